What follows belongs to an exercise in optimizing a design on an open flow for small area, a short achievable clock period and few clock cycles per item; a production flow would make more cautious choices. At most, simulation tests tie the RTL to the original design; equivalence was not proved. The runs stand in the order in which they began. Some may have run side by side, so a run need not build on the results above it, and the first need not be the original design. Not every run is shown, and edits may drop behaviour that the tests do not exercise. No functional check of the RTL was part of runs 4, 5, 7, 13, 14, 16 and 18. No activity file was given, so power comes from the tool's default toggle rates.

[flow/design.v]
package me_pkg;
    localparam int BLOCK_DIM    = 4;
    localparam int BLOCK_PIX    = BLOCK_DIM * BLOCK_DIM;
    localparam int AREA_DIM     = 8;
    localparam int SEARCH_DIM   = AREA_DIM - BLOCK_DIM + 1;
    localparam int NUM_CAND     = SEARCH_DIM * SEARCH_DIM;
    localparam int SEARCH_RANGE = 2;
    localparam int PIXEL_W = 8;
    localparam int SAD_W   = 12;
    localparam int COORD_W = 3;
    localparam int MV_W    = 3;
    localparam int LINE_LEN = 24;
    typedef logic [PIXEL_W-1:0] pixel_t;
    typedef logic [SAD_W-1:0] sad_t;
    typedef logic [COORD_W-1:0] coord_t;
    typedef logic [BLOCK_PIX*PIXEL_W-1:0] block_flat_t;
    typedef logic [LINE_LEN*PIXEL_W-1:0] line_flat_t;
    typedef logic signed [MV_W-1:0] mv_t;
endpackage
`timescale 1ns/1ns
module block_buffer (
    input  logic                clk,
    input  logic                block_valid,
    input  me_pkg::pixel_t      in_data,
    output me_pkg::block_flat_t block
);
    always_ff @(posedge clk) begin
        if (block_valid) begin
            block <= {in_data, block[me_pkg::BLOCK_PIX*me_pkg::PIXEL_W-1:me_pkg::PIXEL_W]};
        end
    end
endmodule
`timescale 1ns/1ns
module sad_cell #(
    parameter int IN_W  = 12,
    parameter int OUT_W = 12
) (
    input  logic [IN_W-1:0]           acc,
    input  logic [4*me_pkg::PIXEL_W-1:0] a,
    input  logic [4*me_pkg::PIXEL_W-1:0] b,
    output logic [OUT_W-1:0]          sum
);
    localparam int W = me_pkg::PIXEL_W;
    logic [W-1:0] m [4];
    logic [3:0]   s;
    always_comb begin
        for (int k = 0; k < 4; k++) begin
            {s[k], m[k]} = {1'b0, a[k*W +: W]} + {1'b0, ~b[k*W +: W]};
            m[k] = m[k] ^ {W{~s[k]}};
        end
    end
    assign sum = OUT_W'(acc) + OUT_W'(m[0]) + OUT_W'(m[1]) + OUT_W'(m[2]) + OUT_W'(m[3])
               + OUT_W'(s[0]) + OUT_W'(s[1]) + OUT_W'(s[2]) + OUT_W'(s[3]);
endmodule
`timescale 1ns/1ns
module sad_array (
    input  logic                clk,
    input  logic                rst_n,
    input  logic                block_valid,
    input  logic                area_valid,
    input  me_pkg::pixel_t      in_data,
    input  me_pkg::block_flat_t block,
    output me_pkg::sad_t        sad,
    output logic                sad_valid,
    output me_pkg::coord_t      cand_row,
    output me_pkg::coord_t      cand_col
);
    localparam int W = me_pkg::PIXEL_W;
    me_pkg::coord_t area_row;
    me_pkg::coord_t area_col;
    logic           win_end;
    always_ff @(posedge clk or negedge rst_n) begin
        if (!rst_n) begin
            area_row <= '0;
            area_col <= '0;
        end else if (block_valid) begin
            area_row <= '0;
            area_col <= '0;
        end else if (area_valid) begin
            area_col <= area_col + 1'b1;
            if (area_col == me_pkg::coord_t'(me_pkg::AREA_DIM - 1)) begin
                area_row <= area_row + 1'b1;
            end
        end
    end
    assign win_end = area_valid && (area_row >= me_pkg::coord_t'(me_pkg::BLOCK_DIM - 1)) &&
                     (area_col >= me_pkg::coord_t'(me_pkg::BLOCK_DIM - 1));
    always_ff @(posedge clk or negedge rst_n) begin
        if (!rst_n) begin
            sad_valid <= 1'b0;
        end else begin
            sad_valid <= win_end;
        end
    end
    assign cand_col = area_col ^ 3'b100;
    assign cand_row = (area_col == '0) ? area_row - 3'd4 : area_row - 3'd3;
    me_pkg::line_flat_t line;
    always_ff @(posedge clk) begin
        if (area_valid) begin
            line <= {line[(me_pkg::LINE_LEN-1)*W-1:0], in_data};
        end
    end
    function automatic logic [4*W-1:0] taps(input int first);
        for (int k = 0; k < 4; k++) begin
            taps[k*W +: W] = line[(first-k)*W +: W];
        end
    endfunction
    logic [9:0]  part0, part0_d;
    logic [10:0] part1, part1_d;
    logic [11:0] part2, part2_d;
    me_pkg::sad_t sad_d;
    sad_cell #(.IN_W(1),  .OUT_W(10)) i_row0 (
        .acc (1'b0),
        .a   (taps(23)),
        .b   (block[0*4*W +: 4*W]),
        .sum (part0_d)
    );
    sad_cell #(.IN_W(10), .OUT_W(11)) i_row1 (
        .acc (part0),
        .a   (taps(16)),
        .b   (block[1*4*W +: 4*W]),
        .sum (part1_d)
    );
    sad_cell #(.IN_W(11), .OUT_W(12)) i_row2 (
        .acc (part1),
        .a   (taps(9)),
        .b   (block[2*4*W +: 4*W]),
        .sum (part2_d)
    );
    sad_cell #(.IN_W(12), .OUT_W(12)) i_row3 (
        .acc (part2),
        .a   ({in_data, line[0 +: W], line[W +: W], line[2*W +: W]}),
        .b   (block[3*4*W +: 4*W]),
        .sum (sad_d)
    );
    always_ff @(posedge clk) begin
        if (area_valid) begin
            part0 <= part0_d;
            part1 <= part1_d;
            part2 <= part2_d;
            sad   <= sad_d;
        end
    end
endmodule
`timescale 1ns/1ns
module min_search (
    input  logic           clk,
    input  logic           rst_n,
    input  me_pkg::sad_t   sad,
    input  logic           sad_valid,
    input  me_pkg::coord_t cand_row,
    input  me_pkg::coord_t cand_col,
    output logic           out_valid,
    output me_pkg::mv_t    out_vector
);
    me_pkg::sad_t min_sad;
    me_pkg::mv_t  best_x;
    me_pkg::mv_t  best_y;
    logic         first;
    logic         last;
    logic         less;
    logic         y_cycle;
    assign first = (cand_row == '0) && (cand_col == '0);
    assign last  = sad_valid && (cand_row == 3'd4) && (cand_col == 3'd4);
    assign less  = sad < min_sad;
    always_ff @(posedge clk) begin
        if (sad_valid && (first || less)) begin
            min_sad <= sad;
            best_x  <= me_pkg::mv_t'(cand_col - 3'd2);
            best_y  <= me_pkg::mv_t'(3'd2 - cand_row);
        end
    end
    always_ff @(posedge clk or negedge rst_n) begin
        if (!rst_n) begin
            y_cycle <= 1'b0;
        end else begin
            y_cycle <= last;
        end
    end
    assign out_valid  = last || y_cycle;
    assign out_vector = last    ? (less ? me_pkg::mv_t'(3'sd2) : best_x) :
                        y_cycle ? best_y : '0;
endmodule
`timescale 1ns/1ns
module me_top (
    input  logic           clk,
    input  logic           rst_n,
    input  logic           block_valid,
    input  logic           area_valid,
    input  me_pkg::pixel_t in_data,
    output logic           out_valid,
    output me_pkg::mv_t    out_vector
);
    me_pkg::block_flat_t block;
    me_pkg::sad_t        sad;
    logic                sad_valid;
    me_pkg::coord_t      cand_row;
    me_pkg::coord_t      cand_col;
    block_buffer i_block_buffer (
        .clk         (clk),
        .block_valid (block_valid),
        .in_data     (in_data),
        .block       (block)
    );
    sad_array i_sad_array (
        .clk         (clk),
        .rst_n       (rst_n),
        .block_valid (block_valid),
        .area_valid  (area_valid),
        .in_data     (in_data),
        .block       (block),
        .sad         (sad),
        .sad_valid   (sad_valid),
        .cand_row    (cand_row),
        .cand_col    (cand_col)
    );
    min_search i_min_search (
        .clk        (clk),
        .rst_n      (rst_n),
        .sad        (sad),
        .sad_valid  (sad_valid),
        .cand_row   (cand_row),
        .cand_col   (cand_col),
        .out_valid  (out_valid),
        .out_vector (out_vector)
    );
endmodule
[flow/config.mk]
export PLATFORM = sky130hd
export DESIGN_NAME = me_top
export DESIGN_NICKNAME = me_top
export VERILOG_FILES = /design/flow/design.v
export SDC_FILE = /design/flow/constraint.sdc
export NUM_CORES = 4
export LEC_CHECK = 0
export CAP_MARGIN = 20
export CORE_MARGIN = 2
export CORE_UTILIZATION = 40
export SLEW_MARGIN = 20
[flow/constraint.sdc]
create_clock -name core_clock -period 7.0 [get_ports {clk}]
set_input_delay 1.4000 -clock core_clock [delete_from_list [all_inputs] [get_ports {clk}]]
set_output_delay 1.4000 -clock core_clock [all_outputs]
set_load 0.01 [all_outputs]
[flow/run.sh]
#!/bin/bash
# synth_recipe.tcl (not shown) runs the flow's synth.tcl, then flattens the netlist and writes it again
# the make line also repeats each setting of config.mk as NAME=value (left out here)
make -C /OpenROAD-flow-scripts/flow DESIGN_CONFIG=/design/flow/config.mk WORK_HOME=/design/flow/orfs CLKGATE_MAP_FILE= SYNTH_SCRIPT=/design/flow/synth_recipe.tcl finish
==> results of run 1 <==
-- cells in the final DEF, fill, tap and decap left out, types with 4 or more instances in the layout --
cell type	n
nand4_1	4
mux2i_1	16
ha_1	203
clkdlybuf4s50_1	13
edfxtp_1	383
a221oi_1	4
nor4_1	16
buf_4	8
nand2_1	45
dfrtp_1	8
a21oi_1	95
nand2b_1	4
or2_2	8
nand3_1	34
clkinv_2	7
o22a_1	5
or4_1	8
a31o_2	5
a22oi_1	8
o21ai_0	49
a31oi_1	8
o211ai_1	19
xor2_1	68
clkbuf_16	47
a211oi_1	22
o21bai_1	25
o22ai_1	7
o21a_1	17
clkbuf_1	12
o2111ai_1	6
clkinv_1	9
fa_1	112
nor2_1	107
nor2b_1	19
inv_1	340
a21oi_2	8
a21o_1	36
xnor2_1	154
nand4b_1	4
nor3_1	28
-- power by group --
| part | total, mW | internal [mW] | switching, mW |
|---|---|---|---|
| logic | 8.30 | 3.69 | 4.61 |
| clock network | 2.26 | 1.32 | 0.938 |
| registers | 3.54 | 3.42 | 0.125 |
-- worst register-to-register path, delay by kind of cell, from the launching register on --
family | cells | cell delay, ps
adders and majority gates | 6 | 2720
AOI/OAI and AO/OA | 7 | 1630
and+or+nand+nor | 2 | 760
DFF | 1 | 390
xor gates and xnor gates | 2 | 320
buffers and inverters | 2 | 140
-- how the worst max path moves through the flow --
stage / startpoint / end / slack (ps) / cells past startpoint
2_1_floorplan: in_data[0] / i_sad_array.sad[10]$_DFFE_PP_ / 1060 / 18
3_3_place_gp: in_data[0] / i_sad_array.sad[10]$_DFFE_PP_ / 370 / 19
3_5_place_dp: in_data[0] / i_sad_array.sad[10]$_DFFE_PP_ / 310 / 19
4_1_cts: i_sad_array.line[112]$_DFFE_PP_ / i_sad_array.part1[10]$_DFFE_PP_ / 730 / 19
5_1_grt: i_sad_array.line[112]$_DFFE_PP_ / i_sad_array.part1[10]$_DFFE_PP_ / 380 / 19
6_report: i_sad_array.line[112]$_DFFE_PP_ / i_sad_array.part1[10]$_DFFE_PP_ / 800 / 19
-- cell type report --
| cell class | instances | area (um2) |
|---|---|---|
| multi-input cells | 1204 | 10800 |
| flip-flops and latches | 391 | 11700 |
| clock buffers | 61 | 1250 |
| clock inverters | 20 | 146 |
| repair buffers | 23 | 216 |
| fillers | 5391 | 32700 |
| well taps | 773 | 967 |
| inverters | 340 | 1280 |
-- flip-flops by register name, summed over array words and instances, names as in the netlist --
name	cells
i_sad_array.part2	12
i_min_search.best_x	3
i_sad_array.line	192
i_sad_array.sad_valid	1
i_min_search.best_y	3
i_sad_array.area_row	3
i_min_search.y_cycle	1
i_block_buffer.block	128
i_min_search.min_sad	12
i_sad_array.part1	11
i_sad_array.sad	12
i_sad_array.area_col	3
i_sad_array.part0	10
-- logic make-up after synthesis --
kind of cell,share of synthesized area
multiplexers,0.00734
flip-flops,0.491
adder cells (fa/ha/maj),0.200
buffers and inverters,0.0580
XOR/XNOR,0.0815
AO/OA/AOI/OAI,0.0998
AND/OR/NAND/NOR,0.0623
-- routing by layer --
metal / part of all wire / vias to the layer above
met2: 0.52 / 157
met4: 0.020 / 0
li1: - / 6948
met3: 0.033 / 63
met5: 0 / -
met1: 0.43 / 6750
==> run notes, run 1 <==
* R2R cell count at 19
* Syn_nets at 2286
* Seq cells post-synth at 391
* R2R Path End: i_sad_array.part1[10]$_DFFE_PP_
* Final setup violation count at 0
* Largest net degree at the start of global routing at 123
* Hold_buf cts at 0
* Crit path DAT at 6520 ps
* Share of cells above drive strength 1 at 0.0505
* Unrepaired setup endpoints after global routing: false
* Peak VDD IR at 0.491 mV
* Routed len/inst at 16.1 um
* CTS tree: built
* Pwr Total at 14.1 mW
* CTS H-tree depth at 2
* CP required at 7320 ps
* Gpl congestion at 0.832
* Layout Utilization at 0.446
* Residual DRC at 0
* Netlist Area Pre-Place at 0.0239 mm2
* Final WL at 45300 um
* Routed Antenna Nets at 0
* Synth top area share at 0.482
* Final TNS setup at 0 ps
* Met1 Use GR at 0.182
* Std cell rows at 89
* Fmax at 0.161 GHz
* Worst hold slack at 413 ps
* Delay-heaviest family, CP: adder cells
* Number of global-route vias before repair at 14500
* DP Area at 0.0249 mm2
* Setup slack, reg-to-reg at 800 ps
* Grt peak-use layer: met2
* Hold EP: i_sad_array.line[55]$_DFFE_PP_
* Routed via count at 13900
* Status: timing/DRC/antenna clean
* Post-CTS resize count at 0
* Area Overhead vs Synth at 10.4%
* GRT met2 Usage at 0.281
* Initial antenna violation count at 0
* Final hold violations at 0
* Root Buffer: clkbuf_16
* CP max stage delay at 560 ps
* Die Y-Extent at 248 um
* Cell area power density at 536 mW/mm2
* DP Worst Slack at 306 ps
* Clk sink count at 391
* Synthesized area per cell at 12.2 um2
* Ys Warns at 11
* DIE WIDTH at 248 um
* Worst Setup End Kind: flip-flop
* Initial Utilization at 0.404
* Global route total overflow at 0
* Core Region at 0.0590 mm2
* Max-cap viol count at 0
* Inserted Diodes at 0
* Largest cells by area after synthesis: edfxtp_1 48%, ha_1 11%, fa_1 9.4%, xnor2_1 5.7%, inv_1 5.4%
* DR iter-0 viols at 709
* Final HPWL DP at 33600 um
* I/O Pins at 16
* R2R Path Start: i_sad_array.line[112]$_DFFE_PP_
* CTS Buf Count at 45
* Clk buf depth at 3
* Port Buffers at 15
* Period utilisation layout at 0.886
* First-pass GRT wire length at 74200 um
* Nets at 2332
* Fin area at 0.0263 mm2
* Register area share after synthesis at 0.491
* Later-pin clock latency in the skew report at 570 ps
* DR vias/cell at 4.95
* Critical path buffers and inverters at 2
* Top-count cell post-synth: edfxtp_1
* Post-layout minimum cycle time at 6200 ps
* Slew Limit Fails at 0
* Number of synthesized flops with an enable pin at 383
* Top cells by count, synth: 383 x edfxtp_1, 340 x inv_1, 203 x ha_1
* Yosys top cell by area: edfxtp_1
* Crit-path cells: ha_1, fa_1, a21oi_1, o211ai_1, nor4_1, o21bai_1, xor2_1, fa_1, fa_1, inv_1, fa_1, inv_1, fa_1, a21oi_2, o211ai_1, or4_1, a31o_2, a21oi_2, xnor2_1
* Post-CTS Setup Bufs at 0
* Initial DRT Pass Iterations at 5
* Critical path class: flip-flop to flip-flop
* GRT met3 Usage at 0.0275
* Fin cells at 2812
* Cell count after placement at 2731
* Crit path top cell by count: fa_1
* Static Leak at 10.9 nW
* Hold crit path type: flip-flop to flip-flop
* Most used DFF post-synth: edfxtp_1
* Final worst slack at 799 ps
* Relative slew slack at 0.309
* Clk slew on worst S/H paths at 60 ps
* Post-synthesis cell type count at 73
* CP Launch Type: flip-flop
* Worst min-delay path startpoint: i_sad_array.line[47]$_DFFE_PP_
* Tot GR Track Use at 0.152
* Final setup skew at 18.3 ps
* Post-Syn Instances at 1959
* Hold depth at 0
* CP max-delay cell: fa_1
* Worst-margin pin slew at 1040 ps
* Die area at 0.0616 mm2
* Async S/R FF share, synth at 0.0205
* Worst-path fanout max at 7
Testbench counts, summed over its fixed seeds: cycles 15,368, jobs 192.
==> inputs of run 2 (changes only) <==
--- a/flow/design.v
+++ b/flow/design.v
@@ -26,31 +26,20 @@
 );
     always_ff @(posedge clk) begin
         if (block_valid) begin
-            block <= {in_data, block[me_pkg::BLOCK_PIX*me_pkg::PIXEL_W-1:me_pkg::PIXEL_W]};
-        end
-    end
-endmodule
-`timescale 1ns/1ns
-module sad_cell #(
-    parameter int IN_W  = 12,
-    parameter int OUT_W = 12
-) (
-    input  logic [IN_W-1:0]           acc,
-    input  logic [4*me_pkg::PIXEL_W-1:0] a,
-    input  logic [4*me_pkg::PIXEL_W-1:0] b,
-    output logic [OUT_W-1:0]          sum
-);
-    localparam int W = me_pkg::PIXEL_W;
-    logic [W-1:0] m [4];
-    logic [3:0]   s;
-    always_comb begin
-        for (int k = 0; k < 4; k++) begin
-            {s[k], m[k]} = {1'b0, a[k*W +: W]} + {1'b0, ~b[k*W +: W]};
-            m[k] = m[k] ^ {W{~s[k]}};
-        end
-    end
-    assign sum = OUT_W'(acc) + OUT_W'(m[0]) + OUT_W'(m[1]) + OUT_W'(m[2]) + OUT_W'(m[3])
-               + OUT_W'(s[0]) + OUT_W'(s[1]) + OUT_W'(s[2]) + OUT_W'(s[3]);
+            block <= {~in_data, block[me_pkg::BLOCK_PIX*me_pkg::PIXEL_W-1:me_pkg::PIXEL_W]};
+        end
+    end
+endmodule
+`timescale 1ns/1ns
+module sad_cell (
+    input  me_pkg::pixel_t a,
+    input  me_pkg::pixel_t b_n,
+    output me_pkg::pixel_t m,
+    output logic           s
+);
+    me_pkg::pixel_t t;
+    assign {s, t} = {1'b0, a} + {1'b0, b_n};
+    assign m      = t ^ {me_pkg::PIXEL_W{~s}};
 endmodule
 `timescale 1ns/1ns
 module sad_array (
@@ -66,6 +55,18 @@
     output me_pkg::coord_t      cand_col
 );
     localparam int W = me_pkg::PIXEL_W;
+    me_pkg::pixel_t sample;
+    logic           sample_valid;
+    always_ff @(posedge clk) begin
+        sample <= in_data;
+    end
+    always_ff @(posedge clk or negedge rst_n) begin
+        if (!rst_n) begin
+            sample_valid <= 1'b0;
+        end else begin
+            sample_valid <= area_valid;
+        end
+    end
     me_pkg::coord_t area_row;
     me_pkg::coord_t area_col;
     logic           win_end;
@@ -76,14 +77,14 @@
         end else if (block_valid) begin
             area_row <= '0;
             area_col <= '0;
-        end else if (area_valid) begin
+        end else if (sample_valid) begin
             area_col <= area_col + 1'b1;
             if (area_col == me_pkg::coord_t'(me_pkg::AREA_DIM - 1)) begin
                 area_row <= area_row + 1'b1;
             end
         end
     end
-    assign win_end = area_valid && (area_row >= me_pkg::coord_t'(me_pkg::BLOCK_DIM - 1)) &&
+    assign win_end = sample_valid && (area_row >= me_pkg::coord_t'(me_pkg::BLOCK_DIM - 1)) &&
                      (area_col >= me_pkg::coord_t'(me_pkg::BLOCK_DIM - 1));
     always_ff @(posedge clk or negedge rst_n) begin
         if (!rst_n) begin
@@ -94,51 +95,105 @@
     end
     assign cand_col = area_col ^ 3'b100;
     assign cand_row = (area_col == '0) ? area_row - 3'd4 : area_row - 3'd3;
-    me_pkg::line_flat_t line;
-    always_ff @(posedge clk) begin
-        if (area_valid) begin
-            line <= {line[(me_pkg::LINE_LEN-1)*W-1:0], in_data};
-        end
-    end
-    function automatic logic [4*W-1:0] taps(input int first);
-        for (int k = 0; k < 4; k++) begin
-            taps[k*W +: W] = line[(first-k)*W +: W];
-        end
-    endfunction
-    logic [9:0]  part0, part0_d;
-    logic [10:0] part1, part1_d;
-    logic [11:0] part2, part2_d;
-    me_pkg::sad_t sad_d;
-    sad_cell #(.IN_W(1),  .OUT_W(10)) i_row0 (
-        .acc (1'b0),
-        .a   (taps(23)),
-        .b   (block[0*4*W +: 4*W]),
-        .sum (part0_d)
-    );
-    sad_cell #(.IN_W(10), .OUT_W(11)) i_row1 (
-        .acc (part0),
-        .a   (taps(16)),
-        .b   (block[1*4*W +: 4*W]),
-        .sum (part1_d)
-    );
-    sad_cell #(.IN_W(11), .OUT_W(12)) i_row2 (
-        .acc (part1),
-        .a   (taps(9)),
-        .b   (block[2*4*W +: 4*W]),
-        .sum (part2_d)
-    );
-    sad_cell #(.IN_W(12), .OUT_W(12)) i_row3 (
-        .acc (part2),
-        .a   ({in_data, line[0 +: W], line[W +: W], line[2*W +: W]}),
-        .b   (block[3*4*W +: 4*W]),
-        .sum (sad_d)
-    );
-    always_ff @(posedge clk) begin
-        if (area_valid) begin
+    localparam int LEN = 12;
+    logic [LEN*W-1:0] line;
+    always_ff @(posedge clk) begin
+        if (sample_valid) begin
+            line <= {line[(LEN-1)*W-1:0], sample};
+        end
+    end
+    me_pkg::pixel_t pix [me_pkg::BLOCK_PIX];
+    me_pkg::pixel_t m   [me_pkg::BLOCK_PIX];
+    logic [me_pkg::BLOCK_PIX-1:0] s;
+    assign pix[0] = line[11*W +: W];
+    assign pix[1] = line[11*W +: W];
+    assign pix[2] = line[11*W +: W];
+    assign pix[3] = line[11*W +: W];
+    assign pix[4] = line[7*W +: W];
+    assign pix[5] = line[7*W +: W];
+    assign pix[6] = line[7*W +: W];
+    assign pix[7] = line[7*W +: W];
+    assign pix[8] = line[3*W +: W];
+    assign pix[9] = line[3*W +: W];
+    assign pix[10] = line[3*W +: W];
+    assign pix[11] = line[3*W +: W];
+    assign pix[12] = sample;
+    assign pix[13] = sample;
+    assign pix[14] = sample;
+    assign pix[15] = sample;
+    for (genvar j = 0; j < me_pkg::BLOCK_PIX; j++) begin : g_pix
+        sad_cell i_sad_cell (
+            .a   (pix[j]),
+            .b_n (block[j*W +: W]),
+            .m   (m[j]),
+            .s   (s[j])
+        );
+    end
+    logic [7:0] part0;
+    logic [8:0] part1;
+    logic [9:0] part2;
+    logic [9:0] part3;
+    logic [10:0] part4;
+    logic [10:0] part5;
+    logic [10:0] part6;
+    logic [10:0] part7;
+    logic [11:0] part8;
+    logic [11:0] part9;
+    logic [11:0] part10;
+    logic [11:0] part11;
+    logic [11:0] part12;
+    logic [11:0] part13;
+    logic [11:0] part14;
+    logic [7:0] part0_d;
+    assign part0_d = 8'(m[0]) + 8'(s[0]);
+    logic [8:0] part1_d;
+    assign part1_d = 9'(part0) + 9'(m[1]) + 9'(s[1]);
+    logic [9:0] part2_d;
+    assign part2_d = 10'(part1) + 10'(m[2]) + 10'(s[2]);
+    logic [9:0] part3_d;
+    assign part3_d = 10'(part2) + 10'(m[3]) + 10'(s[3]);
+    logic [10:0] part4_d;
+    assign part4_d = 11'(part3) + 11'(m[4]) + 11'(s[4]);
+    logic [10:0] part5_d;
+    assign part5_d = 11'(part4) + 11'(m[5]) + 11'(s[5]);
+    logic [10:0] part6_d;
+    assign part6_d = 11'(part5) + 11'(m[6]) + 11'(s[6]);
+    logic [10:0] part7_d;
+    assign part7_d = 11'(part6) + 11'(m[7]) + 11'(s[7]);
+    logic [11:0] part8_d;
+    assign part8_d = 12'(part7) + 12'(m[8]) + 12'(s[8]);
+    logic [11:0] part9_d;
+    assign part9_d = 12'(part8) + 12'(m[9]) + 12'(s[9]);
+    logic [11:0] part10_d;
+    assign part10_d = 12'(part9) + 12'(m[10]) + 12'(s[10]);
+    logic [11:0] part11_d;
+    assign part11_d = 12'(part10) + 12'(m[11]) + 12'(s[11]);
+    logic [11:0] part12_d;
+    assign part12_d = 12'(part11) + 12'(m[12]) + 12'(s[12]);
+    logic [11:0] part13_d;
+    assign part13_d = 12'(part12) + 12'(m[13]) + 12'(s[13]);
+    logic [11:0] part14_d;
+    assign part14_d = 12'(part13) + 12'(m[14]) + 12'(s[14]);
+    logic [11:0] sad_d;
+    assign sad_d = 12'(part14) + 12'(m[15]) + 12'(s[15]);
+    always_ff @(posedge clk) begin
+        if (sample_valid) begin
             part0 <= part0_d;
             part1 <= part1_d;
             part2 <= part2_d;
-            sad   <= sad_d;
+            part3 <= part3_d;
+            part4 <= part4_d;
+            part5 <= part5_d;
+            part6 <= part6_d;
+            part7 <= part7_d;
+            part8 <= part8_d;
+            part9 <= part9_d;
+            part10 <= part10_d;
+            part11 <= part11_d;
+            part12 <= part12_d;
+            part13 <= part13_d;
+            part14 <= part14_d;
+            sad <= sad_d;
         end
     end
 endmodule
==> run 2 against run 1 <==
Effect of this change:
- area after synthesis increased by 8.7%
- critical path depth decreased by 8
- flip-flop and latch count increased by 45
- register-to-register slack improved by 2100 ps
- design area increased by 9.3%
- setup slack improved by 1500 ps
- via count increased by 16%
- synthesized cell count increased by 10%
- clock power increased by 13%
- critical path type is now flip-flop to primary output
- largest cell class unchanged
==> run notes, run 2 <==
* Clk buf depth at 3 (unchanged)
* Hold_buf cts at 0 (unchanged)
* Largest regs: i_block_buffer.block x128, i_sad_array.line x96
* DR vias/cell at 5.18 (+4.7%)
* Post-layout minimum cycle time at 4660 ps (-1540 ps)
* CP required at 5600 ps (-1720 ps)
* Register area share after synthesis at 0.500 (+0.00939)
* First-pass GRT wire length at 83000 um (+12%)
* Most used DFF post-synth: edfxtp_1
* Number of global-route vias before repair at 16000 (+10%)
* DR iter-0 viols at 1085 (+53%)
* Area Overhead vs Synth at 10.9%
* Netlist Area Pre-Place at 0.0259 mm2 (+8.7%)
* Residual DRC at 0 (unchanged)
* Critical path class: flip-flop to primary output
* Largest net degree at the start of global routing at 80 (-35%)
* Initial Utilization at 0.404 (about the same)
* Port Buffers at 15 (unchanged)
* Final setup skew at 27.3 ps (+9.02 ps)
* Top-count cell post-synth: edfxtp_1
* Top cells by count, synth: 419 x edfxtp_1, 254 x ha_1, 245 x xnor2_1
* Ys Warns at 6 (-5)
* Switching share of power at 0.360 (-0.0420)
* Final HPWL DP at 37600 um (+12%)
* Nets at 2514 (+7.8%)
* Synthesized area per cell at 12.0 um2 (-1.2%)
* Commonest cells after routing, fill and taps aside: 419 x edfxtp_1, 254 x ha_1, 245 x xnor2_1
* Clock power share at 0.211 (+0.051)
* CP Launch Type: flip-flop
* Number of flip-flops in the largest register at 128 (-33%)
* Synth top area share at 0.485 (+0.00293)
* Largest cells by area after synthesis: edfxtp_1 49%, ha_1 12%, xnor2_1 8.3%, xor2_1 2.7%, a21oi_1 2.5%
* Fin cells at 3109 (+11%)
* CTS tree: built
* Final WL at 51600 um (+14%)
* Max-cap viol count at 0 (unchanged)
* DIE WIDTH at 259 um (+4.2%)
* Crit path DAT at 3260 ps (-3260 ps)
* Initial antenna violation count at 0 (unchanged)
* Inserted Diodes at 0 (unchanged)
* P_int at 7.74 mW (-8.1%)
* Cell area power density at 421 mW/mm2 (-21%)
* Routed Antenna Nets at 0 (unchanged)
* Most common cell after layout, fill and taps aside: edfxtp_1
* Relative slew slack at 0.276 (-0.0327)
* Syn_nets at 2452 (+7.3%)
* Largest Register: i_block_buffer.block
* Post-CTS Setup Bufs at 0 (unchanged)
* Hold crit path type: flip-flop to flip-flop
* CTS Buf Count at 48 (+6.7%)
* Slew Limit Fails at 0 (unchanged)
* Final TNS setup at 0 ps (unchanged)
* Sw power at 4.36 mW (-23%)
* Root Buffer: clkbuf_16
* Gpl congestion at 0.836 (+0.52%)
* Die Y-Extent at 259 um (+4.2%)
* Post-synthesis cell type count at 73 (unchanged)
* Clk sink count at 436 (+12%)
* Routed len/inst at 16.6 um (+3.0%)
* Share of cells above drive strength 1 at 0.0621 (+0.0116)
* Std cell rows at 93 (+4.5%)
* DP Area at 0.0272 mm2 (+9.0%)
* Seq cells post-synth at 436 (+12%)
* Static Leak at 11.1 nW (+1.2%)
* Routed via count at 16100 (+16%)
* Tot GR Track Use at 0.154 (+0.00213)
* Worst-path fanout max at 6 (-1)
* Combinational power share at 0.433 (-0.156)
* Async S/R FF share, synth at 0.0206 (+0.000182)
* Fmax at 0.215 GHz (+33%)
* Fin area at 0.0288 mm2 (+9.3%)
* I/O Pins at 16 (unchanged)
* Worst hold slack at 399 ps (-14.1 ps)
* Initial DRT Pass Iterations at 6 (+1)
* Unrepaired setup endpoints after global routing: false
* Post-CTS resize count at 0 (unchanged)
* CTS H-tree depth at 2 (unchanged)
* Flop pwr share at 0.356 (+0.105)
* Number of synthesized flops with an enable pin at 419 (+9.4%)
* Worst-margin pin slew at 1090 ps (+49.0 ps)
* Peak VDD IR at 0.211 mV (-57%)
* Post-Syn Instances at 2155 (+10%)
* FILL cells at 5837 (+8.3%)
* Yosys top cell by area: edfxtp_1
* Period utilisation layout at 0.666 (-0.220)
* Final setup violation count at 0 (unchanged)
* Worst Setup End Kind: primary output
* Cell count after placement at 3022 (+11%)
* Clk slew on worst S/H paths at 60 ps (about the same)
* Later-pin clock latency in the skew report at 610 ps (+40 ps)
* Die area at 0.0669 mm2 (+8.6%)
* Global route total overflow at 0 (unchanged)
* Core Region at 0.0642 mm2 (+8.8%)
* Status: timing/DRC/antenna clean
* Final hold violations at 0 (unchanged)
[run 2: logic make-up after synthesis]
kind of cell | count (synthesis) | share of synthesized area
and+or+nand+nor | 444 | 0.0843
AOI/OAI and AO/OA | 515 | 0.137
buffers and inverters | 146 | 0.0212
xor gates and xnor gates | 327 | 0.111
muxes | 2 | 0.000820
adders and majority gates | 285 | 0.146
DFF | 436 | 0.500
[run 2: final timing paths]
kind	slack [ps]	to	startpoint	cells after the start
max	2340	out_vector[0]	i_sad_array.area_col[0]$_DFFE_PN0P_	11
min	400	i_sad_array.line[55]$_DFFE_PP_	i_sad_array.line[47]$_DFFE_PP_	0
max reg2reg	2910	i_sad_array.part5[10]$_DFFE_PP_	i_sad_array.line[56]$_DFFE_PP_	16
min reg2reg	400	i_sad_array.line[55]$_DFFE_PP_	i_sad_array.line[47]$_DFFE_PP_	0
max in group asynchronous	5560	i_sad_array.sample_valid$_DFF_PN0_	rst_n	1
min in group asynchronous	1100	i_sad_array.sample_valid$_DFF_PN0_	rst_n	1
[run 2: final cells by class]
class | instances | area, um2 | area share
clock buffers | 51 | 1210 | 0.0422
clock inverters | 36 | 384 | 0.0134
inverters | 138 | 518 | 0.0180
multi-input cells | 1573 | 12400 | 0.432
flip-flops and latches | 436 | 13000 | 0.451
well taps | 855 | 1070 | 0.0372
repair buffers | 20 | 185 | 0.00644
[run 2: routing by layer]
metal | up-vias | GRT usage | share of wire
met5 | - | 0 | 0
met4 | 0 | 0.0535 | 0.030
met3 | 97 | 0.0222 | 0.036
met2 | 277 | 0.250 | 0.46
met1 | 7644 | 0.211 | 0.48
li1 | 8088 | - | -
[run 2: worst max-delay path, cell delays in order, from the launching register on]
cell and delay, ps:
dfrtp_1 420, inv_1 60, ha_1 230, nand2_1 160, mux2_2 370, inv_1 60
ha_1 160, nand4_1 230, inv_1 130, and2_1 160, a32o_1 150, clkdlybuf4s50_1 540
[run 2: power groups by stage]
stage / combinational [mW] / sequential [mW] / clock [mW]
floorplan: 4.19 / 4.18 / 0
global placement: 5.10 / 4.37 / 0
detailed placement: 5.18 / 4.35 / 0
CTS: 5.26 / 4.33 / 2.64
global route: 5.89 / 4.38 / 2.74
finish: 5.24 / 4.30 / 2.56
[run 2: metrics by stage]
| step | worst slack, ps | util | power [mW] |
|---|---|---|---|
| 5_1_grt | 2090 | 0.448 | 13.0 |
| 6_report | 2340 | 0.448 | 12.1 |
| 3_5_place_dp | 2920 | 0.423 | 9.53 |
| 3_3_place_gp | 3000 | 0.423 | 9.46 |
| 2_1_floorplan | 286 | - | 8.37 |
| 4_1_cts | 2300 | 0.448 | 12.2 |
Testbench counts for the RTL of run 2, summed over its fixed seeds: cycles 15,560, jobs 192.
==> inputs of run 3 (changes only) <==
--- a/flow/config.mk
+++ b/flow/config.mk
@@ -5,6 +5,7 @@
 export SDC_FILE = /design/flow/constraint.sdc
 export NUM_CORES = 4
 export LEC_CHECK = 0
+export ABC_AREA = 1
 export CAP_MARGIN = 20
 export CORE_MARGIN = 2
 export CORE_UTILIZATION = 40
==> run 3 against run 2 <==
Effect of this change:
- design area up 2.4%
- highest routed layer unchanged
- synthesized cell count up 19%
- still clean
- combinational power is 4% lower
- clock skew decreased by 2.7 ps
- flip-flop and latch count is the same
==> run notes, run 3 <==
* Status: timing/DRC/antenna clean
* Static Leak at 12.7 nW (+15%)
* Std cell rows at 94 (+1.1%)
* Initial DRT Pass Iterations at 5 (-1)
* Clk sink count at 436 (unchanged)
* CTS tree: built
* DP Worst Slack at 2990 ps (+63.5 ps)
* Hold crit path type: flip-flop to flip-flop
* Top cells by count, synth: 512 x nand2_1, 419 x edfxtp_1, 285 x inv_1
* Worst hold slack at 415 ps (+16.3 ps)
* Combinational power share at 0.419 (-0.014)
* Port Buffers at 15 (unchanged)
* Tot GR Track Use at 0.160 (+0.00595)
* R2R cell count at 18 (+2)
* Slew Limit Fails at 0 (unchanged)
* P_int at 7.47 mW (-3.5%)
* Most used DFF post-synth: edfxtp_1
* Flop pwr share at 0.353 (-0.003)
* Switching share of power at 0.380 (+0.0199)
* Final worst slack at 2340 ps (+5.06 ps)
* DP Area at 0.0277 mm2 (+2.1%)
* Most common cell after layout, fill and taps aside: nand2_1
* Peak VDD IR at 0.204 mV (-3.2%)
* Synth top area share at 0.476 (-0.00950)
* CP required at 5600 ps (about the same)
* Max-cap viol count at 0 (unchanged)
* Post-Syn Instances at 2565 (+19%)
* Syn_nets at 2862 (+17%)
* Routed Antenna Nets at 0 (unchanged)
* Critical Path End: out_vector[1]
* Post-layout minimum cycle time at 4660 ps (-5.06 ps)
* Commonest cells after routing, fill and taps aside: 512 x nand2_1, 419 x edfxtp_1, 285 x inv_1
* CP max stage delay at 560 ps (+20 ps)
* R2R Path Start: i_sad_array.line[89]$_DFFE_PP_
* Critical path class: flip-flop to primary output
* Multi-input gate area at 0.0124 mm2 (about the same)
* Top-count cell post-synth: nand2_1
* Final HPWL DP at 40000 um (+6.4%)
* Crit-path cells: inv_1, ha_1, nand2_1, xor2_1, ha_1, nand2_1, nor3_1, inv_1, o21ai_0, clkdlybuf4s50_1
* DR iter-0 viols at 1135 (+4.6%)
* Die Y-Extent at 261 um (+0.98%)
* Largest Register: i_block_buffer.block
* Number of global-route vias before repair at 17300 (+8.3%)
* Number of synthesized flops with an enable pin at 419 (unchanged)
* Hold_buf cts at 0 (unchanged)
* Routed len/inst at 15.5 um (-6.4%)
* Yosys top cell by area: edfxtp_1
* Seq. cell area at 0.0130 mm2 (unchanged)
* Seq cells post-synth at 436 (unchanged)
* FILL cells at 6116 (+4.8%)
* Ys Warns at 6 (unchanged)
* Final TNS setup at 0 ps (unchanged)
* CTS H-tree depth at 2 (unchanged)
* Area Overhead vs Synth at 11.4%
* CTS Buf Count at 50 (+4.2%)
* Final setup violation count at 0 (unchanged)
* R2R Path End: i_sad_array.part3[9]$_DFFE_PP_
* Initial antenna violation count at 0 (unchanged)
* Clk buf depth at 3 (unchanged)
* Root Buffer: clkbuf_16
* Clock power share at 0.228 (+0.017)
* DR vias/cell at 5.03 (-2.9%)
* Fmax at 0.215 GHz (+0.11%)
* Core Region at 0.0656 mm2 (+2.2%)
* Post-CTS resize count at 0 (unchanged)
* Gpl congestion at 0.914 (+9.3%)
* Worst-path fanout max at 6 (unchanged)
* Later-pin clock latency in the skew report at 610 ps (about the same)
* Inserted Diodes at 0 (unchanged)
* Unrepaired setup endpoints after global routing: false
* Final WL at 55000 um (+6.6%)
* Fin area at 0.0295 mm2 (+2.4%)
* Number of flip-flops in the largest register at 128 (unchanged)
* Largest net degree at the start of global routing at 190 (+140%)
* Worst Setup End Kind: primary output
* CP max-delay cell: clkdlybuf4s50_1
* I/O Pins at 16 (unchanged)
* Residual DRC at 0 (unchanged)
* Setup slack, reg-to-reg at 3260 ps (+350 ps)
* Post-synthesis cell type count at 45 (-38%)
* Clk slew on worst S/H paths at 60 ps (about the same)
* Sw power at 4.58 mW (+5.1%)
* Final hold violations at 0 (unchanged)
* Die area at 0.0682 mm2 (+2.0%)
* Global route total overflow at 0 (unchanged)
* CP Launch Point: i_sad_array.area_col[0]$_DFFE_PN0P_
* Nets at 2933 (+17%)
* Final setup skew at 24.6 ps (-2.72 ps)
* DIE WIDTH at 261 um (+0.98%)
* Post-CTS Setup Bufs at 0 (unchanged)
* Routed via count at 17800 (+11%)
* Share of cells above drive strength 1 at 0.0482 (-0.0139)
* Netlist Area Pre-Place at 0.0265 mm2 (+2.0%)
* Async S/R FF share, synth at 0.0206 (unchanged)
* Crit path DAT at 3260 ps (about the same)
* Relative slew slack at 0.317 (+0.0403)
* First-pass GRT wire length at 88200 um (+6.3%)
* Initial Utilization at 0.403 (-0.000698)
* Synthesized area per cell at 10.3 um2 (-14%)
* Largest regs: i_block_buffer.block x128, i_sad_array.line x96
* Worst-margin pin slew at 1020 ps (-60.5 ps)
* CP Launch Type: flip-flop
* Period utilisation layout at 0.665 (-0.000723)
* Largest cells by area after synthesis: edfxtp_1 48%, ha_1 12%, nand2_1 7.3%, xor2_1 6.9%, inv_1 4.0%
* Register area share after synthesis at 0.490 (-0.00979)
* Cell area power density at 409 mW/mm2 (-2.8%)
[run 3: cell families after synthesis]
group | count (synthesis) | share of synthesized area
AOI/OAI and AO/OA | 370 | 0.0797
buffers and inverters | 285 | 0.0404
DFF | 436 | 0.490
and+or+nand+nor | 898 | 0.149
adders and majority gates | 285 | 0.144
xor gates and xnor gates | 291 | 0.0974
[run 3: routing by layer]
layer  part of all wire  vias up  track usage
met4              0.017        0       0.0414
met5                  0        -            0
met2               0.47      295        0.268
li1                   -     9041            -
met3              0.034       62       0.0235
met1               0.48     8406        0.218
[run 3: worst min-delay path by stage]
stage                                         from                              to  slack (ps)  depth (start not counted)
floorplan            i_sad_array.line[2]$_DFFE_PP_  i_sad_array.line[10]$_DFFE_PP_         400                          0
global placement    i_sad_array.line[20]$_DFFE_PP_  i_sad_array.line[28]$_DFFE_PP_         400                          0
detailed placement   i_sad_array.line[7]$_DFFE_PP_  i_sad_array.line[15]$_DFFE_PP_         400                          0
CTS                 i_sad_array.line[13]$_DFFE_PP_  i_sad_array.line[21]$_DFFE_PP_         420                          0
global route        i_sad_array.line[82]$_DFFE_PP_  i_sad_array.line[90]$_DFFE_PP_         420                          0
finish              i_sad_array.line[13]$_DFFE_PP_  i_sad_array.line[21]$_DFFE_PP_         420                          0
[run 3: final cells by class]
cell class                      instances  area share
Clock inverter                         35      0.0144
Multi-Input combinational cell       1844       0.422
Sequential cell                       436       0.440
Inverter                              285      0.0363
Timing Repair Buffer                   19     0.00658
Tap cell                              864      0.0367
Clock buffer                           57      0.0441
[run 3: per-stage QoR]
| stage | std cells | power, mW | utilization |
|---|---|---|---|
| 5_1_grt | 3540 | 13.0 | 0.449 |
| 2_1_floorplan | 2565 | 8.05 | - |
| 3_5_place_dp | 3448 | 9.26 | 0.423 |
| 6_report | 3540 | 12.1 | 0.449 |
| 4_1_cts | 3540 | 12.1 | 0.449 |
| 3_3_place_gp | 3448 | 9.21 | 0.423 |
[run 3: power groups by stage]
stage / Sequential, mW / Clock, mW / Combinational, mW
floorplan: 4.13 / 0 / 3.92
global placement: 4.31 / 0 / 4.90
detailed placement: 4.29 / 0 / 4.97
CTS: 4.27 / 2.82 / 5.03
global route: 4.33 / 2.92 / 5.70
finish: 4.26 / 2.74 / 5.05
[run 3: critical path: cells and delay by family (launching register included)]
family	cells	cell delay (ps)
buf+inv	3	800
simple gates	3	610
fa+ha+maj	2	440
flops	1	390
xor+xnor	1	250
compound gates	1	190
==> inputs of run 4 (changes only) <==
==> flow/design.v (replaced) <==
package me_pkg;
    localparam int BLOCK_DIM    = 4;
    localparam int BLOCK_PIX    = BLOCK_DIM * BLOCK_DIM;
    localparam int AREA_DIM     = 8;
    localparam int SEARCH_DIM   = AREA_DIM - BLOCK_DIM + 1;
    localparam int NUM_CAND     = SEARCH_DIM * SEARCH_DIM;
    localparam int SEARCH_RANGE = 2;
    localparam int PIXEL_W = 8;
    localparam int SAD_W   = 12;
    localparam int COORD_W = 3;
    localparam int MV_W    = 3;
    typedef logic [PIXEL_W-1:0] pixel_t;
    typedef logic [SAD_W-1:0] sad_t;
    typedef logic [COORD_W-1:0] coord_t;
    typedef logic [BLOCK_PIX*PIXEL_W-1:0] block_flat_t;
    typedef logic signed [MV_W-1:0] mv_t;
endpackage
`timescale 1ns/1ns
module block_buffer (
    input  logic                clk,
    input  logic                sample_block,
    input  me_pkg::pixel_t      sample,
    output me_pkg::block_flat_t block_n
);
    always_ff @(posedge clk) begin
        if (sample_block) begin
            block_n <= {~sample, block_n[me_pkg::BLOCK_PIX*me_pkg::PIXEL_W-1:me_pkg::PIXEL_W]};
        end
    end
endmodule
`timescale 1ns/1ns
module sad_cell (
    input  me_pkg::pixel_t a,
    input  me_pkg::pixel_t b_n,
    output me_pkg::pixel_t m,
    output logic           s
);
    me_pkg::pixel_t t;
    assign {s, t} = {1'b0, a} + {1'b0, b_n};
    assign m      = t ^ {me_pkg::PIXEL_W{~s}};
endmodule
`timescale 1ns/1ns
module sad_array (
    input  logic                clk,
    input  logic                rst_n,
    input  logic                sample_block,
    input  logic                sample_valid,
    input  me_pkg::pixel_t      sample,
    input  me_pkg::block_flat_t block_n,
    output me_pkg::sad_t        sad,
    output logic                sad_valid
);
    localparam int W = me_pkg::PIXEL_W;
    me_pkg::coord_t area_row;
    me_pkg::coord_t area_col;
    logic           win_end;
    always_ff @(posedge clk or negedge rst_n) begin
        if (!rst_n) begin
            area_row <= '0;
            area_col <= '0;
        end else if (sample_block) begin
            area_row <= '0;
            area_col <= '0;
        end else if (sample_valid) begin
            area_col <= area_col + 1'b1;
            if (area_col == me_pkg::coord_t'(me_pkg::AREA_DIM - 1)) begin
                area_row <= area_row + 1'b1;
            end
        end
    end
    assign win_end = sample_valid && (area_row >= me_pkg::coord_t'(me_pkg::BLOCK_DIM - 1)) &&
                     (area_col >= me_pkg::coord_t'(me_pkg::BLOCK_DIM - 1));
    localparam int LEN = 12;
    logic [LEN*W-1:0] line;
    always_ff @(posedge clk) begin
        if (sample_valid) begin
            line <= {line[(LEN-1)*W-1:0], sample};
        end
    end
    logic [me_pkg::BLOCK_PIX-1:0][W-1:0] pix;
    logic [me_pkg::BLOCK_PIX-1:0][W-1:0] m_d;
    logic [me_pkg::BLOCK_PIX-1:0] s_d;
    assign pix[0] = line[11*W +: W];
    assign pix[1] = line[11*W +: W];
    assign pix[2] = line[11*W +: W];
    assign pix[3] = line[11*W +: W];
    assign pix[4] = line[7*W +: W];
    assign pix[5] = line[7*W +: W];
    assign pix[6] = line[7*W +: W];
    assign pix[7] = line[7*W +: W];
    assign pix[8] = line[3*W +: W];
    assign pix[9] = line[3*W +: W];
    assign pix[10] = line[3*W +: W];
    assign pix[11] = line[3*W +: W];
    assign pix[12] = sample;
    assign pix[13] = sample;
    assign pix[14] = sample;
    assign pix[15] = sample;
    for (genvar j = 0; j < me_pkg::BLOCK_PIX; j++) begin : g_pix
        sad_cell i_sad_cell (
            .a   (pix[j]),
            .b_n (block_n[j*W +: W]),
            .m   (m_d[j]),
            .s   (s_d[j])
        );
    end
    logic [me_pkg::BLOCK_PIX-1:0][W-1:0] m;
    logic [me_pkg::BLOCK_PIX-1:0] s;
    always_ff @(posedge clk) begin
        if (sample_valid) begin
            m <= m_d;
            s <= s_d;
        end
    end
    logic [7:0] part0;
    logic [7:0] part0_d;
    assign part0_d = 8'(m[0]) + 8'(s[0]);
    logic [8:0] part1;
    logic [8:0] part1_d;
    assign part1_d = 9'(part0) + 9'(m[1]) + 9'(s[1]);
    logic [9:0] part2;
    logic [9:0] part2_d;
    assign part2_d = 10'(part1) + 10'(m[2]) + 10'(s[2]);
    logic [9:0] part3;
    logic [9:0] part3_d;
    assign part3_d = 10'(part2) + 10'(m[3]) + 10'(s[3]);
    logic [10:0] part4;
    logic [10:0] part4_d;
    assign part4_d = 11'(part3) + 11'(m[4]) + 11'(s[4]);
    logic [10:0] part5;
    logic [10:0] part5_d;
    assign part5_d = 11'(part4) + 11'(m[5]) + 11'(s[5]);
    logic [10:0] part6;
    logic [10:0] part6_d;
    assign part6_d = 11'(part5) + 11'(m[6]) + 11'(s[6]);
    logic [10:0] part7;
    logic [10:0] part7_d;
    assign part7_d = 11'(part6) + 11'(m[7]) + 11'(s[7]);
    logic [11:0] part8;
    logic [11:0] part8_d;
    assign part8_d = 12'(part7) + 12'(m[8]) + 12'(s[8]);
    logic [11:0] part9;
    logic [11:0] part9_d;
    assign part9_d = 12'(part8) + 12'(m[9]) + 12'(s[9]);
    logic [11:0] part10;
    logic [11:0] part10_d;
    assign part10_d = 12'(part9) + 12'(m[10]) + 12'(s[10]);
    logic [11:0] part11;
    logic [11:0] part11_d;
    assign part11_d = 12'(part10) + 12'(m[11]) + 12'(s[11]);
    logic [11:0] part12;
    logic [11:0] part12_d;
    assign part12_d = 12'(part11) + 12'(m[12]) + 12'(s[12]);
    logic [11:0] part13;
    logic [11:0] part13_d;
    assign part13_d = 12'(part12) + 12'(m[13]) + 12'(s[13]);
    logic [11:0] part14;
    logic [11:0] part14_d;
    assign part14_d = 12'(part13) + 12'(m[14]) + 12'(s[14]);
    logic [11:0] sad_d;
    assign sad_d = 12'(part14) + 12'(m[15]) + 12'(s[15]);
    always_ff @(posedge clk) begin
        if (sample_valid) begin
            part0 <= part0_d;
            part1 <= part1_d;
            part2 <= part2_d;
            part3 <= part3_d;
            part4 <= part4_d;
            part5 <= part5_d;
            part6 <= part6_d;
            part7 <= part7_d;
            part8 <= part8_d;
            part9 <= part9_d;
            part10 <= part10_d;
            part11 <= part11_d;
            part12 <= part12_d;
            part13 <= part13_d;
            part14 <= part14_d;
        end
    end
    logic win_sum;
    always_ff @(posedge clk or negedge rst_n) begin
        if (!rst_n) begin
            win_sum   <= 1'b0;
            sad_valid <= 1'b0;
        end else begin
            win_sum   <= win_end;
            sad_valid <= win_sum;
        end
    end
    always_ff @(posedge clk) begin
        sad <= sad_d;
    end
endmodule
`timescale 1ns/1ns
module min_search (
    input  logic           clk,
    input  logic           rst_n,
    input  logic           sample_block,
    input  me_pkg::sad_t   sad,
    input  logic           sad_valid,
    output logic           out_valid,
    output me_pkg::mv_t    out_vector
);
    me_pkg::coord_t cand_row;
    me_pkg::coord_t cand_col;
    me_pkg::sad_t   min_sad;
    me_pkg::mv_t    best_x;
    me_pkg::mv_t    best_y;
    logic           first;
    logic           last;
    logic           less;
    logic           y_cycle;
    always_ff @(posedge clk or negedge rst_n) begin
        if (!rst_n) begin
            cand_row <= '0;
            cand_col <= '0;
        end else if (sample_block) begin
            cand_row <= '0;
            cand_col <= '0;
        end else if (sad_valid) begin
            if (cand_col == me_pkg::coord_t'(me_pkg::SEARCH_DIM - 1)) begin
                cand_col <= '0;
                cand_row <= (cand_row == me_pkg::coord_t'(me_pkg::SEARCH_DIM - 1)) ?
                            '0 : cand_row + 1'b1;
            end else begin
                cand_col <= cand_col + 1'b1;
            end
        end
    end
    assign first = (cand_row == '0) && (cand_col == '0);
    assign last  = sad_valid && (cand_row == me_pkg::coord_t'(me_pkg::SEARCH_DIM - 1)) &&
                   (cand_col == me_pkg::coord_t'(me_pkg::SEARCH_DIM - 1));
    assign less  = sad < min_sad;
    always_ff @(posedge clk) begin
        if (sad_valid && (first || less)) begin
            min_sad <= sad;
            best_x  <= me_pkg::mv_t'(cand_col - 3'd2);
            best_y  <= me_pkg::mv_t'(3'd2 - cand_row);
        end
    end
    always_ff @(posedge clk or negedge rst_n) begin
        if (!rst_n) begin
            y_cycle    <= 1'b0;
            out_valid  <= 1'b0;
            out_vector <= '0;
        end else begin
            y_cycle    <= last;
            out_valid  <= last || y_cycle;
            out_vector <= last    ? (less ? me_pkg::mv_t'(3'sd2) : best_x) :
                          y_cycle ? best_y : '0;
        end
    end
endmodule
`timescale 1ns/1ns
module me_top (
    input  logic           clk,
    input  logic           rst_n,
    input  logic           block_valid,
    input  logic           area_valid,
    input  me_pkg::pixel_t in_data,
    output logic           out_valid,
    output me_pkg::mv_t    out_vector
);
    me_pkg::pixel_t      sample;
    logic                sample_block;
    logic                sample_valid;
    me_pkg::block_flat_t block_n;
    me_pkg::sad_t        sad;
    logic                sad_valid;
    always_ff @(posedge clk) begin
        sample <= in_data;
    end
    always_ff @(posedge clk or negedge rst_n) begin
        if (!rst_n) begin
            sample_block <= 1'b0;
            sample_valid <= 1'b0;
        end else begin
            sample_block <= block_valid;
            sample_valid <= area_valid;
        end
    end
    block_buffer i_block_buffer (
        .clk          (clk),
        .sample_block (sample_block),
        .sample       (sample),
        .block_n      (block_n)
    );
    sad_array i_sad_array (
        .clk          (clk),
        .rst_n        (rst_n),
        .sample_block (sample_block),
        .sample_valid (sample_valid),
        .sample       (sample),
        .block_n      (block_n),
        .sad          (sad),
        .sad_valid    (sad_valid)
    );
    min_search i_min_search (
        .clk          (clk),
        .rst_n        (rst_n),
        .sample_block (sample_block),
        .sad          (sad),
        .sad_valid    (sad_valid),
        .out_valid    (out_valid),
        .out_vector   (out_vector)
    );
endmodule
--- a/flow/config.mk
+++ b/flow/config.mk
@@ -5,7 +5,6 @@
 export SDC_FILE = /design/flow/constraint.sdc
 export NUM_CORES = 4
 export LEC_CHECK = 0
-export ABC_AREA = 1
 export CAP_MARGIN = 20
 export CORE_MARGIN = 2
 export CORE_UTILIZATION = 40
==> run 4 against run 3 <==
Effect of this change:
- still clean on timing, DRC and antenna
- total power increased by 11%
- core utilization is 0.079 points higher
- wire length up 8.6%
- register-to-register slack improved by 1200 ps
- clock power up 28%
- highest routed layer unchanged
==> run notes, run 4 <==
* Routed Antenna Nets at 0 (unchanged)
* Share of cells above drive strength 1 at 0.0724 (+0.0242)
* Worst-margin pin slew at 1130 ps (+109 ps)
* I/O Pins at 16 (unchanged)
* Period utilisation layout at 0.406 (-0.259)
* Combinational power share at 0.326 (-0.093)
* Std cell rows at 103 (+9.6%)
* Initial antenna violation count at 1 (+1)
* Die area at 0.0814 mm2 (+19%)
* Inserted Diodes at 0 (unchanged)
* Initial DRT Pass Iterations at 5 (unchanged)
* Grt peak-use layer: met2
* Number of global-route vias before repair at 18500 (+6.9%)
* CP max-delay cell: clkdlybuf4s50_1
* Post-synthesis cell type count at 59 (+31%)
* Final hold violations at 0 (unchanged)
* Post-CTS Setup Bufs at 0 (unchanged)
* Routed len/inst at 16.8 um (+7.9%)
* Critical Path End: out_vector[0]
* GRT met3 Usage at 0.0273 (+0.00376)
* DIE WIDTH at 285 um (+9.3%)
* DP Area at 0.0332 mm2 (+20%)
* CTS H-tree depth at 3 (+1)
* GRT met2 Usage at 0.239 (-0.0284)
* Status: timing/DRC/antenna clean
* Most used DFF post-synth: edfxtp_1
* Fin area at 0.0353 mm2 (+20%)
* Yosys top cell by area: edfxtp_1
* Ys Warns at 4 (-2)
* CP Launch Type: flip-flop
* Largest net degree at the start of global routing at 196 (+3.2%)
* Final setup skew at 20.6 ps (-4.01 ps)
* DR vias/cell at 5.18 (+3.1%)
* Largest regs: i_block_buffer.block_n x128, i_sad_array.m x128, i_sad_array.line x96
* Fmax at 0.352 GHz (+64%)
* Delay-heaviest family, CP: buffers and inverters
* Switching share of power at 0.320 (-0.0606)
* Relative slew slack at 0.244 (-0.0728)
* Post-layout minimum cycle time at 2840 ps (-1810 ps)
* Worst-path fanout max at 1 (-5)
* CTS Buf Count at 67 (+34%)
* Core Region at 0.0786 mm2 (+20%)
* Max-cap viol count at 0 (unchanged)
* Final WL at 59800 um (+8.6%)
* Critical path buffers and inverters at 1 (-2)
* R2R Path End: i_sad_array.part4[10]$_DFFE_PP_
* Largest cells by area after synthesis: edfxtp_1 52%, ha_1 10%, xnor2_1 5.8%, fa_1 2.9%, xor2_1 2.4%
* Seq cells post-synth at 592 (+36%)
* Root Buffer: clkbuf_16
* FILL cells at 7028 (+15%)
* Final setup violation count at 0 (unchanged)
* Register area share after synthesis at 0.552 (+0.0616)
* R2R cell count at 7 (-11)
* Sw power at 4.27 mW (-6.9%)
* Nets at 2780 (-5.2%)
* CTS tree: built
* Flop pwr share at 0.411 (+0.058)
* Unrepaired setup endpoints after global routing: false
* Commonest cells after routing, fill and taps aside: 551 x edfxtp_1, 255 x ha_1, 209 x xnor2_1
* Top-count cell post-synth: edfxtp_1
* Layout Utilization at 0.450 (+0.000794)
* Clk buf depth at 3 (unchanged)
* Critical path depth in cells at 1 (-9)
* Static Leak at 13.1 nW (+3.4%)
* Syn_nets at 2696 (-5.8%)
* P_int at 9.08 mW (+22%)
* Clk sink count at 592 (+36%)
* Later-pin clock latency in the skew report at 590 ps (-20 ps)
* CP max stage delay at 540 ps (-20 ps)
* Initial Utilization at 0.403 (about the same)
* CP required at 5600 ps (about the same)
* Final TNS setup at 0 ps (unchanged)
* First-pass GRT wire length at 96800 um (+9.8%)
* Area Overhead vs Synth at 11.6%
* Post-CTS resize count at 0 (unchanged)
* Die Y-Extent at 285 um (+9.3%)
* Async S/R FF share, synth at 0.0355 (+0.0148)
* Slew Limit Fails at 0 (unchanged)
* Gpl congestion at 0.831 (-9.1%)
* Critical path class: flip-flop to primary output
* DR iter-0 viols at 1148 (+1.1%)
* Cell area power density at 378 mW/mm2 (-7.7%)
* Most common cell after layout, fill and taps aside: edfxtp_1
* Clock power share at 0.263 (+0.035)
* R2R Path Start: i_sad_array.part3[0]$_DFFE_PP_
* Netlist Area Pre-Place at 0.0317 mm2 (+20%)
* Hold crit path type: flip-flop to flip-flop
* Global route total overflow at 0 (unchanged)
* Port Buffers at 15 (unchanged)
* Clk slew on worst S/H paths at 60 ps (about the same)
* Synthesized area per cell at 13.3 um2 (+29%)
* Synth top area share at 0.523 (+0.0469)
* CP Launch Point: i_min_search.out_vector[0]$_DFF_PN0_
* Worst Setup End Kind: primary output
* Residual DRC at 0 (unchanged)
* Top cells by count, synth: 551 x edfxtp_1, 255 x ha_1, 209 x xnor2_1
* Final HPWL DP at 42600 um (+6.5%)
* Peak VDD IR at 0.165 mV (-19%)
* Met1 Use GR at 0.199 (-0.0190)
* Tot GR Track Use at 0.147 (-0.0129)
* Setup slack, reg-to-reg at 4480 ps (+1220 ps)
* Hold_buf cts at 0 (unchanged)
* Number of synthesized flops with an enable pin at 551 (+32%)
* Crit path DAT at 1440 ps (-1820 ps)
* Post-Syn Instances at 2383 (-7.1%)
* Crit-path cells: clkdlybuf4s50_1
* Routed via count at 18500 (+3.8%)
-- run 4: cell families (layout without fill, tap and decap cells) --
group           count (synthesis)  count (layout)  share of synthesized area
compound gates                551             551                      0.133
flops                         592             592                      0.552
simple gates                  443             443                     0.0672
fa+ha+maj                     301             301                      0.130
mux                            60              60                     0.0197
xor+xnor                      297             297                     0.0822
buf+inv                       139             270                     0.0167
-- run 4: through the flow --
stage | cells | setup WS [ps] | hold WS (ps) | total power [mW]
6_report | 3564 | 4160 | 358 | 13.3
5_1_grt | 3564 | 4100 | 377 | 14.2
4_1_cts | 3564 | 4100 | 360 | 13.5
3_5_place_dp | 3448 | 4310 | 336 | 9.87
3_3_place_gp | 3448 | 4340 | 343 | 9.79
2_1_floorplan | 2383 | 1400 | 331 | 8.82
-- run 4: layout make-up --
cell class	instances	area, um2	area share
Timing Repair Buffer	20	213	0.00602
Sequential cell	592	17500	0.494
Inverter	134	503	0.0142
Clock inverter	31	390	0.0110
Tap cell	1050	1310	0.0372
Clock buffer	85	1790	0.0505
Multi-Input combinational cell	1652	13700	0.387
-- run 4: power by group through the flow --
stage | clock [mW] | sequential (mW) | combinational [mW]
3_3_place_gp | 0 | 5.55 | 4.24
5_1_grt | 3.75 | 5.58 | 4.91
3_5_place_dp | 0 | 5.54 | 4.33
4_1_cts | 3.60 | 5.50 | 4.38
2_1_floorplan | 0 | 5.38 | 3.44
6_report | 3.51 | 5.48 | 4.36
-- run 4: per-layer routing --
metal  up-vias  wire length [um]  part of all wire
met5         -                 0                 0
met2       291             28100              0.47
met1      8873             27800              0.47
li1       9201                 -                 -
met4         0              1780             0.030
met3       107              2030             0.034
-- run 4: worst min-delay path by stage --
stage                                        startpoint                               to  slack [ps]  cells past startpoint
final                     i_sad_array.win_sum$_DFF_PN0_  i_sad_array.sad_valid$_DFF_PN0_         360                      0
after global routing      i_sad_array.win_sum$_DFF_PN0_  i_sad_array.sad_valid$_DFF_PN0_         380                      0
after CTS                 i_sad_array.win_sum$_DFF_PN0_  i_sad_array.sad_valid$_DFF_PN0_         360                      0
after detailed placement  i_sad_array.win_sum$_DFF_PN0_  i_sad_array.sad_valid$_DFF_PN0_         340                      0
after global placement    i_sad_array.win_sum$_DFF_PN0_  i_sad_array.sad_valid$_DFF_PN0_         340                      0
after floorplan           i_sad_array.win_sum$_DFF_PN0_  i_sad_array.sad_valid$_DFF_PN0_         330                      0
==> inputs of run 5 (changes only) <==
--- a/flow/config.mk
+++ b/flow/config.mk
@@ -8,4 +8,5 @@
 export CAP_MARGIN = 20
 export CORE_MARGIN = 2
 export CORE_UTILIZATION = 40
+export SETUP_SLACK_MARGIN = 4.2
 export SLEW_MARGIN = 20
==> run 5 against run 4 <==
Effect of this change:
- still clean on timing, DRC and antenna
- largest power group unchanged
- clock skew is 1.8 ps higher
- register-to-register slack worse by 20 ps
- sequential share of layout area hardly changed
- synthesized cell count unchanged
- die area unchanged
- clock-buffer cell count down 4
- wire length is 0.14% lower
- flip-flop and latch count is the same
- non-clock buffer count down 1
- highest routed layer unchanged
- largest cell class unchanged
- first-iteration DRC count rose by 15%
==> run notes, run 5 <==
* Seq. cell area at 0.0175 mm2 (unchanged)
* Critical path buffers and inverters at 1 (unchanged)
* Routed via count at 18500 (+0.35%)
* Initial Utilization at 0.403 (unchanged)
* Routed len/inst at 16.7 um (-0.19%)
* Peak VDD IR at 0.168 mV (+1.8%)
* CP Launch Type: flip-flop
* Fmax at 0.378 GHz (+7.5%)
* Die area at 0.0814 mm2 (unchanged)
* CP required at 5600 ps (about the same)
* Worst min-delay path startpoint: i_sad_array.win_sum$_DFF_PN0_
* Status: timing/DRC/antenna clean
* Static Leak at 13.2 nW (+0.24%)
* Seq cells post-synth at 592 (unchanged)
* CTS H-tree depth at 3 (unchanged)
* Multi-input gate area at 0.0137 mm2 (about the same)
* Residual DRC at 0 (unchanged)
* CP max-delay cell: dfrtp_1
* Tot GR Track Use at 0.148 (+0.000612)
* Relative slew slack at 0.277 (+0.0330)
* Initial DRT Pass Iterations at 5 (unchanged)
* Max-cap viol count at 0 (unchanged)
* Worst-margin pin slew at 1080 ps (-49.4 ps)
* Crit-path cells: dlygate4sd2_1
* Syn_nets at 2696 (unchanged)
* Initial antenna violation count at 0 (-1)
* CTS tree: built
* Clk slew on worst S/H paths at 60 ps (about the same)
* Hold_buf cts at 0 (unchanged)
* Gpl congestion at 0.845 (+1.7%)
* Post-CTS Setup Bufs at 0 (unchanged)
* Pwr Total at 13.3 mW (-0.16%)
* Most used DFF post-synth: edfxtp_1
* Netlist Area Pre-Place at 0.0317 mm2 (unchanged)
* DR iter-0 viols at 1323 (+15%)
* Later-pin clock latency in the skew report at 610 ps (+20 ps)
* Delay-heaviest family, CP: flip-flops
* Unrepaired setup endpoints after global routing: false
* Register area share after synthesis at 0.552 (unchanged)
* Top cells by count, synth: 551 x edfxtp_1, 255 x ha_1, 209 x xnor2_1
* Worst-path fanout max at 1 (unchanged)
* Hold crit path type: flip-flop to flip-flop
* Post-CTS resize count at 4 (+4)
* Port Buffers at 15 (unchanged)
* FILL cells at 7040 (+0.17%)
* DP Worst Slack at 4290 ps (-10.6 ps)
* Global route total overflow at 0 (unchanged)
* Root Buffer: clkbuf_16
* CP max stage delay at 360 ps (-180 ps)
* Post-layout minimum cycle time at 2640 ps (-198 ps)
* Final setup skew at 22.3 ps (+1.76 ps)
* Most common cell after layout, fill and taps aside: edfxtp_1
* Final WL at 59700 um (-0.14%)
* Synth top area share at 0.523 (unchanged)
* I/O Pins at 16 (unchanged)
* Area Overhead vs Synth at 11.7% (about the same)
* Clk sink count at 592 (unchanged)
* Async S/R FF share, synth at 0.0355 (unchanged)
* DR vias/cell at 5.20 (+0.29%)
* Final hold violations at 0 (unchanged)
* Clk buf depth at 3 (unchanged)
* CTS Buf Count at 66 (-1.5%)
* Worst hold slack at 360 ps (+2.38 ps)
* Share of cells above drive strength 1 at 0.0751 (+0.00272)
* Inserted Diodes at 0 (unchanged)
* Largest net degree at the start of global routing at 196 (unchanged)
* Post-synthesis cell type count at 59 (unchanged)
* Post-Syn Instances at 2383 (unchanged)
* Number of synthesized flops with an enable pin at 551 (unchanged)
* CP Launch Point: i_min_search.out_vector[1]$_DFF_PN0_
* Crit path DAT at 1240 ps (-200 ps)
* First-pass GRT wire length at 97600 um (+0.75%)
* Std cell rows at 103 (unchanged)
* Final setup violation count at 0 (unchanged)
* Critical path class: flip-flop to primary output
* Commonest cells after routing, fill and taps aside: 551 x edfxtp_1, 255 x ha_1, 209 x xnor2_1
* Yosys top cell by area: edfxtp_1
* Largest regs: i_block_buffer.block_n x128, i_sad_array.m x128, i_sad_array.line x96
* Period utilisation layout at 0.378 (-0.0283)
* Final HPWL DP at 42400 um (-0.50%)
* R2R Path Start: sample[0]$_DFF_P_
* Core Region at 0.0786 mm2 (unchanged)
* Largest cells by area after synthesis: edfxtp_1 52%, ha_1 10%, xnor2_1 5.8%, fa_1 2.9%, xor2_1 2.4%
* Worst Setup End Kind: primary output
* Nets at 2778 (-0.072%)
* Ys Warns at 4 (unchanged)
* Final worst slack at 4360 ps (+198 ps)
* Synthesized area per cell at 13.3 um2 (unchanged)
* Routed Antenna Nets at 0 (unchanged)
* Number of global-route vias before repair at 18800 (+1.8%)
* Top-count cell post-synth: edfxtp_1
* DIE WIDTH at 285 um (unchanged)
* Slew Limit Fails at 0 (unchanged)
* Cell area power density at 377 mW/mm2 (-0.19%)
* Die Y-Extent at 285 um (unchanged)
* Final TNS setup at 0 ps (unchanged)
==> run 5: cell counts after synthesis <==
Identical to the previous run, type by type.
==> run 5: cell type report <==
type / instances / share of cell area
Clock buffer: 81 / 0.0501
Multi-Input combinational cell: 1652 / 0.387
Tap cell: 1050 / 0.0372
Inverter: 134 / 0.0142
Timing Repair Buffer: 19 / 0.00566
Clock inverter: 38 / 0.0119
Sequential cell: 592 / 0.494
==> run 5: kinds of logic (layout without fill, tap and decap cells) <==
group,after synthesis,in the layout,share of synthesized area
compound gates,551,551,0.133
xor+xnor,297,297,0.0822
fa+ha+maj,301,301,0.130
buf+inv,139,272,0.0167
flops,592,592,0.552
mux,60,60,0.0197
simple gates,443,443,0.0672
==> run 5: worst paths after layout <==
kind	endpoint	cells after the start	slack, ps
worst min-delay path	i_sad_array.sad_valid$_DFF_PN0_	0	360
max in group asynchronous	sample_block$_DFF_PN0_	1	4970
worst max-delay path	out_vector[1]	1	4360
worst min register to register	i_sad_array.sad_valid$_DFF_PN0_	0	360
worst max register to register	i_sad_array.m[106]$_DFFE_PP_	8	4460
min in group asynchronous	sample_valid$_DFF_PN0_	1	1340
==> run 5: per-stage QoR <==
| stage | util | instance area [um2] | instances |
|---|---|---|---|
| floorplan | - | 31700 | 2383 |
| global placement | 0.422 | 33200 | 3447 |
| detailed placement | 0.422 | 33200 | 3447 |
| CTS | 0.450 | 35400 | 3566 |
| global route | 0.450 | 35400 | 3566 |
| finish | 0.450 | 35400 | 3566 |
==> run 5: metal layers <==
metal | global-route usage | vias up | part of all wire
li1 | - | 9194 | -
met1 | 0.196 | 8951 | 0.46
met2 | 0.247 | 281 | 0.48
met3 | 0.0258 | 110 | 0.033
met4 | 0.0458 | 0 | 0.026
met5 | 0 | - | 0
==> run 5: report_power, final <==
part / total (mW) / switching [mW] / internal [mW]
clock: 3.50 / 1.40 / 2.10
combinational: 4.36 / 2.40 / 1.96
sequential: 5.47 / 0.474 / 4.99
total: 13.3 / 4.27 / 9.05
==> inputs of run 6 (changes only) <==
--- a/flow/design.v
+++ b/flow/design.v
@@ -114,51 +114,83 @@
     end
     logic [7:0] part0;
     logic [7:0] part0_d;
-    assign part0_d = 8'(m[0]) + 8'(s[0]);
+    logic [8:0] part0_c;
+    assign part0_c = {8'(8'd0), s[0]} + {8'(m[0]), s[0]};
+    assign part0_d = part0_c[8:1];
     logic [8:0] part1;
     logic [8:0] part1_d;
-    assign part1_d = 9'(part0) + 9'(m[1]) + 9'(s[1]);
+    logic [9:0] part1_c;
+    assign part1_c = {9'(part0), s[1]} + {9'(m[1]), s[1]};
+    assign part1_d = part1_c[9:1];
     logic [9:0] part2;
     logic [9:0] part2_d;
-    assign part2_d = 10'(part1) + 10'(m[2]) + 10'(s[2]);
+    logic [10:0] part2_c;
+    assign part2_c = {10'(part1), s[2]} + {10'(m[2]), s[2]};
+    assign part2_d = part2_c[10:1];
     logic [9:0] part3;
     logic [9:0] part3_d;
-    assign part3_d = 10'(part2) + 10'(m[3]) + 10'(s[3]);
+    logic [10:0] part3_c;
+    assign part3_c = {10'(part2), s[3]} + {10'(m[3]), s[3]};
+    assign part3_d = part3_c[10:1];
     logic [10:0] part4;
     logic [10:0] part4_d;
-    assign part4_d = 11'(part3) + 11'(m[4]) + 11'(s[4]);
+    logic [11:0] part4_c;
+    assign part4_c = {11'(part3), s[4]} + {11'(m[4]), s[4]};
+    assign part4_d = part4_c[11:1];
     logic [10:0] part5;
     logic [10:0] part5_d;
-    assign part5_d = 11'(part4) + 11'(m[5]) + 11'(s[5]);
+    logic [11:0] part5_c;
+    assign part5_c = {11'(part4), s[5]} + {11'(m[5]), s[5]};
+    assign part5_d = part5_c[11:1];
     logic [10:0] part6;
     logic [10:0] part6_d;
-    assign part6_d = 11'(part5) + 11'(m[6]) + 11'(s[6]);
+    logic [11:0] part6_c;
+    assign part6_c = {11'(part5), s[6]} + {11'(m[6]), s[6]};
+    assign part6_d = part6_c[11:1];
     logic [10:0] part7;
     logic [10:0] part7_d;
-    assign part7_d = 11'(part6) + 11'(m[7]) + 11'(s[7]);
+    logic [11:0] part7_c;
+    assign part7_c = {11'(part6), s[7]} + {11'(m[7]), s[7]};
+    assign part7_d = part7_c[11:1];
     logic [11:0] part8;
     logic [11:0] part8_d;
-    assign part8_d = 12'(part7) + 12'(m[8]) + 12'(s[8]);
+    logic [12:0] part8_c;
+    assign part8_c = {12'(part7), s[8]} + {12'(m[8]), s[8]};
+    assign part8_d = part8_c[12:1];
     logic [11:0] part9;
     logic [11:0] part9_d;
-    assign part9_d = 12'(part8) + 12'(m[9]) + 12'(s[9]);
+    logic [12:0] part9_c;
+    assign part9_c = {12'(part8), s[9]} + {12'(m[9]), s[9]};
+    assign part9_d = part9_c[12:1];
     logic [11:0] part10;
     logic [11:0] part10_d;
-    assign part10_d = 12'(part9) + 12'(m[10]) + 12'(s[10]);
+    logic [12:0] part10_c;
+    assign part10_c = {12'(part9), s[10]} + {12'(m[10]), s[10]};
+    assign part10_d = part10_c[12:1];
     logic [11:0] part11;
     logic [11:0] part11_d;
-    assign part11_d = 12'(part10) + 12'(m[11]) + 12'(s[11]);
+    logic [12:0] part11_c;
+    assign part11_c = {12'(part10), s[11]} + {12'(m[11]), s[11]};
+    assign part11_d = part11_c[12:1];
     logic [11:0] part12;
     logic [11:0] part12_d;
-    assign part12_d = 12'(part11) + 12'(m[12]) + 12'(s[12]);
+    logic [12:0] part12_c;
+    assign part12_c = {12'(part11), s[12]} + {12'(m[12]), s[12]};
+    assign part12_d = part12_c[12:1];
     logic [11:0] part13;
     logic [11:0] part13_d;
-    assign part13_d = 12'(part12) + 12'(m[13]) + 12'(s[13]);
+    logic [12:0] part13_c;
+    assign part13_c = {12'(part12), s[13]} + {12'(m[13]), s[13]};
+    assign part13_d = part13_c[12:1];
     logic [11:0] part14;
     logic [11:0] part14_d;
-    assign part14_d = 12'(part13) + 12'(m[14]) + 12'(s[14]);
+    logic [12:0] part14_c;
+    assign part14_c = {12'(part13), s[14]} + {12'(m[14]), s[14]};
+    assign part14_d = part14_c[12:1];
     logic [11:0] sad_d;
-    assign sad_d = 12'(part14) + 12'(m[15]) + 12'(s[15]);
+    logic [12:0] sad_c;
+    assign sad_c = {12'(part14), s[15]} + {12'(m[15]), s[15]};
+    assign sad_d = sad_c[12:1];
     always_ff @(posedge clk) begin
         if (sample_valid) begin
             part0 <= part0_d;
--- a/flow/config.mk
+++ b/flow/config.mk
@@ -8,5 +8,5 @@
 export CAP_MARGIN = 20
 export CORE_MARGIN = 2
 export CORE_UTILIZATION = 40
-export SETUP_SLACK_MARGIN = 4.2
+export SETUP_SLACK_MARGIN = 4.5
 export SLEW_MARGIN = 20
==> run 6 against run 5 <==
Effect of this change:
- still clean on timing, DRC and antenna
- core utilization up 0.99 points
- register-to-register slack about the same
- global-route usage up 0.17 points
- combinational power down 2%
- fmax increased by 4.6%
- die area fell by 0.93%
- setup slack gained 120 ps
- synthesized cell count up 4.0%
- worst hold slack lost 5.8 ps
- cell count increased by 2.4%
- critical endpoint is now i_sad_array.m[79]$_DFFE_PP_
- highest routed layer unchanged
==> run notes, run 6 <==
* Seq. cell area at 0.0175 mm2 (about the same)
* Largest cells by area after synthesis: edfxtp_1 53%, ha_1 11%, xnor2_1 6.2%, a21oi_1 2.9%, o21ai_0 2.1%
* Period utilisation layout at 0.361 (-0.0167)
* Syn_nets at 2791 (+3.5%)
* CP max stage delay at 510 ps (+150 ps)
* Unrepaired setup endpoints after global routing: true
* Async S/R FF share, synth at 0.0355 (unchanged)
* Routed Antenna Nets at 0 (unchanged)
* Crit path DAT at 2860 ps (+1620 ps)
* Core Region at 0.0776 mm2 (-1.3%)
* Synth top area share at 0.528 (+0.00498)
* Yosys top cell by area: edfxtp_1
* Netlist Area Pre-Place at 0.0314 mm2 (-0.94%)
* CP max-delay cell: edfxtp_1
* Post-Syn Instances at 2479 (+4.0%)
* Largest regs: i_block_buffer.block_n x128, i_sad_array.m x128, i_sad_array.line x96
* Final TNS setup at 0 ps (unchanged)
* Top cells by count, synth: 551 x edfxtp_1, 269 x ha_1, 223 x xnor2_1
* Final WL at 61600 um (+3.2%)
* Xor/xnor share of the synthesized area at 0.0810 (-0.00117)
* Final setup skew at 22.0 ps (-0.314 ps)
* Status: timing/DRC/antenna clean
* Cell count after placement at 3514 (+1.9%)
* R2R Path Start: i_sad_array.line[24]$_DFFE_PP_
* Post-synthesis adder-cell area fraction at 0.127 (-0.00275)
* FILL cells at 6939 (-1.4%)
* Post-synthesis simple-gate area fraction at 0.0675 (+0.000361)
* CP required at 7340 ps (+1740 ps)
* Critical Path End: i_sad_array.m[79]$_DFFE_PP_
* Slew Limit Fails at 0 (unchanged)
* Met1 Use GR at 0.196 (about the same)
* Peak VDD IR at 0.171 mV (+1.6%)
* Relative slew slack at 0.326 (+0.0489)
* Critical path class: flip-flop to flip-flop
* CTS H-tree depth at 3 (unchanged)
* Register area share after synthesis at 0.557 (+0.00526)
* Top-count cell post-synth: edfxtp_1
* Worst-path fanout max at 5 (+4)
* Initial DRT Pass Iterations at 5 (unchanged)
* Main combinational cell family by area after synthesis: compound AO/OA/AOI/OAI gates
* Post-synthesis compound-gate area fraction at 0.145 (+0.0122)
* Worst Setup End Kind: flip-flop
* CTS Buf Count at 67 (+1.5%)
* Routed via count at 19200 (+3.8%)
* Fmax at 0.396 GHz (+4.6%)
* Setup slack, reg-to-reg at 4470 ps (about the same)
* DR iter-0 viols at 1274 (-3.7%)
* Most used DFF post-synth: edfxtp_1
* Global route total overflow at 0 (unchanged)
* GRT met3 Usage at 0.0230 (-0.00277)
* Critical path depth in cells at 9 (+8)
* Crit path top cell by count: o31a_1
* Residual DRC at 0 (unchanged)
* DIE WIDTH at 284 um (-0.47%)
* Initial antenna violation count at 0 (unchanged)
* Final setup violation count at 0 (unchanged)
* DR vias/cell at 5.27 (+1.4%)
* Ys Warns at 4 (unchanged)
* Commonest cells after routing, fill and taps aside: 551 x edfxtp_1, 256 x ha_1, 218 x xnor2_1
* Inserted Diodes at 0 (unchanged)
* Crit-path cells: ha_2, inv_2, fa_2, nor2b_2, o31a_1, o31a_1, and3b_1, o21ai_0, nand2_1
* Pwr Total at 13.4 mW (+0.82%)
* Die Y-Extent at 284 um (-0.47%)
* Root Buffer: clkbuf_16
* Number of synthesized flops with an enable pin at 551 (unchanged)
* Share of cells above drive strength 1 at 0.0896 (+0.0145)
* Final hold violations at 0 (unchanged)
* Gpl congestion at 0.816 (-3.4%)
* Clk slew on worst S/H paths at 60 ps (about the same)
* Grt peak-use layer: met2
* Max-cap viol count at 0 (unchanged)
* Std cell rows at 102 (-0.97%)
* Post-layout minimum cycle time at 2530 ps (-117 ps)
* Tot GR Track Use at 0.149 (+0.00168)
* Final HPWL DP at 43100 um (+1.6%)
* Area Overhead vs Synth at 13.7%
* R2R cell count at 9 (+1)
* Clk sink count at 592 (unchanged)
* Seq cells post-synth at 592 (unchanged)
* First-pass GRT wire length at 97900 um (+0.30%)
* Fin cells at 3651 (+2.4%)
* Largest net degree at the start of global routing at 153 (-22%)
* Hold crit path type: flip-flop to flip-flop
* Post-synthesis mux area share at 0.00160 (-0.0181)
* Static Leak at 13.5 nW (+2.2%)
* Critical path buffers and inverters at 1 (unchanged)
* Clk buf depth at 3 (unchanged)
* Port Buffers at 15 (unchanged)
* Number of global-route vias before repair at 18800 (+0.037%)
* CP Launch Type: flip-flop
* Nets at 2872 (+3.4%)
* Initial Utilization at 0.404 (+0.00143)
* Later-pin clock latency in the skew report at 610 ps (about the same)
* Synthesized area per cell at 12.7 um2 (-4.8%)
* I/O Pins at 16 (unchanged)
* Worst-margin pin slew at 1010 ps (-73.3 ps)
* CTS tree: built
* Delay-heaviest family, CP: adder cells
* Cell area power density at 377 mW/mm2 (about the same)
* CP Launch Point: i_sad_array.line[24]$_DFFE_PP_
* Most common cell after layout, fill and taps aside: edfxtp_1
* GRT met2 Usage at 0.251 (+0.00407)
* Multi-input gate area at 0.0137 mm2 (+0.14%)
* Die area at 0.0807 mm2 (-0.93%)
* Post-synthesis cell type count at 64 (+8.5%)
* Routed len/inst at 16.9 um (+0.81%)
* R2R Path End: i_sad_array.m[79]$_DFFE_PP_
==> run 6: cell count changes after synthesis, moves of 23 or more <==
cell,previous run,this run
a21oi_1,123,183
o21a_1,39,62
mux2i_1,41,5
o21ai_0,71,133
nand4_1,38,8
nand3_1,50,26
nand2_1,66,114
o221ai_1,28,0
nor2_1,157,98
o2111ai_1,0,35
or3_1,0,25
==> run 6: logic make-up after synthesis <==
family,Yosys count
AO/OA/AOI/OAI,690
buffers and inverters,170
AND/OR/NAND/NOR,432
adder cells (fa/ha/maj),300
multiplexers,5
XOR/XNOR,290
flip-flops,592
==> run 6: power by group <==
| part | switching, mW | internal, mW |
|---|---|---|
| Sequential | 0.496 | 4.99 |
| Combinational | 2.33 | 1.93 |
| Clock | 1.41 | 2.28 |
| Total | 4.23 | 9.20 |
==> run 6: timing repair <==
item                                   4_1_cts  5_1_grt
setup buffers                                1       15
setup endpoints to repair                   94      308
endpoints found under the hold margin        0        0
cloned                                       0        1
gates resized for setup                     41      110
pin swaps                                    1       27
hold buffers                                 0        0
==> run 6: layout make-up <==
type                       instances  share of cell area
clock inverter                    32              0.0135
timing repair buffer              36             0.00898
clock buffer                      88              0.0520
inverter                         145              0.0153
sequential                       592               0.490
tap                             1040              0.0365
multi-input combinational       1718               0.384
==> run 6: metrics by stage <==
step	setup WS, ps	hold WS (ps)	area (um2)	util
6_report	4470	354	35700	0.460
2_1_floorplan	3220	331	31400	-
4_1_cts	4470	364	35100	0.453
3_3_place_gp	4320	345	32800	0.422
3_5_place_dp	4260	346	32800	0.422
5_1_grt	4370	377	35700	0.460
==> run 6: worst min-delay path by stage <==
stage,start,to,cells after the start
5_1_grt,i_sad_array.win_sum$_DFF_PN0_,i_sad_array.sad_valid$_DFF_PN0_,0
3_3_place_gp,i_sad_array.win_sum$_DFF_PN0_,i_sad_array.sad_valid$_DFF_PN0_,0
4_1_cts,i_sad_array.win_sum$_DFF_PN0_,i_sad_array.sad_valid$_DFF_PN0_,0
3_5_place_dp,i_sad_array.win_sum$_DFF_PN0_,i_sad_array.sad_valid$_DFF_PN0_,0
2_1_floorplan,i_sad_array.win_sum$_DFF_PN0_,i_sad_array.sad_valid$_DFF_PN0_,0
6_report,i_sad_array.win_sum$_DFF_PN0_,i_sad_array.sad_valid$_DFF_PN0_,0
==> run 6: per-layer routing <==
metal / wire (um) / up-vias
li1: - / 9510
met1: 28000 / 9245
met2: 29600 / 359
met3: 2180 / 129
met4: 1880 / 0
met5: 0 / -
Testbench counts for the RTL of run 6, summed over its fixed seeds: cycles 15,944, jobs 192.
==> inputs of run 7 (changes only) <==
--- a/flow/design.v
+++ b/flow/design.v
@@ -70,7 +70,7 @@
     end
     assign win_end = sample_valid && (area_row >= me_pkg::coord_t'(me_pkg::BLOCK_DIM - 1)) &&
                      (area_col >= me_pkg::coord_t'(me_pkg::BLOCK_DIM - 1));
-    localparam int LEN = 12;
+    localparam int LEN = 20;
     logic [LEN*W-1:0] line;
     always_ff @(posedge clk) begin
         if (sample_valid) begin
@@ -80,21 +80,21 @@
     logic [me_pkg::BLOCK_PIX-1:0][W-1:0] pix;
     logic [me_pkg::BLOCK_PIX-1:0][W-1:0] m_d;
     logic [me_pkg::BLOCK_PIX-1:0] s_d;
-    assign pix[0] = line[11*W +: W];
-    assign pix[1] = line[11*W +: W];
-    assign pix[2] = line[11*W +: W];
-    assign pix[3] = line[11*W +: W];
-    assign pix[4] = line[7*W +: W];
-    assign pix[5] = line[7*W +: W];
-    assign pix[6] = line[7*W +: W];
-    assign pix[7] = line[7*W +: W];
-    assign pix[8] = line[3*W +: W];
-    assign pix[9] = line[3*W +: W];
-    assign pix[10] = line[3*W +: W];
-    assign pix[11] = line[3*W +: W];
-    assign pix[12] = sample;
-    assign pix[13] = sample;
-    assign pix[14] = sample;
+    assign pix[0] = line[19*W +: W];
+    assign pix[1] = line[18*W +: W];
+    assign pix[2] = line[18*W +: W];
+    assign pix[3] = line[17*W +: W];
+    assign pix[4] = line[13*W +: W];
+    assign pix[5] = line[12*W +: W];
+    assign pix[6] = line[12*W +: W];
+    assign pix[7] = line[11*W +: W];
+    assign pix[8] = line[7*W +: W];
+    assign pix[9] = line[6*W +: W];
+    assign pix[10] = line[6*W +: W];
+    assign pix[11] = line[5*W +: W];
+    assign pix[12] = line[1*W +: W];
+    assign pix[13] = line[0*W +: W];
+    assign pix[14] = line[0*W +: W];
     assign pix[15] = sample;
     for (genvar j = 0; j < me_pkg::BLOCK_PIX; j++) begin : g_pix
         sad_cell i_sad_cell (
@@ -112,85 +112,29 @@
             s <= s_d;
         end
     end
-    logic [7:0] part0;
-    logic [7:0] part0_d;
-    logic [8:0] part0_c;
-    assign part0_c = {8'(8'd0), s[0]} + {8'(m[0]), s[0]};
-    assign part0_d = part0_c[8:1];
-    logic [8:0] part1;
-    logic [8:0] part1_d;
-    logic [9:0] part1_c;
-    assign part1_c = {9'(part0), s[1]} + {9'(m[1]), s[1]};
-    assign part1_d = part1_c[9:1];
-    logic [9:0] part2;
-    logic [9:0] part2_d;
-    logic [10:0] part2_c;
-    assign part2_c = {10'(part1), s[2]} + {10'(m[2]), s[2]};
-    assign part2_d = part2_c[10:1];
-    logic [9:0] part3;
-    logic [9:0] part3_d;
-    logic [10:0] part3_c;
-    assign part3_c = {10'(part2), s[3]} + {10'(m[3]), s[3]};
-    assign part3_d = part3_c[10:1];
-    logic [10:0] part4;
-    logic [10:0] part4_d;
-    logic [11:0] part4_c;
-    assign part4_c = {11'(part3), s[4]} + {11'(m[4]), s[4]};
-    assign part4_d = part4_c[11:1];
-    logic [10:0] part5;
-    logic [10:0] part5_d;
-    logic [11:0] part5_c;
-    assign part5_c = {11'(part4), s[5]} + {11'(m[5]), s[5]};
-    assign part5_d = part5_c[11:1];
-    logic [10:0] part6;
-    logic [10:0] part6_d;
-    logic [11:0] part6_c;
-    assign part6_c = {11'(part5), s[6]} + {11'(m[6]), s[6]};
-    assign part6_d = part6_c[11:1];
-    logic [10:0] part7;
-    logic [10:0] part7_d;
-    logic [11:0] part7_c;
-    assign part7_c = {11'(part6), s[7]} + {11'(m[7]), s[7]};
-    assign part7_d = part7_c[11:1];
-    logic [11:0] part8;
-    logic [11:0] part8_d;
-    logic [12:0] part8_c;
-    assign part8_c = {12'(part7), s[8]} + {12'(m[8]), s[8]};
-    assign part8_d = part8_c[12:1];
-    logic [11:0] part9;
-    logic [11:0] part9_d;
-    logic [12:0] part9_c;
-    assign part9_c = {12'(part8), s[9]} + {12'(m[9]), s[9]};
-    assign part9_d = part9_c[12:1];
-    logic [11:0] part10;
-    logic [11:0] part10_d;
-    logic [12:0] part10_c;
-    assign part10_c = {12'(part9), s[10]} + {12'(m[10]), s[10]};
-    assign part10_d = part10_c[12:1];
-    logic [11:0] part11;
-    logic [11:0] part11_d;
-    logic [12:0] part11_c;
-    assign part11_c = {12'(part10), s[11]} + {12'(m[11]), s[11]};
-    assign part11_d = part11_c[12:1];
-    logic [11:0] part12;
-    logic [11:0] part12_d;
-    logic [12:0] part12_c;
-    assign part12_c = {12'(part11), s[12]} + {12'(m[12]), s[12]};
-    assign part12_d = part12_c[12:1];
-    logic [11:0] part13;
-    logic [11:0] part13_d;
-    logic [12:0] part13_c;
-    assign part13_c = {12'(part12), s[13]} + {12'(m[13]), s[13]};
-    assign part13_d = part13_c[12:1];
-    logic [11:0] part14;
-    logic [11:0] part14_d;
-    logic [12:0] part14_c;
-    assign part14_c = {12'(part13), s[14]} + {12'(m[14]), s[14]};
-    assign part14_d = part14_c[12:1];
+    logic [8:0] part0;
+    logic [8:0] part0_d;
+    assign part0_d = 9'(m[0]) + 9'(m[1]) + 9'(s[0]) + 9'(s[1]);
+    logic [9:0] part1;
+    logic [9:0] part1_d;
+    assign part1_d = 10'(part0) + 10'(m[2]) + 10'(m[3]) + 10'(s[2]) + 10'(s[3]);
+    logic [10:0] part2;
+    logic [10:0] part2_d;
+    assign part2_d = 11'(part1) + 11'(m[4]) + 11'(m[5]) + 11'(s[4]) + 11'(s[5]);
+    logic [10:0] part3;
+    logic [10:0] part3_d;
+    assign part3_d = 11'(part2) + 11'(m[6]) + 11'(m[7]) + 11'(s[6]) + 11'(s[7]);
+    logic [11:0] part4;
+    logic [11:0] part4_d;
+    assign part4_d = 12'(part3) + 12'(m[8]) + 12'(m[9]) + 12'(s[8]) + 12'(s[9]);
+    logic [11:0] part5;
+    logic [11:0] part5_d;
+    assign part5_d = 12'(part4) + 12'(m[10]) + 12'(m[11]) + 12'(s[10]) + 12'(s[11]);
+    logic [11:0] part6;
+    logic [11:0] part6_d;
+    assign part6_d = 12'(part5) + 12'(m[12]) + 12'(m[13]) + 12'(s[12]) + 12'(s[13]);
     logic [11:0] sad_d;
-    logic [12:0] sad_c;
-    assign sad_c = {12'(part14), s[15]} + {12'(m[15]), s[15]};
-    assign sad_d = sad_c[12:1];
+    assign sad_d = 12'(part6) + 12'(m[14]) + 12'(m[15]) + 12'(s[14]) + 12'(s[15]);
     always_ff @(posedge clk) begin
         if (sample_valid) begin
             part0 <= part0_d;
@@ -200,14 +144,6 @@
             part4 <= part4_d;
             part5 <= part5_d;
             part6 <= part6_d;
-            part7 <= part7_d;
-            part8 <= part8_d;
-            part9 <= part9_d;
-            part10 <= part10_d;
-            part11 <= part11_d;
-            part12 <= part12_d;
-            part13 <= part13_d;
-            part14 <= part14_d;
         end
     end
     logic win_sum;
==> run 7 against run 6 <==
Effect of this change:
- setup slack got worse by 270 ps
- total power rose by 2.4%
- sequential share of layout area rose by 1.1 points
- combinational power rose by 28%
- wire length fell by 8.8%
- fmax fell by 9.5%
- critical path type unchanged
- largest cell class unchanged
- highest routed layer unchanged
==> run notes, run 7 <==
* Initial Utilization at 0.404 (about the same)
* Worst-path fanout max at 2 (-3)
* Largest cells by area after synthesis: edfxtp_1 55%, ha_1 9.5%, fa_1 6.1%, xnor2_1 5.6%, a21oi_1 1.9%
* Hold EP: i_sad_array.sad_valid$_DFF_PN0_
* GRT met2 Usage at 0.257 (+0.00603)
* Number of synthesized flops with an enable pin at 527 (-4.4%)
* Peak VDD IR at 0.231 mV (+35%)
* Final setup skew at 22.5 ps (+0.520 ps)
* DP Worst Slack at 4150 ps (-104 ps)
* Most used DFF post-synth: edfxtp_1
* Most common cell after layout, fill and taps aside: edfxtp_1
* Die Y-Extent at 273 um (-3.9%)
* Largest Register: i_sad_array.line
* Netlist Area Pre-Place at 0.0289 mm2 (-7.8%)
* Synth top area share at 0.547 (+0.0199)
* CTS H-tree depth at 2 (-1)
* Critical path class: flip-flop to flip-flop
* Critical path depth in cells at 11 (+2)
* Core Region at 0.0715 mm2 (-7.9%)
* Global route total overflow at 0 (unchanged)
* Commonest cells after routing, fill and taps aside: 527 x edfxtp_1, 208 x ha_1, 184 x xnor2_1
* Residual DRC at 0 (unchanged)
* Inserted Diodes at 0 (unchanged)
* Die area at 0.0744 mm2 (-7.7%)
* Number of flip-flops in the largest register at 160
* CP max stage delay at 540 ps (+30 ps)
* Gpl congestion at 0.851 (+4.3%)
* Tot GR Track Use at 0.152 (+0.00253)
* Seq cells post-synth at 568 (-4.1%)
* R2R cell count at 11 (+2)
* Post-layout minimum cycle time at 2790 ps (+265 ps)
* Static Leak at 12.5 nW (-7.4%)
* Slew Limit Fails at 0 (unchanged)
* Clk slew on worst S/H paths at 60 ps (about the same)
* Status: timing/DRC/antenna clean
* Largest regs: i_sad_array.line x160, i_block_buffer.block_n x128, i_sad_array.m x128
* Synthesized area per cell at 13.8 um2 (+8.7%)
* GRT met3 Usage at 0.0204 (-0.00261)
* Syn_nets at 2420 (-13%)
* Nets at 2551 (-11%)
* Final WL at 56100 um (-8.8%)
* Routed Antenna Nets at 0 (unchanged)
* Crit path top cell by count: fa_2
* Final TNS setup at 0 ps (unchanged)
* Hold depth at 0 (unchanged)
* Fmax at 0.358 GHz (-9.5%)
* Largest net degree at the start of global routing at 181 (+18%)
* Crit path DAT at 3160 ps (+300 ps)
* Initial DRT Pass Iterations at 6 (+1)
* Post-Syn Instances at 2101 (-15%)
* Clk sink count at 568 (-4.1%)
* Critical path buffers and inverters at 2 (+1)
* Cell count after placement at 3061 (-13%)
* Max-cap viol count at 0 (unchanged)
* FILL cells at 6192 (-11%)
* R2R Path Start: i_sad_array.part3[0]$_DFFE_PP_
* Delay-heaviest family, CP: adder cells
* Final HPWL DP at 39500 um (-8.4%)
* Final hold violations at 0 (unchanged)
* Hold crit path type: flip-flop to flip-flop
* Routed len/inst at 17.4 um (+2.9%)
* CTS Buf Count at 60 (-10%)
* Root Buffer: clkbuf_16
* Crit-path cells: fa_1, inv_1, fa_2, fa_2, nor2b_2, o31a_1, o211ai_1, buf_4, nand2_2, a21oi_2, xnor2_1
* DR vias/cell at 5.10 (-3.2%)
* R2R Path End: i_sad_array.part4[8]$_DFFE_PP_
* CTS tree: built
* Later-pin clock latency in the skew report at 620 ps (about the same)
* Yosys top cell by area: edfxtp_1
* Async S/R FF share, synth at 0.0370 (+0.00150)
* Setup slack, reg-to-reg at 4210 ps (-270 ps)
* Register area share after synthesis at 0.579 (+0.0224)
* Relative slew slack at 0.315 (-0.0106)
* First-pass GRT wire length at 91000 um (-7.0%)
* Fin cells at 3233 (-11%)
* Worst min-delay path startpoint: i_sad_array.win_sum$_DFF_PN0_
* Met1 Use GR at 0.205 (+0.00894)
* Post-synthesis cell type count at 74 (+16%)
* Std cell rows at 98 (-3.9%)
* Area Overhead vs Synth at 15.6%
* Port Buffers at 15 (unchanged)
* CP max-delay cell: fa_1
* CP Launch Type: flip-flop
* Cell area power density at 412 mW/mm2 (+9.3%)
* DR iter-0 viols at 1131 (-11%)
* Ys Warns at 4 (unchanged)
* Number of global-route vias before repair at 16900 (-10%)
* Worst Setup End Kind: flip-flop
* Clk buf depth at 3 (unchanged)
* Top-count cell post-synth: edfxtp_1
* DIE WIDTH at 273 um (-3.9%)
* Unrepaired setup endpoints after global routing: true
* Period utilisation layout at 0.399 (+0.0379)
* Share of cells above drive strength 1 at 0.143 (+0.0536)
* CP required at 7360 ps (+20 ps)
* I/O Pins at 16 (unchanged)
* Final setup violation count at 0 (unchanged)
* Initial antenna violation count at 0 (unchanged)
* Routed via count at 16500 (-14%)
* Grt peak-use layer: met2
* Worst-margin pin slew at 1030 ps (+15.9 ps)
* Top cells by count, synth: 527 x edfxtp_1, 219 x ha_1, 186 x xnor2_1
* Final worst slack at 4210 ps (-265 ps)
==> run 7: through the flow <==
step	util	power [mW]	hold slack (ps)	cell area, um2
6_report	0.467	13.8	359	33400
5_1_grt	0.467	14.7	381	33400
4_1_cts	0.459	13.5	359	32800
3_5_place_dp	0.424	9.55	345	30300
3_3_place_gp	0.424	9.49	346	30300
2_1_floorplan	-	8.39	331	29000
==> run 7: worst max-delay path by stage <==
stage	slack, ps	endpoint	startpoint
final	4210	i_sad_array.part4[8]$_DFFE_PP_	i_sad_array.part3[0]$_DFFE_PP_
after global routing	4060	i_sad_array.part4[10]$_DFFE_PP_	i_sad_array.part3[0]$_DFFE_PP_
after CTS	4240	i_sad_array.part3[10]$_DFFE_PP_	i_sad_array.part2[0]$_DFFE_PP_
after detailed placement	4150	i_sad_array.part3[10]$_DFFE_PP_	i_sad_array.part2[0]$_DFFE_PP_
after global placement	4200	i_sad_array.part3[10]$_DFFE_PP_	i_sad_array.part2[0]$_DFFE_PP_
after floorplan	3380	i_sad_array.area_row[0]$_DFFE_PN0P_	sample_valid$_DFF_PN0_
==> run 7: where the power goes <==
group	total (mW)	switching (mW)	internal (mW)	leakage [nW]
Sequential	5.00	0.377	4.63	5.62
Combinational	5.46	2.79	2.67	5.84
Clock	3.30	1.33	1.96	1.01
==> run 7: cell families (layout without fill, tap and decap cells) <==
group                    count (synthesis)  after routing  share of synthesized area
AND/OR/NAND/NOR                        398            398                     0.0679
multiplexers                            19             19                    0.00667
buffers and inverters                  150            332                     0.0198
AO/OA/AOI/OAI                          421            421                     0.0983
XOR/XNOR                               238            238                     0.0721
adder cells (fa/ha/maj)                307            307                      0.156
flip-flops                             568            568                      0.579
==> run 7: worst register-to-register path: stages, from the launching register on <==
cell and delay, ps:
edfxtp_1 400, fa_1 540, inv_1 50, fa_2 350
fa_2 370, nor2b_2 140, o31a_1 180, o211ai_1 120
buf_4 160, nand2_2 60, a21oi_2 50, xnor2_1 120
==> run 7: layer usage <==
metal,share of wire,wire length (um)
met5,0,0
met4,0.022,1230
met3,0.032,1800
met2,0.49,27400
met1,0.46,25700
==> run 7: cell type report <==
| class | count | area (um2) | share of cell area |
|---|---|---|---|
| Timing Repair Buffer | 80 | 673 | 0.0201 |
| Clock buffer | 72 | 1640 | 0.0490 |
| Inverter | 139 | 522 | 0.0156 |
| Sequential cell | 568 | 16800 | 0.501 |
| Multi-Input combinational cell | 1383 | 12200 | 0.365 |
| Clock inverter | 41 | 438 | 0.0131 |
| Tap cell | 950 | 1190 | 0.0356 |
==> run 7: what timing repair did <==
action / in CTS / in global routing
setup buffers: 35 / 24
endpoints found under the setup margin: 92 / 139
hold buffers: 0 / 0
pin swaps: 40 / 53
resized for setup: 76 / 96
==> inputs of run 8 (changes only) <==
==> flow/design.v: back to that of run 6 <==
--- a/flow/config.mk
+++ b/flow/config.mk
@@ -8,5 +8,7 @@
 export CAP_MARGIN = 20
 export CORE_MARGIN = 2
 export CORE_UTILIZATION = 40
+export CTS_CLUSTER_DIAMETER = 150
+export CTS_CLUSTER_SIZE = 30
 export SETUP_SLACK_MARGIN = 4.5
 export SLEW_MARGIN = 20
==> run 8 against run 7 <==
Effect of this change:
- still clean on timing, DRC and antenna
- die area rose by 8.4%
- worst hold slack improved by 7.6 ps
- global-route usage is 0.85 points lower
- area after synthesis increased by 8.5%
- register-to-register slack gained 240 ps
- fmax up 9.2%
- clock-buffer cell count fell by 32
- non-clock buffer count fell by 38
- flip-flop and latch count rose by 24
- first-iteration DRC count up 8.8%
- critical path type unchanged
==> run notes, run 8 <==
* Inserted Diodes at 0 (unchanged)
* Worst Setup End Kind: flip-flop
* Tot GR Track Use at 0.143 (-0.00849)
* Number of synthesized flops with an enable pin at 551 (+4.6%)
* Routed len/inst at 16.8 um (-3.4%)
* Root Buffer: clkbuf_16
* Fmax at 0.391 GHz (+9.2%)
* Nets at 2834 (+11%)
* Core Region at 0.0776 mm2 (+8.5%)
* Commonest cells after routing, fill and taps aside: 551 x edfxtp_1, 253 x ha_1, 214 x xnor2_1
* Std cell rows at 102 (+4.1%)
* CP max-delay cell: edfxtp_1
* Cell count after placement at 3514 (+15%)
* Synthesized area per cell at 12.7 um2 (-8.0%)
* Clk slew on worst S/H paths at 110 ps (+50 ps)
* Crit path DAT at 2900 ps (-260 ps)
* Later-pin clock latency in the skew report at 600 ps (-20 ps)
* Initial antenna violation count at 0 (unchanged)
* Final HPWL DP at 43100 um (+9.2%)
* Status: timing/DRC/antenna clean
* Share of cells above drive strength 1 at 0.0717 (-0.0716)
* Post-layout minimum cycle time at 2560 ps (-236 ps)
* Worst-path fanout max at 5 (+3)
* Slew Limit Fails at 0 (unchanged)
* Seq cells post-synth at 592 (+4.2%)
* Port Buffers at 15 (unchanged)
* Synth top area share at 0.528 (-0.0199)
* Max-cap viol count at 0 (unchanged)
* CP required at 7350 ps (about the same)
* Number of global-route vias before repair at 18300 (+8.4%)
* Netlist Area Pre-Place at 0.0314 mm2 (+8.5%)
* Residual DRC at 0 (unchanged)
* Clk buf depth at 3 (unchanged)
* Post-Syn Instances at 2479 (+18%)
* CP Launch Type: flip-flop
* Period utilisation layout at 0.365 (-0.0338)
* Crit path top cell by count: o31a_1
* CTS H-tree depth at 1 (-1)
* DR vias/cell at 5.27 (+3.2%)
* CP max stage delay at 560 ps (+20 ps)
* Hold crit path type: flip-flop to flip-flop
* DP Area at 0.0328 mm2 (+8.1%)
* Post-synthesis cell type count at 64 (-14%)
* Final hold violations at 0 (unchanged)
* Largest cells by area after synthesis: edfxtp_1 53%, ha_1 11%, xnor2_1 6.2%, a21oi_1 2.9%, o21ai_0 2.1%
* Cell area power density at 334 mW/mm2 (-19%)
* DR iter-0 viols at 1231 (+8.8%)
* Fin cells at 3579 (+11%)
* First-pass GRT wire length at 95400 um (+4.8%)
* Most used DFF post-synth: edfxtp_1
* Worst-margin pin slew at 1010 ps (-18.4 ps)
* Peak VDD IR at 0.183 mV (-21%)
* Ys Warns at 4 (unchanged)
* Gpl congestion at 0.816 (-4.1%)
* Relative slew slack at 0.328 (+0.0123)
* Final setup violation count at 0 (unchanged)
* Clk sink count at 592 (+4.2%)
* Area Overhead vs Synth at 8.88%
* Initial Utilization at 0.404 (about the same)
* Crit-path cells: ha_2, inv_2, fa_2, nor2b_2, o31a_1, o31a_1, and3b_1, o21ai_1, nand2_1
* CTS Buf Count at 23 (-62%)
* Fin area at 0.0342 mm2 (+2.2%)
* Yosys top cell by area: edfxtp_1
* Async S/R FF share, synth at 0.0355 (-0.00150)
* Critical path class: flip-flop to flip-flop
* Final TNS setup at 0 ps (unchanged)
* DIE WIDTH at 284 um (+4.1%)
* Largest net degree at the start of global routing at 153 (-15%)
* Die Y-Extent at 284 um (+4.1%)
* Top-count cell post-synth: edfxtp_1
* Top cells by count, synth: 551 x edfxtp_1, 269 x ha_1, 223 x xnor2_1
* I/O Pins at 16 (unchanged)
* Final WL at 60000 um (+6.9%)
* CTS tree: built
* Static Leak at 12.7 nW (+1.8%)
* Pwr Total at 11.4 mW (-17%)
* Die area at 0.0807 mm2 (+8.4%)
* Routed via count at 18800 (+14%)
* Final setup skew at 38.0 ps (+15.4 ps)
* Register area share after synthesis at 0.557 (-0.0224)
* Most common cell after layout, fill and taps aside: edfxtp_1
* Routed Antenna Nets at 0 (unchanged)
* Unrepaired setup endpoints after global routing: true
* FILL cells at 7072 (+14%)
* Global route total overflow at 0 (unchanged)
* Initial DRT Pass Iterations at 5 (-1)
* Largest regs: i_block_buffer.block_n x128, i_sad_array.m x128, i_sad_array.line x96
* Syn_nets at 2791 (+15%)
-- run 8: cell types whose count changed after synthesis, sizes merged, moves of 23 or more --
cell     delta
xnor2      +37
o21ai      +67
ha         +50
nand2      +41
nor2       -32
fa         -57
nor2b      -26
o2111ai    +28
edfxtp     +24
a21oi      +68
a21o       +43
or3        +23
o31a       +23
-- run 8: report_power, final --
part	internal (mW)	total [mW]	switching (mW)
Sequential	4.98	5.47	0.492
Clock	0.639	1.68	1.04
Combinational	1.94	4.26	2.32
-- run 8: logic make-up after synthesis --
family	Yosys count	synth area share
AO/OA/AOI/OAI	690	0.145
XOR/XNOR	290	0.0810
adder cells (fa/ha/maj)	300	0.127
buffers and inverters	170	0.0209
flip-flops	592	0.557
multiplexers	5	0.00160
AND/OR/NAND/NOR	432	0.0675
-- run 8: path summary, 6_finish.rpt --
kind                       slack (ps)                            from                                  end  cells after the start
max                              4440  i_sad_array.line[24]$_DFFE_PP_          i_sad_array.m[79]$_DFFE_PP_                      9
min                               370   i_sad_array.win_sum$_DFF_PN0_      i_sad_array.sad_valid$_DFF_PN0_                      0
max reg2reg                      4440  i_sad_array.line[24]$_DFFE_PP_          i_sad_array.m[79]$_DFFE_PP_                      9
min reg2reg                       370   i_sad_array.win_sum$_DFF_PN0_      i_sad_array.sad_valid$_DFF_PN0_                      0
max in group asynchronous        5060                           rst_n               sample_block$_DFF_PN0_                      1
min in group asynchronous        1310                           rst_n  i_sad_array.area_row[0]$_DFFE_PN0P_                      1
-- run 8: per-stage QoR --
step | hold WS [ps] | util | worst slack (ps)
after floorplan | 331 | - | 3220
after global placement | 345 | 0.422 | 4320
after detailed placement | 346 | 0.422 | 4260
after CTS | 375 | 0.432 | 4480
after global routing | 388 | 0.440 | 4360
final | 366 | 0.440 | 4440
-- run 8: repair_timing --
| item | 4_1_cts | 5_1_grt |
|---|---|---|
| resized for setup | 49 | 126 |
| endpoints found under the setup margin | 101 | 307 |
| setup buffers | 1 | 21 |
| pin swaps | 2 | 37 |
| cloned | 0 | 1 |
| hold buffers | 0 | 0 |
-- run 8: layer usage --
metal / global-route usage / part of all wire / up-vias
li1: - / - / 9379
met2: 0.249 / 0.49 / 306
met1: 0.195 / 0.46 / 9081
met4: 0.0313 / 0.024 / 0
met5: 0 / 0 / -
met3: 0.0140 / 0.031 / 81
-- run 8: layout make-up --
type,count,area (um2),area share
inverter,145,544,0.0159
tap,1040,1300,0.0381
sequential,592,17500,0.512
clock buffer,40,639,0.0187
clock inverter,2,17.5,0.000513
timing repair buffer,42,365,0.0107
multi-input combinational,1718,13800,0.404
-- run 8: critical path, delay by kind of cell, from the launching register on --
family / cells / cell delay [ps]
fa+ha+maj: 2 / 670
flops: 1 / 560
compound gates: 3 / 570
buf+inv: 1 / 50
simple gates: 3 / 450
Testbench counts for the RTL of run 8, summed over its fixed seeds: cycles 15,944, jobs 192.
==> inputs of run 9 (changes only) <==
--- a/flow/config.mk
+++ b/flow/config.mk
@@ -9,6 +9,6 @@
 export CORE_MARGIN = 2
 export CORE_UTILIZATION = 40
 export CTS_CLUSTER_DIAMETER = 150
-export CTS_CLUSTER_SIZE = 30
+export CTS_CLUSTER_SIZE = 25
 export SETUP_SLACK_MARGIN = 4.5
 export SLEW_MARGIN = 20
==> run 9 against run 8 <==
Effect of this change:
- still clean on timing, DRC and antenna
- clock power up 7%
- critical path type unchanged
- sequential share of layout area down 0.12 points
- first-iteration DRC count up 2.3%
- highest routed layer unchanged
- die area unchanged
- cell count up 0.20%
- register-to-register slack about the same
- non-clock buffer count down 1
==> run notes, run 9 <==
* Status: timing/DRC/antenna clean
* Slew Limit Fails at 0 (unchanged)
* Clk buf depth at 3 (unchanged)
* Post-layout minimum cycle time at 2560 ps (+5.90 ps)
* Top cells by count, synth: 551 x edfxtp_1, 269 x ha_1, 223 x xnor2_1
* Die area at 0.0807 mm2 (unchanged)
* Fin area at 0.0342 mm2 (+0.23%)
* Later-pin clock latency in the skew report at 610 ps (about the same)
* Gpl congestion at 0.816 (unchanged)
* Seq. cell area at 0.0175 mm2 (about the same)
* Hold crit path type: flip-flop to flip-flop
* Period utilisation layout at 0.366 (+0.000843)
* Seq cells post-synth at 592 (unchanged)
* Register area share after synthesis at 0.557 (unchanged)
* Die Y-Extent at 284 um (unchanged)
* Final TNS setup at 0 ps (unchanged)
* Largest cells by area after synthesis: edfxtp_1 53%, ha_1 11%, xnor2_1 6.2%, a21oi_1 2.9%, o21ai_0 2.1%
* Netlist Area Pre-Place at 0.0314 mm2 (unchanged)
* CP Launch Point: i_sad_array.line[58]$_DFFE_PP_
* Switching share of power at 0.336 (-0.00119)
* R2R Path End: i_sad_array.m[39]$_DFFE_PP_
* DIE WIDTH at 284 um (unchanged)
* Number of synthesized flops with an enable pin at 551 (unchanged)
* Critical Path End: i_sad_array.m[39]$_DFFE_PP_
* CP required at 7410 ps (+60 ps)
* I/O Pins at 16 (unchanged)
* CTS Buf Count at 27 (+17%)
* Static Leak at 12.7 nW (+0.28%)
* CP Launch Type: flip-flop
* First-pass GRT wire length at 95900 um (+0.53%)
* Pwr Total at 11.5 mW (+1.2%)
* Initial Utilization at 0.404 (unchanged)
* Largest net degree at the start of global routing at 153 (unchanged)
* Hold_buf cts at 0 (unchanged)
* Largest regs: i_block_buffer.block_n x128, i_sad_array.m x128, i_sad_array.line x96
* Residual DRC at 0 (unchanged)
* Final HPWL DP at 43100 um (unchanged)
* Post-synthesis cell type count at 64 (unchanged)
* Relative slew slack at 0.329 (+0.00163)
* Syn_nets at 2791 (unchanged)
* CTS tree: built
* Combinational power share at 0.370 (-0.004)
* Ys Warns at 4 (unchanged)
* Fmax at 0.390 GHz (-0.23%)
* Share of cells above drive strength 1 at 0.0703 (-0.00138)
* Most used DFF post-synth: edfxtp_1
* Port Buffers at 15 (unchanged)
* Global route total overflow at 0 (unchanged)
* Final setup violation count at 0 (unchanged)
* Max-cap viol count at 0 (unchanged)
* Sw power at 3.88 mW (+0.84%)
* Critical path class: flip-flop to flip-flop
* CTS H-tree depth at 1 (unchanged)
* Initial DRT Pass Iterations at 5 (unchanged)
* Synthesized area per cell at 12.7 um2 (unchanged)
* DP Area at 0.0328 mm2 (unchanged)
* Number of global-route vias before repair at 18400 (+0.45%)
* Tot GR Track Use at 0.144 (+0.000962)
* R2R Path Start: i_sad_array.line[58]$_DFFE_PP_
* Final setup skew at 28.6 ps (-9.37 ps)
* Multi-input gate area at 0.0138 mm2 (-0.19%)
* Initial antenna violation count at 0 (unchanged)
* Routed Antenna Nets at 0 (unchanged)
* Clk slew on worst S/H paths at 100 ps (about the same)
* FILL cells at 7064 (-0.11%)
* Worst-path fanout max at 5 (unchanged)
* Fin cells at 3586 (+0.20%)
* Cell area power density at 337 mW/mm2 (+0.96%)
* Cell count after placement at 3514 (unchanged)
* Worst hold slack at 370 ps (+4.05 ps)
* Crit path DAT at 2970 ps (+70 ps)
* Nets at 2837 (+0.11%)
* Worst Setup End Kind: flip-flop
* Setup slack, reg-to-reg at 4440 ps (about the same)
* Flop pwr share at 0.474 (-0.006)
* Commonest cells after routing, fill and taps aside: 551 x edfxtp_1, 251 x ha_1, 213 x xnor2_1
* Std cell rows at 102 (unchanged)
* R2R cell count at 7 (-2)
* Top-count cell post-synth: edfxtp_1
* DR iter-0 viols at 1259 (+2.3%)
* Synth top area share at 0.528 (unchanged)
* Unrepaired setup endpoints after global routing: true
* Most common cell after layout, fill and taps aside: edfxtp_1
* DR vias/cell at 5.29 (+0.51%)
* Clk sink count at 592 (unchanged)
* Final hold violations at 0 (unchanged)
* Area Overhead vs Synth at 9.14%
* Root Buffer: clkbuf_16
* Yosys top cell by area: edfxtp_1
* Final WL at 60300 um (+0.51%)
* Peak VDD IR at 0.197 mV (+8.0%)
* Routed via count at 19000 (+0.71%)
* Inserted Diodes at 0 (unchanged)
* Async S/R FF share, synth at 0.0355 (unchanged)
* P_int at 7.66 mW (+1.4%)
* Post-Syn Instances at 2479 (unchanged)
* Clock power share at 0.156 (+0.009)
* Core Region at 0.0776 mm2 (unchanged)
* Worst-margin pin slew at 1010 ps (-2.45 ps)
* Routed len/inst at 16.8 um (+0.31%)
==> run 9: cell types whose count changed in the layout (fill, tap and decap cells not counted), sizes merged <==
cell,delta
clkbuf,+8
buf,-1
==> run 9: per-stage QoR <==
stage / util / worst slack (ps)
2_1_floorplan: - / 3220
5_1_grt: 0.441 / 4360
4_1_cts: 0.433 / 4460
6_report: 0.441 / 4440
3_3_place_gp: 0.422 / 4320
3_5_place_dp: 0.422 / 4260
==> run 9: worst max-delay path, cell delays in order (launching register included) <==
cell      delay, ps
edfxtp_1        660
ha_4            300
nor2b_2         160
o31a_1          300
o31a_1          360
nor3_2          230
a21oi_2          80
o31ai_4         290
==> run 9: worst min-delay path by stage <==
stage,start,to,slack (ps),cells past startpoint
after floorplan,i_sad_array.win_sum$_DFF_PN0_,i_sad_array.sad_valid$_DFF_PN0_,330,0
after CTS,i_sad_array.win_sum$_DFF_PN0_,i_sad_array.sad_valid$_DFF_PN0_,370,0
after global routing,i_sad_array.win_sum$_DFF_PN0_,i_sad_array.sad_valid$_DFF_PN0_,390,0
after detailed placement,i_sad_array.win_sum$_DFF_PN0_,i_sad_array.sad_valid$_DFF_PN0_,350,0
after global placement,i_sad_array.win_sum$_DFF_PN0_,i_sad_array.sad_valid$_DFF_PN0_,340,0
final,i_sad_array.win_sum$_DFF_PN0_,i_sad_array.sad_valid$_DFF_PN0_,370,0
==> run 9: per-layer routing <==
| layer | track usage | routed length [um] | up-vias |
|---|---|---|---|
| met5 | 0 | 0 | - |
| met4 | 0.0364 | 1580 | 0 |
| li1 | - | - | 9395 |
| met2 | 0.249 | 29300 | 303 |
| met1 | 0.196 | 27800 | 9194 |
| met3 | 0.0137 | 1710 | 88 |
==> run 9: what timing repair did <==
action | CTS | global route
endpoints found under the hold margin | 0 | 0
setup buffers | 2 | 19
endpoints found under the setup margin | 92 | 306
gates resized for setup | 45 | 120
gates cloned | 0 | 1
pin swaps | 5 | 26
==> run 9: power groups by stage <==
stage | Combinational (mW) | Clock [mW] | Sequential, mW
after floorplan | 3.29 | 0 | 5.36
after global placement | 4.03 | 0 | 5.55
after detailed placement | 4.13 | 0 | 5.54
after CTS | 4.20 | 1.88 | 5.49
after global routing | 4.77 | 2.00 | 5.57
final | 4.27 | 1.80 | 5.48
==> run 9: logic make-up (layout without fill, tap and decap cells) <==
group	Yosys count	after routing	synth area share
AO/OA/AOI/OAI	690	691	0.145
flip-flops	592	592	0.557
AND/OR/NAND/NOR	432	432	0.0675
adder cells (fa/ha/maj)	300	300	0.127
XOR/XNOR	290	290	0.0810
buffers and inverters	170	236	0.0209
multiplexers	5	5	0.00160
==> run 9: final cells by class <==
type	count	area share
clock buffer	48	0.0220
clock inverter	2	0.000512
inverter	145	0.0159
multi-input combinational	1718	0.402
sequential	592	0.511
tap	1040	0.0380
timing repair buffer	41	0.0105
==> inputs of run 10 (changes only) <==
--- a/flow/config.mk
+++ b/flow/config.mk
@@ -7,7 +7,7 @@
 export LEC_CHECK = 0
 export CAP_MARGIN = 20
 export CORE_MARGIN = 2
-export CORE_UTILIZATION = 40
+export CORE_UTILIZATION = 60
 export CTS_CLUSTER_DIAMETER = 150
 export CTS_CLUSTER_SIZE = 25
 export SETUP_SLACK_MARGIN = 4.5
==> run 10 against run 9 <==
Effect of this change:
- largest cell class unchanged
- clock skew is 1.4 ps lower
- design area is 2.1% lower
- area after synthesis stayed put
- clock power hardly changed
- fmax is 2.7% higher
- synthesized cell count stayed put
- sequential power hardly changed
- register-to-register slack better by 80 ps
- die area is 33% lower
- critical endpoint is now out_vector[0]
- critical path type is now flip-flop to primary output
==> run notes, run 10 <==
* Std cell rows at 83 (-19%)
* DP Worst Slack at 4310 ps (+51.5 ps)
* Routed len/inst at 18.4 um (+9.4%)
* Setup slack, reg-to-reg at 4520 ps (+80 ps)
* Ys Warns at 4 (unchanged)
* CTS Buf Count at 27 (unchanged)
* Cell count after placement at 3153 (-10%)
* Global route total overflow at 0 (unchanged)
* Hold EP: i_sad_array.sad_valid$_DFF_PN0_
* Max-cap viol count at 0 (unchanged)
* Clk sink count at 592 (unchanged)
* Final worst slack at 4500 ps (+66.3 ps)
* Nets at 2824 (-0.46%)
* Top cells by count, synth: 551 x edfxtp_1, 269 x ha_1, 223 x xnor2_1
* Later-pin clock latency in the skew report at 610 ps (about the same)
* Most common cell after layout, fill and taps aside: edfxtp_1
* CP Launch Type: flip-flop
* Post-layout minimum cycle time at 2500 ps (-66.3 ps)
* R2R Path End: i_sad_array.m[47]$_DFFE_PP_
* Number of global-route vias before repair at 18200 (-0.95%)
* Final TNS setup at 0 ps (unchanged)
* Async S/R FF share, synth at 0.0355 (unchanged)
* Crit-path cells: buf_2
* Synthesized area per cell at 12.7 um2 (unchanged)
* CP max stage delay at 370 ps (-290 ps)
* Routed Antenna Nets at 0 (unchanged)
* Post-synthesis simple-gate area fraction at 0.0675 (unchanged)
* CTS H-tree depth at 1 (unchanged)
* Root Buffer: clkbuf_16
* Cell area power density at 344 mW/mm2 (+2.1%)
* DR iter-0 viols at 1208 (-4.1%)
* Clk buf depth at 3 (unchanged)
* Hold_buf cts at 0 (unchanged)
* Largest regs: i_block_buffer.block_n x128, i_sad_array.m x128, i_sad_array.line x96
* Top-count cell post-synth: edfxtp_1
* Commonest cells after routing, fill and taps aside: 551 x edfxtp_1, 258 x ha_1, 221 x xnor2_1
* Critical path depth in cells at 1 (-6)
* Port Buffers at 15 (unchanged)
* CP required at 5600 ps (-1810 ps)
* Critical path buffers and inverters at 1 (+1)
* Post-synthesis cell type count at 64 (unchanged)
* Most used DFF post-synth: edfxtp_1
* DIE WIDTH at 233 um (-18%)
* Residual DRC at 0 (unchanged)
* Critical path class: flip-flop to primary output
* Hold crit path type: flip-flop to flip-flop
* Fmax at 0.401 GHz (+2.7%)
* Final setup skew at 27.2 ps (-1.43 ps)
* Share of cells above drive strength 1 at 0.0482 (-0.0221)
* Netlist Area Pre-Place at 0.0314 mm2 (unchanged)
* Routed via count at 18900 (-0.54%)
* Status: timing/DRC/antenna clean
* I/O Pins at 16 (unchanged)
* Worst-margin pin slew at 1040 ps (+36.3 ps)
* Core Region at 0.0515 mm2 (-34%)
* CTS tree: built
* Delay-heaviest family, CP: flip-flops
* R2R Path Start: i_sad_array.line[58]$_DFFE_PP_
* Area Overhead vs Synth at 6.79%
* CP max-delay cell: dfrtp_1
* Worst Setup End Kind: primary output
* Initial Utilization at 0.609 (+0.205)
* First-pass GRT wire length at 93900 um (-2.1%)
* Relative slew slack at 0.305 (-0.0242)
* Syn_nets at 2791 (unchanged)
* Number of synthesized flops with an enable pin at 551 (unchanged)
* Largest cells by area after synthesis: edfxtp_1 53%, ha_1 11%, xnor2_1 6.2%, a21oi_1 2.9%, o21ai_0 2.1%
* Period utilisation layout at 0.356 (-0.00947)
* Peak VDD IR at 0.235 mV (+19%)
* Gpl congestion at 0.873 (+6.9%)
* Inserted Diodes at 0 (unchanged)
* DP Area at 0.0323 mm2 (-1.4%)
* Tot GR Track Use at 0.219 (+0.0741)
* DR vias/cell at 5.88 (+11%)
* Crit path DAT at 1100 ps (-1870 ps)
* Yosys top cell by area: edfxtp_1
* Final hold violations at 0 (unchanged)
* Die Y-Extent at 233 um (-18%)
* Clk slew on worst S/H paths at 90 ps (about the same)
* Final HPWL DP at 42300 um (-1.8%)
* Fin area at 0.0335 mm2 (-2.1%)
* Fin cells at 3213 (-10%)
* R2R cell count at 7 (unchanged)
* Post-synthesis adder-cell area fraction at 0.127 (unchanged)
* Register area share after synthesis at 0.557 (unchanged)
* Worst-path fanout max at 1 (-4)
* Main combinational cell family by area after synthesis: compound AO/OA/AOI/OAI gates
* Largest net degree at the start of global routing at 207 (+35%)
* Slew Limit Fails at 0 (unchanged)
* Unrepaired setup endpoints after global routing: true
* Final setup violation count at 0 (unchanged)
* Initial DRT Pass Iterations at 5 (unchanged)
* Final WL at 59100 um (-2.0%)
* Synth top area share at 0.528 (unchanged)
* Worst min-delay path startpoint: i_sad_array.win_sum$_DFF_PN0_
* Initial antenna violation count at 0 (unchanged)
* Xor/xnor share of the synthesized area at 0.0810 (unchanged)
* Die area at 0.0541 mm2 (-33%)
* Static Leak at 12.6 nW (-0.77%)
* Post-synthesis compound-gate area fraction at 0.145 (unchanged)
* Hold depth at 0 (unchanged)
* Post-Syn Instances at 2479 (unchanged)
* Seq cells post-synth at 592 (unchanged)
* Post-synthesis mux area share at 0.00160 (unchanged)
==> run 10: worst register-to-register path, delay by kind of cell (launching register included) <==
kind / cells / cell delay (ps)
AOI/OAI and AO/OA: 5 / 1120
and+or+nand+nor: 1 / 160
DFF: 1 / 540
adders and majority gates: 1 / 400
==> run 10: what timing repair did <==
item,in CTS,in global routing
endpoints found under the hold margin,0,0
setup buffers,1,8
setup endpoints to repair,159,164
gates resized for setup,30,82
pin swaps,0,12
==> run 10: routing by layer <==
| metal | routed length (um) | up-vias | GRT usage | part of all wire |
|---|---|---|---|---|
| met5 | 0 | - | 0 | 0 |
| met4 | 1180 | 0 | 0.0478 | 0.020 |
| met3 | 1840 | 66 | 0.0217 | 0.031 |
| met2 | 27400 | 276 | 0.353 | 0.46 |
| met1 | 28700 | 9161 | 0.323 | 0.49 |
| li1 | - | 9374 | - | - |
==> run 10: final cells by class <==
cell class / count / area, um2
Inverter: 145 / 544
Multi-Input combinational cell: 1717 / 13600
Timing Repair Buffer: 29 / 288
Sequential cell: 592 / 17500
Tap cell: 680 / 851
Clock inverter: 2 / 17.5
Clock buffer: 48 / 754
Fill cell: 3901 / 18000
==> run 10: where the power goes <==
group	switching, mW	leakage (nW)	internal, mW
registers	0.484	5.85	4.98
logic	2.35	6.42	1.92
clock network	1.06	0.367	0.741
total	3.89	12.6	7.64
==> run 10: cells by family (layout without fill, tap and decap cells) <==
logic type	Yosys count	after routing
flops	592	592
simple gates	432	432
xor+xnor	290	290
fa+ha+maj	300	300
buf+inv	170	224
compound gates	690	690
mux	5	5
==> run 10: stage by stage <==
| step | util | hold slack (ps) | power, mW |
|---|---|---|---|
| after CTS | 0.643 | 369 | 11.5 |
| after floorplan | - | 331 | 8.65 |
| final | 0.650 | 368 | 11.5 |
| after global routing | 0.650 | 384 | 12.3 |
| after global placement | 0.628 | 343 | 9.58 |
| after detailed placement | 0.628 | 356 | 9.69 |
==> run 10: how the worst max path moves through the flow <==
stage | from | to | slack [ps]
after floorplan | sample_valid$_DFF_PN0_ | i_sad_array.area_row[0]$_DFFE_PN0P_ | 3220
after global placement | rst_n | sample_valid$_DFF_PN0_ | 4390
after detailed placement | i_min_search.min_sad[9]$_DFFE_PP_ | i_min_search.min_sad[6]$_DFFE_PP_ | 4310
after CTS | i_min_search.out_vector[2]$_DFF_PN0_ | out_vector[2] | 4310
after global routing | i_sad_array.line[88]$_DFFE_PP_ | i_sad_array.m[19]$_DFFE_PP_ | 4440
final | i_min_search.out_vector[0]$_DFF_PN0_ | out_vector[0] | 4500
==> inputs of run 11 (changes only) <==
--- a/flow/design.v
+++ b/flow/design.v
@@ -33,9 +33,9 @@
     input  me_pkg::pixel_t a,
     input  me_pkg::pixel_t b_n,
     output me_pkg::pixel_t m,
+    output me_pkg::pixel_t t,
     output logic           s
 );
-    me_pkg::pixel_t t;
     assign {s, t} = {1'b0, a} + {1'b0, b_n};
     assign m      = t ^ {me_pkg::PIXEL_W{~s}};
 endmodule
@@ -79,6 +79,7 @@
     end
     logic [me_pkg::BLOCK_PIX-1:0][W-1:0] pix;
     logic [me_pkg::BLOCK_PIX-1:0][W-1:0] m_d;
+    logic [me_pkg::BLOCK_PIX-1:0][W-1:0] t_d;
     logic [me_pkg::BLOCK_PIX-1:0] s_d;
     assign pix[0] = line[11*W +: W];
     assign pix[1] = line[11*W +: W];
@@ -101,17 +102,22 @@
             .a   (pix[j]),
             .b_n (block_n[j*W +: W]),
             .m   (m_d[j]),
+            .t   (t_d[j]),
             .s   (s_d[j])
         );
     end
+    logic [me_pkg::BLOCK_PIX-1:0][W-1:0] t;
     logic [me_pkg::BLOCK_PIX-1:0][W-1:0] m;
     logic [me_pkg::BLOCK_PIX-1:0] s;
     always_ff @(posedge clk) begin
         if (sample_valid) begin
-            m <= m_d;
+            t <= t_d;
             s <= s_d;
         end
     end
+    for (genvar j = 0; j < me_pkg::BLOCK_PIX; j++) begin : g_m
+        assign m[j] = t[j] ^ {W{~s[j]}};
+    end
     logic [7:0] part0;
     logic [7:0] part0_d;
     logic [8:0] part0_c;
--- a/flow/config.mk
+++ b/flow/config.mk
@@ -7,7 +7,7 @@
 export LEC_CHECK = 0
 export CAP_MARGIN = 20
 export CORE_MARGIN = 2
-export CORE_UTILIZATION = 60
+export CORE_UTILIZATION = 75
 export CTS_CLUSTER_DIAMETER = 150
 export CTS_CLUSTER_SIZE = 25
 export SETUP_SLACK_MARGIN = 4.5
==> run 11 against run 10 <==
Effect of this change:
- clock power barely moved
- area after synthesis fell by 5.8%
- die area fell by 24%
- cell count fell by 13%
- global-route usage rose by 4.0 points
- critical endpoint is now i_sad_array.part14[10]$_DFFE_PP_
==> run notes, run 11 <==
* Status: timing/DRC/antenna clean
* Routed Antenna Nets at 0 (unchanged)
* Switching share of power at 0.332 (-0.00499)
* Residual DRC at 0 (unchanged)
* Std cell rows at 72 (-13%)
* Top-count cell post-synth: edfxtp_1
* Final HPWL DP at 37000 um (-13%)
* Static Leak at 12.2 nW (-3.4%)
* Post-synthesis cell type count at 62 (-3.1%)
* Later-pin clock latency in the skew report at 600 ps (about the same)
* Seq cells post-synth at 592 (unchanged)
* Ys Warns at 4 (unchanged)
* Clk buf depth at 3 (unchanged)
* Layout Utilization at 0.818 (+0.168)
* Final setup violation count at 0 (unchanged)
* Critical path class: flip-flop to flip-flop
* Area Overhead vs Synth at 7.29%
* Fmax at 0.397 GHz (-0.95%)
* DR vias/cell at 6.02 (+2.4%)
* Tot GR Track Use at 0.258 (+0.0397)
* Initial antenna violation count at 1 (+1)
* Fin area at 0.0317 mm2 (-5.4%)
* Slew Limit Fails at 0 (unchanged)
* Worst-path fanout max at 3 (+2)
* Syn_nets at 2472 (-11%)
* M1 WL at 23000 um (-20%)
* Die area at 0.0410 mm2 (-24%)
* Crit path top cell by count: o31ai_1
* Routed via count at 16800 (-11%)
* Crit path DAT at 2930 ps (+1830 ps)
* Period utilisation layout at 0.360 (+0.00341)
* CTS Buf Count at 27 (unchanged)
* Synthesized area per cell at 13.6 um2 (+7.4%)
* Initial Utilization at 0.763 (+0.154)
* Largest cells by area after synthesis: edfxtp_1 56%, ha_1 11%, xnor2_1 9.5%, a21oi_1 2.6%, a21o_1 1.9%
* Sw power at 3.87 mW (-0.49%)
* P_int at 7.78 mW (+1.8%)
* Netlist Area Pre-Place at 0.0295 mm2 (-5.8%)
* Most common cell after layout, fill and taps aside: edfxtp_1
* Seq. cell area at 0.0175 mm2 (unchanged)
* Relative slew slack at 0.334 (+0.0286)
* Cell area power density at 367 mW/mm2 (+6.7%)
* Final TNS setup at 0 ps (unchanged)
* Number of synthesized flops with an enable pin at 551 (unchanged)
* Inserted Diodes at 0 (unchanged)
* DIE WIDTH at 202 um (-13%)
* Final setup skew at 17.0 ps (-10.2 ps)
* Top cells by count, synth: 551 x edfxtp_1, 320 x xnor2_1, 270 x ha_1
* DP Area at 0.0303 mm2 (-6.2%)
* CTS tree: built
* DR iter-0 viols at 1330 (+10%)
* Register area share after synthesis at 0.591 (+0.0343)
* Worst-margin pin slew at 1000 ps (-42.9 ps)
* Number of global-route vias before repair at 16700 (-8.0%)
* Root Buffer: clkbuf_16
* Share of cells above drive strength 1 at 0.0653 (+0.0171)
* Global route total overflow at 0 (unchanged)
* Commonest cells after routing, fill and taps aside: 551 x edfxtp_1, 312 x xnor2_1, 270 x ha_1
* Initial DRT Pass Iterations at 7 (+2)
* First-pass GRT wire length at 84300 um (-10%)
* Met3 routed WL at 2180 um (+18%)
* DR WL met2 at 26500 um (-3.1%)
* CP required at 7410 ps (+1810 ps)
* Largest regs: i_block_buffer.block_n x128, i_sad_array.t x128, i_sad_array.line x96
* Hold crit path type: flip-flop to flip-flop
* Async S/R FF share, synth at 0.0355 (unchanged)
* Crit-path cells: xnor2_1, ha_1, a2111oi_1, o21ai_1, a311oi_1, o31ai_1, o31ai_1
* Clk slew on worst S/H paths at 100 ps (about the same)
* Synth top area share at 0.560 (+0.0325)
* Routed len/inst at 18.9 um (+2.7%)
* Nets at 2559 (-9.4%)
* CP max-delay cell: a2111oi_1
* Largest net degree at the start of global routing at 135 (-35%)
* Die Y-Extent at 202 um (-13%)
* Max-cap viol count at 0 (unchanged)
* Hold_buf cts at 0 (unchanged)
* CP max stage delay at 590 ps (+220 ps)
* Unrepaired setup endpoints after global routing: true
* Worst Setup End Kind: flip-flop
* Clock power share at 0.152 (-0.004)
* Flop pwr share at 0.466 (-0.008)
* Post-Syn Instances at 2174 (-12%)
* Port Buffers at 15 (unchanged)
* CTS H-tree depth at 1 (unchanged)
* Yosys top cell by area: edfxtp_1
* Post-layout minimum cycle time at 2520 ps (+23.9 ps)
* Top sig layer: met5
* CP Launch Type: flip-flop
* Peak VDD IR at 0.306 mV (+30%)
* Core Region at 0.0387 mm2 (-25%)
* Most used DFF post-synth: edfxtp_1
* Final WL at 52900 um (-11%)
* FILL cells at 2108 (-46%)
* Gpl congestion at 0.847 (-3.0%)
* Multi-input gate area at 0.0119 mm2 (-12%)
* I/O Pins at 16 (unchanged)
* Clk sink count at 592 (unchanged)
* Combinational power share at 0.382 (+0.012)
* Final hold violations at 0 (unchanged)
==> run 11: cell count changes after synthesis, sizes merged, moves of 18 or more <==
cell     previous run  this run
nand2b             33        13
nor2b              37         7
inv               145        71
o21a               62        18
o21ai             150        89
xnor2             223       320
a21oi             183       156
or3                25         5
o211ai             23         5
o2111ai            35         5
o31a               35         0
==> run 11: final timing paths <==
check                                         startpoint  depth (start not counted)  slack [ps]                                    to
setup / recovery             i_sad_array.s[14]$_DFFE_PP_                          7        4480      i_sad_array.part14[10]$_DFFE_PP_
hold / removal             i_sad_array.win_sum$_DFF_PN0_                          0         360       i_sad_array.sad_valid$_DFF_PN0_
setup reg to reg             i_sad_array.s[14]$_DFFE_PP_                          7        4480      i_sad_array.part14[10]$_DFFE_PP_
hold reg to reg            i_sad_array.win_sum$_DFF_PN0_                          0         360       i_sad_array.sad_valid$_DFF_PN0_
max in group asynchronous                          rst_n                          1        5060                sample_valid$_DFF_PN0_
min in group asynchronous                          rst_n                          1        1300  i_min_search.cand_row[0]$_DFFE_PN0P_
==> run 11: logic make-up (layout without fill, tap and decap cells) <==
kind of cell    count (synthesis)  in the layout  share of synthesized area
flops                         592            592                      0.591
compound gates                449            449                     0.0976
fa+ha+maj                     286            286                      0.125
buf+inv                        90            198                     0.0127
mux                            18             18                    0.00648
simple gates                  360            360                     0.0544
xor+xnor                      379            379                      0.112
==> run 11: critical path, delay by kind of cell (launching register included) <==
| family | cells | cell delay, ps |
|---|---|---|
| compound gates | 5 | 1340 |
| fa+ha+maj | 1 | 300 |
| xor+xnor | 1 | 260 |
| flops | 1 | 430 |
==> run 11: power groups by stage <==
stage / clock [mW] / sequential, mW / combinational (mW)
after floorplan: 0 / 5.33 / 3.35
after global placement: 0 / 5.51 / 3.96
after detailed placement: 0 / 5.51 / 4.13
after CTS: 1.80 / 5.43 / 4.25
after global routing: 1.91 / 5.50 / 4.92
final: 1.77 / 5.43 / 4.45
==> run 11: stage by stage <==
stage                     cells  worst slack, ps  total power [mW]  hold slack [ps]
final                      2800             4480              11.6              356
after global routing       2800             4340              12.3              367
after CTS                  2778             4320              11.5              359
after detailed placement   2692             4290              9.64              336
after global placement     2692             4360              9.47              341
after floorplan            2174             3220              8.68              331
==> run 11: area by class of cell <==
class | instances | share of cell area
Clock buffer | 48 | 0.0238
Clock inverter | 2 | 0.000553
Inverter | 71 | 0.00841
Multi-Input combinational cell | 1492 | 0.375
Sequential cell | 592 | 0.551
Tap cell | 518 | 0.0204
Timing Repair Buffer | 77 | 0.0208
==> run 11: timing repair <==
action / in CTS / in global routing
gates resized for setup: 14 / 43
hold endpoints to repair: 0 / 0
setup buffers: 36 / 22
setup endpoints to repair: 44 / 206
pin swaps: 1 / 22
cloned: 0 / 0
==> run 11: metal layers <==
metal / GRT usage / vias up
met3: 0.0283 / 91
met4: 0.0560 / 2
met2: 0.448 / 378
met5: 0 / -
met1: 0.358 / 8161
li1: - / 8213
Testbench counts for the RTL of run 11, summed over its fixed seeds: cycles 15,944, jobs 192.
==> inputs of run 12 (changes only) <==
--- a/flow/config.mk
+++ b/flow/config.mk
@@ -7,7 +7,7 @@
 export LEC_CHECK = 0
 export CAP_MARGIN = 20
 export CORE_MARGIN = 2
-export CORE_UTILIZATION = 75
+export CORE_UTILIZATION = 60
 export CTS_CLUSTER_DIAMETER = 150
 export CTS_CLUSTER_SIZE = 25
 export SETUP_SLACK_MARGIN = 4.5
==> run 12 against run 11 <==
Effect of this change:
- still clean on timing, DRC and antenna
- total power decreased by 0.48%
- largest cell class unchanged
- core utilization shrank 16 points
- sequential share of layout area down 0.43 points
- clock skew is 7.6 ps higher
- combinational power down 2%
==> run notes, run 12 <==
* Commonest cells after routing, fill and taps aside: 551 x edfxtp_1, 315 x xnor2_1, 268 x ha_1
* Yosys top cell by area: edfxtp_1
* Tot GR Track Use at 0.206 (-0.0521)
* DIE WIDTH at 226 um (+12%)
* Crit-path cells: buf_2
* Initial antenna violation count at 0 (-1)
* Critical path buffers and inverters at 1 (+1)
* CP max-delay cell: dfrtp_1
* First-pass GRT wire length at 83100 um (-1.4%)
* Period utilisation layout at 0.355 (-0.00537)
* Die area at 0.0510 mm2 (+24%)
* Final HPWL DP at 36400 um (-1.6%)
* Clk sink count at 592 (unchanged)
* Post-layout minimum cycle time at 2480 ps (-37.6 ps)
* Post-synthesis cell type count at 62 (unchanged)
* Worst hold slack at 359 ps (+3.05 ps)
* Clk buf depth at 3 (unchanged)
* Top cells by count, synth: 551 x edfxtp_1, 320 x xnor2_1, 270 x ha_1
* DR vias/cell at 5.55 (-7.7%)
* Root Buffer: clkbuf_16
* Syn_nets at 2472 (unchanged)
* Register area share after synthesis at 0.591 (unchanged)
* Area Overhead vs Synth at 8.13%
* Hold_buf cts at 0 (unchanged)
* Top-count cell post-synth: edfxtp_1
* Critical path class: flip-flop to primary output
* Relative slew slack at 0.279 (-0.0542)
* Die Y-Extent at 226 um (+12%)
* Crit path DAT at 1080 ps (-1850 ps)
* CP Launch Point: i_min_search.out_vector[1]$_DFF_PN0_
* DP Worst Slack at 4320 ps (+22.6 ps)
* Cell area power density at 363 mW/mm2 (-1.3%)
* Later-pin clock latency in the skew report at 600 ps (about the same)
* Worst min-delay path startpoint: i_sad_array.win_sum$_DFF_PN0_
* DR iter-0 viols at 1027 (-23%)
* Hold depth at 0 (unchanged)
* CP Launch Type: flip-flop
* Number of synthesized flops with an enable pin at 551 (unchanged)
* Max-cap viol count at 0 (unchanged)
* Final TNS setup at 0 ps (unchanged)
* Nets at 2568 (+0.35%)
* Routed via count at 16400 (-2.6%)
* Static Leak at 12.2 nW (+0.12%)
* Std cell rows at 81 (+13%)
* CTS tree: built
* Unrepaired setup endpoints after global routing: true
* Fmax at 0.403 GHz (+1.5%)
* Clk slew on worst S/H paths at 90 ps (about the same)
* Post-Syn Instances at 2174 (unchanged)
* Gpl congestion at 0.814 (-3.9%)
* Final hold violations at 0 (unchanged)
* Routed len/inst at 17.6 um (-6.8%)
* Async S/R FF share, synth at 0.0355 (unchanged)
* Largest net degree at the start of global routing at 189 (+40%)
* Initial Utilization at 0.606 (-0.157)
* Final setup skew at 24.6 ps (+7.62 ps)
* Final setup violation count at 0 (unchanged)
* Synthesized area per cell at 13.6 um2 (unchanged)
* Final worst slack at 4520 ps (+37.6 ps)
* Synth top area share at 0.560 (unchanged)
* CTS Buf Count at 27 (unchanged)
* Fin area at 0.0319 mm2 (+0.78%)
* Inserted Diodes at 0 (unchanged)
* Peak VDD IR at 0.221 mV (-28%)
* Fin cells at 2955 (+5.5%)
* Most used DFF post-synth: edfxtp_1
* Initial DRT Pass Iterations at 5 (-2)
* Delay-heaviest family, CP: flip-flops
* Netlist Area Pre-Place at 0.0295 mm2 (unchanged)
* Largest regs: i_block_buffer.block_n x128, i_sad_array.t x128, i_sad_array.line x96
* Setup slack, reg-to-reg at 4580 ps (+100 ps)
* Worst Setup End Kind: primary output
* Seq cells post-synth at 592 (unchanged)
* Global route total overflow at 0 (unchanged)
* Status: timing/DRC/antenna clean
* Core Region at 0.0487 mm2 (+26%)
* Most common cell after layout, fill and taps aside: edfxtp_1
* Routed Antenna Nets at 0 (unchanged)
* R2R Path Start: i_sad_array.s[14]$_DFFE_PP_
* R2R cell count at 8 (+1)
* Worst-path fanout max at 1 (-2)
* DP Area at 0.0305 mm2 (+0.56%)
* Worst-margin pin slew at 1080 ps (+81.3 ps)
* Cell count after placement at 2838 (+5.4%)
* Number of global-route vias before repair at 16000 (-4.7%)
* Ys Warns at 4 (unchanged)
* Slew Limit Fails at 0 (unchanged)
* Final WL at 52000 um (-1.6%)
* Largest cells by area after synthesis: edfxtp_1 56%, ha_1 11%, xnor2_1 9.5%, a21oi_1 2.6%, a21o_1 1.9%
* CP max stage delay at 370 ps (-220 ps)
* Hold crit path type: flip-flop to flip-flop
* Port Buffers at 15 (unchanged)
* Residual DRC at 0 (unchanged)
* I/O Pins at 16 (unchanged)
* R2R Path End: i_sad_array.part14[7]$_DFFE_PP_
* Hold EP: i_sad_array.sad_valid$_DFF_PN0_
* CTS H-tree depth at 1 (unchanged)
* Share of cells above drive strength 1 at 0.0698 (+0.00454)
* CP required at 5600 ps (-1810 ps)
==> run 12: cell counts after synthesis <==
Identical to the previous run, type by type.
==> run 12: logic make-up after synthesis <==
kind of cell / count (synthesis) / synth area share
compound gates: 449 / 0.0976
xor+xnor: 379 / 0.112
buf+inv: 90 / 0.0127
flops: 592 / 0.591
simple gates: 360 / 0.0544
mux: 18 / 0.00648
fa+ha+maj: 286 / 0.125
==> run 12: layer usage <==
layer / share of wire / track usage
met1: 0.49 / 0.301
met2: 0.47 / 0.341
met3: 0.023 / 0.0206
met4: 0.016 / 0.0363
met5: 0 / 0
==> run 12: repair_timing <==
item                                    4_1_cts  5_1_grt
setup buffers                                28       39
endpoints found under the setup margin       45      144
pin swaps                                     1       16
gates cloned                                  0        0
resized for setup                            15       40
==> run 12: stage by stage <==
| step | util | power [mW] |
|---|---|---|
| 2_1_floorplan | - | 8.68 |
| 3_3_place_gp | 0.625 | 9.54 |
| 3_5_place_dp | 0.625 | 9.64 |
| 4_1_cts | 0.646 | 11.5 |
| 5_1_grt | 0.655 | 12.4 |
| 6_report | 0.655 | 11.6 |
==> run 12: report_power, final <==
group / internal [mW] / leakage [nW] / switching [mW]
Sequential: 4.97 / 5.85 / 0.455
Clock: 0.742 / 0.367 / 1.04
Combinational: 2.06 / 6.00 / 2.32
Total: 7.78 / 12.2 / 3.82
==> run 12: worst max path at each step <==
stage	cells after the start	endpoint
floorplan	4	i_sad_array.area_row[0]$_DFFE_PN0P_
global placement	1	sample_valid$_DFF_PN0_
detailed placement	1	sample_valid$_DFF_PN0_
CTS	1	out_vector[2]
global route	8	i_sad_array.part14[7]$_DFFE_PP_
finish	1	out_vector[1]
==> run 12: cell type report <==
class,count,area [um2]
sequential,592,17500
fill,3601,16800
clock buffer,48,754
multi-input combinational,1492,11900
tap,664,831
inverter,71,267
timing repair buffer,86,716
clock inverter,2,17.5
==> inputs of run 13 (changes only) <==
--- a/flow/design.v
+++ b/flow/design.v
@@ -279,16 +279,16 @@
     end
     always_ff @(posedge clk or negedge rst_n) begin
         if (!rst_n) begin
-            y_cycle    <= 1'b0;
-            out_valid  <= 1'b0;
-            out_vector <= '0;
+            y_cycle <= 1'b0;
         end else begin
-            y_cycle    <= last;
-            out_valid  <= last || y_cycle;
-            out_vector <= last    ? (less ? me_pkg::mv_t'(3'sd2) : best_x) :
-                          y_cycle ? best_y : '0;
+            y_cycle <= last;
         end
     end
+    always_ff @(posedge clk) begin
+        out_valid  <= last || y_cycle;
+        out_vector <= last    ? (less ? me_pkg::mv_t'(3'sd2) : best_x) :
+                      y_cycle ? best_y : '0;
+    end
 endmodule
 `timescale 1ns/1ns
 module me_top (
--- a/flow/config.mk
+++ b/flow/config.mk
@@ -10,5 +10,5 @@
 export CORE_UTILIZATION = 60
 export CTS_CLUSTER_DIAMETER = 150
 export CTS_CLUSTER_SIZE = 25
-export SETUP_SLACK_MARGIN = 4.5
+export SETUP_SLACK_MARGIN = 4.7
 export SLEW_MARGIN = 20
==> run 13 against run 12 <==
Effect of this change:
- clock-buffer cell count down 1
- clock skew down 9.3 ps
- flip-flop and latch count unchanged
- cell count up 3.1%
- register-to-register slack better by 30 ps
- still clean on timing, DRC and antenna
- sequential power about the same
==> run notes, run 13 <==
* Routed Antenna Nets at 0 (unchanged)
* I/O Pins at 16 (unchanged)
* Routed len/inst at 18.0 um (+2.3%)
* Largest regs: i_block_buffer.block_n x128, i_sad_array.t x128, i_sad_array.line x96
* Max-cap viol count at 0 (unchanged)
* Root Buffer: clkbuf_16
* Period utilisation layout at 0.349 (-0.00576)
* Synth top area share at 0.559 (-0.00111)
* Residual DRC at 0 (unchanged)
* Synthesized area per cell at 13.5 um2 (-0.53%)
* Nets at 2663 (+3.7%)
* Netlist Area Pre-Place at 0.0296 mm2 (+0.20%)
* Relative slew slack at 0.315 (+0.0352)
* Final TNS setup at 0 ps (unchanged)
* First-pass GRT wire length at 84300 um (+1.4%)
* Die Y-Extent at 226 um (about the same)
* Peak VDD IR at 0.217 mV (-1.9%)
* CTS tree: built
* Gpl congestion at 0.810 (-0.41%)
* Post-Syn Instances at 2190 (+0.74%)
* Cell area power density at 371 mW/mm2 (+2.1%)
* Core Region at 0.0488 mm2 (+0.21%)
* Cell count after placement at 2855 (+0.60%)
* GRT met3 Usage at 0.0207 (+0.000130)
* Final hold violations at 0 (unchanged)
* CP Launch Type: flip-flop
* Largest net degree at the start of global routing at 156 (-17%)
* Initial Utilization at 0.606 (about the same)
* Hold_buf cts at 0 (unchanged)
* Inserted Diodes at 0 (unchanged)
* Ys Warns at 4 (unchanged)
* Later-pin clock latency in the skew report at 590 ps (about the same)
* Share of cells above drive strength 1 at 0.164 (+0.0938)
* CP max-delay cell: dfxtp_2
* Worst-path fanout max at 1 (unchanged)
* Final setup violation count at 0 (unchanged)
* Grt peak-use layer: met2
* CTS H-tree depth at 1 (unchanged)
* Crit path DAT at 1040 ps (-40 ps)
* Std cell rows at 81 (unchanged)
* Fin cells at 3047 (+3.1%)
* Worst Setup End Kind: primary output
* Async S/R FF share, synth at 0.0287 (-0.00676)
* Die area at 0.0511 mm2 (+0.20%)
* Met1 Use GR at 0.304 (+0.00307)
* Final setup skew at 15.3 ps (-9.27 ps)
* Top-count cell post-synth: edfxtp_1
* Number of synthesized flops with an enable pin at 551 (unchanged)
* Critical path class: flip-flop to primary output
* CTS Buf Count at 27 (unchanged)
* Yosys top cell by area: edfxtp_1
* DIE WIDTH at 226 um (about the same)
* Most common cell after layout, fill and taps aside: edfxtp_1
* Most used DFF post-synth: edfxtp_1
* Initial antenna violation count at 0 (unchanged)
* Clk sink count at 592 (unchanged)
* Static Leak at 12.9 nW (+5.5%)
* CP max stage delay at 340 ps (-30 ps)
* Initial DRT Pass Iterations at 4 (-1)
* Worst-margin pin slew at 1030 ps (-52.8 ps)
* Unrepaired setup endpoints after global routing: true
* Area Overhead vs Synth at 13.6%
* DR iter-0 viols at 969 (-5.6%)
* Port Buffers at 15 (unchanged)
* CP required at 5600 ps (about the same)
* Pwr Total at 12.5 mW (+7.5%)
* Post-layout minimum cycle time at 2440 ps (-40.3 ps)
* Routed via count at 17000 (+3.4%)
* Hold crit path type: flip-flop to flip-flop
* Status: timing/DRC/antenna clean
* Register area share after synthesis at 0.589 (-0.00185)
* FILL cells at 3574 (-0.75%)
* Number of global-route vias before repair at 16200 (+1.6%)
* DP Worst Slack at 4390 ps (+72.5 ps)
* Crit-path cells: buf_6
* Seq cells post-synth at 592 (unchanged)
* Commonest cells after routing, fill and taps aside: 551 x edfxtp_1, 270 x xnor2_1, 256 x ha_1
* Final worst slack at 4560 ps (+40.3 ps)
* Fmax at 0.410 GHz (+1.7%)
* Clk slew on worst S/H paths at 100 ps (about the same)
* Post-synthesis cell type count at 65 (+4.8%)
* Tot GR Track Use at 0.209 (+0.00257)
* Final WL at 54900 um (+5.5%)
* DR vias/cell at 5.57 (+0.27%)
* GRT met2 Usage at 0.346 (+0.00496)
* Largest cells by area after synthesis: edfxtp_1 56%, ha_1 11%, xnor2_1 9.1%, a21oi_1 2.4%, xor2_1 1.9%
* Clk buf depth at 3 (unchanged)
* Top cells by count, synth: 551 x edfxtp_1, 309 x xnor2_1, 271 x ha_1
* Syn_nets at 2489 (+0.69%)
* Global route total overflow at 0 (unchanged)
* Delay-heaviest family, CP: flip-flops
* Slew Limit Fails at 0 (unchanged)
* Final HPWL DP at 36700 um (+0.82%)
* Critical path buffers and inverters at 1 (unchanged)
run 13: changes by cell type after synthesis, sizes merged, moves of 11 or more:
| cell | change |
|---|---|
| a21oi | -11 |
| nand2 | +13 |
| nor2 | +11 |
| nor3 | -11 |
| nor3b | +12 |
| xnor2 | -11 |
run 13: layout make-up:
cell class	instances	area, um2	share of cell area
sequential	592	17500	0.519
multi-input combinational	1510	12900	0.383
tap	664	831	0.0247
clock inverter	1	8.76	0.000260
inverter	69	259	0.00770
timing repair buffer	164	1450	0.0430
clock buffer	47	751	0.0223
run 13: where the power goes:
part | total, mW | switching (mW) | internal (mW)
combinational | 5.24 | 2.64 | 2.60
clock | 1.77 | 1.03 | 0.736
sequential | 5.46 | 0.487 | 4.97
total | 12.5 | 4.16 | 8.31
run 13: final timing paths:
kind | end | startpoint | depth (start not counted) | slack [ps]
setup / recovery | out_valid | i_min_search.out_valid$_DFF_P_ | 1 | 4560
hold / removal | i_sad_array.sad_valid$_DFF_PN0_ | i_sad_array.win_sum$_DFF_PN0_ | 0 | 380
setup reg to reg | i_sad_array.part7[10]$_DFFE_PP_ | i_sad_array.s[7]$_DFFE_PP_ | 8 | 4610
hold reg to reg | i_sad_array.sad_valid$_DFF_PN0_ | i_sad_array.win_sum$_DFF_PN0_ | 0 | 380
max in group asynchronous | sample_valid$_DFF_PN0_ | rst_n | 1 | 5240
min in group asynchronous | i_min_search.cand_col[2]$_DFFE_PN0P_ | rst_n | 1 | 1230
run 13: metrics by stage:
step / util / hold slack (ps) / cell area, um2
6_report: 0.689 / 385 / 33600
5_1_grt: 0.689 / 397 / 33600
4_1_cts: 0.656 / 381 / 32100
3_5_place_dp: 0.626 / 335 / 30600
3_3_place_gp: 0.626 / 347 / 30600
2_1_floorplan: - / 331 / 29700
run 13: logic make-up after synthesis:
family,share of synthesized area
flip-flops,0.589
AO/OA/AOI/OAI,0.0974
AND/OR/NAND/NOR,0.0579
XOR/XNOR,0.110
adder cells (fa/ha/maj),0.125
buffers and inverters,0.0126
multiplexers,0.00714
run 13: repair_timing:
action | CTS | global route
setup buffers | 73 | 64
pin swaps | 37 | 130
endpoints found under the setup margin | 270 | 126
gates resized for setup | 64 | 222
cloned | 0 | 7
run 13: metal layers:
layer,routed length [um],vias to the layer above,part of all wire
li1,-,8456,-
met1,26200,8299,0.48
met2,26500,161,0.48
met3,1360,52,0.025
met4,904,0,0.016
met5,0,-,0
==> inputs of run 14 (changes only) <==
--- a/flow/config.mk
+++ b/flow/config.mk
@@ -10,5 +10,5 @@
 export CORE_UTILIZATION = 60
 export CTS_CLUSTER_DIAMETER = 150
 export CTS_CLUSTER_SIZE = 25
-export SETUP_SLACK_MARGIN = 4.7
+export SETUP_SLACK_MARGIN = 4.5
 export SLEW_MARGIN = 20
==> run 14 against run 13 <==
Effect of this change:
- wire length shrank 5.1%
- largest power group unchanged
- die area is the same
- synthesized cell count is the same
- critical path depth grew 7
- clock skew grew 15 ps
- area after synthesis is the same
- sequential share of layout area grew 2.6 points
- cell count shrank 2.4%
- critical endpoint is now i_sad_array.part14[11]$_DFFE_PP_
- flip-flop and latch count is the same
- first-iteration DRC count shrank 3.3%
==> run notes, run 14 <==
* CTS tree: built
* Number of global-route vias before repair at 16000 (-1.0%)
* R2R Path Start: i_sad_array.s[14]$_DFFE_PP_
* Routed via count at 16400 (-3.1%)
* Unrepaired setup endpoints after global routing: true
* Fmax at 0.407 GHz (-0.60%)
* Std cell rows at 81 (unchanged)
* Hold crit path type: flip-flop to flip-flop
* Most common cell after layout, fill and taps aside: edfxtp_1
* FILL cells at 3637 (+1.8%)
* R2R cell count at 8 (unchanged)
* Syn_nets at 2489 (unchanged)
* Clk sink count at 592 (unchanged)
* Cell area power density at 363 mW/mm2 (-1.9%)
* Static Leak at 12.2 nW (-5.3%)
* CP Launch Type: flip-flop
* Top-count cell post-synth: edfxtp_1
* Final setup violation count at 0 (unchanged)
* Worst min-delay path startpoint: i_sad_array.win_sum$_DFF_PN0_
* DIE WIDTH at 226 um (unchanged)
* Critical path class: flip-flop to flip-flop
* Tot GR Track Use at 0.206 (-0.00265)
* CP required at 7340 ps (+1740 ps)
* Later-pin clock latency in the skew report at 610 ps (+20 ps)
* Largest regs: i_block_buffer.block_n x128, i_sad_array.t x128, i_sad_array.line x96
* Post-Syn Instances at 2190 (unchanged)
* Worst-path fanout max at 4 (+3)
* Die Y-Extent at 226 um (unchanged)
* Nets at 2588 (-2.8%)
* Die area at 0.0511 mm2 (unchanged)
* Initial antenna violation count at 1 (+1)
* Yosys top cell by area: edfxtp_1
* Final hold violations at 0 (unchanged)
* Max-cap viol count at 0 (unchanged)
* Clk slew on worst S/H paths at 100 ps (about the same)
* Peak VDD IR at 0.214 mV (-1.2%)
* Final setup skew at 30.3 ps (+15.0 ps)
* Final TNS setup at 0 ps (unchanged)
* Xor/xnor share of the synthesized area at 0.110 (unchanged)
* Fin cells at 2975 (-2.4%)
* Share of cells above drive strength 1 at 0.0736 (-0.0901)
* Residual DRC at 0 (unchanged)
* Setup slack, reg-to-reg at 4540 ps (-70 ps)
* Routed Antenna Nets at 0 (unchanged)
* Top cells by count, synth: 551 x edfxtp_1, 309 x xnor2_1, 271 x ha_1
* Synthesized area per cell at 13.5 um2 (unchanged)
* Hold EP: i_sad_array.sad_valid$_DFF_PN0_
* First-pass GRT wire length at 83100 um (-1.5%)
* Post-synthesis adder-cell area fraction at 0.125 (unchanged)
* Slew Limit Fails at 0 (unchanged)
* Netlist Area Pre-Place at 0.0296 mm2 (unchanged)
* Register area share after synthesis at 0.589 (unchanged)
* Global route total overflow at 0 (unchanged)
* Ys Warns at 4 (unchanged)
* Post-synthesis compound-gate area fraction at 0.0974 (unchanged)
* Hold depth at 0 (unchanged)
* Final WL at 52100 um (-5.1%)
* Async S/R FF share, synth at 0.0287 (unchanged)
* Relative slew slack at 0.325 (+0.0108)
* Largest cells by area after synthesis: edfxtp_1 56%, ha_1 11%, xnor2_1 9.1%, a21oi_1 2.4%, xor2_1 1.9%
* Worst Setup End Kind: flip-flop
* Period utilisation layout at 0.351 (+0.00209)
* I/O Pins at 16 (unchanged)
* Initial Utilization at 0.606 (unchanged)
* Gpl congestion at 0.812 (+0.14%)
* R2R Path End: i_sad_array.part14[11]$_DFFE_PP_
* Seq cells post-synth at 592 (unchanged)
* Layout Utilization at 0.656 (-0.0326)
* Post-synthesis simple-gate area fraction at 0.0579 (unchanged)
* Post-layout minimum cycle time at 2460 ps (+14.6 ps)
* Final HPWL DP at 36600 um (-0.26%)
* Worst-margin pin slew at 1010 ps (-16.1 ps)
* Status: timing/DRC/antenna clean
* Crit path DAT at 2800 ps (+1760 ps)
* Number of synthesized flops with an enable pin at 551 (unchanged)
* Main combinational cell family by area after synthesis: adder cells
* Port Buffers at 15 (unchanged)
* DR vias/cell at 5.53 (-0.77%)
* Largest net degree at the start of global routing at 180 (+15%)
* Commonest cells after routing, fill and taps aside: 551 x edfxtp_1, 304 x xnor2_1, 270 x ha_1
* Fin area at 0.0321 mm2 (-4.7%)
* Post-synthesis cell type count at 65 (unchanged)
* Clk buf depth at 3 (unchanged)
* Core Region at 0.0488 mm2 (unchanged)
* Synth top area share at 0.559 (unchanged)
* Post-synthesis mux area share at 0.00714 (unchanged)
* Area Overhead vs Synth at 8.27%
* DP Area at 0.0306 mm2 (about the same)
* Most used DFF post-synth: edfxtp_1
* Routed len/inst at 17.5 um (-2.8%)
* Cell count after placement at 2855 (unchanged)
* DR iter-0 viols at 937 (-3.3%)
* Initial DRT Pass Iterations at 4 (unchanged)
* Root Buffer: clkbuf_16
* Worst hold slack at 367 ps (-17.2 ps)
* CTS Buf Count at 27 (unchanged)
* CTS H-tree depth at 1 (unchanged)
## run 14: cell type report
class	instances	area, um2	area share
Timing Repair Buffer	89	756	0.0236
Clock buffer	48	754	0.0235
Clock inverter	2	17.5	0.000546
Multi-Input combinational cell	1510	12000	0.373
Sequential cell	592	17500	0.545
Tap cell	664	831	0.0259
Antenna cell	1	2.50	0.0000781
Inverter	69	259	0.00808
## run 14: where the power goes
group          internal [mW]  leakage (nW)  switching, mW  total [mW]
Combinational           2.09          6.01           2.36        4.45
Sequential              4.97          5.82          0.448        5.42
Clock                  0.742         0.367           1.04        1.78
Total                   7.80          12.2           3.85        11.7
## run 14: worst max path at each step
stage,to,startpoint,slack (ps)
after floorplan,i_sad_array.area_row[0]$_DFFE_PN0P_,sample_valid$_DFF_PN0_,3220
after global placement,i_min_search.min_sad[1]$_DFFE_PP_,i_min_search.min_sad[5]$_DFFE_PP_,4290
after detailed placement,i_min_search.min_sad[10]$_DFFE_PP_,i_min_search.min_sad[5]$_DFFE_PP_,4200
after CTS,out_valid,i_min_search.out_valid$_DFF_P_,4390
after global routing,i_sad_array.part13[11]$_DFFE_PP_,i_sad_array.s[13]$_DFFE_PP_,4400
final,i_sad_array.part14[11]$_DFFE_PP_,i_sad_array.s[14]$_DFFE_PP_,4540
## run 14: worst max-delay path, cell delays in order, from the launching register on
cell       delay [ps]
edfxtp_1          460
xnor2_1           230
ha_1              300
a21o_1            210
or4_4             440
o221ai_4          170
a21boi_2          100
o2111ai_2         180
xnor2_1            90
## run 14: per-layer routing
layer,vias up,track usage,routed length (um)
met1,7920,0.305,25400
met4,2,0.0414,898
met3,56,0.0237,1370
met5,-,0,11
li1,8301,-,-
met2,161,0.332,24400
## run 14: repair_timing
item	CTS	global route
endpoints found under the setup margin	81	83
gates resized for setup	16	52
pin swaps	1	27
endpoints found under the hold margin	0	0
setup buffers	34	35
hold buffers	0	0
## run 14: kinds of logic after synthesis
group	count (synthesis)
simple gates	382
xor+xnor	372
fa+ha+maj	287
flops	592
mux	20
buf+inv	88
compound gates	449
## run 14: per-stage QoR
| stage | setup slack (ps) | total power, mW |
|---|---|---|
| 6_report | 4540 | 11.7 |
| 5_1_grt | 4400 | 12.4 |
| 3_5_place_dp | 4200 | 9.64 |
| 4_1_cts | 4390 | 11.5 |
| 3_3_place_gp | 4290 | 9.55 |
| 2_1_floorplan | 3220 | 8.68 |
==> inputs of run 15 (changes only) <==
--- a/flow/design.v
+++ b/flow/design.v
@@ -279,16 +279,16 @@
     end
     always_ff @(posedge clk or negedge rst_n) begin
         if (!rst_n) begin
-            y_cycle <= 1'b0;
+            y_cycle    <= 1'b0;
+            out_valid  <= 1'b0;
+            out_vector <= '0;
         end else begin
-            y_cycle <= last;
+            y_cycle    <= last;
+            out_valid  <= last || y_cycle;
+            out_vector <= last    ? (less ? me_pkg::mv_t'(3'sd2) : best_x) :
+                          y_cycle ? best_y : '0;
         end
     end
-    always_ff @(posedge clk) begin
-        out_valid  <= last || y_cycle;
-        out_vector <= last    ? (less ? me_pkg::mv_t'(3'sd2) : best_x) :
-                      y_cycle ? best_y : '0;
-    end
 endmodule
 `timescale 1ns/1ns
 module me_top (
--- a/flow/config.mk
+++ b/flow/config.mk
@@ -10,5 +10,6 @@
 export CORE_UTILIZATION = 60
 export CTS_CLUSTER_DIAMETER = 150
 export CTS_CLUSTER_SIZE = 25
+export PLACE_DENSITY = 0.75
 export SETUP_SLACK_MARGIN = 4.5
 export SLEW_MARGIN = 20
==> run 15 against run 14 <==
Effect of this change:
- via count is 0.55% higher
- worst hold slack better by 9.5 ps
- global-route usage shrank 0.79 points
- critical path type is now flip-flop to primary output
- sequential share of layout area is 0.37 points higher
- wire length shrank 2.4%
==> run notes, run 15 <==
* Status: timing/DRC/antenna clean
* Initial antenna violation count at 0 (-1)
* DR iter-0 viols at 1126 (+20%)
* Most used DFF post-synth: edfxtp_1
* Largest regs: i_block_buffer.block_n x128, i_sad_array.t x128, i_sad_array.line x96
* Most common cell after layout, fill and taps aside: edfxtp_1
* Top-count cell post-synth: edfxtp_1
* Root Buffer: clkbuf_16
* Final HPWL DP at 35600 um (-2.7%)
* Period utilisation layout at 0.357 (+0.00650)
* First-pass GRT wire length at 81200 um (-2.3%)
* Clk sink count at 592 (unchanged)
* Post-synthesis cell type count at 62 (-4.6%)
* Area Overhead vs Synth at 7.87%
* Synth top area share at 0.560 (+0.00111)
* Inserted Diodes at 0 (-1)
* Crit path DAT at 1100 ps (-1700 ps)
* Relative slew slack at 0.352 (+0.0265)
* CP required at 5600 ps (-1740 ps)
* CTS Buf Count at 27 (unchanged)
* Max-cap viol count at 0 (unchanged)
* Register area share after synthesis at 0.591 (+0.00185)
* Fmax at 0.400 GHz (-1.8%)
* Largest net degree at the start of global routing at 188 (+4.4%)
* Residual DRC at 0 (unchanged)
* Top cells by count, synth: 551 x edfxtp_1, 320 x xnor2_1, 270 x ha_1
* Tot GR Track Use at 0.198 (-0.00795)
* I/O Pins at 16 (unchanged)
* Yosys top cell by area: edfxtp_1
* Core Region at 0.0487 mm2 (-0.21%)
* Share of cells above drive strength 1 at 0.0658 (-0.00775)
* Hold crit path type: flip-flop to flip-flop
* Worst-path fanout max at 1 (-3)
* Peak VDD IR at 0.256 mV (+20%)
* Syn_nets at 2472 (-0.68%)
* Initial Utilization at 0.606 (about the same)
* Post-layout minimum cycle time at 2500 ps (+45.5 ps)
* Clk slew on worst S/H paths at 100 ps (about the same)
* Die Y-Extent at 226 um (about the same)
* DP Worst Slack at 4330 ps (+130 ps)
* Delay-heaviest family, CP: flip-flops
* Async S/R FF share, synth at 0.0355 (+0.00676)
* Cell area power density at 362 mW/mm2 (-0.28%)
* Crit-path cells: buf_2
* Gpl congestion at 0.865 (+6.6%)
* Final hold violations at 0 (unchanged)
* Routed Antenna Nets at 0 (unchanged)
* Worst Setup End Kind: primary output
* CTS tree: built
* Clk buf depth at 3 (unchanged)
* Final worst slack at 4500 ps (-45.5 ps)
* CP max stage delay at 380 ps (-80 ps)
* Ys Warns at 4 (unchanged)
* Die area at 0.0510 mm2 (-0.20%)
* CTS H-tree depth at 1 (unchanged)
* Critical path class: flip-flop to primary output
* Final setup skew at 19.0 ps (-11.4 ps)
* Unrepaired setup endpoints after global routing: true
* Largest cells by area after synthesis: edfxtp_1 56%, ha_1 11%, xnor2_1 9.5%, a21oi_1 2.6%, a21o_1 1.9%
* Initial DRT Pass Iterations at 5 (+1)
* Static Leak at 12.2 nW (-0.29%)
* CP Launch Type: flip-flop
* DIE WIDTH at 226 um (about the same)
* Worst-margin pin slew at 972 ps (-39.8 ps)
* Final WL at 50900 um (-2.4%)
* Critical path buffers and inverters at 1 (+1)
* Later-pin clock latency in the skew report at 600 ps (about the same)
* Netlist Area Pre-Place at 0.0295 mm2 (-0.20%)
* DR vias/cell at 5.62 (+1.7%)
* Number of synthesized flops with an enable pin at 551 (unchanged)
* Post-Syn Instances at 2174 (-0.73%)
* Slew Limit Fails at 0 (unchanged)
* Std cell rows at 81 (unchanged)
* Final TNS setup at 0 ps (unchanged)
* Port Buffers at 15 (unchanged)
* Global route total overflow at 0 (unchanged)
* Commonest cells after routing, fill and taps aside: 551 x edfxtp_1, 314 x xnor2_1, 267 x ha_1
* Nets at 2555 (-1.3%)
* Final setup violation count at 0 (unchanged)
* Synthesized area per cell at 13.6 um2 (+0.54%)
* CP max-delay cell: dfrtp_1
* Seq cells post-synth at 592 (unchanged)
* Routed via count at 16500 (+0.55%)
* Number of global-route vias before repair at 16200 (+1.1%)
* Routed len/inst at 17.3 um (-1.3%)
[run 15: final cells by class]
class                   count  area [um2]
multi-input cells        1492       11900
well taps                 664         831
repair buffers             73         623
clock buffers              48         754
clock inverters             2        17.5
fillers                  3473       16900
inverters                  71         267
flip-flops and latches    592       17500
[run 15: layer usage]
metal  global-route usage  wire [um]  part of all wire
met5                    0          0                 0
met4               0.0329        723             0.014
met3               0.0199       1450             0.029
met2                0.344      25200              0.49
met1                0.276      23500              0.46
[run 15: through the flow]
stage | std cells | utilization | total power [mW] | instance area, um2 | hold slack, ps
after detailed placement | 2837 | 0.626 | 9.62 | 30500 | 352
after floorplan | 2174 | - | 8.68 | 29600 | 331
after global placement | 2837 | 0.626 | 9.48 | 30500 | 346
after CTS | 2914 | 0.646 | 11.5 | 31500 | 385
final | 2942 | 0.654 | 11.6 | 31900 | 377
after global routing | 2942 | 0.654 | 12.3 | 31900 | 392
[run 15: timing repair]
item	4_1_cts	5_1_grt
gates resized for setup	14	47
setup buffers	27	28
hold buffers	0	0
endpoints found under the hold margin	0	0
pin swaps	1	20
endpoints found under the setup margin	45	207
[run 15: worst paths after layout]
| kind | slack (ps) | end | cells after the start | from |
|---|---|---|---|---|
| max in group asynchronous | 5040 | sample_block$_DFF_PN0_ | 1 | rst_n |
| min in group asynchronous | 1320 | i_sad_array.area_row[2]$_DFFE_PN0P_ | 1 | rst_n |
| max | 4500 | out_vector[2] | 1 | i_min_search.out_vector[2]$_DFF_PN0_ |
| max reg2reg | 4530 | i_sad_array.part13[11]$_DFFE_PP_ | 9 | i_sad_array.s[13]$_DFFE_PP_ |
| min reg2reg | 380 | i_sad_array.sad_valid$_DFF_PN0_ | 0 | i_sad_array.win_sum$_DFF_PN0_ |
| min | 380 | i_sad_array.sad_valid$_DFF_PN0_ | 0 | i_sad_array.win_sum$_DFF_PN0_ |
[run 15: kinds of logic (layout without fill, tap and decap cells)]
kind of cell,count (synthesis),count (layout),share of synthesized area
compound gates,449,449,0.0976
xor+xnor,379,379,0.112
fa+ha+maj,286,286,0.125
buf+inv,90,194,0.0127
flops,592,592,0.591
mux,18,18,0.00648
simple gates,360,360,0.0544
[run 15: power breakdown]
group	leakage [nW]	internal, mW	switching (mW)
sequential	5.85	4.97	0.446
clock	0.367	0.741	1.02
combinational	5.95	2.05	2.32
Testbench counts for the RTL of run 15, summed over its fixed seeds: cycles 15,944, jobs 192.
==> inputs of run 16 (changes only) <==
--- a/flow/design.v
+++ b/flow/design.v
@@ -47,7 +47,9 @@
     input  logic                sample_valid,
     input  me_pkg::pixel_t      sample,
     input  me_pkg::block_flat_t block_n,
-    output me_pkg::sad_t        sad,
+    output me_pkg::sad_t        acc,
+    output me_pkg::pixel_t      diff_m,
+    output logic                diff_s,
     output logic                sad_valid
 );
     localparam int W = me_pkg::PIXEL_W;
@@ -111,13 +113,14 @@
     logic [me_pkg::BLOCK_PIX-1:0] s;
     always_ff @(posedge clk) begin
         if (sample_valid) begin
-            t <= t_d;
+            t <= {m_d[me_pkg::BLOCK_PIX-1], t_d[me_pkg::BLOCK_PIX-2:0]};
             s <= s_d;
         end
     end
-    for (genvar j = 0; j < me_pkg::BLOCK_PIX; j++) begin : g_m
+    for (genvar j = 0; j < me_pkg::BLOCK_PIX - 1; j++) begin : g_m
         assign m[j] = t[j] ^ {W{~s[j]}};
     end
+    assign m[me_pkg::BLOCK_PIX-1] = t[me_pkg::BLOCK_PIX-1];
     logic [7:0] part0;
     logic [7:0] part0_d;
     logic [8:0] part0_c;
@@ -193,10 +196,6 @@
     logic [12:0] part14_c;
     assign part14_c = {12'(part13), s[14]} + {12'(m[14]), s[14]};
     assign part14_d = part14_c[12:1];
-    logic [11:0] sad_d;
-    logic [12:0] sad_c;
-    assign sad_c = {12'(part14), s[15]} + {12'(m[15]), s[15]};
-    assign sad_d = sad_c[12:1];
     always_ff @(posedge clk) begin
         if (sample_valid) begin
             part0 <= part0_d;
@@ -216,30 +215,81 @@
             part14 <= part14_d;
         end
     end
-    logic win_sum;
+    assign acc    = part14;
+    assign diff_m = m[me_pkg::BLOCK_PIX-1];
+    assign diff_s = s[me_pkg::BLOCK_PIX-1];
     always_ff @(posedge clk or negedge rst_n) begin
         if (!rst_n) begin
-            win_sum   <= 1'b0;
             sad_valid <= 1'b0;
         end else begin
-            win_sum   <= win_end;
-            sad_valid <= win_sum;
+            sad_valid <= win_end;
         end
     end
-    always_ff @(posedge clk) begin
-        sad <= sad_d;
-    end
 endmodule
 `timescale 1ns/1ns
 module min_search (
     input  logic           clk,
     input  logic           rst_n,
     input  logic           sample_block,
-    input  me_pkg::sad_t   sad,
+    input  me_pkg::sad_t   acc,
+    input  me_pkg::pixel_t diff_m,
+    input  logic           diff_s,
     input  logic           sad_valid,
     output logic           out_valid,
     output me_pkg::mv_t    out_vector
 );
+    me_pkg::sad_t           sad;
+    logic [me_pkg::SAD_W:0] sad_c;
+    assign sad_c = {acc, diff_s} + {4'b0, diff_m, diff_s};
+    assign sad   = sad_c[me_pkg::SAD_W:1];
+    localparam int N = me_pkg::SAD_W;
+    logic [N-1:0] cs_x, cs_y, cs_z, cs_s;
+    logic [N:0]   cs_c;
+    logic [N-1:0] cg, cp;
+    assign cs_x = acc;
+    assign cs_y = N'(diff_m);
+    assign cs_z = ~min_sad;
+    assign cs_s = cs_x ^ cs_y ^ cs_z;
+    assign cs_c = {(cs_x & cs_y) | (cs_x & cs_z) | (cs_y & cs_z), diff_s};
+    assign cg   = cs_s & cs_c[N-1:0];
+    assign cp   = cs_s | cs_c[N-1:0];
+    logic tg0, tp0;
+    assign tg0 = cg[1] | (cp[1] & cg[0]);
+    assign tp0 = cp[1] & cp[0];
+    logic tg1, tp1;
+    assign tg1 = cg[2] | (cp[2] & tg0);
+    assign tp1 = cp[2] & tp0;
+    logic tg2, tp2;
+    assign tg2 = cg[4] | (cp[4] & cg[3]);
+    assign tp2 = cp[4] & cp[3];
+    logic tg3, tp3;
+    assign tg3 = cg[5] | (cp[5] & tg2);
+    assign tp3 = cp[5] & tp2;
+    logic tg4, tp4;
+    assign tg4 = tg3 | (tp3 & tg1);
+    assign tp4 = tp3 & tp1;
+    logic tg5, tp5;
+    assign tg5 = cg[7] | (cp[7] & cg[6]);
+    assign tp5 = cp[7] & cp[6];
+    logic tg6, tp6;
+    assign tg6 = cg[8] | (cp[8] & tg5);
+    assign tp6 = cp[8] & tp5;
+    logic tg7, tp7;
+    assign tg7 = cg[10] | (cp[10] & cg[9]);
+    assign tp7 = cp[10] & cp[9];
+    logic tg8, tp8;
+    assign tg8 = cg[11] | (cp[11] & tg7);
+    assign tp8 = cp[11] & tp7;
+    logic tg9, tp9;
+    assign tg9 = tg8 | (tp8 & tg6);
+    assign tp9 = tp8 & tp6;
+    logic tg10, tp10;
+    assign tg10 = tg9 | (tp9 & tg4);
+    assign tp10 = tp9 & tp4;
+    logic [1:0] cgp;
+    logic       carry_top;
+    assign cgp = {tg10, tp10};
+    assign carry_top = cgp[1] | cgp[0];
     me_pkg::coord_t cand_row;
     me_pkg::coord_t cand_col;
     me_pkg::sad_t   min_sad;
@@ -269,7 +319,7 @@
     assign first = (cand_row == '0) && (cand_col == '0);
     assign last  = sad_valid && (cand_row == me_pkg::coord_t'(me_pkg::SEARCH_DIM - 1)) &&
                    (cand_col == me_pkg::coord_t'(me_pkg::SEARCH_DIM - 1));
-    assign less  = sad < min_sad;
+    assign less  = !(cs_c[N] | carry_top);
     always_ff @(posedge clk) begin
         if (sad_valid && (first || less)) begin
             min_sad <= sad;
@@ -304,7 +354,9 @@
     logic                sample_block;
     logic                sample_valid;
     me_pkg::block_flat_t block_n;
-    me_pkg::sad_t        sad;
+    me_pkg::sad_t        acc;
+    me_pkg::pixel_t      diff_m;
+    logic                diff_s;
     logic                sad_valid;
     always_ff @(posedge clk) begin
         sample <= in_data;
@@ -331,14 +383,18 @@
         .sample_valid (sample_valid),
         .sample       (sample),
         .block_n      (block_n),
-        .sad          (sad),
+        .acc          (acc),
+        .diff_m       (diff_m),
+        .diff_s       (diff_s),
         .sad_valid    (sad_valid)
     );
     min_search i_min_search (
         .clk          (clk),
         .rst_n        (rst_n),
         .sample_block (sample_block),
-        .sad          (sad),
+        .acc          (acc),
+        .diff_m       (diff_m),
+        .diff_s       (diff_s),
         .sad_valid    (sad_valid),
         .out_valid    (out_valid),
         .out_vector   (out_vector)
--- a/flow/config.mk
+++ b/flow/config.mk
@@ -10,6 +10,5 @@
 export CORE_UTILIZATION = 60
 export CTS_CLUSTER_DIAMETER = 150
 export CTS_CLUSTER_SIZE = 25
-export PLACE_DENSITY = 0.75
 export SETUP_SLACK_MARGIN = 4.5
 export SLEW_MARGIN = 20
==> run 16 against run 15 <==
Effect of this change:
- setup slack got worse by 59 ps
- total power grew 5.8%
- worst hold slack gained 38 ps
- combinational power rose by 16%
- wire length rose by 10%
- critical path depth is 7 higher
- clock-buffer cell count did not move
- sequential share of layout area shrank 2.6 points
- design area up 3.5%
==> run notes, run 16 <==
* Slew Limit Fails at 0 (unchanged)
* Gpl congestion at 0.805 (-7.0%)
* Number of global-route vias before repair at 17500 (+7.8%)
* DIE WIDTH at 229 um (+1.2%)
* Relative slew slack at 0.333 (-0.0188)
* Initial antenna violation count at 0 (unchanged)
* Final WL at 56200 um (+10%)
* Later-pin clock latency in the skew report at 590 ps (about the same)
* Syn_nets at 2622 (+6.1%)
* Hold_buf cts at 0 (unchanged)
* Combinational power share at 0.415 (+0.037)
* P_int at 7.98 mW (+2.9%)
* Crit path DAT at 2870 ps (+1770 ps)
* Area Overhead vs Synth at 9.00%
* Inserted Diodes at 0 (unchanged)
* Initial Utilization at 0.605 (-0.000669)
* CP Launch Point: i_sad_array.t[126]$_DFFE_PP_
* DR vias/cell at 5.66 (+0.73%)
* Grt peak-use layer: met2
* Top cells by count, synth: 551 x edfxtp_1, 305 x xnor2_1, 262 x ha_1
* Seq cells post-synth at 579 (-2.2%)
* Synth top area share at 0.547 (-0.0130)
* Post-layout minimum cycle time at 2560 ps (+59.4 ps)
* Port Buffers at 15 (unchanged)
* Final TNS setup at 0 ps (unchanged)
* Max-cap viol count at 0 (unchanged)
* Status: timing/DRC/antenna clean
* Initial DRT Pass Iterations at 5 (unchanged)
* Core Region at 0.0500 mm2 (+2.5%)
* Commonest cells after routing, fill and taps aside: 551 x edfxtp_1, 296 x xnor2_1, 257 x ha_1
* Final hold violations at 0 (unchanged)
* Final setup violation count at 0 (unchanged)
* Critical path class: flip-flop to flip-flop
* Sw power at 4.24 mW (+12%)
* CTS Buf Count at 27 (unchanged)
* Ys Warns at 4 (unchanged)
* Hold crit path type: flip-flop to flip-flop
* Fmax at 0.391 GHz (-2.3%)
* R2R cell count at 8 (-1)
* Number of synthesized flops with an enable pin at 551 (unchanged)
* Tot GR Track Use at 0.215 (+0.0168)
* Nets at 2725 (+6.7%)
* Switching share of power at 0.347 (+0.0182)
* Die area at 0.0522 mm2 (+2.3%)
* GRT met3 Usage at 0.0205 (+0.000553)
* Largest cells by area after synthesis: edfxtp_1 55%, ha_1 11%, xnor2_1 8.8%, a21oi_1 2.2%, o21ai_0 1.8%
* Netlist Area Pre-Place at 0.0303 mm2 (+2.4%)
* Share of cells above drive strength 1 at 0.0818 (+0.0159)
* Routed via count at 17600 (+6.8%)
* Static Leak at 12.5 nW (+2.6%)
* Clk sink count at 579 (-2.2%)
* Post-synthesis cell type count at 63 (+1.6%)
* Residual DRC at 0 (unchanged)
* Routed len/inst at 18.0 um (+4.3%)
* Worst hold slack at 415 ps (+38.0 ps)
* First-pass GRT wire length at 90800 um (+12%)
* Met1 Use GR at 0.302 (+0.0260)
* Synthesized area per cell at 13.0 um2 (-4.2%)
* Most used DFF post-synth: edfxtp_1
* Setup slack, reg-to-reg at 4440 ps (-90 ps)
* I/O Pins at 16 (unchanged)
* Top-count cell post-synth: edfxtp_1
* Register area share after synthesis at 0.569 (-0.0225)
* Worst-margin pin slew at 1000 ps (+28.2 ps)
* Unrepaired setup endpoints after global routing: true
* CP Launch Type: flip-flop
* Peak VDD IR at 0.232 mV (-9.5%)
* DR iter-0 viols at 952 (-15%)
* Period utilisation layout at 0.366 (+0.00848)
* Yosys top cell by area: edfxtp_1
* Cell area power density at 371 mW/mm2 (+2.3%)
* Clk buf depth at 3 (unchanged)
* Seq. cell area at 0.0172 mm2 (-1.5%)
* Largest net degree at the start of global routing at 156 (-17%)
* Final setup skew at 27.7 ps (+8.73 ps)
* CP required at 7310 ps (+1710 ps)
* Post-Syn Instances at 2323 (+6.9%)
* Async S/R FF share, synth at 0.0345 (-0.000931)
* Flop pwr share at 0.439 (-0.030)
* Final HPWL DP at 39900 um (+12%)
* Critical Path End: i_min_search.min_sad[3]$_DFFE_PP_
* Routed Antenna Nets at 0 (unchanged)
* CTS H-tree depth at 1 (unchanged)
* Die Y-Extent at 229 um (+1.2%)
* Multi-input gate area at 0.0129 mm2 (+8.4%)
* Global route total overflow at 0 (unchanged)
* Largest regs: i_block_buffer.block_n x128, i_sad_array.t x128, i_sad_array.line x96
* R2R Path End: i_min_search.min_sad[3]$_DFFE_PP_
* Pwr Total at 12.2 mW (+5.8%)
* R2R Path Start: i_sad_array.t[126]$_DFFE_PP_
* CTS tree: built
* Clock power share at 0.146 (-0.007)
* Clk slew on worst S/H paths at 100 ps (about the same)
* Worst-path fanout max at 18 (+17)
* Most common cell after layout, fill and taps aside: edfxtp_1
* Root Buffer: clkbuf_16
* Worst Setup End Kind: flip-flop
* Std cell rows at 82 (+1.2%)
* FILL cells at 3739 (+7.7%)
* GRT met2 Usage at 0.370 (+0.0258)
run 16: changes by cell type after synthesis, sizes merged, moves of 17 or more:
cell,change
a211oi,+17
a21oi,-20
nand2b,+32
a21o,-19
nor2b,+17
nor2,+31
o21ai,+21
inv,+48
run 16: worst min path at each step:
stage	startpoint	to	slack (ps)	depth (start not counted)
2_1_floorplan	i_sad_array.line[2]$_DFFE_PP_	i_sad_array.line[10]$_DFFE_PP_	400	0
3_3_place_gp	i_sad_array.line[35]$_DFFE_PP_	i_sad_array.line[43]$_DFFE_PP_	400	0
3_5_place_dp	i_sad_array.line[10]$_DFFE_PP_	i_sad_array.line[18]$_DFFE_PP_	400	0
4_1_cts	i_sad_array.line[42]$_DFFE_PP_	i_sad_array.line[50]$_DFFE_PP_	410	0
5_1_grt	i_sad_array.line[42]$_DFFE_PP_	i_sad_array.line[50]$_DFFE_PP_	410	0
6_report	i_sad_array.line[42]$_DFFE_PP_	i_sad_array.line[50]$_DFFE_PP_	410	0
run 16: power groups by stage:
stage               sequential (mW)  clock (mW)  combinational (mW)
floorplan                      5.26           0                3.66
global placement               5.46           0                4.45
detailed placement             5.45           0                4.56
CTS                            5.37        1.85                4.73
global route                   5.45        1.96                5.64
finish                         5.36        1.79                5.07
run 16: routing by layer:
layer / share of wire / vias up
li1: - / 8801
met4: 0.020 / 0
met1: 0.46 / 8560
met3: 0.024 / 70
met2: 0.49 / 216
met5: 0 / -
run 16: cell families (layout without fill, tap and decap cells):
| group | count (synthesis) | after routing | synth area share |
|---|---|---|---|
| DFF | 579 | 579 | 0.569 |
| AOI/OAI and AO/OA | 492 | 492 | 0.107 |
| and+or+nand+nor | 451 | 451 | 0.0716 |
| xor gates and xnor gates | 361 | 361 | 0.105 |
| adders and majority gates | 287 | 287 | 0.125 |
| buffers and inverters | 137 | 260 | 0.0173 |
| muxes | 16 | 16 | 0.00542 |
run 16: what timing repair did:
item | 4_1_cts | 5_1_grt
endpoints found under the setup margin | 59 | 138
setup buffers | 43 | 30
pin swaps | 12 | 44
gates resized for setup | 23 | 76
run 16: stage by stage:
step / setup slack (ps) / utilization / cells / area (um2)
global route: 4350 / 0.660 / 3118 / 33000
floorplan: 3220 / - / 2323 / 30300
finish: 4440 / 0.660 / 3118 / 33000
global placement: 4240 / 0.625 / 2996 / 31200
CTS: 4450 / 0.648 / 3088 / 32400
detailed placement: 4170 / 0.625 / 2996 / 31200
run 16: cell type report:
type,instances,area share
repair buffers,92,0.0239
inverters,119,0.0135
flip-flops and latches,579,0.522
clock inverters,1,0.000911
clock buffers,48,0.0229
well taps,672,0.0255
multi-input cells,1607,0.391
run 16: worst max-delay path, stage by stage (launching register included):
cell      delay (ps)
edfxtp_1         430
fa_1             520
o22ai_1          320
o31ai_1          140
a211oi_2         260
o31ai_2          110
buf_4            160
a21boi_4         160
buf_12           180
==> inputs of run 17 (changes only) <==
==> flow/design.v: back to that of run 11 <==
--- a/flow/config.mk
+++ b/flow/config.mk
@@ -10,5 +10,5 @@
 export CORE_UTILIZATION = 60
 export CTS_CLUSTER_DIAMETER = 150
 export CTS_CLUSTER_SIZE = 25
-export SETUP_SLACK_MARGIN = 4.5
+export SETUP_SLACK_MARGIN = 4.3
 export SLEW_MARGIN = 20
==> run 17 against run 16 <==
Effect of this change:
- sequential share of layout area up 3.2 points
- register-to-register slack is essentially flat
- clock power about the same
- worst hold slack got worse by 52 ps
- via count decreased by 8.8%
- clock-buffer cell count unchanged
- area after synthesis decreased by 2.3%
- combinational power is 18% lower
- setup slack worse by 82 ps
- design area decreased by 4.3%
- total power is 6.9% lower
==> run notes, run 17 <==
* Hold crit path type: flip-flop to flip-flop
* Routed Antenna Nets at 0 (unchanged)
* DR iter-0 viols at 987 (+3.7%)
* CTS tree: built
* Gpl congestion at 0.811 (+0.83%)
* Syn_nets at 2472 (-5.7%)
* Residual DRC at 0 (unchanged)
* Synth top area share at 0.560 (+0.0130)
* Initial antenna violation count at 0 (unchanged)
* Delay-heaviest family, CP: flip-flops
* FILL cells at 3602 (-3.7%)
* Top-count cell post-synth: edfxtp_1
* Initial DRT Pass Iterations at 5 (unchanged)
* DP Worst Slack at 4110 ps (-52.3 ps)
* Ys Warns at 4 (unchanged)
* Switching share of power at 0.326 (-0.0206)
* DR vias/cell at 5.51 (-2.7%)
* Post-layout minimum cycle time at 2640 ps (+81.6 ps)
* CP max-delay cell: dfrtp_1
* CTS H-tree depth at 1 (unchanged)
* Seq cells post-synth at 592 (+2.2%)
* Register area share after synthesis at 0.591 (+0.0225)
* Met3 routed WL at 1400 um (+6.1%)
* CTS Buf Count at 27 (unchanged)
* Routed len/inst at 17.4 um (-3.6%)
* Cell area power density at 361 mW/mm2 (-2.7%)
* Root Buffer: clkbuf_16
* Clk buf depth at 3 (unchanged)
* Final WL at 50800 um (-9.6%)
* DR WL met2 at 23600 um (-15%)
* CP required at 5600 ps (-1710 ps)
* Yosys top cell by area: edfxtp_1
* Peak VDD IR at 0.234 mV (+0.75%)
* Die area at 0.0510 mm2 (-2.3%)
* Largest cells by area after synthesis: edfxtp_1 56%, ha_1 11%, xnor2_1 9.5%, a21oi_1 2.6%, a21o_1 1.9%
* Largest regs: i_block_buffer.block_n x128, i_sad_array.t x128, i_sad_array.line x96
* Unrepaired setup endpoints after global routing: true
* Crit path DAT at 1240 ps (-1630 ps)
* Final worst slack at 4360 ps (-81.6 ps)
* Number of global-route vias before repair at 15600 (-11%)
* Post-Syn Instances at 2174 (-6.4%)
* M1 WL at 25000 um (-4.0%)
* Worst-margin pin slew at 998 ps (-2.80 ps)
* Static Leak at 12.0 nW (-3.6%)
* Worst-path fanout max at 1 (-17)
* Critical path buffers and inverters at 1 (-1)
* Largest net degree at the start of global routing at 143 (-8.3%)
* Clock power share at 0.157 (+0.011)
* Most used DFF post-synth: edfxtp_1
* Inserted Diodes at 0 (unchanged)
* Initial Utilization at 0.606 (+0.000669)
* CP Launch Type: flip-flop
* Area Overhead vs Synth at 6.76%
* Period utilisation layout at 0.377 (+0.0117)
* Tot GR Track Use at 0.203 (-0.0123)
* Later-pin clock latency in the skew report at 600 ps (about the same)
* I/O Pins at 16 (unchanged)
* P_int at 7.67 mW (-4.0%)
* Nets at 2536 (-6.9%)
* Share of cells above drive strength 1 at 0.0434 (-0.0384)
* Final hold violations at 0 (unchanged)
* First-pass GRT wire length at 81600 um (-10%)
* Flop pwr share at 0.477 (+0.038)
* Netlist Area Pre-Place at 0.0295 mm2 (-2.3%)
* Commonest cells after routing, fill and taps aside: 551 x edfxtp_1, 320 x xnor2_1, 270 x ha_1
* Relative slew slack at 0.335 (+0.00187)
* Top cells by count, synth: 551 x edfxtp_1, 320 x xnor2_1, 270 x ha_1
* Async S/R FF share, synth at 0.0355 (+0.000931)
* Std cell rows at 81 (-1.2%)
* Clk slew on worst S/H paths at 100 ps (about the same)
* Clk sink count at 592 (+2.2%)
* Slew Limit Fails at 0 (unchanged)
* Final TNS setup at 0 ps (unchanged)
* Final setup violation count at 0 (unchanged)
* Critical path class: flip-flop to primary output
* Sw power at 3.71 mW (-12%)
* Final HPWL DP at 36300 um (-8.9%)
* Max-cap viol count at 0 (unchanged)
* Top sig layer: met4
* Port Buffers at 15 (unchanged)
* Routed via count at 16100 (-8.8%)
* Die Y-Extent at 226 um (-1.2%)
* Post-synthesis cell type count at 62 (-1.6%)
* CP max stage delay at 370 ps (-150 ps)
* Worst Setup End Kind: primary output
* Core Region at 0.0487 mm2 (-2.4%)
* Most common cell after layout, fill and taps aside: edfxtp_1
* Hold_buf cts at 0 (unchanged)
* Synthesized area per cell at 13.6 um2 (+4.4%)
* Fmax at 0.378 GHz (-3.1%)
* Combinational power share at 0.366 (-0.049)
* Number of synthesized flops with an enable pin at 551 (unchanged)
* Crit-path cells: dlygate4sd2_1
* Final setup skew at 18.1 ps (-9.54 ps)
* Status: timing/DRC/antenna clean
* DIE WIDTH at 226 um (-1.2%)
* Global route total overflow at 0 (unchanged)
[run 17: cell count changes after synthesis, sizes merged, moves of 17 or more]
cell | previous run | this run
a211oi | 28 | 11
a21o | 55 | 74
nor2b | 24 | 7
nor2 | 141 | 110
o21ai | 110 | 89
inv | 119 | 71
nand2b | 45 | 13
a21oi | 136 | 156
[run 17: metrics by stage]
stage	util	instances	hold slack (ps)	instance area [um2]	power, mW
floorplan	-	2174	331	29600	8.68
global placement	0.626	2839	348	30500	9.54
detailed placement	0.626	2839	338	30500	9.61
CTS	0.642	2889	367	31300	11.5
global route	0.647	2923	380	31500	12.2
finish	0.647	2923	363	31500	11.4
[run 17: routing by layer]
metal | GRT usage | up-vias
met1 | 0.302 | 7719
met5 | 0 | -
met4 | 0.0338 | 0
met3 | 0.0219 | 43
met2 | 0.329 | 165
li1 | - | 8173
[run 17: worst paths after layout]
kind | start | endpoint | slack (ps) | depth (start not counted)
max | i_min_search.out_vector[1]$_DFF_PN0_ | out_vector[1] | 4360 | 1
min | i_sad_array.win_sum$_DFF_PN0_ | i_sad_array.sad_valid$_DFF_PN0_ | 360 | 0
max reg2reg | i_sad_array.s[2]$_DFFE_PP_ | i_sad_array.part2[8]$_DFFE_PP_ | 4430 | 8
min reg2reg | i_sad_array.win_sum$_DFF_PN0_ | i_sad_array.sad_valid$_DFF_PN0_ | 360 | 0
max in group asynchronous | rst_n | sample_valid$_DFF_PN0_ | 5040 | 1
min in group asynchronous | rst_n | i_min_search.cand_row[1]$_DFFE_PN0P_ | 1310 | 1
[run 17: power groups by stage]
| stage | clock [mW] | sequential (mW) | combinational (mW) |
|---|---|---|---|
| after floorplan | 0 | 5.33 | 3.35 |
| after global routing | 1.96 | 5.51 | 4.70 |
| after detailed placement | 0 | 5.52 | 4.09 |
| after global placement | 0 | 5.53 | 4.01 |
| final | 1.78 | 5.43 | 4.17 |
| after CTS | 1.85 | 5.46 | 4.14 |
[run 17: final cells by class]
type	count	area, um2	share of cell area
timing repair buffer	54	475	0.0151
sequential	592	17500	0.554
multi-input combinational	1492	11700	0.372
tap	664	831	0.0263
inverter	71	267	0.00845
clock inverter	2	17.5	0.000555
clock buffer	48	754	0.0239
[run 17: kinds of logic after synthesis]
| logic type | synth area share |
|---|---|
| compound gates | 0.0976 |
| flops | 0.591 |
| mux | 0.00648 |
| simple gates | 0.0544 |
| buf+inv | 0.0127 |
| xor+xnor | 0.112 |
| fa+ha+maj | 0.125 |
[run 17: repair_timing]
item / CTS / global route
pin swaps: 0 / 1
endpoints found under the setup margin: 22 / 38
gates resized for setup: 5 / 2
setup buffers: 0 / 34
hold endpoints to repair: 0 / 0
Testbench counts for the RTL of run 17, summed over its fixed seeds: cycles 15,944, jobs 192.
==> inputs of run 18 (changes only) <==
--- a/flow/design.v
+++ b/flow/design.v
@@ -279,16 +279,16 @@
     end
     always_ff @(posedge clk or negedge rst_n) begin
         if (!rst_n) begin
-            y_cycle    <= 1'b0;
-            out_valid  <= 1'b0;
-            out_vector <= '0;
+            y_cycle <= 1'b0;
         end else begin
-            y_cycle    <= last;
-            out_valid  <= last || y_cycle;
-            out_vector <= last    ? (less ? me_pkg::mv_t'(3'sd2) : best_x) :
-                          y_cycle ? best_y : '0;
+            y_cycle <= last;
         end
     end
+    always_ff @(posedge clk) begin
+        out_valid  <= last || y_cycle;
+        out_vector <= last    ? (less ? me_pkg::mv_t'(3'sd2) : best_x) :
+                      y_cycle ? best_y : '0;
+    end
 endmodule
 `timescale 1ns/1ns
 module me_top (
--- a/flow/config.mk
+++ b/flow/config.mk
@@ -10,5 +10,5 @@
 export CORE_UTILIZATION = 60
 export CTS_CLUSTER_DIAMETER = 150
 export CTS_CLUSTER_SIZE = 25
-export SETUP_SLACK_MARGIN = 4.3
+export SETUP_SLACK_MARGIN = 4.6
 export SLEW_MARGIN = 20
==> run 18 against run 17 <==
Effect of this change:
- area after synthesis grew 0.20%
- setup slack better by 190 ps
- global-route usage is 0.082 points higher
- sequential power is essentially flat
- worst hold slack got worse by 5.5 ps
- fmax rose by 7.6%
- cell count up 3.0%
- clock skew is 2.2 ps higher
- wire length is 4.4% higher
- flip-flop and latch count unchanged
- synthesized cell count rose by 0.74%
- via count is 4.1% higher
- critical path type is now flip-flop to flip-flop
- critical endpoint is now i_sad_array.part14[11]$_DFFE_PP_
==> run notes, run 18 <==
* Inserted Diodes at 0 (unchanged)
* Critical path buffers and inverters at 1 (unchanged)
* Worst Setup End Kind: flip-flop
* Hold crit path type: flip-flop to flip-flop
* CP Launch Point: i_sad_array.s[14]$_DFFE_PP_
* Final hold violations at 0 (unchanged)
* Largest net degree at the start of global routing at 171 (+20%)
* Top-count cell post-synth: edfxtp_1
* Nets at 2626 (+3.5%)
* Root Buffer: clkbuf_16
* Syn_nets at 2489 (+0.69%)
* Critical path depth in cells at 8 (+7)
* CP max stage delay at 560 ps (+190 ps)
* CTS Buf Count at 27 (unchanged)
* Tot GR Track Use at 0.203 (+0.000817)
* Share of cells above drive strength 1 at 0.105 (+0.0614)
* Final TNS setup at 0 ps (unchanged)
* Netlist Area Pre-Place at 0.0296 mm2 (+0.20%)
* Critical path class: flip-flop to flip-flop
* Final HPWL DP at 37000 um (+1.7%)
* CP max-delay cell: or4_4
* Cell area power density at 368 mW/mm2 (+2.1%)
* Number of global-route vias before repair at 15800 (+1.2%)
* Number of synthesized flops with an enable pin at 551 (unchanged)
* Worst-margin pin slew at 947 ps (-50.4 ps)
* Later-pin clock latency in the skew report at 600 ps (about the same)
* Fmax at 0.407 GHz (+7.6%)
* Final WL at 53000 um (+4.4%)
* Clk slew on worst S/H paths at 100 ps (about the same)
* Status: timing/DRC/antenna clean
* Initial DRT Pass Iterations at 5 (unchanged)
* Largest cells by area after synthesis: edfxtp_1 56%, ha_1 11%, xnor2_1 9.1%, a21oi_1 2.4%, xor2_1 1.9%
* Fin area at 0.0326 mm2 (+3.5%)
* Seq. cell area at 0.0175 mm2 (about the same)
* Multi-input gate area at 0.0122 mm2 (+4.2%)
* Post-Syn Instances at 2190 (+0.74%)
* Final setup violation count at 0 (unchanged)
* Switching share of power at 0.332 (+0.00585)
* CTS H-tree depth at 1 (unchanged)
* Crit path top cell by count: xnor2_1
* Die Y-Extent at 226 um (about the same)
* FILL cells at 3588 (-0.39%)
* DIE WIDTH at 226 um (about the same)
* Flop pwr share at 0.453 (-0.024)
* P_int at 8.03 mW (+4.7%)
* Core Region at 0.0488 mm2 (+0.21%)
* Top cells by count, synth: 551 x edfxtp_1, 309 x xnor2_1, 271 x ha_1
* R2R Path Start: i_sad_array.s[14]$_DFFE_PP_
* Most common cell after layout, fill and taps aside: edfxtp_1
* Period utilisation layout at 0.351 (-0.0267)
* Ys Warns at 4 (unchanged)
* Yosys top cell by area: edfxtp_1
* Slew Limit Fails at 0 (unchanged)
* Critical Path End: i_sad_array.part14[11]$_DFFE_PP_
* Unrepaired setup endpoints after global routing: true
* DP Area at 0.0306 mm2 (+0.20%)
* Crit path DAT at 2810 ps (+1570 ps)
* Static Leak at 12.5 nW (+3.8%)
* Global route total overflow at 0 (unchanged)
* Clk sink count at 592 (unchanged)
* Routed Antenna Nets at 0 (unchanged)
* CTS tree: built
* DR vias/cell at 5.57 (+1.0%)
* Port Buffers at 15 (unchanged)
* Post-synthesis cell type count at 65 (+4.8%)
* Std cell rows at 81 (unchanged)
* Clock power share at 0.149 (-0.008)
* Final setup skew at 20.3 ps (+2.17 ps)
* Seq cells post-synth at 592 (unchanged)
* Setup slack, reg-to-reg at 4540 ps (+110 ps)
* Peak VDD IR at 0.259 mV (+11%)
* Crit-path cells: buf_4, xnor2_1, ha_2, or4_4, o221ai_4, a21boi_2, o2111ai_2, xnor2_1
* Delay-heaviest family, CP: simple AND/OR/NAND/NOR gates
* R2R cell count at 8 (unchanged)
* Gpl congestion at 0.833 (+2.7%)
* Area Overhead vs Synth at 10.3%
* I/O Pins at 16 (unchanged)
* DR iter-0 viols at 1040 (+5.4%)
* Initial Utilization at 0.606 (about the same)
* Relative slew slack at 0.369 (+0.0336)
* CP required at 7350 ps (+1750 ps)
* Post-layout minimum cycle time at 2460 ps (-187 ps)
* Clk buf depth at 3 (unchanged)
* Final worst slack at 4540 ps (+187 ps)
* Combinational power share at 0.398 (+0.032)
* Commonest cells after routing, fill and taps aside: 551 x edfxtp_1, 295 x xnor2_1, 268 x ha_1
* CP Launch Type: flip-flop
* R2R Path End: i_sad_array.part14[11]$_DFFE_PP_
* Residual DRC at 0 (unchanged)
* Initial antenna violation count at 1 (+1)
* Synthesized area per cell at 13.5 um2 (-0.53%)
* Worst-path fanout max at 5 (+4)
* Die area at 0.0511 mm2 (+0.20%)
* Max-cap viol count at 0 (unchanged)
* Synth top area share at 0.559 (-0.00111)
* Register area share after synthesis at 0.589 (-0.00185)
* First-pass GRT wire length at 81600 um (about the same)
* Most used DFF post-synth: edfxtp_1
* Sw power at 3.99 mW (+7.5%)
* Routed len/inst at 17.6 um (+1.3%)
* DP Worst Slack at 4330 ps (+219 ps)
* Largest regs: i_block_buffer.block_n x128, i_sad_array.t x128, i_sad_array.line x96
* Async S/R FF share, synth at 0.0287 (-0.00676)
* Routed via count at 16800 (+4.1%)
## run 18: cell count changes after synthesis, moves of 7 or more
cell     previous run  this run
a21o_1             74        67
a21oi_1           153       144
nand2_1           119       131
nand3_1            25        32
nor2_1            110       121
nor3_1             45        34
nor3b_1             1        13
nor4_1              7         0
o21a_1             18        25
xnor2_1           320       309
## run 18: how the worst min path moves through the flow
stage | start | to | slack, ps | depth (start not counted)
5_1_grt | i_sad_array.win_sum$_DFF_PN0_ | i_sad_array.sad_valid$_DFF_PN0_ | 380 | 0
2_1_floorplan | i_sad_array.win_sum$_DFF_PN0_ | i_sad_array.sad_valid$_DFF_PN0_ | 330 | 0
3_5_place_dp | i_sad_array.win_sum$_DFF_PN0_ | i_sad_array.sad_valid$_DFF_PN0_ | 350 | 0
6_report | i_sad_array.win_sum$_DFF_PN0_ | i_sad_array.sad_valid$_DFF_PN0_ | 360 | 0
3_3_place_gp | i_sad_array.win_sum$_DFF_PN0_ | i_sad_array.sad_valid$_DFF_PN0_ | 350 | 0
4_1_cts | i_sad_array.win_sum$_DFF_PN0_ | i_sad_array.sad_valid$_DFF_PN0_ | 360 | 0
## run 18: power groups by stage
| stage | clock network (mW) | logic [mW] | registers (mW) |
|---|---|---|---|
| 2_1_floorplan | 0 | 3.34 | 5.34 |
| 3_3_place_gp | 0 | 4.00 | 5.54 |
| 3_5_place_dp | 0 | 4.10 | 5.53 |
| 4_1_cts | 1.84 | 4.28 | 5.44 |
| 5_1_grt | 1.95 | 5.30 | 5.52 |
| 6_report | 1.79 | 4.79 | 5.44 |
## run 18: timing repair
item | in CTS | in global routing
gates resized for setup | 23 | 112
endpoints found under the setup margin | 75 | 99
pin swaps | 13 | 78
setup buffers | 55 | 52
hold buffers | 0 | 0
## run 18: cell type report
cell class	instances	share of cell area
clock buffer	48	0.0231
clock inverter	2	0.000537
inverter	69	0.00793
multi-input combinational	1510	0.374
sequential	592	0.535
tap	664	0.0254
timing repair buffer	127	0.0340
## run 18: kinds of logic (layout without fill, tap and decap cells)
family,after synthesis,after routing,synth area share
AO/OA/AOI/OAI,449,449,0.0974
AND/OR/NAND/NOR,382,382,0.0579
XOR/XNOR,372,372,0.110
buffers and inverters,88,246,0.0126
multiplexers,20,20,0.00714
flip-flops,592,592,0.589
adder cells (fa/ha/maj),287,287,0.125
## run 18: metrics by stage
stage	hold WS, ps	utilization	instances	total power, mW
final	357	0.668	3012	12.0
after global placement	347	0.626	2855	9.54
after floorplan	331	-	2190	8.68
after detailed placement	345	0.626	2855	9.63
after global routing	382	0.668	3012	12.8
after CTS	358	0.651	2960	11.6
## run 18: per-layer routing
layer,up-vias,track usage,wire [um]
li1,8370,-,-
met1,8094,0.297,25300
met2,235,0.331,25000
met3,64,0.0193,1490
met4,0,0.0507,1250
met5,-,0,0
## run 18: worst register-to-register path, cell delays in order, from the launching register on
cell and delay [ps]:
edfxtp_1 470, buf_4 190, xnor2_1 180, ha_2 240
or4_4 560, o221ai_4 180, a21boi_2 110, o2111ai_2 200
xnor2_1 80

==> port drivers added, routing unchanged <==
The results above use ideal ports. As a check the final layouts listed here were re-extracted and re-timed, cells and wires unchanged.
Step 1 (the two cells are an assumption about what drives the block):
set clk [get_ports {clk}]
set_driving_cell -lib_cell sky130_fd_sc_hd__clkbuf_16 $clk
set_driving_cell -lib_cell sky130_fd_sc_hd__buf_2 [delete_from_list [all_inputs] $clk]
Step 2 moves the port delays by t, midway between the first and last clock arrival at a register: inputs arrive t later, outputs are due t later. That takes back most of the time a late clock gives input paths.
a / b / c = no drivers / after step 1 / after step 2; a / b = the first two.
| run | shift t [ns] | setup WS [ns] | worst hold slack (ns) | pins driven straight from the clock port |
|---|---|---|---|---|
| run 1 | 0.626 | 0.799 / 0.799 / 0.286 | 0.413 / 0.413 / 0.413 | 1 |
| run 2 | 0.653 | 2.338 / 2.280 / 2.909 | 0.399 / 0.399 / 0.399 | 1 |
| run 3 | 0.650 | 2.343 / 2.284 / 2.934 | 0.415 / 0.415 / 0.415 | 1 |
| run 4 | 0.643 | 4.158 / 4.096 / 4.382 | 0.358 / 0.358 / 0.358 | 1 |
| run 5 | 0.661 | 4.356 / 4.293 / 4.349 | 0.360 / 0.360 / 0.360 | 1 |
| run 6 | 0.657 | 4.473 / 4.451 / 4.430 | 0.354 / 0.354 / 0.354 | 1 |
| run 7 | 0.667 | 4.208 / 4.208 / 4.208 | 0.359 / 0.359 / 0.359 | 1 |
| run 8 | 0.639 | 4.444 / 4.444 / 4.444 | 0.366 / 0.366 / 0.366 | 1 |
| run 9 | 0.652 | 4.438 / 4.438 / 4.438 | 0.370 / 0.370 / 0.370 | 1 |
| run 10 | 0.661 | 4.505 / 4.443 / 4.421 | 0.368 / 0.368 / 0.368 | 1 |
| run 11 | 0.645 | 4.481 / 4.442 / 4.441 | 0.356 / 0.356 / 0.356 | 1 |
| run 12 | 0.646 | 4.518 / 4.461 / 4.412 | 0.359 / 0.359 / 0.359 | 1 |
| run 13 | 0.643 | 4.559 / 4.503 / 4.610 | 0.385 / 0.385 / 0.385 | 1 |
| run 14 | 0.657 | 4.544 / 4.507 / 4.544 | 0.367 / 0.367 / 0.367 | 1 |
| run 15 | 0.641 | 4.499 / 4.442 / 4.425 | 0.377 / 0.377 / 0.377 | 1 |
| run 16 | 0.636 | 4.439 / 4.433 / 4.410 | 0.415 / 0.415 / 0.415 | 1 |
| run 17 | 0.651 | 4.358 / 4.298 / 4.424 | 0.363 / 0.363 / 0.363 | 1 |
| run 18 | 0.653 | 4.544 / 4.504 / 4.543 | 0.357 / 0.357 / 0.357 | 1 |
After both steps setup and hold are still met in every run listed. For run 1, which loses most, drivers alone change the setup slack by 0.000 ns; drivers and shift together by -0.513 ns. The worst setup slack also covers recovery checks on asynchronous resets.
